This design comes from an exercise in tuning for small area and a short achievable clock period on the open sky130 flow, not from production work. Only simulation tests tie the RTL to the original design; equivalence was not proved. Order is by start time. A run may have started before the one above it ended, and the first run may already hold edits. Some runs may be left out. An edit can pass the tests and still lose a function that they never use.

[design/flow/design.v]
package cpuPkg;
	localparam int instrWidth = 18;  
	localparam int regAddrWidth = 4;  
	localparam int regCount = 16;  
	localparam int opcodeMsb = 17;
	localparam int opcodeLsb = 12;
	localparam int a1Msb = 11;  
	localparam int a1Lsb = 8;
	localparam int a2Msb = 7;  
	localparam int a2Lsb = 4;
	localparam int immMsb = 3;  
	localparam int immLsb = 0;
	typedef logic [instrWidth-1:0] instr_t;
	typedef logic [regAddrWidth-1:0] regAddr_t;
	typedef enum logic [5:0] {
		opNop = 6'h00,
		opAdd = 6'h01,
		opSub = 6'h02,
		opAnd = 6'h03,
		opOr = 6'h04,
		opXor = 6'h05,
		opSlt = 6'h06,
		opAddi = 6'h07,  
		opMult = 6'h08,  
		opMfhi = 6'h09,
		opMflo = 6'h0A
	} opcode_t;
	typedef enum logic [2:0] {
		aluAdd = 3'd0,
		aluSub = 3'd1,
		aluAnd = 3'd2,
		aluOr = 3'd3,
		aluXor = 3'd4,
		aluSlt = 3'd5  
	} aluOp_t;
	typedef enum logic [1:0] {
		selAlu = 2'd0,
		selHi = 2'd1,
		selLo = 2'd2
	} resultSel_t;
endpackage
module registerFile #(
	parameter int dataWidth = 16
) (
	input logic clk,
	input logic rst,
	input cpuPkg::regAddr_t ra1,  
	input cpuPkg::regAddr_t ra2,  
	output logic [dataWidth-1:0] rd1,
	output logic [dataWidth-1:0] rd2,
	input logic we,  
	input cpuPkg::regAddr_t wa,
	input logic [dataWidth-1:0] wd
);
	logic [dataWidth-1:0] regs [cpuPkg::regCount];  
	always_ff @(posedge clk) begin
		if (rst) begin
			for (int i = 0; i < cpuPkg::regCount; i++) begin
				regs[i] <= '0;  
			end
		end else if (we) begin
			regs[wa] <= wd;
		end
	end
	always_comb begin
		rd1 = regs[ra1];
		rd2 = regs[ra2];
		if (we && (wa == ra1)) rd1 = wd;  
		if (we && (wa == ra2)) rd2 = wd;  
	end
endmodule
module aluUnit #(
	parameter int dataWidth = 16
) (
	input logic [dataWidth-1:0] a,
	input logic [dataWidth-1:0] b,
	input cpuPkg::aluOp_t aluOp,
	output logic [dataWidth-1:0] y
);
	logic less;  
	assign less = $signed(a) < $signed(b);
	always_comb begin
		case (aluOp)
			cpuPkg::aluAdd: begin
				y = a + b;  
			end
			cpuPkg::aluSub: begin
				y = a - b;
			end
			cpuPkg::aluAnd: begin
				y = a & b;
			end
			cpuPkg::aluOr: begin
				y = a | b;
			end
			cpuPkg::aluXor: begin
				y = a ^ b;
			end
			cpuPkg::aluSlt: begin
				y = {{(dataWidth-1){1'b0}}, less};
			end
			default: begin
				y = '0;  
			end
		endcase
	end
endmodule
module hiLoUnit #(
	parameter int dataWidth = 16
) (
	input logic clk,
	input logic rst,
	input logic we,  
	input logic [dataWidth-1:0] a,
	input logic [dataWidth-1:0] b,
	output logic [dataWidth-1:0] hi,
	output logic [dataWidth-1:0] lo
);
	logic [2*dataWidth-1:0] product;  
	assign product = a * b;
	always_ff @(posedge clk) begin
		if (rst) begin
			hi <= '0;
			lo <= '0;
		end else if (we) begin
			hi <= product[2*dataWidth-1:dataWidth];  
			lo <= product[dataWidth-1:0];  
		end
	end
endmodule
module decodeStage #(
	parameter int dataWidth = 16
) (
	input logic clk,
	input logic rst,
	input logic instrValid,  
	input cpuPkg::instr_t instr,
	input logic wbValid,  
	input cpuPkg::regAddr_t wbAddr,
	input logic [dataWidth-1:0] wbData,
	output logic exValid,
	output logic [dataWidth-1:0] exRd1,
	output logic [dataWidth-1:0] exRd2,
	output cpuPkg::regAddr_t exA1,  
	output cpuPkg::regAddr_t exA2,
	output logic [dataWidth-1:0] exImm,
	output cpuPkg::regAddr_t exWriteAddr,
	output logic exWriteEn,
	output logic exAluSrc,  
	output cpuPkg::aluOp_t exAluOp,
	output cpuPkg::resultSel_t exResultSel,
	output logic exHiLoWe
);
	cpuPkg::opcode_t opcode;
	cpuPkg::regAddr_t a1F, a2F, immF;  
	logic [dataWidth-1:0] rd1, rd2;
	cpuPkg::aluOp_t aluOp;
	cpuPkg::resultSel_t resultSel;
	logic aluSrc, writeEn, dstIsA2, hiLoWe;
	assign opcode = cpuPkg::opcode_t'(instr[cpuPkg::opcodeMsb:cpuPkg::opcodeLsb]);
	assign a1F = instr[cpuPkg::a1Msb:cpuPkg::a1Lsb];
	assign a2F = instr[cpuPkg::a2Msb:cpuPkg::a2Lsb];
	assign immF = instr[cpuPkg::immMsb:cpuPkg::immLsb];
	registerFile #(.dataWidth(dataWidth)) registerFile_i (
		.clk(clk), .rst(rst),
		.ra1(a1F), .ra2(a2F), .rd1(rd1), .rd2(rd2),
		.we(wbValid), .wa(wbAddr), .wd(wbData)
	);
	always_comb begin
		aluOp = cpuPkg::aluAdd;
		aluSrc = 1'b0;
		writeEn = 1'b0;
		dstIsA2 = 1'b0;  
		resultSel = cpuPkg::selAlu;
		hiLoWe = 1'b0;
		case (opcode)
			cpuPkg::opAdd: begin aluOp = cpuPkg::aluAdd; writeEn = 1'b1; end
			cpuPkg::opSub: begin aluOp = cpuPkg::aluSub; writeEn = 1'b1; end
			cpuPkg::opAnd: begin aluOp = cpuPkg::aluAnd; writeEn = 1'b1; end
			cpuPkg::opOr: begin aluOp = cpuPkg::aluOr; writeEn = 1'b1; end
			cpuPkg::opXor: begin aluOp = cpuPkg::aluXor; writeEn = 1'b1; end
			cpuPkg::opSlt: begin aluOp = cpuPkg::aluSlt; writeEn = 1'b1; end
			cpuPkg::opAddi: begin
				aluSrc = 1'b1;  
				writeEn = 1'b1;
				dstIsA2 = 1'b1;  
			end
			cpuPkg::opMult: hiLoWe = 1'b1;  
			cpuPkg::opMfhi: begin resultSel = cpuPkg::selHi; writeEn = 1'b1; end
			cpuPkg::opMflo: begin resultSel = cpuPkg::selLo; writeEn = 1'b1; end
			default: ;  
		endcase
	end
	always_ff @(posedge clk) begin
		if (rst) begin
			exValid <= 1'b0;
			exWriteEn <= 1'b0;
			exHiLoWe <= 1'b0;
		end else begin
			exValid <= instrValid;
			exWriteEn <= instrValid & writeEn;  
			exHiLoWe <= instrValid & hiLoWe;
		end
	end
	always_ff @(posedge clk) begin
		exRd1 <= rd1;
		exRd2 <= rd2;
		exA1 <= a1F;
		exA2 <= a2F;
		exImm <= {{(dataWidth-cpuPkg::regAddrWidth){1'b0}}, immF};  
		exWriteAddr <= dstIsA2 ? a2F : immF;
		exAluSrc <= aluSrc;
		exAluOp <= aluOp;
		exResultSel <= resultSel;
	end
endmodule
module executeStage #(
	parameter int dataWidth = 16
) (
	input logic clk,
	input logic rst,
	input logic exValid,
	input logic [dataWidth-1:0] exRd1,  
	input logic [dataWidth-1:0] exRd2,
	input cpuPkg::regAddr_t exA1,
	input cpuPkg::regAddr_t exA2,
	input logic [dataWidth-1:0] exImm,
	input cpuPkg::regAddr_t exWriteAddr,
	input logic exWriteEn,
	input logic exAluSrc,
	input cpuPkg::aluOp_t exAluOp,
	input cpuPkg::resultSel_t exResultSel,
	input logic exHiLoWe,
	output logic wbValid,  
	output cpuPkg::regAddr_t wbAddr,
	output logic [dataWidth-1:0] wbData
);
	logic [dataWidth-1:0] srcA, srcB;  
	logic [dataWidth-1:0] opB;  
	logic [dataWidth-1:0] aluY;
	logic [dataWidth-1:0] hi, lo;
	logic [dataWidth-1:0] result;
	always_comb begin
		srcA = exRd1;
		srcB = exRd2;
		if (wbValid && (wbAddr == exA1)) srcA = wbData;
		if (wbValid && (wbAddr == exA2)) srcB = wbData;
	end
	assign opB = exAluSrc ? exImm : srcB;  
	aluUnit #(.dataWidth(dataWidth)) aluUnit_i (
		.a(srcA),
		.b(opB),
		.aluOp(exAluOp),
		.y(aluY)
	);
	hiLoUnit #(.dataWidth(dataWidth)) hiLoUnit_i (
		.clk(clk),
		.rst(rst),
		.we(exHiLoWe),
		.a(srcA),
		.b(srcB),
		.hi(hi),
		.lo(lo)
	);
	always_comb begin
		case (exResultSel)
			cpuPkg::selHi: result = hi;  
			cpuPkg::selLo: result = lo;  
			default: result = aluY;
		endcase
	end
	always_ff @(posedge clk) begin
		if (rst) begin
			wbValid <= 1'b0;
		end else begin
			wbValid <= exValid & exWriteEn;  
		end
	end
	always_ff @(posedge clk) begin
		wbAddr <= exWriteAddr;
		wbData <= result;
	end
endmodule
module cpuPipeline #(
	parameter int dataWidth = 16
) (
	input logic clk,
	input logic rst,
	input logic instrValid,
	input cpuPkg::instr_t instr,
	output logic wbValid,
	output cpuPkg::regAddr_t wbAddr,
	output logic [dataWidth-1:0] wbData
);
	logic exValid;
	logic [dataWidth-1:0] exRd1, exRd2;
	cpuPkg::regAddr_t exA1, exA2;
	logic [dataWidth-1:0] exImm;
	cpuPkg::regAddr_t exWriteAddr;
	logic exWriteEn;
	logic exAluSrc;
	cpuPkg::aluOp_t exAluOp;
	cpuPkg::resultSel_t exResultSel;
	logic exHiLoWe;
	decodeStage #(.dataWidth(dataWidth)) decodeStage_i (
		.clk(clk), .rst(rst), .instrValid(instrValid), .instr(instr),
		.wbValid(wbValid), .wbAddr(wbAddr), .wbData(wbData),
		.exValid(exValid), .exRd1(exRd1), .exRd2(exRd2),
		.exA1(exA1), .exA2(exA2), .exImm(exImm),
		.exWriteAddr(exWriteAddr), .exWriteEn(exWriteEn),
		.exAluSrc(exAluSrc), .exAluOp(exAluOp),
		.exResultSel(exResultSel), .exHiLoWe(exHiLoWe)
	);
	executeStage #(.dataWidth(dataWidth)) executeStage_i (
		.clk(clk), .rst(rst),
		.exValid(exValid), .exRd1(exRd1), .exRd2(exRd2),
		.exA1(exA1), .exA2(exA2), .exImm(exImm),
		.exWriteAddr(exWriteAddr), .exWriteEn(exWriteEn),
		.exAluSrc(exAluSrc), .exAluOp(exAluOp),
		.exResultSel(exResultSel), .exHiLoWe(exHiLoWe),
		.wbValid(wbValid), .wbAddr(wbAddr), .wbData(wbData)
	);
endmodule
[design/flow/run.sh]
#!/bin/bash
# synth_recipe.tcl (not shown) runs the flow's synth.tcl, then flattens the netlist and writes it again
# the make line also repeats each setting of config.mk as NAME=value (left out here)
make -C /OpenROAD-flow-scripts/flow DESIGN_CONFIG=/design/flow/config.mk WORK_HOME=/design/flow/orfs CLKGATE_MAP_FILE= SYNTH_SCRIPT=/design/flow/synth_recipe.tcl finish
[design/flow/config.mk]
export PLATFORM = sky130hd
export DESIGN_NAME = cpuPipeline
export DESIGN_NICKNAME = cpuPipeline
export VERILOG_FILES = /design/flow/design.v
export SDC_FILE = /design/flow/constraint.sdc
export NUM_CORES = 4
export LEC_CHECK = 0
export CAP_MARGIN = 20
export CORE_MARGIN = 2
export CORE_UTILIZATION = 40
export SLEW_MARGIN = 20
[design/flow/constraint.sdc]
create_clock -name core_clock -period 7.5 [get_ports {clk}]
set_input_delay 1.5000 -clock core_clock [delete_from_list [all_inputs] [get_ports {clk}]]
set_output_delay 1.5000 -clock core_clock [all_outputs]
set_load 0.01 [all_outputs]
==> run notes, run 1 <==
Critical-path top delay cell fa_1; Clk Latency, worst-skew pair 0.60 ns; RR Startpoint executeStage_i.wbAddr[0]$_DFF_P_; design area 31800 um^2; DP Area 30200 um^2; FILL cells 6502; number of synthesized flops with an enable pin 256; Worst Setup Slack, final 0.293 ns; DR vias 19600; Die X 271 um; # setup viols final 0; Root Driver clkbuf_16; GP Congestion 0.964; Final nets 2917; Area Growth Syn to Fin 11.5%; CTS tree built; GR Util All Layers 23.7%; HP Start decodeStage_i.exWriteAddr[2]$_DFF_P_; drt pass-1 iters 5; Worst-path clk slew 0.06 ns; Crit path largest cell delay 0.57 ns; Detail Route Antenna Nets 0; adder-cell share of the synthesized area 20.7%; global-route wire length before repair 131000 um; mux cell area share after synthesis 16.7%; io pins 42; crit-path max FO 16; critical path class flip-flop to flip-flop; antenna violations before repair 2; Via-to-Cell Ratio 5.57; n_diodes 0; GRT overflow 0; Synth Flop Type edfxtp_1; simple-gate share of the synthesized area 14.1%; Hold Violations, Final 0; crit path time final 7.21 ns; WL per Instance 24.4 um; Yosys top cell area share 26.9%; critical path startpoint category flip-flop; Syn Nets 2887; largest net degree at the start of global routing 67; Worst Setup End Kind flip-flop; Compound-Gate Fraction of Synth Area 6.24%; cts hold-fix bufs 0; Peak Freq 139 MHz; ys async rst share 0%; detailed placer's ending HPWL 63900 um; Crit path top cell by count fa_1; commonest non-fill, non-tap cell in the layout and2_1; vias in the first global route 20500; register-to-register setup slack 0.29 ns; clock tree sinks 366; part of the Yosys area used for sequential elements 34.7%; Tcrit/Tclk final 96.1%; Avg Inst Size Synth 11.4 um^2; mapped cell area 28500 um^2; chip height 271 um; die area 73500 um^2; Place WS 0.0863 ns; dominant cell type by area after synthesis edfxtp_1; Port Buffer Count 41; Cell Chain, Critical Path xor2_1 > nor4_4 > buf_12 > mux2_2 > inv_2 > nor2_1 > fa_1 > inv_1 > fa_1 > fa_1 > inv_1 > fa_1 > fa_1 > inv_1 > fa_1 > inv_1 > ha_1 > a21o_1 > a21o_1 > a2111o_1 > o221ai_4 > o31ai_2 > a211o_1 > o311a_1; CP arrival 7.67 ns; crit path from executeStage_i.wbAddr[0]$_DFF_P_; Synth warnings 5; Post-Synthesis Cells 2511; status finished clean; commonest cells after routing, fill and taps aside 261 x and2_1, 256 x edfxtp_1, 255 x inv_1; Final Util 45.2%; Min-Delay Path Class flip-flop to flip-flop; maxcap violations 0; Crit path max-delay family adder cells; Slew HR 24.4%; CTS H-tree lvls 2; flops & latches, synth 366; initial core utilization 40.6%; fraction of layout cells with a size suffix above 1 18.5%; top cells by area, synth edfxtp_1 27%, fa_1 14%, mux4_2 13%; xor/xnor share of the synthesized area 1.44%; Num CTS Buffers 44; DRT iter0 DRCs 1682; DRT Wirelength 85900 um; Clock Tree Buf Depth 3; Req. time, crit path 7.96 ns; Final Skew 0.0371 ns; num rows 97; Tightest Pin Transition 1.12 ns; combinational family with the most area after synthesis adder cells; Distinct cells, synth 88; Buffers & Inverters on Critical Path 6; Pins Over Slew Limit 0; residual DRC count 0; Core Box Area 70300 um^2
-- state kept, by name, summed over array words and instances, names as in the netlist --
name	flops
executeStage_i.wbAddr	4
decodeStage_i.exA2	4
executeStage_i.hiLoUnit_i.lo	16
decodeStage_i.exA1	4
decodeStage_i.exValid	1
executeStage_i.wbValid	1
executeStage_i.hiLoUnit_i.hi	16
decodeStage_i.exImm	4
decodeStage_i.exRd2	16
decodeStage_i.exResultSel	2
decodeStage_i.exAluOp	3
executeStage_i.wbData	16
decodeStage_i.exRd1	16
decodeStage_i.exWriteAddr	4
decodeStage_i.exAluSrc	1
decodeStage_i.exWriteEn	1
decodeStage_i.exHiLoWe	1
decodeStage_i.registerFile_i.regs	256
-- cells in the mapped netlist, drive strengths merged, types with 3 or more instances --
cell / n
inv: 275
and2: 261
edfxtp: 256
fa: 196
nor2: 196
nand2: 182
mux4: 160
ha: 159
clkbuf: 110
dfxtp: 110
mux2: 69
a21oi: 60
buf: 52
o21ai: 44
mux2i: 38
nand2b: 33
xnor2: 26
or2: 25
xor2: 21
a211oi: 19
a21o: 18
nor3: 15
nand3: 12
a31oi: 11
nor2b: 11
o211ai: 11
o22ai: 11
a221oi: 9
a22oi: 9
nor3b: 9
o21bai: 8
a211o: 7
nor4: 7
and3: 6
nand3b: 5
o311ai: 5
nand4b: 4
o21a: 4
o31ai: 4
or3: 4
a2111oi: 3
and4: 3
o221ai: 3
o311a: 3
o31a: 3
-- cell type report --
class | instances | area, um^2 | share of cell area [%]
Tap cell | 940 | 1180 | 3.70
Multi-Input combinational cell | 1707 | 17000 | 53.4
Timing Repair Buffer | 147 | 1250 | 3.92
Inverter | 275 | 1030 | 3.25
Clock inverter | 21 | 220 | 0.693
Sequential cell | 366 | 9890 | 31.1
Clock buffer | 61 | 1260 | 3.95
-- path summary, 6_finish.rpt --
kind | end | cells after the start
worst max register to register | executeStage_i.hiLoUnit_i.hi[15]$_SDFFE_PP0P_ | 24
worst min-delay path | executeStage_i.wbAddr[2]$_DFF_P_ | 0
worst max-delay path | executeStage_i.hiLoUnit_i.hi[15]$_SDFFE_PP0P_ | 24
worst min register to register | executeStage_i.wbAddr[2]$_DFF_P_ | 0
-- repair_timing --
action                     in CTS  in global routing
resized for setup               0                 12
hold endpoints to repair        0                  0
setup buffers                   0                  4
setup endpoints to repair       0                 11
-- metrics by stage --
stage / hold WS (ns) / setup TNS, ns / cells
after floorplan: 0.310 / 0 / 2511
final: 0.325 / 0 / 3517
after global placement: 0.310 / 0 / 3430
after CTS: 0.326 / 0 / 3512
after global routing: 0.335 / -0.0219 / 3517
after detailed placement: 0.312 / 0 / 3430
-- cells by family (layout without fill, tap and decap cells) --
logic type | count (synthesis) | after routing
DFF | 366 | 366
adders and majority gates | 355 | 355
xor gates and xnor gates | 47 | 47
AOI/OAI and AO/OA | 254 | 254
buffers and inverters | 438 | 504
and+or+nand+nor | 784 | 784
muxes | 267 | 267
-- worst register-to-register path, cell delays in order (launching register included) --
cell	delay, ns
dfxtp_2	0.37
xor2_1	0.20
nor4_4	0.34
buf_12	0.21
mux2_2	0.45
inv_2	0.19
nor2_1	0.10
fa_1	0.52
inv_1	0.05
fa_1	0.46
fa_1	0.57
inv_1	0.09
fa_1	0.45
fa_1	0.52
inv_1	0.05
fa_1	0.47
inv_1	0.04
ha_1	0.38
a21o_1	0.19
a21o_1	0.19
a2111o_1	0.44
o221ai_4	0.27
o31ai_2	0.11
a211o_1	0.31
o311a_1	0.12
-- metal layers --
metal,part of all wire (%),global-route usage (%),vias up
met5,0.022,0,-
met4,2.7,6.56,2
met3,6.3,3.34,146
met2,48,39.4,707
met1,43,32.3,9997
li1,-,-,8725
Power of run 1 is not shown: the default activity estimate is doubtful for this run.
==> inputs of run 2 (changes only) <==
==> design/flow/design.v (replaced) <==
package cpuPkg;
	localparam int instrWidth = 18;  
	localparam int regAddrWidth = 4;  
	localparam int regCount = 16;  
	localparam int opcodeMsb = 17;
	localparam int opcodeLsb = 12;
	localparam int a1Msb = 11;  
	localparam int a1Lsb = 8;
	localparam int a2Msb = 7;  
	localparam int a2Lsb = 4;
	localparam int immMsb = 3;  
	localparam int immLsb = 0;
	typedef logic [instrWidth-1:0] instr_t;
	typedef logic [regAddrWidth-1:0] regAddr_t;
	typedef enum logic [5:0] {
		opNop = 6'h00,
		opAdd = 6'h01,
		opSub = 6'h02,
		opAnd = 6'h03,
		opOr = 6'h04,
		opXor = 6'h05,
		opSlt = 6'h06,
		opAddi = 6'h07,  
		opMult = 6'h08,  
		opMfhi = 6'h09,
		opMflo = 6'h0A
	} opcode_t;
	localparam int selCount = 9;
	localparam int selAdd = 0;
	localparam int selSub = 1;
	localparam int selAnd = 2;
	localparam int selOr = 3;
	localparam int selXor = 4;
	localparam int selSlt = 5;
	localparam int selAddi = 6;
	localparam int selHi = 7;
	localparam int selLo = 8;
endpackage
module registerFile #(
	parameter int dataWidth = 16
) (
	input logic clk,
	input logic rst,
	input cpuPkg::regAddr_t ra1,  
	input cpuPkg::regAddr_t ra2,  
	output logic [dataWidth-1:0] rd1,
	output logic [dataWidth-1:0] rd2,
	input logic we,  
	input cpuPkg::regAddr_t wa,
	input logic [dataWidth-1:0] wd
);
	logic [dataWidth-1:0] regs [cpuPkg::regCount];  
	logic [cpuPkg::regCount-1:0] valid;  
	always_ff @(posedge clk) begin
		if (rst) begin
			valid <= '0;
		end else if (we) begin
			valid[wa] <= 1'b1;
		end
	end
	always_ff @(posedge clk) begin
		if (we) begin
			regs[wa] <= wd;
		end
	end
	logic byp1, byp2;
	logic [cpuPkg::regCount-1:0] sel1, sel2;  
	assign byp1 = we && (wa == ra1);
	assign byp2 = we && (wa == ra2);
	always_comb begin
		for (int i = 0; i < cpuPkg::regCount; i++) begin
			sel1[i] = (ra1 == i) && valid[i];
			sel2[i] = (ra2 == i) && valid[i];
		end
	end
	always_comb begin
		rd1 = '0;
		rd2 = '0;
		for (int i = 0; i < cpuPkg::regCount; i++) begin
			rd1 = rd1 | (regs[i] & {dataWidth{sel1[i]}});
			rd2 = rd2 | (regs[i] & {dataWidth{sel2[i]}});
		end
		if (byp1) rd1 = wd;  
		if (byp2) rd2 = wd;  
	end
endmodule
module aluUnit #(
	parameter int dataWidth = 16
) (
	input logic [dataWidth-1:0] a,
	input logic [dataWidth-1:0] b,
	input logic [cpuPkg::regAddrWidth-1:0] imm,
	input logic [cpuPkg::selCount-1:0] sel,  
	output logic [dataWidth-1:0] y
);
	logic [dataWidth-1:0] opB;  
	logic [dataWidth-1:0] sum;
	logic sub, less;
	assign sub = sel[cpuPkg::selSub] | sel[cpuPkg::selSlt];
	always_comb begin
		if (sel[cpuPkg::selAddi]) opB = {{(dataWidth-cpuPkg::regAddrWidth){1'b0}}, imm};
		else if (sub) opB = ~b;
		else opB = b;
	end
	assign sum = a + opB + {{(dataWidth-1){1'b0}}, sub};  
	assign less = (a[dataWidth-1] ^ b[dataWidth-1]) ? a[dataWidth-1] : sum[dataWidth-1];
	always_comb begin
		y = '0;
		if (sel[cpuPkg::selAdd] | sel[cpuPkg::selSub] | sel[cpuPkg::selAddi]) y = y | sum;
		if (sel[cpuPkg::selAnd]) y = y | (a & b);
		if (sel[cpuPkg::selOr]) y = y | (a | b);
		if (sel[cpuPkg::selXor]) y = y | (a ^ b);
		if (sel[cpuPkg::selSlt]) y = y | {{(dataWidth-1){1'b0}}, less};
	end
endmodule
module hiLoUnit #(
	parameter int dataWidth = 16
) (
	input logic clk,
	input logic rst,
	input logic we,  
	input logic [dataWidth-1:0] a,
	input logic [dataWidth-1:0] b,
	output logic [dataWidth-1:0] hi,
	output logic [dataWidth-1:0] lo
);
	logic [2*dataWidth-1:0] x, y;
	logic [2*dataWidth-1:0] hlX, hlY;
	logic hlValid;  
	logic [2*dataWidth-1:0] product;
	csMult csMult_i (.a(a), .b(b), .x(x), .y(y));
	always_ff @(posedge clk) begin
		if (rst) hlValid <= 1'b0;
		else if (we) hlValid <= 1'b1;
	end
	always_ff @(posedge clk) begin
		if (we) begin
			hlX <= x;
			hlY <= y;
		end
	end
	assign product = hlValid ? (hlX + hlY) : '0;
	assign hi = product[2*dataWidth-1:dataWidth];
	assign lo = product[dataWidth-1:0];
endmodule
module csMult (
	input logic [15:0] a,
	input logic [15:0] b,
	output logic [31:0] x,
	output logic [31:0] y
);
	logic pp [16][16];
	for (genvar i = 0; i < 16; i++) begin : g_pp
		for (genvar j = 0; j < 16; j++) begin : g_ppj
			assign pp[i][j] = b[i] & a[j];
		end
	end
	logic c2, c4, c6, c8, c10, c12, c14, c16, c18, c20, c22, c24, c26, c28, c30, c32, c34, c36, c38, c40, c42, c44, c46, c48, c50, c52, c54, c56, c58, c60, c62, c64, c66, c68, c70, c72, c74, c76, c78, c80, c82, c84, c86, c88, c90, c92, c94, c96, c98, c100, c102, c104, c106, c108, c110, c112, c114, c116, c118, c120, c122, c124, c126, c128, c130, c132, c134, c136, c138, c140, c142, c144, c146, c148, c150, c152, c154, c156, c158, c160, c162, c164, c166, c168, c170, c172, c174, c176, c178, c180, c182, c184, c186, c188, c190, c192, c194, c196, c198, c200, c202, c204, c206, c208, c210, c212, c214, c216, c218, c220, c222, c224, c226, c228, c230, c232, c234, c236, c238, c240, c242, c244, c246, c248, c250, c252, c254, c256, c258, c260, c262, c264, c266, c268, c270, c272, c274, c276, c278, c280, c282, c284, c286, c288, c290, c292, c294, c296, c298, c300, c302, c304, c306, c308, c310, c312, c314, c316, c318, c320, c322, c324, c326, c328, c330, c332, c334, c336, c338, c340, c342, c344, c346, c348, c350, c352, c354, c356, c358, c360, c362, c364, c366, c368, c370, c372, c374, c376, c378, c380, c382, c384, c386, c388, c390, c392, c394, c396, c398, c400, c402, c404, c406, c408, c410, c412, c414, c416, c418, c420, s1, s3, s5, s7, s9, s11, s13, s15, s17, s19, s21, s23, s25, s27, s29, s31, s33, s35, s37, s39, s41, s43, s45, s47, s49, s51, s53, s55, s57, s59, s61, s63, s65, s67, s69, s71, s73, s75, s77, s79, s81, s83, s85, s87, s89, s91, s93, s95, s97, s99, s101, s103, s105, s107, s109, s111, s113, s115, s117, s119, s121, s123, s125, s127, s129, s131, s133, s135, s137, s139, s141, s143, s145, s147, s149, s151, s153, s155, s157, s159, s161, s163, s165, s167, s169, s171, s173, s175, s177, s179, s181, s183, s185, s187, s189, s191, s193, s195, s197, s199, s201, s203, s205, s207, s209, s211, s213, s215, s217, s219, s221, s223, s225, s227, s229, s231, s233, s235, s237, s239, s241, s243, s245, s247, s249, s251, s253, s255, s257, s259, s261, s263, s265, s267, s269, s271, s273, s275, s277, s279, s281, s283, s285, s287, s289, s291, s293, s295, s297, s299, s301, s303, s305, s307, s309, s311, s313, s315, s317, s319, s321, s323, s325, s327, s329, s331, s333, s335, s337, s339, s341, s343, s345, s347, s349, s351, s353, s355, s357, s359, s361, s363, s365, s367, s369, s371, s373, s375, s377, s379, s381, s383, s385, s387, s389, s391, s393, s395, s397, s399, s401, s403, s405, s407, s409, s411, s413, s415, s417, s419;
	assign s1 = pp[0][13] ^ pp[10][3];
	assign c2 = pp[0][13] & pp[10][3];
	assign s3 = pp[0][14] ^ pp[10][4] ^ pp[11][3];
	assign c4 = (pp[0][14] & pp[10][4]) | (pp[0][14] & pp[11][3]) | (pp[10][4] & pp[11][3]);
	assign s5 = pp[12][2] ^ pp[13][1];
	assign c6 = pp[12][2] & pp[13][1];
	assign s7 = pp[0][15] ^ pp[10][5] ^ pp[11][4];
	assign c8 = (pp[0][15] & pp[10][5]) | (pp[0][15] & pp[11][4]) | (pp[10][5] & pp[11][4]);
	assign s9 = pp[12][3] ^ pp[13][2] ^ pp[14][1];
	assign c10 = (pp[12][3] & pp[13][2]) | (pp[12][3] & pp[14][1]) | (pp[13][2] & pp[14][1]);
	assign s11 = pp[15][0] ^ pp[1][14];
	assign c12 = pp[15][0] & pp[1][14];
	assign s13 = pp[10][6] ^ pp[11][5] ^ pp[12][4];
	assign c14 = (pp[10][6] & pp[11][5]) | (pp[10][6] & pp[12][4]) | (pp[11][5] & pp[12][4]);
	assign s15 = pp[13][3] ^ pp[14][2] ^ pp[15][1];
	assign c16 = (pp[13][3] & pp[14][2]) | (pp[13][3] & pp[15][1]) | (pp[14][2] & pp[15][1]);
	assign s17 = pp[1][15] ^ pp[2][14];
	assign c18 = pp[1][15] & pp[2][14];
	assign s19 = pp[10][7] ^ pp[11][6] ^ pp[12][5];
	assign c20 = (pp[10][7] & pp[11][6]) | (pp[10][7] & pp[12][5]) | (pp[11][6] & pp[12][5]);
	assign s21 = pp[13][4] ^ pp[14][3] ^ pp[15][2];
	assign c22 = (pp[13][4] & pp[14][3]) | (pp[13][4] & pp[15][2]) | (pp[14][3] & pp[15][2]);
	assign s23 = pp[10][8] ^ pp[11][7] ^ pp[12][6];
	assign c24 = (pp[10][8] & pp[11][7]) | (pp[10][8] & pp[12][6]) | (pp[11][7] & pp[12][6]);
	assign s25 = pp[0][9] ^ pp[1][8];
	assign c26 = pp[0][9] & pp[1][8];
	assign s27 = pp[0][10] ^ pp[10][0] ^ pp[1][9];
	assign c28 = (pp[0][10] & pp[10][0]) | (pp[0][10] & pp[1][9]) | (pp[10][0] & pp[1][9]);
	assign s29 = pp[2][8] ^ pp[3][7];
	assign c30 = pp[2][8] & pp[3][7];
	assign s31 = pp[0][11] ^ pp[10][1] ^ pp[11][0];
	assign c32 = (pp[0][11] & pp[10][1]) | (pp[0][11] & pp[11][0]) | (pp[10][1] & pp[11][0]);
	assign s33 = pp[1][10] ^ pp[2][9] ^ pp[3][8];
	assign c34 = (pp[1][10] & pp[2][9]) | (pp[1][10] & pp[3][8]) | (pp[2][9] & pp[3][8]);
	assign s35 = pp[4][7] ^ pp[5][6];
	assign c36 = pp[4][7] & pp[5][6];
	assign s37 = pp[0][12] ^ pp[10][2] ^ pp[11][1];
	assign c38 = (pp[0][12] & pp[10][2]) | (pp[0][12] & pp[11][1]) | (pp[10][2] & pp[11][1]);
	assign s39 = pp[12][0] ^ pp[1][11] ^ pp[2][10];
	assign c40 = (pp[12][0] & pp[1][11]) | (pp[12][0] & pp[2][10]) | (pp[1][11] & pp[2][10]);
	assign s41 = pp[3][9] ^ pp[4][8] ^ pp[5][7];
	assign c42 = (pp[3][9] & pp[4][8]) | (pp[3][9] & pp[5][7]) | (pp[4][8] & pp[5][7]);
	assign s43 = pp[6][6] ^ pp[7][5];
	assign c44 = pp[6][6] & pp[7][5];
	assign s45 = pp[11][2] ^ pp[12][1] ^ pp[13][0];
	assign c46 = (pp[11][2] & pp[12][1]) | (pp[11][2] & pp[13][0]) | (pp[12][1] & pp[13][0]);
	assign s47 = pp[1][12] ^ pp[2][11] ^ pp[3][10];
	assign c48 = (pp[1][12] & pp[2][11]) | (pp[1][12] & pp[3][10]) | (pp[2][11] & pp[3][10]);
	assign s49 = pp[4][9] ^ pp[5][8] ^ pp[6][7];
	assign c50 = (pp[4][9] & pp[5][8]) | (pp[4][9] & pp[6][7]) | (pp[5][8] & pp[6][7]);
	assign s51 = pp[7][6] ^ pp[8][5] ^ pp[9][4];
	assign c52 = (pp[7][6] & pp[8][5]) | (pp[7][6] & pp[9][4]) | (pp[8][5] & pp[9][4]);
	assign s53 = pp[14][0] ^ pp[1][13] ^ pp[2][12];
	assign c54 = (pp[14][0] & pp[1][13]) | (pp[14][0] & pp[2][12]) | (pp[1][13] & pp[2][12]);
	assign s55 = pp[3][11] ^ pp[4][10] ^ pp[5][9];
	assign c56 = (pp[3][11] & pp[4][10]) | (pp[3][11] & pp[5][9]) | (pp[4][10] & pp[5][9]);
	assign s57 = pp[6][8] ^ pp[7][7] ^ pp[8][6];
	assign c58 = (pp[6][8] & pp[7][7]) | (pp[6][8] & pp[8][6]) | (pp[7][7] & pp[8][6]);
	assign s59 = pp[9][5] ^ c2 ^ s5;
	assign c60 = (pp[9][5] & c2) | (pp[9][5] & s5) | (c2 & s5);
	assign s61 = pp[2][13] ^ pp[3][12] ^ pp[4][11];
	assign c62 = (pp[2][13] & pp[3][12]) | (pp[2][13] & pp[4][11]) | (pp[3][12] & pp[4][11]);
	assign s63 = pp[5][10] ^ pp[6][9] ^ pp[7][8];
	assign c64 = (pp[5][10] & pp[6][9]) | (pp[5][10] & pp[7][8]) | (pp[6][9] & pp[7][8]);
	assign s65 = pp[8][7] ^ pp[9][6] ^ c6;
	assign c66 = (pp[8][7] & pp[9][6]) | (pp[8][7] & c6) | (pp[9][6] & c6);
	assign s67 = s11 ^ c4 ^ s7;
	assign c68 = (s11 & c4) | (s11 & s7) | (c4 & s7);
	assign s69 = pp[3][13] ^ pp[4][12] ^ pp[5][11];
	assign c70 = (pp[3][13] & pp[4][12]) | (pp[3][13] & pp[5][11]) | (pp[4][12] & pp[5][11]);
	assign s71 = pp[6][10] ^ pp[7][9] ^ pp[8][8];
	assign c72 = (pp[6][10] & pp[7][9]) | (pp[6][10] & pp[8][8]) | (pp[7][9] & pp[8][8]);
	assign s73 = pp[9][7] ^ c12 ^ s17;
	assign c74 = (pp[9][7] & c12) | (pp[9][7] & s17) | (c12 & s17);
	assign s75 = c10 ^ c8 ^ s13;
	assign c76 = (c10 & c8) | (c10 & s13) | (c8 & s13);
	assign s77 = pp[2][15] ^ pp[3][14] ^ pp[4][13];
	assign c78 = (pp[2][15] & pp[3][14]) | (pp[2][15] & pp[4][13]) | (pp[3][14] & pp[4][13]);
	assign s79 = pp[5][12] ^ pp[6][11] ^ pp[7][10];
	assign c80 = (pp[5][12] & pp[6][11]) | (pp[5][12] & pp[7][10]) | (pp[6][11] & pp[7][10]);
	assign s81 = pp[8][9] ^ pp[9][8] ^ c18;
	assign c82 = (pp[8][9] & pp[9][8]) | (pp[8][9] & c18) | (pp[9][8] & c18);
	assign s83 = c14 ^ c16 ^ s19;
	assign c84 = (c14 & c16) | (c14 & s19) | (c16 & s19);
	assign s85 = pp[13][5] ^ pp[14][4] ^ pp[15][3];
	assign c86 = (pp[13][5] & pp[14][4]) | (pp[13][5] & pp[15][3]) | (pp[14][4] & pp[15][3]);
	assign s87 = pp[3][15] ^ pp[4][14] ^ pp[5][13];
	assign c88 = (pp[3][15] & pp[4][14]) | (pp[3][15] & pp[5][13]) | (pp[4][14] & pp[5][13]);
	assign s89 = pp[6][12] ^ pp[7][11] ^ pp[8][10];
	assign c90 = (pp[6][12] & pp[7][11]) | (pp[6][12] & pp[8][10]) | (pp[7][11] & pp[8][10]);
	assign s91 = pp[9][9] ^ c20 ^ c22;
	assign c92 = (pp[9][9] & c20) | (pp[9][9] & c22) | (c20 & c22);
	assign s93 = pp[10][9] ^ pp[11][8] ^ pp[12][7];
	assign c94 = (pp[10][9] & pp[11][8]) | (pp[10][9] & pp[12][7]) | (pp[11][8] & pp[12][7]);
	assign s95 = pp[13][6] ^ pp[14][5] ^ pp[15][4];
	assign c96 = (pp[13][6] & pp[14][5]) | (pp[13][6] & pp[15][4]) | (pp[14][5] & pp[15][4]);
	assign s97 = pp[4][15] ^ pp[5][14] ^ pp[6][13];
	assign c98 = (pp[4][15] & pp[5][14]) | (pp[4][15] & pp[6][13]) | (pp[5][14] & pp[6][13]);
	assign s99 = pp[7][12] ^ pp[8][11] ^ pp[9][10];
	assign c100 = (pp[7][12] & pp[8][11]) | (pp[7][12] & pp[9][10]) | (pp[8][11] & pp[9][10]);
	assign s101 = pp[10][10] ^ pp[11][9] ^ pp[12][8];
	assign c102 = (pp[10][10] & pp[11][9]) | (pp[10][10] & pp[12][8]) | (pp[11][9] & pp[12][8]);
	assign s103 = pp[13][7] ^ pp[14][6] ^ pp[15][5];
	assign c104 = (pp[13][7] & pp[14][6]) | (pp[13][7] & pp[15][5]) | (pp[14][6] & pp[15][5]);
	assign s105 = pp[5][15] ^ pp[6][14] ^ pp[7][13];
	assign c106 = (pp[5][15] & pp[6][14]) | (pp[5][15] & pp[7][13]) | (pp[6][14] & pp[7][13]);
	assign s107 = pp[10][11] ^ pp[11][10] ^ pp[12][9];
	assign c108 = (pp[10][11] & pp[11][10]) | (pp[10][11] & pp[12][9]) | (pp[11][10] & pp[12][9]);
	assign s109 = pp[13][8] ^ pp[14][7] ^ pp[15][6];
	assign c110 = (pp[13][8] & pp[14][7]) | (pp[13][8] & pp[15][6]) | (pp[14][7] & pp[15][6]);
	assign s111 = pp[10][12] ^ pp[11][11] ^ pp[12][10];
	assign c112 = (pp[10][12] & pp[11][11]) | (pp[10][12] & pp[12][10]) | (pp[11][11] & pp[12][10]);
	assign s113 = pp[0][6] ^ pp[1][5];
	assign c114 = pp[0][6] & pp[1][5];
	assign s115 = pp[0][7] ^ pp[1][6] ^ pp[2][5];
	assign c116 = (pp[0][7] & pp[1][6]) | (pp[0][7] & pp[2][5]) | (pp[1][6] & pp[2][5]);
	assign s117 = pp[3][4] ^ pp[4][3];
	assign c118 = pp[3][4] & pp[4][3];
	assign s119 = pp[0][8] ^ pp[1][7] ^ pp[2][6];
	assign c120 = (pp[0][8] & pp[1][7]) | (pp[0][8] & pp[2][6]) | (pp[1][7] & pp[2][6]);
	assign s121 = pp[3][5] ^ pp[4][4] ^ pp[5][3];
	assign c122 = (pp[3][5] & pp[4][4]) | (pp[3][5] & pp[5][3]) | (pp[4][4] & pp[5][3]);
	assign s123 = pp[6][2] ^ pp[7][1];
	assign c124 = pp[6][2] & pp[7][1];
	assign s125 = pp[2][7] ^ pp[3][6] ^ pp[4][5];
	assign c126 = (pp[2][7] & pp[3][6]) | (pp[2][7] & pp[4][5]) | (pp[3][6] & pp[4][5]);
	assign s127 = pp[5][4] ^ pp[6][3] ^ pp[7][2];
	assign c128 = (pp[5][4] & pp[6][3]) | (pp[5][4] & pp[7][2]) | (pp[6][3] & pp[7][2]);
	assign s129 = pp[8][1] ^ pp[9][0] ^ s25;
	assign c130 = (pp[8][1] & pp[9][0]) | (pp[8][1] & s25) | (pp[9][0] & s25);
	assign s131 = pp[4][6] ^ pp[5][5] ^ pp[6][4];
	assign c132 = (pp[4][6] & pp[5][5]) | (pp[4][6] & pp[6][4]) | (pp[5][5] & pp[6][4]);
	assign s133 = pp[7][3] ^ pp[8][2] ^ pp[9][1];
	assign c134 = (pp[7][3] & pp[8][2]) | (pp[7][3] & pp[9][1]) | (pp[8][2] & pp[9][1]);
	assign s135 = c26 ^ s29 ^ s27;
	assign c136 = (c26 & s29) | (c26 & s27) | (s29 & s27);
	assign s137 = pp[6][5] ^ pp[7][4] ^ pp[8][3];
	assign c138 = (pp[6][5] & pp[7][4]) | (pp[6][5] & pp[8][3]) | (pp[7][4] & pp[8][3]);
	assign s139 = pp[9][2] ^ c30 ^ s35;
	assign c140 = (pp[9][2] & c30) | (pp[9][2] & s35) | (c30 & s35);
	assign s141 = c28 ^ s31 ^ s33;
	assign c142 = (c28 & s31) | (c28 & s33) | (s31 & s33);
	assign s143 = pp[8][4] ^ pp[9][3] ^ c36;
	assign c144 = (pp[8][4] & pp[9][3]) | (pp[8][4] & c36) | (pp[9][3] & c36);
	assign s145 = s43 ^ c32 ^ c34;
	assign c146 = (s43 & c32) | (s43 & c34) | (c32 & c34);
	assign s147 = s37 ^ s39 ^ s41;
	assign c148 = (s37 & s39) | (s37 & s41) | (s39 & s41);
	assign s149 = c44 ^ s1 ^ c38;
	assign c150 = (c44 & s1) | (c44 & c38) | (s1 & c38);
	assign s151 = c40 ^ c42 ^ s45;
	assign c152 = (c40 & c42) | (c40 & s45) | (c42 & s45);
	assign s153 = s47 ^ s49 ^ s51;
	assign c154 = (s47 & s49) | (s47 & s51) | (s49 & s51);
	assign s155 = c46 ^ c48 ^ c50;
	assign c156 = (c46 & c48) | (c46 & c50) | (c48 & c50);
	assign s157 = c52 ^ s3 ^ s53;
	assign c158 = (c52 & s3) | (c52 & s53) | (s3 & s53);
	assign s159 = s55 ^ s57 ^ s59;
	assign c160 = (s55 & s57) | (s55 & s59) | (s57 & s59);
	assign s161 = c54 ^ c56 ^ c58;
	assign c162 = (c54 & c56) | (c54 & c58) | (c56 & c58);
	assign s163 = s61 ^ s63 ^ s9;
	assign c164 = (s61 & s63) | (s61 & s9) | (s63 & s9);
	assign s165 = c60 ^ s65 ^ s67;
	assign c166 = (c60 & s65) | (c60 & s67) | (s65 & s67);
	assign s167 = c62 ^ c64 ^ s15;
	assign c168 = (c62 & c64) | (c62 & s15) | (c64 & s15);
	assign s169 = s69 ^ s71 ^ c66;
	assign c170 = (s69 & s71) | (s69 & c66) | (s71 & c66);
	assign s171 = s73 ^ c68 ^ s75;
	assign c172 = (s73 & c68) | (s73 & s75) | (c68 & s75);
	assign s173 = c70 ^ c72 ^ s21;
	assign c174 = (c70 & c72) | (c70 & s21) | (c72 & s21);
	assign s175 = s77 ^ s79 ^ c74;
	assign c176 = (s77 & s79) | (s77 & c74) | (s79 & c74);
	assign s177 = s81 ^ c76 ^ s83;
	assign c178 = (s81 & c76) | (s81 & s83) | (c76 & s83);
	assign s179 = c78 ^ c80 ^ s23;
	assign c180 = (c78 & c80) | (c78 & s23) | (c80 & s23);
	assign s181 = s85 ^ s87 ^ s89;
	assign c182 = (s85 & s87) | (s85 & s89) | (s87 & s89);
	assign s183 = c82 ^ c84 ^ s91;
	assign c184 = (c82 & c84) | (c82 & s91) | (c84 & s91);
	assign s185 = c24 ^ c86 ^ c88;
	assign c186 = (c24 & c86) | (c24 & c88) | (c86 & c88);
	assign s187 = c90 ^ s93 ^ s95;
	assign c188 = (c90 & s93) | (c90 & s95) | (s93 & s95);
	assign s189 = s97 ^ s99 ^ c92;
	assign c190 = (s97 & s99) | (s97 & c92) | (s99 & c92);
	assign s191 = pp[8][12] ^ pp[9][11] ^ c100;
	assign c192 = (pp[8][12] & pp[9][11]) | (pp[8][12] & c100) | (pp[9][11] & c100);
	assign s193 = c94 ^ c96 ^ c98;
	assign c194 = (c94 & c96) | (c94 & c98) | (c96 & c98);
	assign s195 = s101 ^ s103 ^ s105;
	assign c196 = (s101 & s103) | (s101 & s105) | (s103 & s105);
	assign s197 = pp[6][15] ^ pp[7][14] ^ pp[8][13];
	assign c198 = (pp[6][15] & pp[7][14]) | (pp[6][15] & pp[8][13]) | (pp[7][14] & pp[8][13]);
	assign s199 = pp[9][12] ^ c102 ^ c104;
	assign c200 = (pp[9][12] & c102) | (pp[9][12] & c104) | (c102 & c104);
	assign s201 = c106 ^ s107 ^ s109;
	assign c202 = (c106 & s107) | (c106 & s109) | (s107 & s109);
	assign s203 = pp[13][9] ^ pp[14][8] ^ pp[15][7];
	assign c204 = (pp[13][9] & pp[14][8]) | (pp[13][9] & pp[15][7]) | (pp[14][8] & pp[15][7]);
	assign s205 = pp[7][15] ^ pp[8][14] ^ pp[9][13];
	assign c206 = (pp[7][15] & pp[8][14]) | (pp[7][15] & pp[9][13]) | (pp[8][14] & pp[9][13]);
	assign s207 = c108 ^ c110 ^ s111;
	assign c208 = (c108 & c110) | (c108 & s111) | (c110 & s111);
	assign s209 = pp[10][13] ^ pp[11][12] ^ pp[12][11];
	assign c210 = (pp[10][13] & pp[11][12]) | (pp[10][13] & pp[12][11]) | (pp[11][12] & pp[12][11]);
	assign s211 = pp[13][10] ^ pp[14][9] ^ pp[15][8];
	assign c212 = (pp[13][10] & pp[14][9]) | (pp[13][10] & pp[15][8]) | (pp[14][9] & pp[15][8]);
	assign s213 = pp[8][15] ^ pp[9][14] ^ c112;
	assign c214 = (pp[8][15] & pp[9][14]) | (pp[8][15] & c112) | (pp[9][14] & c112);
	assign s215 = pp[10][14] ^ pp[11][13] ^ pp[12][12];
	assign c216 = (pp[10][14] & pp[11][13]) | (pp[10][14] & pp[12][12]) | (pp[11][13] & pp[12][12]);
	assign s217 = pp[13][11] ^ pp[14][10] ^ pp[15][9];
	assign c218 = (pp[13][11] & pp[14][10]) | (pp[13][11] & pp[15][9]) | (pp[14][10] & pp[15][9]);
	assign s219 = pp[10][15] ^ pp[11][14] ^ pp[12][13];
	assign c220 = (pp[10][15] & pp[11][14]) | (pp[10][15] & pp[12][13]) | (pp[11][14] & pp[12][13]);
	assign s221 = pp[0][4] ^ pp[1][3];
	assign c222 = pp[0][4] & pp[1][3];
	assign s223 = pp[0][5] ^ pp[1][4] ^ pp[2][3];
	assign c224 = (pp[0][5] & pp[1][4]) | (pp[0][5] & pp[2][3]) | (pp[1][4] & pp[2][3]);
	assign s225 = pp[3][2] ^ pp[4][1];
	assign c226 = pp[3][2] & pp[4][1];
	assign s227 = pp[2][4] ^ pp[3][3] ^ pp[4][2];
	assign c228 = (pp[2][4] & pp[3][3]) | (pp[2][4] & pp[4][2]) | (pp[3][3] & pp[4][2]);
	assign s229 = pp[5][1] ^ pp[6][0] ^ s113;
	assign c230 = (pp[5][1] & pp[6][0]) | (pp[5][1] & s113) | (pp[6][0] & s113);
	assign s231 = pp[5][2] ^ pp[6][1] ^ pp[7][0];
	assign c232 = (pp[5][2] & pp[6][1]) | (pp[5][2] & pp[7][0]) | (pp[6][1] & pp[7][0]);
	assign s233 = c114 ^ s117 ^ s115;
	assign c234 = (c114 & s117) | (c114 & s115) | (s117 & s115);
	assign s235 = pp[8][0] ^ c118 ^ s123;
	assign c236 = (pp[8][0] & c118) | (pp[8][0] & s123) | (c118 & s123);
	assign s237 = c116 ^ s119 ^ s121;
	assign c238 = (c116 & s119) | (c116 & s121) | (s119 & s121);
	assign s239 = c124 ^ c120 ^ c122;
	assign c240 = (c124 & c120) | (c124 & c122) | (c120 & c122);
	assign s241 = s125 ^ s127 ^ s129;
	assign c242 = (s125 & s127) | (s125 & s129) | (s127 & s129);
	assign s243 = c126 ^ c128 ^ s131;
	assign c244 = (c126 & c128) | (c126 & s131) | (c128 & s131);
	assign s245 = s133 ^ c130 ^ s135;
	assign c246 = (s133 & c130) | (s133 & s135) | (c130 & s135);
	assign s247 = c132 ^ c134 ^ s137;
	assign c248 = (c132 & c134) | (c132 & s137) | (c134 & s137);
	assign s249 = s139 ^ c136 ^ s141;
	assign c250 = (s139 & c136) | (s139 & s141) | (c136 & s141);
	assign s251 = c138 ^ c140 ^ s143;
	assign c252 = (c138 & c140) | (c138 & s143) | (c140 & s143);
	assign s253 = c142 ^ s145 ^ s147;
	assign c254 = (c142 & s145) | (c142 & s147) | (s145 & s147);
	assign s255 = c144 ^ c146 ^ c148;
	assign c256 = (c144 & c146) | (c144 & c148) | (c146 & c148);
	assign s257 = s149 ^ s151 ^ s153;
	assign c258 = (s149 & s151) | (s149 & s153) | (s151 & s153);
	assign s259 = c150 ^ c152 ^ c154;
	assign c260 = (c150 & c152) | (c150 & c154) | (c152 & c154);
	assign s261 = s155 ^ s157 ^ s159;
	assign c262 = (s155 & s157) | (s155 & s159) | (s157 & s159);
	assign s263 = c156 ^ c158 ^ s161;
	assign c264 = (c156 & c158) | (c156 & s161) | (c158 & s161);
	assign s265 = s163 ^ c160 ^ s165;
	assign c266 = (s163 & c160) | (s163 & s165) | (c160 & s165);
	assign s267 = c162 ^ c164 ^ s167;
	assign c268 = (c162 & c164) | (c162 & s167) | (c164 & s167);
	assign s269 = s169 ^ c166 ^ s171;
	assign c270 = (s169 & c166) | (s169 & s171) | (c166 & s171);
	assign s271 = c168 ^ s173 ^ c170;
	assign c272 = (c168 & s173) | (c168 & c170) | (s173 & c170);
	assign s273 = s175 ^ c172 ^ s177;
	assign c274 = (s175 & c172) | (s175 & s177) | (c172 & s177);
	assign s275 = c174 ^ s179 ^ s181;
	assign c276 = (c174 & s179) | (c174 & s181) | (s179 & s181);
	assign s277 = c176 ^ c178 ^ s183;
	assign c278 = (c176 & c178) | (c176 & s183) | (c178 & s183);
	assign s279 = c180 ^ c182 ^ s185;
	assign c280 = (c180 & c182) | (c180 & s185) | (c182 & s185);
	assign s281 = s187 ^ c184 ^ s189;
	assign c282 = (s187 & c184) | (s187 & s189) | (c184 & s189);
	assign s283 = c186 ^ c188 ^ s191;
	assign c284 = (c186 & c188) | (c186 & s191) | (c188 & s191);
	assign s285 = s193 ^ s195 ^ c190;
	assign c286 = (s193 & s195) | (s193 & c190) | (s195 & c190);
	assign s287 = s197 ^ c192 ^ c194;
	assign c288 = (s197 & c192) | (s197 & c194) | (c192 & c194);
	assign s289 = c196 ^ s199 ^ s201;
	assign c290 = (c196 & s199) | (c196 & s201) | (s199 & s201);
	assign s291 = c198 ^ s203 ^ s205;
	assign c292 = (c198 & s203) | (c198 & s205) | (s203 & s205);
	assign s293 = c200 ^ c202 ^ s207;
	assign c294 = (c200 & c202) | (c200 & s207) | (c202 & s207);
	assign s295 = c204 ^ c206 ^ s209;
	assign c296 = (c204 & c206) | (c204 & s209) | (c206 & s209);
	assign s297 = s211 ^ c208 ^ s213;
	assign c298 = (s211 & c208) | (s211 & s213) | (c208 & s213);
	assign s299 = pp[9][15] ^ c210 ^ c212;
	assign c300 = (pp[9][15] & c210) | (pp[9][15] & c212) | (c210 & c212);
	assign s301 = s215 ^ s217 ^ c214;
	assign c302 = (s215 & s217) | (s215 & c214) | (s217 & c214);
	assign s303 = pp[13][12] ^ pp[14][11] ^ pp[15][10];
	assign c304 = (pp[13][12] & pp[14][11]) | (pp[13][12] & pp[15][10]) | (pp[14][11] & pp[15][10]);
	assign s305 = c216 ^ c218 ^ s219;
	assign c306 = (c216 & c218) | (c216 & s219) | (c218 & s219);
	assign s307 = pp[11][15] ^ pp[12][14] ^ pp[13][13];
	assign c308 = (pp[11][15] & pp[12][14]) | (pp[11][15] & pp[13][13]) | (pp[12][14] & pp[13][13]);
	assign s309 = pp[14][12] ^ pp[15][11] ^ c220;
	assign c310 = (pp[14][12] & pp[15][11]) | (pp[14][12] & c220) | (pp[15][11] & c220);
	assign s311 = pp[12][15] ^ pp[13][14] ^ pp[14][13];
	assign c312 = (pp[12][15] & pp[13][14]) | (pp[12][15] & pp[14][13]) | (pp[13][14] & pp[14][13]);
	assign s313 = pp[0][3] ^ pp[1][2];
	assign c314 = pp[0][3] & pp[1][2];
	assign s315 = pp[2][2] ^ pp[3][1] ^ pp[4][0];
	assign c316 = (pp[2][2] & pp[3][1]) | (pp[2][2] & pp[4][0]) | (pp[3][1] & pp[4][0]);
	assign s317 = pp[5][0] ^ c222 ^ s225;
	assign c318 = (pp[5][0] & c222) | (pp[5][0] & s225) | (c222 & s225);
	assign s319 = c226 ^ c224 ^ s227;
	assign c320 = (c226 & c224) | (c226 & s227) | (c224 & s227);
	assign s321 = c228 ^ s231 ^ c230;
	assign c322 = (c228 & s231) | (c228 & c230) | (s231 & c230);
	assign s323 = c232 ^ s235 ^ c234;
	assign c324 = (c232 & s235) | (c232 & c234) | (s235 & c234);
	assign s325 = c236 ^ c238 ^ s239;
	assign c326 = (c236 & c238) | (c236 & s239) | (c238 & s239);
	assign s327 = c240 ^ s243 ^ c242;
	assign c328 = (c240 & s243) | (c240 & c242) | (s243 & c242);
	assign s329 = c244 ^ s247 ^ c246;
	assign c330 = (c244 & s247) | (c244 & c246) | (s247 & c246);
	assign s331 = c248 ^ s251 ^ c250;
	assign c332 = (c248 & s251) | (c248 & c250) | (s251 & c250);
	assign s333 = c252 ^ c254 ^ s255;
	assign c334 = (c252 & c254) | (c252 & s255) | (c254 & s255);
	assign s335 = c256 ^ c258 ^ s259;
	assign c336 = (c256 & c258) | (c256 & s259) | (c258 & s259);
	assign s337 = c260 ^ s263 ^ c262;
	assign c338 = (c260 & s263) | (c260 & c262) | (s263 & c262);
	assign s339 = c264 ^ s267 ^ c266;
	assign c340 = (c264 & s267) | (c264 & c266) | (s267 & c266);
	assign s341 = c268 ^ s271 ^ c270;
	assign c342 = (c268 & s271) | (c268 & c270) | (s271 & c270);
	assign s343 = s275 ^ c272 ^ c274;
	assign c344 = (s275 & c272) | (s275 & c274) | (c272 & c274);
	assign s345 = c276 ^ s279 ^ c278;
	assign c346 = (c276 & s279) | (c276 & c278) | (s279 & c278);
	assign s347 = c280 ^ s283 ^ c282;
	assign c348 = (c280 & s283) | (c280 & c282) | (s283 & c282);
	assign s349 = c284 ^ s287 ^ s289;
	assign c350 = (c284 & s287) | (c284 & s289) | (s287 & s289);
	assign s351 = s291 ^ c288 ^ c290;
	assign c352 = (s291 & c288) | (s291 & c290) | (c288 & c290);
	assign s353 = c292 ^ s295 ^ c294;
	assign c354 = (c292 & s295) | (c292 & c294) | (s295 & c294);
	assign s355 = c296 ^ s299 ^ c298;
	assign c356 = (c296 & s299) | (c296 & c298) | (s299 & c298);
	assign s357 = s303 ^ c300 ^ s305;
	assign c358 = (s303 & c300) | (s303 & s305) | (c300 & s305);
	assign s359 = c304 ^ s307 ^ c306;
	assign c360 = (c304 & s307) | (c304 & c306) | (s307 & c306);
	assign s361 = pp[15][12] ^ c308 ^ s311;
	assign c362 = (pp[15][12] & c308) | (pp[15][12] & s311) | (c308 & s311);
	assign s363 = pp[13][15] ^ pp[14][14] ^ pp[15][13];
	assign c364 = (pp[13][15] & pp[14][14]) | (pp[13][15] & pp[15][13]) | (pp[14][14] & pp[15][13]);
	assign s365 = pp[0][2] ^ pp[1][1];
	assign c366 = pp[0][2] & pp[1][1];
	assign s367 = pp[2][1] ^ pp[3][0] ^ s313;
	assign c368 = (pp[2][1] & pp[3][0]) | (pp[2][1] & s313) | (pp[3][0] & s313);
	assign s369 = c314 ^ s221 ^ s315;
	assign c370 = (c314 & s221) | (c314 & s315) | (s221 & s315);
	assign s371 = c316 ^ s223 ^ s317;
	assign c372 = (c316 & s223) | (c316 & s317) | (s223 & s317);
	assign s373 = c318 ^ s229 ^ s319;
	assign c374 = (c318 & s229) | (c318 & s319) | (s229 & s319);
	assign s375 = c320 ^ s233 ^ s321;
	assign c376 = (c320 & s233) | (c320 & s321) | (s233 & s321);
	assign s377 = s237 ^ c322 ^ s323;
	assign c378 = (s237 & c322) | (s237 & s323) | (c322 & s323);
	assign s379 = s241 ^ c324 ^ s325;
	assign c380 = (s241 & c324) | (s241 & s325) | (c324 & s325);
	assign s381 = c326 ^ s245 ^ s327;
	assign c382 = (c326 & s245) | (c326 & s327) | (s245 & s327);
	assign s383 = s249 ^ c328 ^ s329;
	assign c384 = (s249 & c328) | (s249 & s329) | (c328 & s329);
	assign s385 = s253 ^ c330 ^ s331;
	assign c386 = (s253 & c330) | (s253 & s331) | (c330 & s331);
	assign s387 = s257 ^ c332 ^ s333;
	assign c388 = (s257 & c332) | (s257 & s333) | (c332 & s333);
	assign s389 = s261 ^ c334 ^ s335;
	assign c390 = (s261 & c334) | (s261 & s335) | (c334 & s335);
	assign s391 = c336 ^ s265 ^ s337;
	assign c392 = (c336 & s265) | (c336 & s337) | (s265 & s337);
	assign s393 = s269 ^ c338 ^ s339;
	assign c394 = (s269 & c338) | (s269 & s339) | (c338 & s339);
	assign s395 = s273 ^ c340 ^ s341;
	assign c396 = (s273 & c340) | (s273 & s341) | (c340 & s341);
	assign s397 = s277 ^ c342 ^ s343;
	assign c398 = (s277 & c342) | (s277 & s343) | (c342 & s343);
	assign s399 = s281 ^ c344 ^ s345;
	assign c400 = (s281 & c344) | (s281 & s345) | (c344 & s345);
	assign s401 = s285 ^ c346 ^ s347;
	assign c402 = (s285 & c346) | (s285 & s347) | (c346 & s347);
	assign s403 = c286 ^ s349 ^ c348;
	assign c404 = (c286 & s349) | (c286 & c348) | (s349 & c348);
	assign s405 = s293 ^ c350 ^ s351;
	assign c406 = (s293 & c350) | (s293 & s351) | (c350 & s351);
	assign s407 = s297 ^ c352 ^ s353;
	assign c408 = (s297 & c352) | (s297 & s353) | (c352 & s353);
	assign s409 = s301 ^ c354 ^ s355;
	assign c410 = (s301 & c354) | (s301 & s355) | (c354 & s355);
	assign s411 = c302 ^ s357 ^ c356;
	assign c412 = (c302 & s357) | (c302 & c356) | (s357 & c356);
	assign s413 = s309 ^ c358 ^ s359;
	assign c414 = (s309 & c358) | (s309 & s359) | (c358 & s359);
	assign s415 = c310 ^ s361 ^ c360;
	assign c416 = (c310 & s361) | (c310 & c360) | (s361 & c360);
	assign s417 = c312 ^ s363 ^ c362;
	assign c418 = (c312 & s363) | (c312 & c362) | (s363 & c362);
	assign s419 = pp[14][15] ^ pp[15][14] ^ c364;
	assign c420 = (pp[14][15] & pp[15][14]) | (pp[14][15] & c364) | (pp[15][14] & c364);
	assign x[0] = pp[0][0];
	assign y[0] = 1'b0;
	assign x[1] = pp[0][1];
	assign y[1] = pp[1][0];
	assign x[2] = pp[2][0];
	assign y[2] = s365;
	assign x[3] = c366;
	assign y[3] = s367;
	assign x[4] = c368;
	assign y[4] = s369;
	assign x[5] = c370;
	assign y[5] = s371;
	assign x[6] = c372;
	assign y[6] = s373;
	assign x[7] = c374;
	assign y[7] = s375;
	assign x[8] = c376;
	assign y[8] = s377;
	assign x[9] = c378;
	assign y[9] = s379;
	assign x[10] = c380;
	assign y[10] = s381;
	assign x[11] = c382;
	assign y[11] = s383;
	assign x[12] = c384;
	assign y[12] = s385;
	assign x[13] = c386;
	assign y[13] = s387;
	assign x[14] = c388;
	assign y[14] = s389;
	assign x[15] = c390;
	assign y[15] = s391;
	assign x[16] = c392;
	assign y[16] = s393;
	assign x[17] = c394;
	assign y[17] = s395;
	assign x[18] = c396;
	assign y[18] = s397;
	assign x[19] = c398;
	assign y[19] = s399;
	assign x[20] = c400;
	assign y[20] = s401;
	assign x[21] = c402;
	assign y[21] = s403;
	assign x[22] = s405;
	assign y[22] = c404;
	assign x[23] = c406;
	assign y[23] = s407;
	assign x[24] = c408;
	assign y[24] = s409;
	assign x[25] = c410;
	assign y[25] = s411;
	assign x[26] = s413;
	assign y[26] = c412;
	assign x[27] = c414;
	assign y[27] = s415;
	assign x[28] = s417;
	assign y[28] = c416;
	assign x[29] = s419;
	assign y[29] = c418;
	assign x[30] = pp[15][15];
	assign y[30] = c420;
	assign x[31] = 1'b0;
	assign y[31] = 1'b0;
endmodule
module decodeStage #(
	parameter int dataWidth = 16
) (
	input logic clk,
	input logic rst,
	input logic instrValid,  
	input cpuPkg::instr_t instr,
	input logic wbValid,  
	input cpuPkg::regAddr_t wbAddr,
	input logic [dataWidth-1:0] wbData,
	output logic [dataWidth-1:0] exRd1,
	output logic [dataWidth-1:0] exRd2,
	output logic exFwdA,  
	output logic exFwdB,
	output logic [cpuPkg::regAddrWidth-1:0] exImm,
	output cpuPkg::regAddr_t exWriteAddr,
	output logic exWriteEn,
	output logic exMult,  
	output logic [cpuPkg::selCount-1:0] exSel  
);
	logic [5:0] opcode;
	cpuPkg::regAddr_t a1F, a2F, immF;  
	logic [dataWidth-1:0] rd1, rd2;
	logic [cpuPkg::selCount-1:0] sel;
	logic dstIsA2;
	assign opcode = instr[cpuPkg::opcodeMsb:cpuPkg::opcodeLsb];
	assign a1F = instr[cpuPkg::a1Msb:cpuPkg::a1Lsb];
	assign a2F = instr[cpuPkg::a2Msb:cpuPkg::a2Lsb];
	assign immF = instr[cpuPkg::immMsb:cpuPkg::immLsb];
	registerFile #(.dataWidth(dataWidth)) registerFile_i (
		.clk(clk), .rst(rst),
		.ra1(a1F), .ra2(a2F), .rd1(rd1), .rd2(rd2),
		.we(wbValid), .wa(wbAddr), .wd(wbData)
	);
	always_comb begin
		sel = '0;
		case (opcode)
			cpuPkg::opAdd: sel[cpuPkg::selAdd] = 1'b1;
			cpuPkg::opSub: sel[cpuPkg::selSub] = 1'b1;
			cpuPkg::opAnd: sel[cpuPkg::selAnd] = 1'b1;
			cpuPkg::opOr: sel[cpuPkg::selOr] = 1'b1;
			cpuPkg::opXor: sel[cpuPkg::selXor] = 1'b1;
			cpuPkg::opSlt: sel[cpuPkg::selSlt] = 1'b1;
			cpuPkg::opAddi: sel[cpuPkg::selAddi] = 1'b1;
			cpuPkg::opMfhi: sel[cpuPkg::selHi] = 1'b1;
			cpuPkg::opMflo: sel[cpuPkg::selLo] = 1'b1;
			default: ;  
		endcase
	end
	assign dstIsA2 = (opcode == cpuPkg::opAddi);  
	always_ff @(posedge clk) begin
		if (rst) begin
			exWriteEn <= 1'b0;
			exMult <= 1'b0;
		end else begin
			exWriteEn <= instrValid & (|sel);  
			exMult <= instrValid & (opcode == cpuPkg::opMult);
		end
	end
	always_ff @(posedge clk) begin
		exRd1 <= rd1;
		exRd2 <= rd2;
		exFwdA <= exWriteEn && (exWriteAddr == a1F);
		exFwdB <= exWriteEn && (exWriteAddr == a2F);
		exImm <= immF;
		exWriteAddr <= dstIsA2 ? a2F : immF;
		exSel <= sel;
	end
endmodule
module executeStage #(
	parameter int dataWidth = 16
) (
	input logic clk,
	input logic rst,
	input logic [dataWidth-1:0] exRd1,  
	input logic [dataWidth-1:0] exRd2,
	input logic exFwdA,
	input logic exFwdB,
	input logic [cpuPkg::regAddrWidth-1:0] exImm,
	input cpuPkg::regAddr_t exWriteAddr,
	input logic exWriteEn,
	input logic exMult,
	input logic [cpuPkg::selCount-1:0] exSel,
	output logic wbValid,  
	output cpuPkg::regAddr_t wbAddr,
	output logic [dataWidth-1:0] wbData
);
	logic [dataWidth-1:0] srcA, srcB;  
	logic [dataWidth-1:0] aluY;
	logic [dataWidth-1:0] hi, lo;
	logic [dataWidth-1:0] result;
	assign srcA = exFwdA ? wbData : exRd1;
	assign srcB = exFwdB ? wbData : exRd2;
	aluUnit #(.dataWidth(dataWidth)) aluUnit_i (
		.a(srcA),
		.b(srcB),
		.imm(exImm),
		.sel(exSel),
		.y(aluY)
	);
	hiLoUnit #(.dataWidth(dataWidth)) hiLoUnit_i (
		.clk(clk),
		.rst(rst),
		.we(exMult),
		.a(srcA),
		.b(srcB),
		.hi(hi),
		.lo(lo)
	);
	assign result = aluY
		| (hi & {dataWidth{exSel[cpuPkg::selHi]}})
		| (lo & {dataWidth{exSel[cpuPkg::selLo]}});
	always_ff @(posedge clk) begin
		if (rst) begin
			wbValid <= 1'b0;
		end else begin
			wbValid <= exWriteEn;  
		end
	end
	always_ff @(posedge clk) begin
		wbAddr <= exWriteAddr;
		wbData <= result;
	end
endmodule
module cpuPipeline #(
	parameter int dataWidth = 16
) (
	input logic clk,
	input logic rst,
	input logic instrValid,
	input cpuPkg::instr_t instr,
	output logic wbValid,
	output cpuPkg::regAddr_t wbAddr,
	output logic [dataWidth-1:0] wbData
);
	logic [dataWidth-1:0] exRd1, exRd2;
	logic exFwdA, exFwdB;
	logic [cpuPkg::regAddrWidth-1:0] exImm;
	cpuPkg::regAddr_t exWriteAddr;
	logic exWriteEn;
	logic exMult;
	logic [cpuPkg::selCount-1:0] exSel;
	decodeStage #(.dataWidth(dataWidth)) decodeStage_i (
		.clk(clk), .rst(rst), .instrValid(instrValid), .instr(instr),
		.wbValid(wbValid), .wbAddr(wbAddr), .wbData(wbData),
		.exRd1(exRd1), .exRd2(exRd2), .exFwdA(exFwdA), .exFwdB(exFwdB),
		.exImm(exImm), .exWriteAddr(exWriteAddr), .exWriteEn(exWriteEn),
		.exMult(exMult), .exSel(exSel)
	);
	executeStage #(.dataWidth(dataWidth)) executeStage_i (
		.clk(clk), .rst(rst),
		.exRd1(exRd1), .exRd2(exRd2), .exFwdA(exFwdA), .exFwdB(exFwdB),
		.exImm(exImm), .exWriteAddr(exWriteAddr), .exWriteEn(exWriteEn),
		.exMult(exMult), .exSel(exSel),
		.wbValid(wbValid), .wbAddr(wbAddr), .wbData(wbData)
	);
endmodule
==> run notes, run 2 <==
cts hold-fix bufs 0 (unchanged); Tcrit/Tclk final 68.7% (-27 points); residual DRC count 0 (unchanged); global-route wire length before repair 129000 um (-2.0%); register-to-register setup slack 2.35 ns (+2.06 ns); dominant cell type by area after synthesis edfxtp_1; num rows 92 (-5.2%); critical path class flip-flop to flip-flop; mapped cell area 25200 um^2 (-12%); FILL cells 5799 (-11%); Synth warnings 7 (+2); WL per Instance 27.3 um (+12%); RR Startpoint decodeStage_i.exFwdA$_DFF_P_; Cell Chain, Critical Path mux2i_1 > buf_4 > clkinv_1 > nand2_1 > fa_1 > fa_1 > fa_1 > inv_1 > fa_1 > inv_1 > fa_1 > inv_1 > fa_1; commonest non-fill, non-tap cell in the layout edfxtp_1; area of the multi-input gates 12500 um^2 (-26%); # setup viols final 0 (unchanged); RSZ-0062 raised after global routing no; postcts setup bufs 0 (unchanged); total area of sequential cells 11300 um^2 (+15%); Final nets 2632 (-9.8%); DRT Wirelength 87500 um (+1.8%); final setup TNS 0 ns (unchanged); DRT iter0 DRCs 2381 (+42%); Avg Inst Size Synth 11.1 um^2 (-2.3%); most common cell in the netlist edfxtp_1; worst hold stages 0 (unchanged); Area Growth Syn to Fin 12.7%; die area 65100 um^2 (-11%); crit path from decodeStage_i.exFwdA$_DFF_P_; worst hold path endpoint executeStage_i.wbAddr[2]$_DFF_P_; crit path time final 5.15 ns (-2.06 ns); drt pass-1 iters 6 (+1); Tightest Pin Transition 1.23 ns (+0.102 ns); Clock Tree Buf Depth 3 (unchanged); commonest cells after routing, fill and taps aside 317 x edfxtp_1, 275 x nor2_1, 246 x inv_1; CTS tree built; Peak Freq 194 MHz (+40%); Post-synth top cells 317 x edfxtp_1, 290 x nor2_1, 246 x inv_1, 198 x fa_1, 135 x nand2_1; Num CTS Buffers 45 (+2.3%); Critical-path top delay cell dfxtp_1; reg2reg path depth 13 (-46%); clock tree sinks 408 (+11%); Req. time, crit path 7.83 ns (-0.13 ns); Worst-path clk slew 0.06 ns (about the same); Via-to-Cell Ratio 6.01 (+8.0%); Distinct cells, synth 64 (-27%); Clk Latency, worst-skew pair 0.61 ns (about the same); flops & latches, synth 408 (+11%); Yosys top cell area share 37.8% (+11 points); vias in the first global route 20000 (-2.6%); CTS H-tree lvls 2 (unchanged); reg2reg end executeStage_i.hiLoUnit_i.hlY[18]$_DFFE_PP_; Worst Setup End Kind flip-flop; Crit path largest cell delay 1.06 ns (+0.49 ns); Root Driver clkbuf_16; Hold Violations, Final 0 (unchanged); Detail Route Antenna Nets 0 (unchanged); top cells by area, synth edfxtp_1 38%, fa_1 16%, dfxtp_1 7.2%; largest net degree at the start of global routing 63 (-6.0%); antenna violations before repair 0 (-2); CTS resizes 0 (unchanged); critical path startpoint category flip-flop; Die X 255 um (-5.9%); CP arrival 5.48 ns (-2.19 ns); HP Start decodeStage_i.exWriteAddr[2]$_DFF_P_; Min-Delay Path Class flip-flop to flip-flop; largest registers decodeStage_i.registerFile_i.regs (256), executeStage_i.hiLoUnit_i.hlX (31), executeStage_i.hiLoUnit_i.hlY (30); io pins 42 (unchanged); part of the Yosys area used for sequential elements 45.0% (+10 points); Biggest register decodeStage_i.registerFile_i.regs; ys async rst share 0% (unchanged); GP Congestion 0.989 (+2.6%); Slew HR 18.3% (-6.2 points); Final Skew 0.0259 ns (-0.0112 ns); Core Box Area 62700 um^2 (-11%); initial core utilization 40.2% (-0.40 points); detailed placer's ending HPWL 58500 um (-8.5%); fraction of layout cells with a size suffix above 1 8.03% (-10 points); Port Buffer Count 41 (unchanged); Pins Over Slew Limit 0 (unchanged); crit-path max FO 16 (unchanged); Syn Nets 2588 (-10%); chip height 255 um (-5.9%); DR vias 19200 (-1.8%); maxcap violations 0 (unchanged); GR Util All Layers 27.3% (+3.6 points); GRT overflow 0 (unchanged); max reg flops 256 (unchanged); Synth Flop Type edfxtp_1; status finished clean; Post-Synthesis Cells 2273 (-9.5%); Crit path top cell by count fa_1; number of synthesized flops with an enable pin 317 (+24%)
run 2: metal layers:
layer | vias up | track usage (%) | routed length, um
met1 | 9438 | 33.9 | 32300
met5 | - | 0 | 0
met4 | 0 | 15.8 | 5740
met2 | 1265 | 43.8 | 40100
met3 | 379 | 6.20 | 9300
li1 | 8149 | - | -
run 2: worst max-delay path by stage:
stage,to,cells past startpoint
2_1_floorplan,executeStage_i.hiLoUnit_i.hlY[17]$_DFFE_PP_,13
3_3_place_gp,executeStage_i.hiLoUnit_i.hlY[18]$_DFFE_PP_,13
3_5_place_dp,executeStage_i.hiLoUnit_i.hlY[18]$_DFFE_PP_,13
4_1_cts,executeStage_i.hiLoUnit_i.hlY[18]$_DFFE_PP_,13
5_1_grt,executeStage_i.hiLoUnit_i.hlY[18]$_DFFE_PP_,13
6_report,executeStage_i.hiLoUnit_i.hlY[18]$_DFFE_PP_,13
run 2: critical path: cells and delay by family (launching register included):
family                     cells  cell delay, ns
adders and majority gates      6            2.56
buffers and inverters          5            0.75
DFF                            1            1.06
muxes                          1            0.32
and+or+nand+nor                1            0.19
run 2: cell type report:
| class | count | area share (%) |
|---|---|---|
| inverters | 256 | 3.38 |
| clock inverters | 23 | 1.05 |
| clock buffers | 60 | 4.27 |
| multi-input cells | 1489 | 44.2 |
| repair buffers | 117 | 3.48 |
| well taps | 846 | 3.73 |
| flip-flops and latches | 408 | 39.9 |
| diodes | 1 | 0.00881 |
run 2: kinds of logic (layout without fill, tap and decap cells):
logic type / after synthesis / after routing / synth area share, %
and+or+nand+nor: 612 / 612 / 10.8
AOI/OAI and AO/OA: 479 / 479 / 14.3
DFF: 408 / 408 / 45.0
buffers and inverters: 376 / 456 / 5.62
adders and majority gates: 294 / 294 / 20.5
xor gates and xnor gates: 62 / 62 / 2.15
muxes: 42 / 42 / 1.69
other: 0 / 1 / 0
run 2: metrics by stage:
| stage | util [%] | cells | area [um^2] | setup WS, ns | hold slack, ns |
|---|---|---|---|---|---|
| global placement | 42.8 | 3115 | 26900 | 2.46 | 0.392 |
| global route | 45.3 | 3199 | 28400 | 2.18 | 0.409 |
| finish | 45.3 | 3200 | 28400 | 2.35 | 0.404 |
| floorplan | - | 2273 | 25200 | 2.91 | 0.373 |
| CTS | 45.3 | 3198 | 28400 | 2.36 | 0.400 |
| detailed placement | 42.8 | 3115 | 26900 | 2.38 | 0.386 |
Power of run 2 is not shown: the default activity estimate is doubtful for this run.
==> inputs of run 3 (changes only) <==
--- a/design/flow/config.mk
+++ b/design/flow/config.mk
@@ -10,2 +10,3 @@
 export CORE_UTILIZATION = 40
+export SETUP_SLACK_MARGIN = 4.0
 export SLEW_MARGIN = 20
==> run notes, run 3 <==
status finished clean; Core Box Area 62700 um^2 (unchanged); # setup viols final 0 (unchanged); Syn Nets 2588 (unchanged); Biggest register decodeStage_i.registerFile_i.regs; DR vias 20100 (+4.6%); DRT Wirelength 92700 um (+6.0%); chip height 255 um (unchanged); Num CTS Buffers 45 (unchanged); GRT overflow 0 (unchanged); final setup TNS 0 ns (unchanged); HP Start decodeStage_i.exWriteAddr[3]$_DFF_P_; ys async rst share 0% (unchanged); Met1 Routed Length 34300 um (+6.0%); Port Buffer Count 41 (unchanged); Clk Latency, worst-skew pair 0.61 ns (about the same); met3 wire len 10100 um (+8.1%); RSZ-0062 raised after global routing yes; Yosys top cell area share 37.8% (unchanged); CTS H-tree lvls 2 (unchanged); CP arrival 4.55 ns (-0.93 ns); clock tree sinks 408 (unchanged); Final Skew 0.0148 ns (-0.0111 ns); Post-synth top cells 317 x edfxtp_1, 290 x nor2_1, 246 x inv_1, 198 x fa_1, 135 x nand2_1; top cells by area, synth edfxtp_1 38%, fa_1 16%, dfxtp_1 7.2%; commonest cells after routing, fill and taps aside 317 x edfxtp_1, 255 x nor2_1, 171 x inv_1; Worst-path clk slew 0.06 ns (about the same); Synth warnings 7 (unchanged); Tcrit/Tclk final 56.2% (-12 points); Top Metal Used met4; crit path time final 4.21 ns (-0.937 ns); antenna violations before repair 0 (unchanged); RR Startpoint decodeStage_i.exFwdB$_DFF_P_; cts hold-fix bufs 0 (unchanged); die area 65100 um^2 (unchanged); Via-to-Cell Ratio 6.00 (-0.15%); Tightest Pin Transition 0.918 ns (-0.308 ns); global-route wire length before repair 135000 um (+4.8%); Distinct cells, synth 64 (unchanged); WL per Instance 27.7 um (+1.2%); Root Driver clkbuf_16; GP Congestion 0.961 (-2.8%); mapped cell area 25200 um^2 (unchanged); io pins 42 (unchanged); largest net degree at the start of global routing 63 (unchanged); DRT iter0 DRCs 2487 (+4.5%); critical path startpoint category flip-flop; largest registers decodeStage_i.registerFile_i.regs (256), executeStage_i.hiLoUnit_i.hlX (31), executeStage_i.hiLoUnit_i.hlY (30); drt pass-1 iters 6 (unchanged); DR WL met2 42000 um (+4.8%); critical path class flip-flop to flip-flop; dominant cell type by area after synthesis edfxtp_1; commonest non-fill, non-tap cell in the layout edfxtp_1; worst hold stages 0 (unchanged); CTS tree built; reg2reg path depth 13 (unchanged); Post-Synthesis Cells 2273 (unchanged); Peak Freq 237 MHz (+22%); max reg flops 256 (unchanged); fraction of layout cells with a size suffix above 1 25.3% (+17 points); maxcap violations 0 (unchanged); flops & latches, synth 408 (unchanged); num rows 92 (unchanged); Slew HR 38.6% (+20 points); Hold Violations, Final 0 (unchanged); Area Growth Syn to Fin 24.1%; Detail Route Antenna Nets 0 (unchanged); reg2reg end executeStage_i.hiLoUnit_i.hlY[17]$_DFFE_PP_; Synth Flop Type edfxtp_1; vias in the first global route 20500 (+2.9%); worst hold path endpoint executeStage_i.wbAddr[3]$_DFF_P_; Req. time, crit path 7.84 ns (about the same); Final nets 2786 (+5.9%); part of the Yosys area used for sequential elements 45.0% (unchanged); Pins Over Slew Limit 0 (unchanged); Avg Inst Size Synth 11.1 um^2 (unchanged); Die X 255 um (unchanged); residual DRC count 0 (unchanged); number of synthesized flops with an enable pin 317 (unchanged); Worst Setup End Kind flip-flop; Clock Tree Buf Depth 3 (unchanged); register-to-register setup slack 3.29 ns (+0.94 ns); GR Util All Layers 28.6% (+1.4 points); initial core utilization 40.2% (unchanged); Min-Delay Path Class flip-flop to flip-flop; crit-path max FO 10 (-6); FILL cells 5470 (-5.7%); most common cell in the netlist edfxtp_1; detailed placer's ending HPWL 58300 um (-0.31%); n_diodes 0 (-1)
-- run 3: cell types whose count changed in the layout (fill, tap and decap cells not counted), moves of 19 or more --
cell	delta
fa_1	-74
buf_4	+51
buf_12	+23
inv_2	+60
nor2_1	-20
fa_2	+74
mux2i_1	-28
mux2i_4	+19
inv_1	-75
buf_6	+74
-- run 3: repair_timing --
| action | in CTS | in global routing |
|---|---|---|
| setup buffers | 129 | 40 |
| gates resized for setup | 238 | 155 |
| pin swaps | 66 | 71 |
| gates cloned | 0 | 0 |
| setup endpoints to repair | 97 | 71 |
-- run 3: cell families (layout without fill, tap and decap cells) --
family                   Yosys count  count (layout)  synth area share [%]
AND/OR/NAND/NOR                  612             612                  10.8
AO/OA/AOI/OAI                    479             479                  14.3
flip-flops                       408             408                  45.0
buffers and inverters            376             610                  5.62
adder cells (fa/ha/maj)          294             294                  20.5
XOR/XNOR                          62              62                  2.15
multiplexers                      42              42                  1.69
-- run 3: worst max-delay path by stage --
stage | to | startpoint
floorplan | executeStage_i.hiLoUnit_i.hlY[18]$_DFFE_PP_ | decodeStage_i.exFwdB$_DFF_P_
global placement | executeStage_i.hiLoUnit_i.hlY[17]$_DFFE_PP_ | decodeStage_i.exFwdB$_DFF_P_
detailed placement | executeStage_i.hiLoUnit_i.hlY[17]$_DFFE_PP_ | decodeStage_i.exFwdB$_DFF_P_
CTS | executeStage_i.hiLoUnit_i.hlY[18]$_DFFE_PP_ | decodeStage_i.exFwdA$_DFF_P_
global route | executeStage_i.hiLoUnit_i.hlY[16]$_DFFE_PP_ | decodeStage_i.exFwdA$_DFF_P_
finish | executeStage_i.hiLoUnit_i.hlY[17]$_DFFE_PP_ | decodeStage_i.exFwdB$_DFF_P_
-- run 3: cell type report --
class	count	area [um^2]	area share, %
clock buffers	57	1280	4.09
clock inverters	26	320	1.02
inverters	256	1070	3.41
multi-input cells	1489	13400	42.9
flip-flops and latches	408	11400	36.4
well taps	846	1060	3.38
repair buffers	271	2760	8.80
-- run 3: critical path, cell delays in order (launching register included) --
cell and delay, ns:
dfxtp_4 0.43, buf_12 0.15, mux2i_4 0.32, clkinv_2 0.29, ha_1 0.29, inv_1 0.09, fa_2 0.43, fa_1 0.54
inv_1 0.07, fa_2 0.38, inv_2 0.06, fa_1 0.40, inv_1 0.08, fa_2 0.42
-- run 3: per-stage QoR --
stage / util [%] / worst slack, ns / instances / hold WS, ns / area (um^2)
after floorplan: - / 3.46 / 2273 / 0.373 / 25700
after global placement: 43.1 / 2.17 / 3101 / 0.378 / 27000
after detailed placement: 43.1 / 2.22 / 3101 / 0.384 / 27000
after CTS: 48.7 / 3.30 / 3313 / 0.393 / 30500
after global routing: 49.9 / 3.20 / 3353 / 0.402 / 31300
final: 49.9 / 3.29 / 3353 / 0.394 / 31300
-- run 3: metal layers --
metal  GRT usage [%]  vias up
met5               0        -
met4            16.9        0
met3            6.39      409
met2            45.7     1403
met1            35.7     9827
li1                -     8481
Power of run 3 is not shown: the default activity estimate is doubtful for this run.
==> inputs of run 4 (changes only) <==
--- a/design/flow/design.v
+++ b/design/flow/design.v
@@ -104,3 +104,5 @@
 	end
-	assign sum = a + opB + {{(dataWidth-1){1'b0}}, sub};  
+	logic [dataWidth:0] sumC;
+	assign sumC = {a, sub} + {opB, sub};
+	assign sum = sumC[dataWidth:1];
 	assign less = (a[dataWidth-1] ^ b[dataWidth-1]) ? a[dataWidth-1] : sum[dataWidth-1];
@@ -653,6 +655,5 @@
 	input logic [dataWidth-1:0] wbData,
+	input logic [dataWidth-1:0] exResult,  
 	output logic [dataWidth-1:0] exRd1,
 	output logic [dataWidth-1:0] exRd2,
-	output logic exFwdA,  
-	output logic exFwdB,
 	output logic [cpuPkg::regAddrWidth-1:0] exImm,
@@ -703,6 +704,4 @@
 	always_ff @(posedge clk) begin
-		exRd1 <= rd1;
-		exRd2 <= rd2;
-		exFwdA <= exWriteEn && (exWriteAddr == a1F);
-		exFwdB <= exWriteEn && (exWriteAddr == a2F);
+		exRd1 <= (exWriteEn && (exWriteAddr == a1F)) ? exResult : rd1;
+		exRd2 <= (exWriteEn && (exWriteAddr == a2F)) ? exResult : rd2;
 		exImm <= immF;
@@ -719,4 +718,2 @@
 	input logic [dataWidth-1:0] exRd2,
-	input logic exFwdA,
-	input logic exFwdB,
 	input logic [cpuPkg::regAddrWidth-1:0] exImm,
@@ -728,5 +725,6 @@
 	output cpuPkg::regAddr_t wbAddr,
-	output logic [dataWidth-1:0] wbData
+	output logic [dataWidth-1:0] wbData,
+	output logic [dataWidth-1:0] exResult  
 );
-	logic [dataWidth-1:0] srcA, srcB;  
+	logic [dataWidth-1:0] srcA, srcB;
 	logic [dataWidth-1:0] aluY;
@@ -734,4 +732,4 @@
 	logic [dataWidth-1:0] result;
-	assign srcA = exFwdA ? wbData : exRd1;
-	assign srcB = exFwdB ? wbData : exRd2;
+	assign srcA = exRd1;
+	assign srcB = exRd2;
 	aluUnit #(.dataWidth(dataWidth)) aluUnit_i (
@@ -755,2 +753,3 @@
 		| (lo & {dataWidth{exSel[cpuPkg::selLo]}});
+	assign exResult = result;
 	always_ff @(posedge clk) begin
@@ -779,3 +778,3 @@
 	logic [dataWidth-1:0] exRd1, exRd2;
-	logic exFwdA, exFwdB;
+	logic [dataWidth-1:0] exResult;
 	logic [cpuPkg::regAddrWidth-1:0] exImm;
@@ -788,3 +787,3 @@
 		.wbValid(wbValid), .wbAddr(wbAddr), .wbData(wbData),
-		.exRd1(exRd1), .exRd2(exRd2), .exFwdA(exFwdA), .exFwdB(exFwdB),
+		.exRd1(exRd1), .exRd2(exRd2), .exResult(exResult),
 		.exImm(exImm), .exWriteAddr(exWriteAddr), .exWriteEn(exWriteEn),
@@ -794,6 +793,7 @@
 		.clk(clk), .rst(rst),
-		.exRd1(exRd1), .exRd2(exRd2), .exFwdA(exFwdA), .exFwdB(exFwdB),
+		.exRd1(exRd1), .exRd2(exRd2),
 		.exImm(exImm), .exWriteAddr(exWriteAddr), .exWriteEn(exWriteEn),
 		.exMult(exMult), .exSel(exSel),
-		.wbValid(wbValid), .wbAddr(wbAddr), .wbData(wbData)
+		.wbValid(wbValid), .wbAddr(wbAddr), .wbData(wbData),
+		.exResult(exResult)
 	);
==> run notes, run 4 <==
Port Buffer Count 41 (unchanged); Finished Layout Cells 3372 (+0.57%); Clk Latency, worst-skew pair 0.60 ns (about the same); io pins 42 (unchanged); Pins Over Slew Limit 0 (unchanged); num rows 93 (+1.1%); DR vias 20700 (+3.1%); Area Growth Syn to Fin 18.3%; Root Driver clkbuf_16; largest net degree at the start of global routing 63 (unchanged); GP Congestion 0.968 (+0.76%); Post-synth top cells 317 x edfxtp_1, 289 x nor2_1, 274 x inv_1, 197 x fa_1, 145 x nand2_1; Slew HR 38.8% (+0.13 points); HP Start decodeStage_i.exWriteAddr[1]$_DFF_P_; die area 66500 um^2 (+2.2%); Peak Freq 263 MHz (+11%); largest registers decodeStage_i.registerFile_i.regs (256), executeStage_i.hiLoUnit_i.hlX (31), executeStage_i.hiLoUnit_i.hlY (30); cts hold-fix bufs 0 (unchanged); Biggest register decodeStage_i.registerFile_i.regs; critical path class flip-flop to flip-flop; Tightest Pin Transition 0.917 ns (-0.00190 ns); Die X 258 um (+1.1%); Synth Flop Type edfxtp_1; part of the Yosys area used for sequential elements 43.8% (-1.1 points); crit path time final 3.81 ns (-0.405 ns); antenna violations before repair 1 (+1); GR Util All Layers 27.9% (-0.73 points); most common cell in the netlist edfxtp_1; # setup viols final 0 (unchanged); FILL cells 5688 (+4.0%); Avg Inst Size Synth 11.0 um^2 (-0.91%); commonest non-fill, non-tap cell in the layout edfxtp_1; residual DRC count 0 (unchanged); RSZ-0062 raised after global routing yes; number of synthesized flops with an enable pin 317 (unchanged); GRT overflow 0 (unchanged); crit-path max FO 3 (-7); flops & latches, synth 406 (-0.49%); max reg flops 256 (unchanged); detailed placer's ending HPWL 60400 um (+3.6%); RR Startpoint decodeStage_i.exRd1[4]$_DFF_P_; WL per Instance 27.8 um (+0.69%); Via-to-Cell Ratio 6.15 (+2.5%); global-route wire length before repair 137000 um (+1.3%); Detail Route Antenna Nets 0 (unchanged); worst hold stages 0 (unchanged); Post-Synthesis Cells 2345 (+3.2%); status finished clean; vias in the first global route 20700 (+0.93%); initial core utilization 40.2% (about the same); Req. time, crit path 7.83 ns (about the same); dpl cells 3152 (+1.6%); DRT iter0 DRCs 2983 (+20%); reg2reg path depth 12 (-1); Worst-path clk slew 0.06 ns (about the same); register-to-register setup slack 3.69 ns (+0.41 ns); fraction of layout cells with a size suffix above 1 20.8% (-4.5 points); Hold Violations, Final 0 (unchanged); Yosys top cell area share 36.9% (-0.82 points); CP arrival 4.14 ns (-0.41 ns); top cells by area, synth edfxtp_1 37%, fa_1 15%, dfxtp_1 6.9%; Final Util 47.6% (-2.3 points); Clock Tree Buf Depth 3 (unchanged); drt pass-1 iters 7 (+1); CTS H-tree lvls 2 (unchanged); Syn Nets 2660 (+2.8%); Min-Delay Path Class flip-flop to flip-flop; worst hold path endpoint executeStage_i.wbAddr[1]$_DFF_P_; reg2reg end executeStage_i.hiLoUnit_i.hlY[17]$_DFFE_PP_; clock tree sinks 406 (-0.49%); maxcap violations 0 (unchanged); Distinct cells, synth 88 (+38%); ys async rst share 0% (unchanged); Final nets 2797 (+0.39%); Final Skew 0.0205 ns (+0.00561 ns); chip height 258 um (+1.1%); mapped cell area 25800 um^2 (+2.2%); Synth warnings 7 (unchanged); Worst Setup End Kind flip-flop; CTS tree built; Num CTS Buffers 43 (-4.4%); commonest cells after routing, fill and taps aside 317 x edfxtp_1, 245 x nor2_1, 223 x inv_1; Core Box Area 64100 um^2 (+2.2%); DRT Wirelength 93900 um (+1.3%); dominant cell type by area after synthesis edfxtp_1; final setup TNS 0 ns (unchanged); Tcrit/Tclk final 50.8% (-5.4 points); critical path startpoint category flip-flop
[run 4: changes by cell type after synthesis, sizes merged, moves of 9 or more]
cell / delta
clkbuf: -9
mux2: +9
inv: +34
nand4: +20
a22oi: +10
a211oi: +10
nand3: -20
nand2: +10
and3: -23
and4b: +9
clkinv: -9
buf: +20
a41oi: -16
[run 4: area by class of cell]
cell class,instances,area [um^2],share of cell area [%]
Multi-Input combinational cell,1527,13400,44.1
Sequential cell,406,11400,37.5
Timing Repair Buffer,222,1950,6.40
Inverter,281,1200,3.94
Clock buffer,54,1140,3.73
Tap cell,855,1070,3.51
Clock inverter,24,233,0.763
Timing Repair inverter,1,8.76,0.0287
Antenna cell,2,5.00,0.0164
[run 4: routing by layer]
metal / up-vias / wire length (um) / global-route usage (%)
met3: 452 / 10500 / 6.53
met2: 1434 / 42500 / 44.6
met1: 10200 / 34700 / 35.4
met4: 0 / 6230 / 14.5
li1: 8607 / - / -
met5: - / 0 / 0
[run 4: kinds of logic after synthesis]
family / count (synthesis) / share of synthesized area, %
adders and majority gates: 294 / 20.0
xor gates and xnor gates: 59 / 2.00
AOI/OAI and AO/OA: 494 / 14.6
buffers and inverters: 412 / 6.12
DFF: 406 / 43.8
and+or+nand+nor: 632 / 11.5
muxes: 48 / 1.93
[run 4: worst max path at each step]
| stage | endpoint | from | slack [ns] |
|---|---|---|---|
| final | executeStage_i.hiLoUnit_i.hlY[17]$_DFFE_PP_ | decodeStage_i.exRd1[4]$_DFF_P_ | 3.69 |
| after global routing | executeStage_i.hiLoUnit_i.hlY[17]$_DFFE_PP_ | decodeStage_i.exRd1[4]$_DFF_P_ | 3.62 |
| after CTS | executeStage_i.hiLoUnit_i.hlY[17]$_DFFE_PP_ | decodeStage_i.exRd1[4]$_DFF_P_ | 3.76 |
| after detailed placement | decodeStage_i.exRd2[2]$_DFF_P_ | instr[5] | 2.61 |
| after global placement | decodeStage_i.exRd2[2]$_DFF_P_ | instr[7] | 2.68 |
| after floorplan | executeStage_i.hiLoUnit_i.hlY[18]$_DFFE_PP_ | decodeStage_i.exRd2[10]$_DFF_P_ | 3.84 |
[run 4: per-stage QoR]
| step | hold slack (ns) | setup slack, ns | cell area, um^2 |
|---|---|---|---|
| 2_1_floorplan | 0.373 | 3.84 | 25900 |
| 5_1_grt | 0.408 | 3.62 | 30500 |
| 6_report | 0.400 | 3.69 | 30500 |
| 3_5_place_dp | 0.389 | 2.61 | 27200 |
| 4_1_cts | 0.393 | 3.76 | 29900 |
| 3_3_place_gp | 0.385 | 2.68 | 27200 |
[run 4: worst max-delay path, cell delays in order (launching register included)]
cell and delay (ns):
dfxtp_4 0.42, clkinvlp_4 0.23, nor2_2 0.15, fa_1 0.43
inv_1 0.08, fa_1 0.42, fa_1 0.51, inv_2 0.04
fa_2 0.32, inv_2 0.06, fa_1 0.39, inv_1 0.08
fa_1 0.41
[run 4: repair_timing]
item	4_1_cts	5_1_grt
setup buffers	104	35
pin swaps	12	33
resized for setup	179	119
setup endpoints to repair	86	68
cloned	0	1
Power of run 4 is not shown: the default activity estimate is doubtful for this run.
==> inputs of run 5 (changes only) <==
--- a/design/flow/config.mk
+++ b/design/flow/config.mk
@@ -10,3 +10,3 @@
 export CORE_UTILIZATION = 40
-export SETUP_SLACK_MARGIN = 4.0
+export SETUP_SLACK_MARGIN = 4.6
 export SLEW_MARGIN = 20
==> run notes, run 5 <==
Area Growth Syn to Fin 24.1%; GR Util All Layers 28.5% (+0.58 points); Syn Nets 2660 (unchanged); ys async rst share 0% (unchanged); largest net degree at the start of global routing 63 (unchanged); initial core utilization 40.2% (unchanged); critical path class flip-flop to flip-flop; RR Startpoint decodeStage_i.exRd1[3]$_DFF_P_; GP Congestion 0.950 (-1.9%); number of synthesized flops with an enable pin 317 (unchanged); Distinct cells, synth 88 (unchanged); flops & latches, synth 406 (unchanged); Crit path max-delay family adder cells; detailed placer's ending HPWL 60500 um (+0.10%); reg2reg end executeStage_i.hiLoUnit_i.hlY[17]$_DFFE_PP_; Avg Inst Size Synth 11.0 um^2 (unchanged); commonest cells after routing, fill and taps aside 317 x edfxtp_1, 237 x nor2_1, 201 x inv_1; drt pass-1 iters 8 (+1); Yosys top cell area share 36.9% (unchanged); crit path from decodeStage_i.exRd1[3]$_DFF_P_; maxcap violations 0 (unchanged); Detail Route Antenna Nets 0 (unchanged); die area 66500 um^2 (unchanged); Worst-path clk slew 0.06 ns (about the same); register-to-register setup slack 3.75 ns (+0.06 ns); Die X 258 um (unchanged); Final Util 49.9% (+2.3 points); DRT iter0 DRCs 2907 (-2.5%); Biggest register decodeStage_i.registerFile_i.regs; Core Box Area 64100 um^2 (unchanged); Synth warnings 7 (unchanged); cts hold-fix bufs 0 (unchanged); Buffers & Inverters on Critical Path 5 (unchanged); largest registers decodeStage_i.registerFile_i.regs (256), executeStage_i.hiLoUnit_i.hlX (31), executeStage_i.hiLoUnit_i.hlY (30); Critical-path top delay cell fa_1; fraction of layout cells with a size suffix above 1 29.0% (+8.1 points); CTS H-tree lvls 2 (unchanged); DR vias 20900 (+0.88%); Clock Tree Buf Depth 3 (unchanged); critical path startpoint category flip-flop; CP endpoint executeStage_i.hiLoUnit_i.hlY[17]$_DFFE_PP_; Post-synth top cells 317 x edfxtp_1, 289 x nor2_1, 274 x inv_1, 197 x fa_1, 145 x nand2_1; DRT Wirelength 95900 um (+2.1%); residual DRC count 0 (unchanged); WL per Instance 28.3 um (+1.8%); GRT overflow 0 (unchanged); chip height 258 um (unchanged); n_diodes 0 (-2); Slew HR 35.2% (-3.5 points); Tcrit/Tclk final 50.0% (-0.81 points); Num CTS Buffers 43 (unchanged); num rows 93 (unchanged); Clk Latency, worst-skew pair 0.61 ns (about the same); Via-to-Cell Ratio 6.18 (+0.52%); Min-Delay Path Class flip-flop to flip-flop; CTS tree built; io pins 42 (unchanged); antenna violations before repair 1 (unchanged); global-route wire length before repair 139000 um (+1.7%); reg2reg path depth 12 (unchanged); final setup TNS 0 ns (unchanged); most common cell in the netlist edfxtp_1; Req. time, crit path 7.85 ns (+0.02 ns); clock tree sinks 406 (unchanged); Synth Flop Type edfxtp_1; Worst Setup End Kind flip-flop; Peak Freq 267 MHz (+1.6%); max reg flops 256 (unchanged); Hold Violations, Final 0 (unchanged); DP Area 27700 um^2 (+1.9%); Pins Over Slew Limit 0 (unchanged); Worst Setup Slack, final 3.75 ns (+0.0610 ns); Place WS 2.83 ns (+0.221 ns); top cells by area, synth edfxtp_1 37%, fa_1 15%, dfxtp_1 6.9%; Port Buffer Count 41 (unchanged); part of the Yosys area used for sequential elements 43.8% (unchanged); WP depth 12 (unchanged); Final Skew 0.0299 ns (+0.00942 ns); crit path time final 3.75 ns (-0.0610 ns); Root Driver clkbuf_16; mapped cell area 25800 um^2 (unchanged); Crit path top cell by count fa_1; CP arrival 4.10 ns (-0.04 ns); commonest non-fill, non-tap cell in the layout edfxtp_1; Post-Synthesis Cells 2345 (unchanged); Tightest Pin Transition 0.969 ns (+0.0525 ns); vias in the first global route 20900 (+0.68%); Cell Chain, Critical Path clkinvlp_4 > nor2_2 > fa_2 > inv_2 > fa_1 > fa_1 > inv_1 > fa_2 > inv_2 > fa_1 > inv_1 > fa_1; crit-path max FO 6 (+3); RSZ-0062 raised after global routing yes; Final nets 2809 (+0.43%); Crit path largest cell delay 0.53 ns (+0.02 ns); dominant cell type by area after synthesis edfxtp_1; design area 32000 um^2 (+4.9%); status finished clean; # setup viols final 0 (unchanged)
run 5: cell counts after synthesis:
No cell type changed its count.
run 5: logic make-up (layout without fill, tap and decap cells):
logic type	count (synthesis)	after routing	synth area share, %
and+or+nand+nor	632	632	11.5
AOI/OAI and AO/OA	494	494	14.6
buffers and inverters	412	596	6.12
DFF	406	406	43.8
adders and majority gates	294	294	20.0
xor gates and xnor gates	59	59	2.00
muxes	48	48	1.93
run 5: cell type report:
cell class                      instances  area [um^2]
Fill cell                            5540        32100
Multi-Input combinational cell       1527        14500
Inverter                              281         1250
Clock inverter                         28          395
Timing Repair inverter                  1         8.76
Sequential cell                       406        11500
Clock buffer                           52         1160
Tap cell                              855         1070
Timing Repair Buffer                  234         2120
run 5: worst min-delay path by stage:
stage               slack (ns)                            startpoint  cells after the start                          endpoint
global route              0.40  decodeStage_i.exWriteAddr[1]$_DFF_P_                      0  executeStage_i.wbAddr[1]$_DFF_P_
global placement          0.38  decodeStage_i.exWriteAddr[1]$_DFF_P_                      0  executeStage_i.wbAddr[1]$_DFF_P_
CTS                       0.40  decodeStage_i.exWriteAddr[0]$_DFF_P_                      0  executeStage_i.wbAddr[0]$_DFF_P_
detailed placement        0.39  decodeStage_i.exWriteAddr[1]$_DFF_P_                      0  executeStage_i.wbAddr[1]$_DFF_P_
floorplan                 0.37  decodeStage_i.exWriteAddr[0]$_DFF_P_                      0  executeStage_i.wbAddr[0]$_DFF_P_
finish                    0.39  decodeStage_i.exWriteAddr[1]$_DFF_P_                      0  executeStage_i.wbAddr[1]$_DFF_P_
run 5: metrics by stage:
stage / std cells / hold slack (ns)
6_report: 3384 / 0.394
2_1_floorplan: 2345 / 0.373
5_1_grt: 3384 / 0.399
3_3_place_gp: 3155 / 0.382
4_1_cts: 3351 / 0.398
3_5_place_dp: 3157 / 0.392
run 5: timing repair:
action,in CTS,in global routing
pin swaps,75,74
resized for setup,394,159
setup buffers,113,33
endpoints found under the setup margin,110,92
gates cloned,1,0
run 5: routing by layer:
metal	routed length, um	share of wire (%)	vias up	track usage (%)
met1	36100	38	10300	36.6
met3	10300	11	455	6.32
met4	6450	6.7	4	15.3
li1	-	-	8640	-
met5	70	0.073	-	0.712
met2	43000	45	1477	45.0
Power of run 5 is not shown: the default activity estimate is doubtful for this run.
==> inputs of run 6 (changes only) <==
--- a/design/flow/design.v
+++ b/design/flow/design.v
@@ -93,2 +93,3 @@
 	input logic [cpuPkg::selCount-1:0] sel,  
+	input logic sub,  
 	output logic [dataWidth-1:0] y
@@ -97,4 +98,3 @@
 	logic [dataWidth-1:0] sum;
-	logic sub, less;
-	assign sub = sel[cpuPkg::selSub] | sel[cpuPkg::selSlt];
+	logic less;
 	always_comb begin
@@ -128,7 +128,8 @@
 );
-	logic [2*dataWidth-1:0] x, y;
-	logic [2*dataWidth-1:0] hlX, hlY;
+	logic [2*dataWidth-1:0] x, y, z;
+	logic [2*dataWidth-1:0] hlX, hlY, hlZ;
+	logic [2*dataWidth-1:0] fs, fc;  
 	logic hlValid;  
 	logic [2*dataWidth-1:0] product;
-	csMult csMult_i (.a(a), .b(b), .x(x), .y(y));
+	csMult csMult_i (.a(a), .b(b), .x(x), .y(y), .z(z));
 	always_ff @(posedge clk) begin
@@ -141,5 +142,10 @@
 			hlY <= y;
+			hlZ <= z;
 		end
 	end
-	assign product = hlValid ? (hlX + hlY) : '0;
+	assign fs = hlX ^ hlY ^ hlZ;
+	assign fc = {(hlX[2*dataWidth-2:0] & hlY[2*dataWidth-2:0])
+		| (hlX[2*dataWidth-2:0] & hlZ[2*dataWidth-2:0])
+		| (hlY[2*dataWidth-2:0] & hlZ[2*dataWidth-2:0]), 1'b0};
+	assign product = hlValid ? (fs + fc) : '0;
 	assign hi = product[2*dataWidth-1:dataWidth];
@@ -151,3 +157,4 @@
 	output logic [31:0] x,
-	output logic [31:0] y
+	output logic [31:0] y,
+	output logic [31:0] z
 );
@@ -159,3 +166,21 @@
 	end
-	logic c2, c4, c6, c8, c10, c12, c14, c16, c18, c20, c22, c24, c26, c28, c30, c32, c34, c36, c38, c40, c42, c44, c46, c48, c50, c52, c54, c56, c58, c60, c62, c64, c66, c68, c70, c72, c74, c76, c78, c80, c82, c84, c86, c88, c90, c92, c94, c96, c98, c100, c102, c104, c106, c108, c110, c112, c114, c116, c118, c120, c122, c124, c126, c128, c130, c132, c134, c136, c138, c140, c142, c144, c146, c148, c150, c152, c154, c156, c158, c160, c162, c164, c166, c168, c170, c172, c174, c176, c178, c180, c182, c184, c186, c188, c190, c192, c194, c196, c198, c200, c202, c204, c206, c208, c210, c212, c214, c216, c218, c220, c222, c224, c226, c228, c230, c232, c234, c236, c238, c240, c242, c244, c246, c248, c250, c252, c254, c256, c258, c260, c262, c264, c266, c268, c270, c272, c274, c276, c278, c280, c282, c284, c286, c288, c290, c292, c294, c296, c298, c300, c302, c304, c306, c308, c310, c312, c314, c316, c318, c320, c322, c324, c326, c328, c330, c332, c334, c336, c338, c340, c342, c344, c346, c348, c350, c352, c354, c356, c358, c360, c362, c364, c366, c368, c370, c372, c374, c376, c378, c380, c382, c384, c386, c388, c390, c392, c394, c396, c398, c400, c402, c404, c406, c408, c410, c412, c414, c416, c418, c420, s1, s3, s5, s7, s9, s11, s13, s15, s17, s19, s21, s23, s25, s27, s29, s31, s33, s35, s37, s39, s41, s43, s45, s47, s49, s51, s53, s55, s57, s59, s61, s63, s65, s67, s69, s71, s73, s75, s77, s79, s81, s83, s85, s87, s89, s91, s93, s95, s97, s99, s101, s103, s105, s107, s109, s111, s113, s115, s117, s119, s121, s123, s125, s127, s129, s131, s133, s135, s137, s139, s141, s143, s145, s147, s149, s151, s153, s155, s157, s159, s161, s163, s165, s167, s169, s171, s173, s175, s177, s179, s181, s183, s185, s187, s189, s191, s193, s195, s197, s199, s201, s203, s205, s207, s209, s211, s213, s215, s217, s219, s221, s223, s225, s227, s229, s231, s233, s235, s237, s239, s241, s243, s245, s247, s249, s251, s253, s255, s257, s259, s261, s263, s265, s267, s269, s271, s273, s275, s277, s279, s281, s283, s285, s287, s289, s291, s293, s295, s297, s299, s301, s303, s305, s307, s309, s311, s313, s315, s317, s319, s321, s323, s325, s327, s329, s331, s333, s335, s337, s339, s341, s343, s345, s347, s349, s351, s353, s355, s357, s359, s361, s363, s365, s367, s369, s371, s373, s375, s377, s379, s381, s383, s385, s387, s389, s391, s393, s395, s397, s399, s401, s403, s405, s407, s409, s411, s413, s415, s417, s419;
+	logic c2, c4, c6, c8, c10, c12, c14, c16, c18, c20, c22, c24, c26, c28, c30, c32, c34, c36, c38, c40;
+	logic c42, c44, c46, c48, c50, c52, c54, c56, c58, c60, c62, c64, c66, c68, c70, c72, c74, c76, c78, c80;
+	logic c82, c84, c86, c88, c90, c92, c94, c96, c98, c100, c102, c104, c106, c108, c110, c112, c114, c116, c118, c120;
+	logic c122, c124, c126, c128, c130, c132, c134, c136, c138, c140, c142, c144, c146, c148, c150, c152, c154, c156, c158, c160;
+	logic c162, c164, c166, c168, c170, c172, c174, c176, c178, c180, c182, c184, c186, c188, c190, c192, c194, c196, c198, c200;
+	logic c202, c204, c206, c208, c210, c212, c214, c216, c218, c220, c222, c224, c226, c228, c230, c232, c234, c236, c238, c240;
+	logic c242, c244, c246, c248, c250, c252, c254, c256, c258, c260, c262, c264, c266, c268, c270, c272, c274, c276, c278, c280;
+	logic c282, c284, c286, c288, c290, c292, c294, c296, c298, c300, c302, c304, c306, c308, c310, c312, c314, c316, c318, c320;
+	logic c322, c324, c326, c328, c330, c332, c334, c336, c338, c340, c342, c344, c346, c348, c350, c352, c354, c356, c358, c360;
+	logic c362, c364, c366, c368, c370, c372, c374, c376, c378, c380, s1, s3, s5, s7, s9, s11, s13, s15, s17, s19;
+	logic s21, s23, s25, s27, s29, s31, s33, s35, s37, s39, s41, s43, s45, s47, s49, s51, s53, s55, s57, s59;
+	logic s61, s63, s65, s67, s69, s71, s73, s75, s77, s79, s81, s83, s85, s87, s89, s91, s93, s95, s97, s99;
+	logic s101, s103, s105, s107, s109, s111, s113, s115, s117, s119, s121, s123, s125, s127, s129, s131, s133, s135, s137, s139;
+	logic s141, s143, s145, s147, s149, s151, s153, s155, s157, s159, s161, s163, s165, s167, s169, s171, s173, s175, s177, s179;
+	logic s181, s183, s185, s187, s189, s191, s193, s195, s197, s199, s201, s203, s205, s207, s209, s211, s213, s215, s217, s219;
+	logic s221, s223, s225, s227, s229, s231, s233, s235, s237, s239, s241, s243, s245, s247, s249, s251, s253, s255, s257, s259;
+	logic s261, s263, s265, s267, s269, s271, s273, s275, s277, s279, s281, s283, s285, s287, s289, s291, s293, s295, s297, s299;
+	logic s301, s303, s305, s307, s309, s311, s313, s315, s317, s319, s321, s323, s325, s327, s329, s331, s333, s335, s337, s339;
+	logic s341, s343, s345, s347, s349, s351, s353, s355, s357, s359, s361, s363, s365, s367, s369, s371, s373, s375, s377, s379;
 	assign s1 = pp[0][13] ^ pp[10][3];
@@ -524,122 +549,21 @@
 	assign c364 = (pp[13][15] & pp[14][14]) | (pp[13][15] & pp[15][13]) | (pp[14][14] & pp[15][13]);
-	assign s365 = pp[0][2] ^ pp[1][1];
-	assign c366 = pp[0][2] & pp[1][1];
-	assign s367 = pp[2][1] ^ pp[3][0] ^ s313;
-	assign c368 = (pp[2][1] & pp[3][0]) | (pp[2][1] & s313) | (pp[3][0] & s313);
-	assign s369 = c314 ^ s221 ^ s315;
-	assign c370 = (c314 & s221) | (c314 & s315) | (s221 & s315);
-	assign s371 = c316 ^ s223 ^ s317;
-	assign c372 = (c316 & s223) | (c316 & s317) | (s223 & s317);
-	assign s373 = c318 ^ s229 ^ s319;
-	assign c374 = (c318 & s229) | (c318 & s319) | (s229 & s319);
-	assign s375 = c320 ^ s233 ^ s321;
-	assign c376 = (c320 & s233) | (c320 & s321) | (s233 & s321);
-	assign s377 = s237 ^ c322 ^ s323;
-	assign c378 = (s237 & c322) | (s237 & s323) | (c322 & s323);
-	assign s379 = s241 ^ c324 ^ s325;
-	assign c380 = (s241 & c324) | (s241 & s325) | (c324 & s325);
-	assign s381 = c326 ^ s245 ^ s327;
-	assign c382 = (c326 & s245) | (c326 & s327) | (s245 & s327);
-	assign s383 = s249 ^ c328 ^ s329;
-	assign c384 = (s249 & c328) | (s249 & s329) | (c328 & s329);
-	assign s385 = s253 ^ c330 ^ s331;
-	assign c386 = (s253 & c330) | (s253 & s331) | (c330 & s331);
-	assign s387 = s257 ^ c332 ^ s333;
-	assign c388 = (s257 & c332) | (s257 & s333) | (c332 & s333);
-	assign s389 = s261 ^ c334 ^ s335;
-	assign c390 = (s261 & c334) | (s261 & s335) | (c334 & s335);
-	assign s391 = c336 ^ s265 ^ s337;
-	assign c392 = (c336 & s265) | (c336 & s337) | (s265 & s337);
-	assign s393 = s269 ^ c338 ^ s339;
-	assign c394 = (s269 & c338) | (s269 & s339) | (c338 & s339);
-	assign s395 = s273 ^ c340 ^ s341;
-	assign c396 = (s273 & c340) | (s273 & s341) | (c340 & s341);
-	assign s397 = s277 ^ c342 ^ s343;
-	assign c398 = (s277 & c342) | (s277 & s343) | (c342 & s343);
-	assign s399 = s281 ^ c344 ^ s345;
-	assign c400 = (s281 & c344) | (s281 & s345) | (c344 & s345);
-	assign s401 = s285 ^ c346 ^ s347;
-	assign c402 = (s285 & c346) | (s285 & s347) | (c346 & s347);
-	assign s403 = c286 ^ s349 ^ c348;
-	assign c404 = (c286 & s349) | (c286 & c348) | (s349 & c348);
-	assign s405 = s293 ^ c350 ^ s351;
-	assign c406 = (s293 & c350) | (s293 & s351) | (c350 & s351);
-	assign s407 = s297 ^ c352 ^ s353;
-	assign c408 = (s297 & c352) | (s297 & s353) | (c352 & s353);
-	assign s409 = s301 ^ c354 ^ s355;
-	assign c410 = (s301 & c354) | (s301 & s355) | (c354 & s355);
-	assign s411 = c302 ^ s357 ^ c356;
-	assign c412 = (c302 & s357) | (c302 & c356) | (s357 & c356);
-	assign s413 = s309 ^ c358 ^ s359;
-	assign c414 = (s309 & c358) | (s309 & s359) | (c358 & s359);
-	assign s415 = c310 ^ s361 ^ c360;
-	assign c416 = (c310 & s361) | (c310 & c360) | (s361 & c360);
-	assign s417 = c312 ^ s363 ^ c362;
-	assign c418 = (c312 & s363) | (c312 & c362) | (s363 & c362);
-	assign s419 = pp[14][15] ^ pp[15][14] ^ c364;
-	assign c420 = (pp[14][15] & pp[15][14]) | (pp[14][15] & c364) | (pp[15][14] & c364);
-	assign x[0] = pp[0][0];
-	assign y[0] = 1'b0;
-	assign x[1] = pp[0][1];
-	assign y[1] = pp[1][0];
-	assign x[2] = pp[2][0];
-	assign y[2] = s365;
-	assign x[3] = c366;
-	assign y[3] = s367;
-	assign x[4] = c368;
-	assign y[4] = s369;
-	assign x[5] = c370;
-	assign y[5] = s371;
-	assign x[6] = c372;
-	assign y[6] = s373;
-	assign x[7] = c374;
-	assign y[7] = s375;
-	assign x[8] = c376;
-	assign y[8] = s377;
-	assign x[9] = c378;
-	assign y[9] = s379;
-	assign x[10] = c380;
-	assign y[10] = s381;
-	assign x[11] = c382;
-	assign y[11] = s383;
-	assign x[12] = c384;
-	assign y[12] = s385;
-	assign x[13] = c386;
-	assign y[13] = s387;
-	assign x[14] = c388;
-	assign y[14] = s389;
-	assign x[15] = c390;
-	assign y[15] = s391;
-	assign x[16] = c392;
-	assign y[16] = s393;
-	assign x[17] = c394;
-	assign y[17] = s395;
-	assign x[18] = c396;
-	assign y[18] = s397;
-	assign x[19] = c398;
-	assign y[19] = s399;
-	assign x[20] = c400;
-	assign y[20] = s401;
-	assign x[21] = c402;
-	assign y[21] = s403;
-	assign x[22] = s405;
-	assign y[22] = c404;
-	assign x[23] = c406;
-	assign y[23] = s407;
-	assign x[24] = c408;
-	assign y[24] = s409;
-	assign x[25] = c410;
-	assign y[25] = s411;
-	assign x[26] = s413;
-	assign y[26] = c412;
-	assign x[27] = c414;
-	assign y[27] = s415;
-	assign x[28] = s417;
-	assign y[28] = c416;
-	assign x[29] = s419;
-	assign y[29] = c418;
-	assign x[30] = pp[15][15];
-	assign y[30] = c420;
-	assign x[31] = 1'b0;
-	assign y[31] = 1'b0;
+	assign s365 = s293 ^ c350 ^ s351;
+	assign c366 = (s293 & c350) | (s293 & s351) | (c350 & s351);
+	assign s367 = s297 ^ c352 ^ s353;
+	assign c368 = (s297 & c352) | (s297 & s353) | (c352 & s353);
+	assign s369 = s301 ^ c354 ^ s355;
+	assign c370 = (s301 & c354) | (s301 & s355) | (c354 & s355);
+	assign s371 = c302 ^ s357 ^ c356;
+	assign c372 = (c302 & s357) | (c302 & c356) | (s357 & c356);
+	assign s373 = s309 ^ c358 ^ s359;
+	assign c374 = (s309 & c358) | (s309 & s359) | (c358 & s359);
+	assign s375 = c310 ^ s361 ^ c360;
+	assign c376 = (c310 & s361) | (c310 & c360) | (s361 & c360);
+	assign s377 = c312 ^ s363 ^ c362;
+	assign c378 = (c312 & s363) | (c312 & c362) | (s363 & c362);
+	assign s379 = pp[14][15] ^ pp[15][14] ^ c364;
+	assign c380 = (pp[14][15] & pp[15][14]) | (pp[14][15] & c364) | (pp[15][14] & c364);
+	assign x = {1'b0, pp[15][15], s379, s377, c374, s373, c370, c368, c366, s365, c286, s285, s281, s277, s273, s269, c336, s261, s257, s253, s249, c326, s241, s237, c320, c318, c316, c314, pp[2][1], pp[0][2], pp[0][1], pp[0][0]};
+	assign y = {1'b0, c380, c378, c376, s375, c372, s371, s369, s367, 1'b0, s349, c346, c344, c342, c340, c338, s265, c334, c332, c330, c328, s245, c324, c322, s233, s229, s223, s221, pp[3][0], pp[1][1], pp[1][0], 1'b0};
+	assign z = {1'b0, 1'b0, 1'b0, 1'b0, 1'b0, 1'b0, 1'b0, 1'b0, 1'b0, 1'b0, c348, s347, s345, s343, s341, s339, s337, s335, s333, s331, s329, s327, s325, s323, s321, s319, s317, s315, s313, pp[2][0], 1'b0, 1'b0};
 endmodule
@@ -662,3 +586,4 @@
 	output logic exMult,  
-	output logic [cpuPkg::selCount-1:0] exSel  
+	output logic [cpuPkg::selCount-1:0] exSel,  
+	output logic exSub  
 );
@@ -709,2 +634,3 @@
 		exSel <= sel;
+		exSub <= sel[cpuPkg::selSub] | sel[cpuPkg::selSlt];
 	end
@@ -723,2 +649,3 @@
 	input logic [cpuPkg::selCount-1:0] exSel,
+	input logic exSub,
 	output logic wbValid,  
@@ -739,2 +666,3 @@
 		.sel(exSel),
+		.sub(exSub),
 		.y(aluY)
@@ -784,2 +712,3 @@
 	logic [cpuPkg::selCount-1:0] exSel;
+	logic exSub;
 	decodeStage #(.dataWidth(dataWidth)) decodeStage_i (
@@ -789,3 +718,3 @@
 		.exImm(exImm), .exWriteAddr(exWriteAddr), .exWriteEn(exWriteEn),
-		.exMult(exMult), .exSel(exSel)
+		.exMult(exMult), .exSel(exSel), .exSub(exSub)
 	);
@@ -795,3 +724,3 @@
 		.exImm(exImm), .exWriteAddr(exWriteAddr), .exWriteEn(exWriteEn),
-		.exMult(exMult), .exSel(exSel),
+		.exMult(exMult), .exSel(exSel), .exSub(exSub),
 		.wbValid(wbValid), .wbAddr(wbAddr), .wbData(wbData),
--- a/design/flow/config.mk
+++ b/design/flow/config.mk
@@ -10,3 +10,3 @@
 export CORE_UTILIZATION = 40
-export SETUP_SLACK_MARGIN = 4.6
+export SETUP_SLACK_MARGIN = 3.8
 export SLEW_MARGIN = 20
==> run notes, run 6 <==
Req. time, crit path 7.85 ns (about the same); num rows 94 (+1.1%); detailed placer's ending HPWL 61200 um (+1.2%); largest net degree at the start of global routing 82 (+30%); largest registers decodeStage_i.registerFile_i.regs (256), executeStage_i.hiLoUnit_i.hlX (31), executeStage_i.hiLoUnit_i.hlY (29); Tightest Pin Transition 1.26 ns (+0.294 ns); crit-path max FO 10 (+4); chip height 261 um (+1.2%); vias in the first global route 21000 (+0.48%); Worst-path clk slew 0.06 ns (about the same); CTS tree built; GR Util All Layers 27.1% (-1.4 points); ys async rst share 0% (unchanged); Post-Synthesis Cells 2354 (+0.38%); antenna violations before repair 1 (unchanged); DRT Wirelength 91900 um (-4.2%); RSZ-0062 raised after global routing yes; most common cell in the netlist edfxtp_1; residual DRC count 0 (unchanged); io pins 42 (unchanged); WL per Instance 27.7 um (-2.2%); Clock Tree Buf Depth 3 (unchanged); Yosys top cell area share 38.2% (+1.3 points); FILL cells 5933 (+7.1%); part of the Yosys area used for sequential elements 45.0% (+1.2 points); Biggest register decodeStage_i.registerFile_i.regs; GP Congestion 0.978 (+3.0%); Detail Route Antenna Nets 0 (unchanged); Synth Flop Type edfxtp_1; Crit path top cell by count fa_1; mapped cell area 26400 um^2 (+2.5%); crit path time final 3.72 ns (-0.0277 ns); Num CTS Buffers 46 (+7.0%); n_diodes 0 (unchanged); Core Box Area 65500 um^2 (+2.2%); Area Growth Syn to Fin 13.7%; Post-synth top cells 336 x edfxtp_1, 283 x nor2_1, 240 x inv_1, 198 x fa_1, 140 x nand2_1; Final nets 2736 (-2.6%); final setup TNS 0 ns (unchanged); Distinct cells, synth 88 (unchanged); Clk Latency, worst-skew pair 0.62 ns (about the same); Pins Over Slew Limit 0 (unchanged); initial core utilization 40.3% (+0.11 points); GRT overflow 0 (unchanged); number of synthesized flops with an enable pin 336 (+6.0%); Port Buffer Count 41 (unchanged); top cells by area, synth edfxtp_1 38%, fa_1 15%, dfxtp_1 6.8%; Synth warnings 7 (unchanged); Root Driver clkbuf_16; Final Skew 0.0291 ns (-0.000761 ns); Avg Inst Size Synth 11.2 um^2 (+2.1%); fraction of layout cells with a size suffix above 1 12.9% (-16 points); Hold Violations, Final 0 (unchanged); Syn Nets 2676 (+0.60%); flops & latches, synth 426 (+4.9%); Min-Delay Path Class flip-flop to flip-flop; DRT iter0 DRCs 2858 (-1.7%); drt pass-1 iters 8 (unchanged); Tcrit/Tclk final 49.6% (-0.37 points); commonest cells after routing, fill and taps aside 336 x edfxtp_1, 283 x nor2_1, 222 x inv_1; global-route wire length before repair 136000 um (-2.6%); Slew HR 15.7% (-20 points); Worst Setup End Kind flip-flop; Final Util 45.8% (-4.1 points); # setup viols final 0 (unchanged); Peak Freq 269 MHz (+0.75%); cts hold-fix bufs 0 (unchanged); Critical-path top delay cell dfxtp_1; CTS H-tree lvls 2 (unchanged); max reg flops 256 (unchanged); Crit path largest cell delay 0.81 ns (+0.28 ns); CP arrival 4.07 ns (-0.03 ns); Cell Chain, Critical Path inv_2 > nor2_1 > fa_1 > inv_1 > fa_1 > fa_1 > fa_1 > inv_1 > fa_1; Die X 261 um (+1.2%); maxcap violations 0 (unchanged); critical path startpoint category flip-flop; dominant cell type by area after synthesis edfxtp_1; clock tree sinks 426 (+4.9%); DR vias 20500 (-2.1%); Via-to-Cell Ratio 6.18 (about the same); critical path class flip-flop to flip-flop; commonest non-fill, non-tap cell in the layout edfxtp_1; status finished clean; die area 68100 um^2 (+2.4%)
[run 6: kinds of logic after synthesis]
family	after synthesis	synth area share [%]
AOI/OAI and AO/OA	532	15.1
DFF	426	45.0
muxes	31	1.25
buffers and inverters	378	5.48
and+or+nand+nor	630	11.4
adders and majority gates	301	19.9
xor gates and xnor gates	56	1.86
[run 6: final cells by class]
class,count,area [um^2],share of cell area [%]
clock buffer,60,1280,4.28
clock inverter,26,285,0.950
inverter,251,1010,3.37
multi-input combinational,1550,13300,44.1
sequential,426,11900,39.8
tap,864,1080,3.60
timing repair buffer,139,1170,3.91
[run 6: timing repair]
item	4_1_cts	5_1_grt
gates cloned	0	0
pin swaps	0	1
setup endpoints to repair	48	54
gates resized for setup	49	49
setup buffers	36	16
[run 6: critical path, delay by kind of cell (launching register included)]
family                     cells  cell delay, ns
buffers and inverters          3            0.46
DFF                            1            0.81
adders and majority gates      5            1.94
and+or+nand+nor                1            0.24
[run 6: worst paths after layout]
kind / from / endpoint / slack [ns] / cells past startpoint
worst max-delay path: decodeStage_i.exRd2[7]$_DFF_P_ / executeStage_i.hiLoUnit_i.hlX[22]$_DFFE_PP_ / 3.78 / 9
worst min register to register: decodeStage_i.exWriteAddr[2]$_DFF_P_ / executeStage_i.wbAddr[2]$_DFF_P_ / 0.40 / 0
worst max register to register: decodeStage_i.exRd2[7]$_DFF_P_ / executeStage_i.hiLoUnit_i.hlX[22]$_DFFE_PP_ / 3.78 / 9
worst min-delay path: decodeStage_i.exWriteAddr[2]$_DFF_P_ / executeStage_i.wbAddr[2]$_DFF_P_ / 0.40 / 0
[run 6: per-layer routing]
layer,part of all wire (%),vias up,global-route usage (%)
li1,-,8575,-
met2,46,1391,43.9
met3,11,417,6.72
met5,0,-,0
met4,6.1,0,13.6
met1,38,10100,33.7
[run 6: per-stage QoR]
step | hold slack (ns) | cell area (um^2) | cells | worst slack (ns)
floorplan | 0.373 | 26400 | 2354 | 4.00
global placement | 0.401 | 27800 | 3177 | 2.81
detailed placement | 0.390 | 27800 | 3177 | 2.85
CTS | 0.399 | 29800 | 3299 | 3.70
global route | 0.413 | 30000 | 3316 | 3.74
finish | 0.399 | 30000 | 3316 | 3.78
Power of run 6 is not shown: the default activity estimate is doubtful for this run.
==> inputs of run 7 (changes only) <==
--- a/design/flow/config.mk
+++ b/design/flow/config.mk
@@ -10,3 +10,3 @@
 export CORE_UTILIZATION = 40
-export SETUP_SLACK_MARGIN = 3.8
+export SETUP_SLACK_MARGIN = 4.2
 export SLEW_MARGIN = 20
==> run notes, run 7 <==
Clock Tree Buf Depth 3 (unchanged); RSZ-0062 raised after global routing yes; CTS tree built; GR Util All Layers 27.8% (+0.70 points); dominant cell type by area after synthesis edfxtp_1; Worst Setup Slack, final 4.10 ns (+0.316 ns); flops & latches, synth 426 (unchanged); fraction of layout cells with a size suffix above 1 21.4% (+8.5 points); Peak Freq 294 MHz (+9.3%); Final Skew 0.0162 ns (-0.0129 ns); top cells by area, synth edfxtp_1 38%, fa_1 15%, dfxtp_1 6.8%; Root Driver clkbuf_16; detailed placer's ending HPWL 61000 um (-0.32%); initial core utilization 40.3% (unchanged); vias in the first global route 21400 (+1.8%); Worst Setup End Kind flip-flop; GRT met3 Usage 6.88% (+0.16 points); Yosys top cell area share 38.2% (unchanged); commonest non-fill, non-tap cell in the layout edfxtp_1; cts hold-fix bufs 0 (unchanged); drt pass-1 iters 8 (unchanged); Global Route met2 Usage 44.0% (+0.088 points); maxcap violations 0 (unchanged); most common cell in the netlist edfxtp_1; max reg flops 256 (unchanged); CTS H-tree lvls 2 (unchanged); Hold Violations, Final 0 (unchanged); Min-Delay Path Class flip-flop to flip-flop; largest registers decodeStage_i.registerFile_i.regs (256), executeStage_i.hiLoUnit_i.hlX (31), executeStage_i.hiLoUnit_i.hlY (29); GRT overflow 0 (unchanged); Via-to-Cell Ratio 6.21 (+0.60%); Critical-path top delay cell fa_1; Core Box Area 65500 um^2 (unchanged); global-route wire length before repair 139000 um (+2.6%); GP Congestion 0.974 (-0.48%); gr busiest metal met2; number of synthesized flops with an enable pin 336 (unchanged); Syn Nets 2676 (unchanged); commonest cells after routing, fill and taps aside 336 x edfxtp_1, 259 x nor2_1, 209 x inv_1; Buffers & Inverters on Critical Path 3 (unchanged); num rows 94 (unchanged); Tightest Pin Transition 1.08 ns (-0.179 ns); Synth warnings 7 (unchanged); Crit path largest cell delay 0.49 ns (-0.32 ns); Place WS 2.81 ns (-0.0407 ns); ys async rst share 0% (unchanged); DRT Wirelength 94500 um (+2.9%); Port Buffer Count 41 (unchanged); clock tree sinks 426 (unchanged); CP arrival 3.74 ns (-0.33 ns); Tcrit/Tclk final 45.4% (-4.2 points); residual DRC count 0 (unchanged); Num CTS Buffers 45 (-2.2%); WL per Instance 27.8 um (+0.45%); Crit path max-delay family adder cells; Detail Route Antenna Nets 0 (unchanged); Final nets 2814 (+2.9%); critical path class flip-flop to flip-flop; Post-Synthesis Cells 2354 (unchanged); Crit path top cell by count fa_1; largest net degree at the start of global routing 82 (unchanged); # setup viols final 0 (unchanged); Final Util 48.2% (+2.3 points); status finished clean; Die X 261 um (unchanged); DRT iter0 DRCs 2814 (-1.5%); io pins 42 (unchanged); final hold slack 0.391 ns (-0.00789 ns); Biggest register decodeStage_i.registerFile_i.regs; crit path time final 3.40 ns (-0.316 ns); Avg Inst Size Synth 11.2 um^2 (unchanged); Distinct cells, synth 88 (unchanged); Slew HR 27.7% (+12 points); Pins Over Slew Limit 0 (unchanged); Area Growth Syn to Fin 19.5%; Post-synth top cells 336 x edfxtp_1, 283 x nor2_1, 240 x inv_1, 198 x fa_1, 140 x nand2_1; DR vias 21100 (+3.0%); Clk Latency, worst-skew pair 0.60 ns (-0.02 ns); Cell Chain, Critical Path clkinvlp_4 > nor2_4 > fa_1 > fa_1 > inv_1 > fa_2 > fa_1 > inv_1 > fa_2; met1 usage 35.1% (+1.5 points); chip height 261 um (unchanged); Req. time, crit path 7.84 ns (about the same); die area 68100 um^2 (unchanged); mapped cell area 26400 um^2 (unchanged); Synth Flop Type edfxtp_1; final setup TNS 0 ns (unchanged); part of the Yosys area used for sequential elements 45.0% (unchanged); Worst-path clk slew 0.06 ns (about the same); critical path startpoint category flip-flop; crit-path max FO 6 (-4); antenna violations before repair 1 (unchanged)
-- run 7: timing repair --
action	CTS	global route
setup buffers	101	25
resized for setup	240	114
pin swaps	35	68
endpoints found under the setup margin	99	66
-- run 7: worst paths after layout --
check	depth (start not counted)	slack, ns	endpoint	start
max	9	4.10	executeStage_i.hiLoUnit_i.hlX[22]$_DFFE_PP_	decodeStage_i.exRd1[6]$_DFF_P_
min	0	0.39	executeStage_i.wbAddr[1]$_DFF_P_	decodeStage_i.exWriteAddr[1]$_DFF_P_
min reg2reg	0	0.39	executeStage_i.wbAddr[1]$_DFF_P_	decodeStage_i.exWriteAddr[1]$_DFF_P_
max reg2reg	9	4.10	executeStage_i.hiLoUnit_i.hlX[22]$_DFFE_PP_	decodeStage_i.exRd1[6]$_DFF_P_
-- run 7: worst reg2reg max path: stages (launching register included) --
cell and delay (ns):
dfxtp_4 0.41, clkinvlp_4 0.28, nor2_4 0.20, fa_1 0.44
fa_1 0.49, inv_1 0.05, fa_2 0.33, fa_1 0.43
inv_1 0.09, fa_2 0.42
-- run 7: metrics by stage --
stage / instance area (um^2) / cells
6_report: 31600 / 3396
2_1_floorplan: 26400 / 2354
5_1_grt: 31600 / 3393
4_1_cts: 30900 / 3368
3_5_place_dp: 27900 / 3183
3_3_place_gp: 27800 / 3182
-- run 7: cell families (layout without fill, tap and decap cells) --
logic type,after synthesis,after routing,synth area share (%)
buf+inv,378,553,5.48
other cells,0,3,0
flops,426,426,45.0
fa+ha+maj,301,301,19.9
simple gates,630,630,11.4
xor+xnor,56,56,1.86
compound gates,532,532,15.1
mux,31,31,1.25
-- run 7: layout make-up --
type	count	area (um^2)
fillers	5768	33900
repair buffers	218	1880
diodes	3	7.51
clock inverters	31	403
multi-input cells	1550	13900
well taps	864	1080
clock buffers	53	1190
inverters	251	1040
flip-flops and latches	426	12000
-- run 7: routing by layer --
| layer | share of wire [%] | vias to the layer above |
|---|---|---|
| li1 | - | 8726 |
| met2 | 45 | 1483 |
| met5 | 0 | - |
| met4 | 6.6 | 0 |
| met3 | 12 | 449 |
| met1 | 37 | 10400 |
Power of run 7 is not shown: the default activity estimate is doubtful for this run.
==> inputs of run 8 (changes only) <==
--- a/design/flow/design.v
+++ b/design/flow/design.v
@@ -65,6 +65,3 @@
 	end
-	logic byp1, byp2;
 	logic [cpuPkg::regCount-1:0] sel1, sel2;  
-	assign byp1 = we && (wa == ra1);
-	assign byp2 = we && (wa == ra2);
 	always_comb begin
@@ -82,4 +79,2 @@
 		end
-		if (byp1) rd1 = wd;  
-		if (byp2) rd2 = wd;  
 	end
@@ -90,4 +85,3 @@
 	input logic [dataWidth-1:0] a,
-	input logic [dataWidth-1:0] b,
-	input logic [cpuPkg::regAddrWidth-1:0] imm,
+	input logic [dataWidth-1:0] b,  
 	input logic [cpuPkg::selCount-1:0] sel,  
@@ -96,14 +90,8 @@
 );
-	logic [dataWidth-1:0] opB;  
 	logic [dataWidth-1:0] sum;
 	logic less;
-	always_comb begin
-		if (sel[cpuPkg::selAddi]) opB = {{(dataWidth-cpuPkg::regAddrWidth){1'b0}}, imm};
-		else if (sub) opB = ~b;
-		else opB = b;
-	end
 	logic [dataWidth:0] sumC;
-	assign sumC = {a, sub} + {opB, sub};
+	assign sumC = {a, sub} + {b, sub};
 	assign sum = sumC[dataWidth:1];
-	assign less = (a[dataWidth-1] ^ b[dataWidth-1]) ? a[dataWidth-1] : sum[dataWidth-1];
+	assign less = (a[dataWidth-1] ^ ~b[dataWidth-1]) ? a[dataWidth-1] : sum[dataWidth-1];
 	always_comb begin
@@ -576,9 +564,5 @@
 	input cpuPkg::instr_t instr,
-	input logic wbValid,  
-	input cpuPkg::regAddr_t wbAddr,
-	input logic [dataWidth-1:0] wbData,
 	input logic [dataWidth-1:0] exResult,  
 	output logic [dataWidth-1:0] exRd1,
-	output logic [dataWidth-1:0] exRd2,
-	output logic [cpuPkg::regAddrWidth-1:0] exImm,
+	output logic [dataWidth-1:0] exRd2,  
 	output cpuPkg::regAddr_t exWriteAddr,
@@ -601,3 +585,3 @@
 		.ra1(a1F), .ra2(a2F), .rd1(rd1), .rd2(rd2),
-		.we(wbValid), .wa(wbAddr), .wd(wbData)
+		.we(exWriteEn), .wa(exWriteAddr), .wd(exResult)
 	);
@@ -630,4 +614,8 @@
 		exRd1 <= (exWriteEn && (exWriteAddr == a1F)) ? exResult : rd1;
-		exRd2 <= (exWriteEn && (exWriteAddr == a2F)) ? exResult : rd2;
-		exImm <= immF;
+		if (sel[cpuPkg::selAddi]) begin
+			exRd2 <= {{(dataWidth-cpuPkg::regAddrWidth){1'b0}}, immF};
+		end else begin
+			exRd2 <= ((exWriteEn && (exWriteAddr == a2F)) ? exResult : rd2)
+				^ {dataWidth{sel[cpuPkg::selSub] | sel[cpuPkg::selSlt]}};
+		end
 		exWriteAddr <= dstIsA2 ? a2F : immF;
@@ -644,3 +632,2 @@
 	input logic [dataWidth-1:0] exRd2,
-	input logic [cpuPkg::regAddrWidth-1:0] exImm,
 	input cpuPkg::regAddr_t exWriteAddr,
@@ -664,3 +651,2 @@
 		.b(srcB),
-		.imm(exImm),
 		.sel(exSel),
@@ -707,3 +693,2 @@
 	logic [dataWidth-1:0] exResult;
-	logic [cpuPkg::regAddrWidth-1:0] exImm;
 	cpuPkg::regAddr_t exWriteAddr;
@@ -715,5 +700,4 @@
 		.clk(clk), .rst(rst), .instrValid(instrValid), .instr(instr),
-		.wbValid(wbValid), .wbAddr(wbAddr), .wbData(wbData),
 		.exRd1(exRd1), .exRd2(exRd2), .exResult(exResult),
-		.exImm(exImm), .exWriteAddr(exWriteAddr), .exWriteEn(exWriteEn),
+		.exWriteAddr(exWriteAddr), .exWriteEn(exWriteEn),
 		.exMult(exMult), .exSel(exSel), .exSub(exSub)
@@ -723,3 +707,3 @@
 		.exRd1(exRd1), .exRd2(exRd2),
-		.exImm(exImm), .exWriteAddr(exWriteAddr), .exWriteEn(exWriteEn),
+		.exWriteAddr(exWriteAddr), .exWriteEn(exWriteEn),
 		.exMult(exMult), .exSel(exSel), .exSub(exSub),
--- a/design/flow/config.mk
+++ b/design/flow/config.mk
@@ -10,3 +10,3 @@
 export CORE_UTILIZATION = 40
-export SETUP_SLACK_MARGIN = 4.2
+export SETUP_SLACK_MARGIN = 3.8
 export SLEW_MARGIN = 20
==> run notes, run 8 <==
status finished clean; DRT iter0 DRCs 2904 (+3.2%); largest registers decodeStage_i.registerFile_i.regs (256), executeStage_i.hiLoUnit_i.hlX (31), executeStage_i.hiLoUnit_i.hlY (29); Hold Violations, Final 0 (unchanged); Biggest register decodeStage_i.registerFile_i.regs; clock tree sinks 422 (-0.94%); part of the Yosys area used for sequential elements 46.1% (+1.1 points); total area of sequential cells 11900 um^2 (-1.4%); Worst-path clk slew 0.06 ns (about the same); worst hold path endpoint decodeStage_i.registerFile_i.valid[0]$_SDFFE_PP0P_; worst hold stages 2 (+2); dpl cells 3070 (-3.6%); Detail Route Antenna Nets 0 (unchanged); area of the multi-input gates 12900 um^2 (-7.1%); Min-Delay Path Class flip-flop to flip-flop; top cells by area, synth edfxtp_1 39%, fa_1 16%, dfxtp_1 6.7%; die area 66100 um^2 (-3.0%); cts hold-fix bufs 0 (unchanged); Clk Latency, worst-skew pair 0.62 ns (+0.02 ns); Yosys top cell area share 39.4% (+1.2 points); CTS tree built; CTS H-tree lvls 2 (unchanged); WL per Instance 28.3 um (+1.8%); # setup viols final 0 (unchanged); antenna violations before repair 1 (unchanged); HP Start decodeStage_i.registerFile_i.valid[0]$_SDFFE_PP0P_; Tcrit/Tclk final 49.5% (+4.1 points); vias in the first global route 20300 (-5.1%); Peak Freq 269 MHz (-8.4%); Root Driver clkbuf_16; largest net degree at the start of global routing 61 (-26%); CP arrival 4.19 ns (+0.45 ns); chip height 257 um (-1.5%); Syn Nets 2584 (-3.4%); Via-to-Cell Ratio 6.18 (-0.47%); Final nets 2640 (-6.2%); max reg flops 256 (unchanged); Synth Flop Type edfxtp_1; register-to-register setup slack 3.83 ns (-0.27 ns); Avg Inst Size Synth 11.3 um^2 (+0.33%); Synth warnings 7 (unchanged); Port Buffer Count 41 (unchanged); io pins 42 (unchanged); Distinct cells, synth 84 (-4.5%); GP Congestion 0.996 (+2.3%); DRT Wirelength 91200 um (-3.6%); Final Skew 0.0227 ns (+0.00652 ns); drt pass-1 iters 11 (+3); Tightest Pin Transition 1.23 ns (+0.150 ns); final setup TNS 0 ns (unchanged); Req. time, crit path 7.98 ns (+0.14 ns); RR Startpoint decodeStage_i.exRd2[6]$_SDFF_PP0_; critical path startpoint category primary input; detailed placer's ending HPWL 61100 um (+0.10%); reg2reg path depth 14 (+5); Post-Synthesis Cells 2276 (-3.3%); Core Box Area 63200 um^2 (-3.5%); commonest non-fill, non-tap cell in the layout edfxtp_1; ys async rst share 0% (unchanged); Final Util 47.1% (-1.1 points); RSZ-0062 raised after global routing yes; initial core utilization 40.5% (+0.22 points); Worst Setup End Kind flip-flop; crit path time final 3.71 ns (+0.311 ns); reg2reg end decodeStage_i.registerFile_i.regs[9][15]$_DFFE_PP_; Finished Layout Cells 3217 (-5.3%); number of synthesized flops with an enable pin 336 (unchanged); GR Util All Layers 27.3% (-0.42 points); dominant cell type by area after synthesis edfxtp_1; Die X 257 um (-1.5%); Slew HR 17.7% (-10 points); Post-synth top cells 336 x edfxtp_1, 271 x nor2_1, 223 x inv_1, 199 x fa_1, 166 x nand2_1; Clock Tree Buf Depth 3 (unchanged); fraction of layout cells with a size suffix above 1 15.6% (-5.8 points); residual DRC count 0 (unchanged); Area Growth Syn to Fin 16.1%; FILL cells 5623 (-2.5%); critical path class primary input to flip-flop; flops & latches, synth 422 (-0.94%); Num CTS Buffers 46 (+2.2%); global-route wire length before repair 133000 um (-4.1%); maxcap violations 0 (unchanged); commonest cells after routing, fill and taps aside 336 x edfxtp_1, 254 x nor2_1, 199 x inv_1; Pins Over Slew Limit 0 (unchanged); DR vias 19900 (-5.7%); crit-path max FO 16 (+10); num rows 92 (-2.1%); most common cell in the netlist edfxtp_1; mapped cell area 25600 um^2 (-3.0%); GRT overflow 0 (unchanged)
==> run 8: through the flow <==
step           hold slack (ns)  setup WS, ns  instance area (um^2)
5_1_grt                  0.538          3.74                 29700
4_1_cts                  0.515          3.74                 29200
6_report                 0.514          3.79                 29700
2_1_floorplan            0.384          3.88                 25600
3_3_place_gp             0.494          2.81                 26900
3_5_place_dp             0.497          2.79                 26900
==> run 8: cell families after synthesis <==
family	share of synthesized area [%]
simple gates	11.5
compound gates	14.6
flops	46.1
buf+inv	5.51
fa+ha+maj	19.8
mux	1.35
xor+xnor	1.09
==> run 8: how the worst max path moves through the flow <==
stage	start	end	slack [ns]	cells past startpoint
final	instr[10]	decodeStage_i.exRd1[7]$_DFF_P_	3.79	7
after detailed placement	instr[6]	decodeStage_i.exRd2[5]$_SDFF_PP0_	2.79	10
after global placement	instr[7]	decodeStage_i.exRd2[2]$_DFF_P_	2.81	7
after global routing	executeStage_i.hiLoUnit_i.hlZ[2]$_DFFE_PP_	decodeStage_i.exRd2[6]$_SDFF_PP0_	3.74	14
after CTS	executeStage_i.hiLoUnit_i.hlX[21]$_DFFE_PP_	decodeStage_i.exRd1[15]$_DFF_P_	3.74	10
after floorplan	decodeStage_i.exRd1[6]$_DFF_P_	decodeStage_i.exRd1[15]$_DFF_P_	3.88	16
==> run 8: final cells by class <==
type	instances	share of cell area, %
Multi-Input combinational cell	1493	43.5
Sequential cell	422	39.9
Timing Repair Buffer	139	4.27
Clock buffer	53	4.10
Tap cell	846	3.56
Inverter	230	3.25
Clock inverter	33	1.43
Antenna cell	1	0.00841
==> run 8: worst max-delay path: stages <==
cell and delay (ns):
clkdlybuf4s50_1 0.56, nor2b_1 0.30, and3_1 1.03, a22oi_1 0.23
nand3_1 0.15, nor3_1 0.10, a21oi_1 0.31
==> run 8: timing repair <==
item	4_1_cts	5_1_grt
endpoints found under the setup margin	234	230
gates cloned	1	2
setup buffers	39	18
pin swaps	2	17
resized for setup	104	89
==> run 8: routing by layer <==
| layer | vias up | track usage, % | routed length (um) |
|---|---|---|---|
| met5 | - | 0 | 0 |
| met4 | 0 | 15.2 | 6620 |
| met3 | 458 | 5.85 | 8800 |
| met2 | 1396 | 44.7 | 41900 |
| met1 | 9749 | 33.7 | 33900 |
| li1 | 8291 | - | - |
Power of run 8 is not shown: the default activity estimate is doubtful for this run.
==> inputs of run 9 (changes only) <==
==> design/flow/flow/run.sh (new file) <==
#!/bin/bash
# The standard layout, with the port buffers made of buf_4 cells
# rather than the delay cells buffer_ports picks by itself
set -euo pipefail
export BUFFER_PORTS_ARGS="-buffer_cell sky130_fd_sc_hd__buf_4"
bash standard.sh > standard.log 2>&1
==> design/flow/standard.sh (new file) <==
#!/bin/bash
# synth_recipe.tcl (not shown) runs the flow's synth.tcl, then flattens the netlist and writes it again
# the make line also repeats each setting of config.mk as NAME=value (left out here)
make -C /OpenROAD-flow-scripts/flow DESIGN_CONFIG=/design/flow/config.mk WORK_HOME=/design/flow/orfs CLKGATE_MAP_FILE= SYNTH_SCRIPT=/design/flow/synth_recipe.tcl "${@:-finish}"
removed: design/flow/run.sh
==> run notes, run 9 <==
drt pass-1 iters 8 (-3); chip height 257 um (unchanged); DR vias 20300 (+2.3%); Post-synth top cells 336 x edfxtp_1, 271 x nor2_1, 223 x inv_1, 199 x fa_1, 166 x nand2_1; global-route wire length before repair 135000 um (+1.4%); residual DRC count 0 (unchanged); top cells by area, synth edfxtp_1 39%, fa_1 16%, dfxtp_1 6.7%; RSZ-0062 raised after global routing yes; Final Skew 0.0193 ns (-0.00340 ns); reg2reg end decodeStage_i.exRd1[15]$_DFF_P_; Yosys top cell area share 39.4% (unchanged); mux cell area share after synthesis 1.35% (unchanged); clock tree sinks 422 (unchanged); crit path time final 3.70 ns (-0.0179 ns); commonest non-fill, non-tap cell in the layout edfxtp_1; Pins Over Slew Limit 0 (unchanged); Core Box Area 63200 um^2 (unchanged); Clock Tree Buf Depth 3 (unchanged); most common cell in the netlist edfxtp_1; crit-path max FO 10 (-6); RR Startpoint executeStage_i.hiLoUnit_i.hlX[20]$_DFFE_PP_; dominant cell type by area after synthesis edfxtp_1; cts hold-fix bufs 0 (unchanged); Root Driver clkbuf_16; ys async rst share 0% (unchanged); xor/xnor share of the synthesized area 1.09% (unchanged); Hold Violations, Final 0 (unchanged); flops & latches, synth 422 (unchanged); largest net degree at the start of global routing 59 (-3.3%); Synth Flop Type edfxtp_1; DRT iter0 DRCs 2797 (-3.7%); initial core utilization 40.5% (unchanged); worst hold path endpoint decodeStage_i.registerFile_i.valid[15]$_SDFFE_PP0P_; worst hold stages 2 (unchanged); Area Growth Syn to Fin 16.4%; crit path from executeStage_i.hiLoUnit_i.hlX[20]$_DFFE_PP_; Synth warnings 7 (unchanged); FILL cells 5668 (+0.80%); HP Start decodeStage_i.registerFile_i.valid[15]$_SDFFE_PP0P_; status finished clean; Die X 257 um (unchanged); critical path startpoint category flip-flop; Distinct cells, synth 84 (unchanged); Num CTS Buffers 45 (-2.2%); number of synthesized flops with an enable pin 336 (unchanged); area of the multi-input gates 12900 um^2 (about the same); part of the Yosys area used for sequential elements 46.1% (unchanged); fraction of layout cells with a size suffix above 1 18.0% (+2.4 points); CP arrival 4.19 ns (about the same); total area of sequential cells 11900 um^2 (+0.13%); Req. time, crit path 7.99 ns (about the same); io pins 42 (unchanged); Tightest Pin Transition 0.986 ns (-0.248 ns); Detail Route Antenna Nets 0 (unchanged); Post-Synthesis Cells 2276 (unchanged); GP Congestion 0.965 (-3.1%); Worst Setup End Kind flip-flop; Port Buffer Count 41 (unchanged); Peak Freq 271 MHz (+0.48%); num rows 92 (unchanged); critical path class flip-flop to flip-flop; DRT Wirelength 93500 um (+2.5%); commonest cells after routing, fill and taps aside 336 x edfxtp_1, 256 x nor2_1, 199 x inv_1; Biggest register decodeStage_i.registerFile_i.regs; Final nets 2671 (+1.2%); Clk Latency, worst-skew pair 0.62 ns (about the same); max reg flops 256 (unchanged); mapped cell area 25600 um^2 (unchanged); Slew HR 34.3% (+17 points); largest registers decodeStage_i.registerFile_i.regs (256), executeStage_i.hiLoUnit_i.hlX (31), executeStage_i.hiLoUnit_i.hlY (29); GR Util All Layers 27.8% (+0.44 points); die area 66100 um^2 (unchanged); antenna violations before repair 4 (+3); simple-gate share of the synthesized area 11.5% (unchanged); vias in the first global route 20300 (+0.025%); WL per Instance 28.8 um (+1.6%); CTS tree built; adder-cell share of the synthesized area 19.8% (unchanged); Avg Inst Size Synth 11.3 um^2 (unchanged); register-to-register setup slack 3.80 ns (-0.03 ns); # setup viols final 0 (unchanged); Tcrit/Tclk final 49.3% (-0.24 points); maxcap violations 0 (unchanged); Compound-Gate Fraction of Synth Area 14.6% (unchanged); CTS H-tree lvls 2 (unchanged); combinational family with the most area after synthesis adder cells; Syn Nets 2584 (unchanged); Via-to-Cell Ratio 6.27 (+1.4%); GRT overflow 0 (unchanged); Worst-path clk slew 0.06 ns (about the same); detailed placer's ending HPWL 61600 um (+0.82%); Min-Delay Path Class flip-flop to flip-flop; final setup TNS 0 ns (unchanged); reg2reg path depth 10 (-4)
run 9: worst max-delay path by stage:
| stage | endpoint | slack (ns) | depth (start not counted) |
|---|---|---|---|
| 6_report | decodeStage_i.exRd1[15]$_DFF_P_ | 3.80 | 10 |
| 5_1_grt | decodeStage_i.exRd1[15]$_DFF_P_ | 3.76 | 10 |
| 4_1_cts | decodeStage_i.exRd1[14]$_DFF_P_ | 3.73 | 12 |
| 3_5_place_dp | decodeStage_i.exRd1[12]$_DFF_P_ | 3.08 | 10 |
| 3_3_place_gp | decodeStage_i.exRd1[12]$_DFF_P_ | 3.10 | 10 |
| 2_1_floorplan | decodeStage_i.exRd1[15]$_DFF_P_ | 3.88 | 16 |
run 9: worst max-delay path, stage by stage (launching register included):
cell and delay [ns]:
edfxtp_1 0.39, fa_1 0.56, ha_1 0.49, a21oi_2 0.37, o211ai_1 0.15, and3_1 0.23, nor4_1 0.18, o41ai_1 0.14
or3_1 0.47, a31o_4 0.33, mux2_2 0.28
run 9: layout make-up:
| class | count | area share, % |
|---|---|---|
| Multi-Input combinational cell | 1493 | 43.4 |
| Clock inverter | 27 | 0.940 |
| Clock buffer | 56 | 4.23 |
| Timing Repair inverter | 2 | 0.0420 |
| Sequential cell | 422 | 39.9 |
| Inverter | 230 | 3.25 |
| Timing Repair Buffer | 169 | 4.71 |
| Antenna cell | 1 | 0.00839 |
| Tap cell | 846 | 3.55 |
run 9: metal layers:
layer | GRT usage, % | vias to the layer above | routed length [um]
met5 | 0 | - | 56
met4 | 13.9 | 8 | 5370
met3 | 6.04 | 384 | 10800
met2 | 44.6 | 1432 | 42800
met1 | 35.5 | 10200 | 34400
li1 | - | 8371 | -
run 9: cell families (layout without fill, tap and decap cells):
group	after synthesis	count (layout)
AO/OA/AOI/OAI	488	489
XOR/XNOR	32	32
adder cells (fa/ha/maj)	287	287
buffers and inverters	362	484
flip-flops	422	422
multiplexers	33	33
other	0	1
AND/OR/NAND/NOR	652	652
run 9: per-stage QoR:
stage | cells | hold slack (ns) | setup slack, ns | area, um^2 | utilization [%]
global placement | 3085 | 0.469 | 3.10 | 26900 | 42.6
global route | 3245 | 0.507 | 3.76 | 29800 | 47.2
floorplan | 2276 | 0.384 | 3.88 | 25600 | -
finish | 3246 | 0.490 | 3.80 | 29800 | 47.2
CTS | 3200 | 0.488 | 3.73 | 29000 | 45.9
detailed placement | 3085 | 0.474 | 3.08 | 26900 | 42.6
run 9: repair_timing:
| item | 4_1_cts | 5_1_grt |
|---|---|---|
| pin swaps | 4 | 32 |
| setup endpoints to repair | 181 | 182 |
| gates resized for setup | 82 | 104 |
| setup buffers | 32 | 37 |
| cloned | 0 | 7 |
Power of run 9 is not shown: the default activity estimate is doubtful for this run.
==> inputs of run 10 (changes only) <==
--- a/design/flow/config.mk
+++ b/design/flow/config.mk
@@ -10,3 +10,3 @@
 export CORE_UTILIZATION = 40
-export SETUP_SLACK_MARGIN = 3.8
+export SETUP_SLACK_MARGIN = 3.4
 export SLEW_MARGIN = 20
==> run notes, run 10 <==
Min-Delay Path Class flip-flop to flip-flop; Hold Violations, Final 0 (unchanged); maxcap violations 0 (unchanged); Syn Nets 2584 (unchanged); critical path class flip-flop to flip-flop; CTS H-tree lvls 2 (unchanged); number of synthesized flops with an enable pin 336 (unchanged); drt pass-1 iters 8 (unchanged); max reg flops 256 (unchanged); antenna violations before repair 5 (+1); Detail Route Antenna Nets 0 (unchanged); Clock Tree Buf Depth 3 (unchanged); worst hold path endpoint decodeStage_i.registerFile_i.valid[15]$_SDFFE_PP0P_; part of the Yosys area used for sequential elements 46.1% (unchanged); top cells by area, synth edfxtp_1 39%, fa_1 16%, dfxtp_1 6.7%; cts hold-fix bufs 0 (unchanged); DRT Wirelength 91700 um (-1.9%); initial core utilization 40.5% (unchanged); Worst-path clk slew 0.06 ns (about the same); critical path startpoint category flip-flop; Area Growth Syn to Fin 12.2%; Worst Setup End Kind flip-flop; final setup TNS 0 ns (unchanged); mapped cell area 25600 um^2 (unchanged); commonest cells after routing, fill and taps aside 336 x edfxtp_1, 257 x nor2_1, 207 x inv_1; GRT overflow 0 (unchanged); chip height 257 um (unchanged); Clk Latency, worst-skew pair 0.61 ns (about the same); worst hold stages 2 (unchanged); HP Start decodeStage_i.registerFile_i.valid[15]$_SDFFE_PP0P_; vias in the first global route 20100 (-0.92%); Root Driver clkbuf_16; Place WS 3.08 ns (unchanged); RSZ-0062 raised after global routing yes; Synth warnings 7 (unchanged); status finished clean; detailed placer's ending HPWL 61600 um (unchanged); crit path time final 4.04 ns (+0.347 ns); Yosys top cell area share 39.4% (unchanged); most common cell in the netlist edfxtp_1; CP arrival 4.31 ns (+0.12 ns); Tightest Pin Transition 0.928 ns (-0.0580 ns); Avg Inst Size Synth 11.3 um^2 (unchanged); Synth Flop Type edfxtp_1; Tcrit/Tclk final 53.9% (+4.6 points); Final nets 2615 (-2.1%); commonest non-fill, non-tap cell in the layout edfxtp_1; # setup viols final 0 (unchanged); residual DRC count 0 (unchanged); flops & latches, synth 422 (unchanged); global-route wire length before repair 134000 um (-0.84%); Biggest register decodeStage_i.registerFile_i.regs; ys async rst share 0% (unchanged); WL per Instance 28.8 um (-0.13%); Req. time, crit path 7.77 ns (-0.22 ns); Post-Synthesis Cells 2276 (unchanged); Core Box Area 63200 um^2 (unchanged); n_diodes 0 (-1); GR Util All Layers 27.6% (-0.22 points); FILL cells 5765 (+1.7%); Peak Freq 247 MHz (-8.6%); largest net degree at the start of global routing 59 (unchanged); dominant cell type by area after synthesis edfxtp_1; Via-to-Cell Ratio 6.27 (about the same); clock tree sinks 422 (unchanged); register-to-register setup slack 3.46 ns (-0.35 ns); Num CTS Buffers 45 (unchanged); reg2reg end decodeStage_i.registerFile_i.regs[14][11]$_DFFE_PP_; Distinct cells, synth 84 (unchanged); crit-path max FO 17 (+7); Die X 257 um (unchanged); Final Skew 0.0159 ns (-0.00337 ns); largest registers decodeStage_i.registerFile_i.regs (256), executeStage_i.hiLoUnit_i.hlX (31), executeStage_i.hiLoUnit_i.hlY (29); DR vias 20000 (-1.7%); num rows 92 (unchanged); DRT iter0 DRCs 2840 (+1.5%); io pins 42 (unchanged); CTS tree built; fraction of layout cells with a size suffix above 1 12.5% (-5.5 points); Slew HR 38.0% (+3.7 points); Pins Over Slew Limit 0 (unchanged); reg2reg path depth 9 (-1); Port Buffer Count 41 (unchanged); Post-synth top cells 336 x edfxtp_1, 271 x nor2_1, 223 x inv_1, 199 x fa_1, 166 x nand2_1; die area 66100 um^2 (unchanged); GP Congestion 0.965 (unchanged); Worst Setup Slack, final 3.46 ns (-0.347 ns); RR Startpoint executeStage_i.hiLoUnit_i.hlX[18]$_DFFE_PP_
run 10: cell counts after synthesis:
No cell type changed its count.
run 10: timing repair:
item                                    in CTS  in global routing
gates resized for setup                     19                 24
setup buffers                               10                 10
pin swaps                                    1                  1
endpoints found under the setup margin      72                108
cloned                                       0                  0
run 10: stage by stage:
step | cells | cell area (um^2) | util, % | hold WS [ns]
2_1_floorplan | 2276 | 25600 | - | 0.384
3_3_place_gp | 3085 | 26900 | 42.6 | 0.469
3_5_place_dp | 3085 | 26900 | 42.6 | 0.474
4_1_cts | 3178 | 28600 | 45.2 | 0.488
5_1_grt | 3189 | 28800 | 45.5 | 0.507
6_report | 3189 | 28800 | 45.5 | 0.486
run 10: how the worst max path moves through the flow:
stage / from / endpoint / slack [ns]
6_report: executeStage_i.hiLoUnit_i.hlX[18]$_DFFE_PP_ / decodeStage_i.registerFile_i.regs[14][11]$_DFFE_PP_ / 3.46
5_1_grt: decodeStage_i.exRd1[1]$_DFF_P_ / decodeStage_i.exRd1[15]$_DFF_P_ / 3.37
4_1_cts: executeStage_i.hiLoUnit_i.hlX[2]$_DFFE_PP_ / decodeStage_i.exRd1[14]$_DFF_P_ / 3.41
3_5_place_dp: decodeStage_i.exRd2[8]$_SDFF_PP0_ / decodeStage_i.exRd1[12]$_DFF_P_ / 3.08
3_3_place_gp: decodeStage_i.exRd2[8]$_SDFF_PP0_ / decodeStage_i.exRd1[12]$_DFF_P_ / 3.10
2_1_floorplan: decodeStage_i.exRd1[6]$_DFF_P_ / decodeStage_i.exRd1[15]$_DFF_P_ / 3.88
run 10: area by class of cell:
class	count	area [um^2]	share of cell area, %
Clock buffer	56	1260	4.38
Timing Repair Buffer	116	878	3.06
Sequential cell	422	11800	41.1
Tap cell	846	1060	3.68
Clock inverter	27	280	0.975
Inverter	230	926	3.22
Multi-Input combinational cell	1492	12500	43.5
run 10: logic make-up (layout without fill, tap and decap cells):
family | after synthesis | after routing | synth area share (%)
mux | 33 | 33 | 1.35
buf+inv | 362 | 429 | 5.51
flops | 422 | 422 | 46.1
compound gates | 488 | 488 | 14.6
fa+ha+maj | 287 | 287 | 19.8
xor+xnor | 32 | 32 | 1.09
simple gates | 652 | 652 | 11.5
run 10: worst max-delay path: stages, from the launching register on:
cell	delay (ns)
edfxtp_1	0.40
fa_1	0.55
ha_1	0.49
a21oi_1	0.36
nor2_1	0.10
a21oi_1	0.49
nand2_1	0.13
a211oi_1	0.50
mux2i_2	0.40
nand2_2	0.28
run 10: routing by layer:
layer / part of all wire (%) / up-vias / GRT usage [%]
li1: - / 8230 / -
met1: 37 / 9928 / 35.5
met2: 46 / 1457 / 44.1
met3: 12 / 382 / 5.80
met4: 5.9 / 6 / 13.9
met5: 0.039 / - / 0
Power of run 10 is not shown: the default activity estimate is doubtful for this run.
==> inputs of run 11 (changes only) <==
--- a/design/flow/config.mk
+++ b/design/flow/config.mk
@@ -10,3 +10,3 @@
 export CORE_UTILIZATION = 40
-export SETUP_SLACK_MARGIN = 3.4
+export SETUP_SLACK_MARGIN = 4.2
 export SLEW_MARGIN = 20
==> run notes, run 11 <==
maxcap violations 0 (unchanged); design area 32000 um^2 (+11%); Buffers & Inverters on Critical Path 4 (+4); RSZ-0062 raised after global routing yes; die area 66100 um^2 (unchanged); crit path time final 3.54 ns (-0.505 ns); ys async rst share 0% (unchanged); residual DRC count 0 (unchanged); Min-Delay Path Class flip-flop to flip-flop; Num CTS Buffers 46 (+2.2%); critical path startpoint category flip-flop; RR Startpoint decodeStage_i.exRd1[2]$_DFF_P_; most common cell in the netlist edfxtp_1; DR vias 21000 (+5.0%); Worst Setup Slack, final 3.96 ns (+0.505 ns); antenna violations before repair 2 (-3); Crit path largest cell delay 0.40 ns (-0.15 ns); io pins 42 (unchanged); Pins Over Slew Limit 0 (unchanged); CTS tree built; max reg flops 256 (unchanged); FILL cells 5435 (-5.7%); CTS H-tree lvls 2 (unchanged); DRT iter0 DRCs 2719 (-4.3%); chip height 257 um (unchanged); Worst Setup End Kind flip-flop; Final nets 2768 (+5.9%); Critical-path top delay cell dfxtp_4; Peak Freq 283 MHz (+14%); Yosys top cell area share 39.4% (unchanged); Tightest Pin Transition 1.29 ns (+0.365 ns); Hold Violations, Final 0 (unchanged); number of synthesized flops with an enable pin 336 (unchanged); CP arrival 3.90 ns (-0.41 ns); WL per Instance 28.8 um (about the same); crit-path max FO 4 (-13); Final Skew 0.0248 ns (+0.00891 ns); initial core utilization 40.5% (unchanged); Area Growth Syn to Fin 25.1%; Via-to-Cell Ratio 6.28 (+0.10%); Die X 257 um (unchanged); GR Util All Layers 28.6% (+1.0 points); clock tree sinks 422 (unchanged); largest net degree at the start of global routing 57 (-3.4%); Biggest register decodeStage_i.registerFile_i.regs; largest registers decodeStage_i.registerFile_i.regs (256), executeStage_i.hiLoUnit_i.hlX (31), executeStage_i.hiLoUnit_i.hlY (29); Tcrit/Tclk final 47.2% (-6.7 points); GRT overflow 0 (unchanged); mapped cell area 25600 um^2 (unchanged); Port Buffer Count 41 (unchanged); Post-Synthesis Cells 2276 (unchanged); num rows 92 (unchanged); Detail Route Antenna Nets 0 (unchanged); Cell Chain, Critical Path clkinvlp_4 > ha_4 > nand3_2 > o211a_1 > a21oi_2 > a41oi_2 > nor2b_1 > o21ai_1 > nand2b_1 > fa_2 > inv_2 > a221o_1 > a221o_2 > buf_12 > buf_6 > a21o_4; Clk Latency, worst-skew pair 0.62 ns (about the same); commonest cells after routing, fill and taps aside 336 x edfxtp_1, 233 x nor2_1, 189 x buf_4; Root Driver clkbuf_16; Distinct cells, synth 84 (unchanged); part of the Yosys area used for sequential elements 46.1% (unchanged); Syn Nets 2584 (unchanged); drt pass-1 iters 6 (-2); GP Congestion 0.966 (+0.17%); vias in the first global route 21200 (+5.4%); Place WS 2.97 ns (-0.114 ns); Req. time, crit path 7.86 ns (+0.09 ns); Clock Tree Buf Depth 3 (unchanged); Slew HR 13.9% (-24 points); commonest non-fill, non-tap cell in the layout edfxtp_1; Crit path max-delay family compound AO/OA/AOI/OAI gates; Core Box Area 63200 um^2 (unchanged); Avg Inst Size Synth 11.3 um^2 (unchanged); Synth Flop Type edfxtp_1; critical path class flip-flop to flip-flop; Worst-path clk slew 0.06 ns (about the same); detailed placer's ending HPWL 60100 um (-2.4%); Synth warnings 7 (unchanged); # setup viols final 0 (unchanged); flops & latches, synth 422 (unchanged); top cells by area, synth edfxtp_1 39%, fa_1 16%, dfxtp_1 6.7%; DRT Wirelength 96300 um (+5.0%); dominant cell type by area after synthesis edfxtp_1; final setup TNS 0 ns (unchanged); DP Area 27000 um^2 (+0.19%); Post-synth top cells 336 x edfxtp_1, 271 x nor2_1, 223 x inv_1, 199 x fa_1, 166 x nand2_1; fraction of layout cells with a size suffix above 1 26.7% (+14 points); status finished clean; HP Start decodeStage_i.registerFile_i.valid[11]$_SDFFE_PP0P_; crit path from decodeStage_i.exRd1[2]$_DFF_P_; global-route wire length before repair 139000 um (+4.1%)
==> run 11: cell counts after synthesis <==
No cell type changed its count.
==> run 11: layout make-up <==
cell class	count	area, um^2	share of cell area, %
inverters	230	986	3.08
clock buffers	55	1260	3.92
clock inverters	31	440	1.37
flip-flops and latches	422	11900	37.2
repair buffers	258	2470	7.71
well taps	846	1060	3.30
multi-input cells	1502	13900	43.4
diodes	1	2.50	0.00781
==> run 11: what timing repair did <==
action / in CTS / in global routing
gates resized for setup: 300 / 150
setup buffers: 115 / 44
pin swaps: 65 / 65
gates cloned: 4 / 10
hold buffers: 0 / 0
endpoints found under the setup margin: 302 / 302
==> run 11: per-stage QoR <==
step           cells  hold slack [ns]  util (%)
3_3_place_gp    3085            0.495      42.7
2_1_floorplan   2276            0.384         -
4_1_cts         3290            0.508      48.8
6_report        3345            0.520      50.7
5_1_grt         3344            0.541      50.7
3_5_place_dp    3085            0.493      42.7
==> run 11: final timing paths <==
| path | cells after the start | endpoint | slack (ns) |
|---|---|---|---|
| hold reg to reg | 2 | decodeStage_i.registerFile_i.valid[11]$_SDFFE_PP0P_ | 0.52 |
| setup / recovery | 16 | decodeStage_i.registerFile_i.regs[13][0]$_DFFE_PP_ | 3.96 |
| setup reg to reg | 16 | decodeStage_i.registerFile_i.regs[13][0]$_DFFE_PP_ | 3.96 |
| hold / removal | 2 | decodeStage_i.registerFile_i.valid[11]$_SDFFE_PP0P_ | 0.52 |
==> run 11: routing by layer <==
layer	share of wire (%)	vias to the layer above	routed length, um	global-route usage [%]
li1	-	8575	-	-
met1	35	10300	33300	34.5
met2	45	1596	43700	46.2
met3	13	483	12200	7.33
met4	7.4	4	7120	17.1
met5	0.027	-	26	0
==> run 11: logic make-up after synthesis <==
group / count (synthesis) / synth area share (%)
AOI/OAI and AO/OA: 488 / 14.6
and+or+nand+nor: 652 / 11.5
muxes: 33 / 1.35
xor gates and xnor gates: 32 / 1.09
buffers and inverters: 362 / 5.51
DFF: 422 / 46.1
adders and majority gates: 287 / 19.8
==> run 11: tightest hold or removal path: stages, from the launching register on <==
cell and delay (ns):
dfxtp_1 0.36, a21oi_1 0.05, nor2_1 0.07
Power of run 11 is not shown: the default activity estimate is doubtful for this run.
==> inputs of run 12 (changes only) <==
--- a/design/flow/design.v
+++ b/design/flow/design.v
@@ -93,5 +93,5 @@
 	logic [dataWidth:0] sumC;
-	assign sumC = {a, sub} + {b, sub};
+	assign sumC = {a, sub} + {b ^ {dataWidth{sub}}, sub};
 	assign sum = sumC[dataWidth:1];
-	assign less = (a[dataWidth-1] ^ ~b[dataWidth-1]) ? a[dataWidth-1] : sum[dataWidth-1];
+	assign less = (a[dataWidth-1] ^ b[dataWidth-1]) ? a[dataWidth-1] : sum[dataWidth-1];
 	always_comb begin
@@ -114,3 +114,4 @@
 	output logic [dataWidth-1:0] hi,
-	output logic [dataWidth-1:0] lo
+	output logic [dataWidth-1:0] lo,
+	output logic valid  
 );
@@ -137,3 +138,4 @@
 		| (hlY[2*dataWidth-2:0] & hlZ[2*dataWidth-2:0]), 1'b0};
-	assign product = hlValid ? (fs + fc) : '0;
+	assign product = fs + fc;
+	assign valid = hlValid;
 	assign hi = product[2*dataWidth-1:dataWidth];
@@ -564,2 +566,5 @@
 	input cpuPkg::instr_t instr,
+	input logic wbValid,  
+	input cpuPkg::regAddr_t wbAddr,
+	input logic [dataWidth-1:0] wbData,
 	input logic [dataWidth-1:0] exResult,  
@@ -578,2 +583,3 @@
 	logic dstIsA2;
+	logic fwdEx1, fwdEx2, fwdWb1, fwdWb2, fwdRf1, fwdRf2;
 	assign opcode = instr[cpuPkg::opcodeMsb:cpuPkg::opcodeLsb];
@@ -585,3 +591,3 @@
 		.ra1(a1F), .ra2(a2F), .rd1(rd1), .rd2(rd2),
-		.we(exWriteEn), .wa(exWriteAddr), .wd(exResult)
+		.we(wbValid), .wa(wbAddr), .wd(wbData)
 	);
@@ -603,2 +609,8 @@
 	assign dstIsA2 = (opcode == cpuPkg::opAddi);  
+	assign fwdEx1 = exWriteEn && (exWriteAddr == a1F);
+	assign fwdEx2 = exWriteEn && (exWriteAddr == a2F);
+	assign fwdWb1 = !fwdEx1 && wbValid && (wbAddr == a1F);
+	assign fwdWb2 = !fwdEx2 && wbValid && (wbAddr == a2F);
+	assign fwdRf1 = !fwdEx1 && !fwdWb1;
+	assign fwdRf2 = !fwdEx2 && !fwdWb2;
 	always_ff @(posedge clk) begin
@@ -613,3 +625,5 @@
 	always_ff @(posedge clk) begin
-		exRd1 <= (exWriteEn && (exWriteAddr == a1F)) ? exResult : rd1;
+		exRd1 <= (exResult & {dataWidth{fwdEx1}})
+			| (wbData & {dataWidth{fwdWb1}})
+			| (rd1 & {dataWidth{fwdRf1}});
 		if (sel[cpuPkg::selAddi]) begin
@@ -617,4 +631,5 @@
 		end else begin
-			exRd2 <= ((exWriteEn && (exWriteAddr == a2F)) ? exResult : rd2)
-				^ {dataWidth{sel[cpuPkg::selSub] | sel[cpuPkg::selSlt]}};
+			exRd2 <= (exResult & {dataWidth{fwdEx2}})
+				| (wbData & {dataWidth{fwdWb2}})
+				| (rd2 & {dataWidth{fwdRf2}});
 		end
@@ -645,2 +660,3 @@
 	logic [dataWidth-1:0] hi, lo;
+	logic hiLoValid;  
 	logic [dataWidth-1:0] result;
@@ -662,7 +678,8 @@
 		.hi(hi),
-		.lo(lo)
+		.lo(lo),
+		.valid(hiLoValid)
 	);
 	assign result = aluY
-		| (hi & {dataWidth{exSel[cpuPkg::selHi]}})
-		| (lo & {dataWidth{exSel[cpuPkg::selLo]}});
+		| (hi & {dataWidth{exSel[cpuPkg::selHi] & hiLoValid}})
+		| (lo & {dataWidth{exSel[cpuPkg::selLo] & hiLoValid}});
 	assign exResult = result;
@@ -700,2 +717,3 @@
 		.clk(clk), .rst(rst), .instrValid(instrValid), .instr(instr),
+		.wbValid(wbValid), .wbAddr(wbAddr), .wbData(wbData),
 		.exRd1(exRd1), .exRd2(exRd2), .exResult(exResult),
==> design/flow/run.sh (new file) <==
#!/bin/bash
# synth_recipe.tcl (not shown) runs the flow's synth.tcl, then flattens the netlist and writes it again
# the make line also repeats each setting of config.mk as NAME=value (left out here)
make -C /OpenROAD-flow-scripts/flow DESIGN_CONFIG=/design/flow/config.mk WORK_HOME=/design/flow/orfs CLKGATE_MAP_FILE= SYNTH_SCRIPT=/design/flow/synth_recipe.tcl finish
--- a/design/flow/config.mk
+++ b/design/flow/config.mk
@@ -10,3 +10,3 @@
 export CORE_UTILIZATION = 40
-export SETUP_SLACK_MARGIN = 4.2
+export SETUP_SLACK_MARGIN = 3.8
 export SLEW_MARGIN = 20
removed: design/flow/flow/run.sh
removed: design/flow/standard.sh
==> run notes, run 12 <==
status finished clean; part of the Yosys area used for sequential elements 45.0% (-1.1 points); design area 30200 um^2 (-5.9%); Crit path max-delay family adder cells; Req. time, crit path 7.83 ns (-0.03 ns); vias in the first global route 20900 (-1.3%); GP Congestion 0.952 (-1.5%); CTS tree built; die area 67600 um^2 (+2.3%); WL per Instance 28.0 um (-2.7%); RSZ-0062 raised after global routing yes; Pins Over Slew Limit 0 (unchanged); Avg Inst Size Synth 11.1 um^2 (-1.1%); top cells by area, synth edfxtp_1 38%, fa_1 15%, dfxtp_1 6.6%; flops & latches, synth 422 (unchanged); DR vias 20700 (-1.6%); commonest non-fill, non-tap cell in the layout edfxtp_1; initial core utilization 40.6% (+0.068 points); DP Area 27800 um^2 (+2.9%); clock tree sinks 422 (unchanged); Min-Delay Path Class flip-flop to flip-flop; cts hold-fix bufs 0 (unchanged); Slew HR 20.0% (+6.1 points); CP arrival 4.00 ns (+0.10 ns); reg2reg end executeStage_i.hiLoUnit_i.hlX[22]$_DFFE_PP_; area of the multi-input gates 13400 um^2 (-3.5%); commonest cells after routing, fill and taps aside 336 x edfxtp_1, 254 x nor2_1, 223 x inv_1; GR Util All Layers 27.4% (-1.2 points); Area Growth Syn to Fin 15.0%; Peak Freq 273 MHz (-3.5%); Via-to-Cell Ratio 6.23 (-0.76%); n_diodes 0 (-1); Worst Setup End Kind flip-flop; Clock Tree Buf Depth 3 (unchanged); Detail Route Antenna Nets 0 (unchanged); most common cell in the netlist edfxtp_1; DRT iter0 DRCs 3164 (+16%); RR Startpoint decodeStage_i.exRd2[9]$_SDFF_PP0_; crit path time final 3.67 ns (+0.130 ns); detailed placer's ending HPWL 60700 um (+0.89%); maxcap violations 0 (unchanged); Post-synth top cells 336 x edfxtp_1, 271 x nor2_1, 244 x inv_1, 197 x fa_1, 167 x nand2_1; Cell Chain, Critical Path buf_4 > clkinvlp_4 > nor2_1 > fa_1 > fa_1 > inv_1 > fa_1 > inv_1 > fa_1; largest net degree at the start of global routing 51 (-11%); io pins 42 (unchanged); Num CTS Buffers 45 (-2.2%); num rows 93 (+1.1%); Tcrit/Tclk final 48.9% (+1.7 points); mapped cell area 26200 um^2 (+2.4%); Core Box Area 64600 um^2 (+2.2%); ys async rst share 0% (unchanged); critical path startpoint category flip-flop; register-to-register setup slack 3.83 ns (-0.13 ns); Die X 260 um (+1.2%); GRT overflow 0 (unchanged); Synth Flop Type edfxtp_1; worst hold stages 0 (-2); fraction of layout cells with a size suffix above 1 13.6% (-13 points); Final Skew 0.0338 ns (+0.00896 ns); Distinct cells, synth 85 (+1.2%); reg2reg path depth 9 (-7); total area of sequential cells 11900 um^2 (-0.36%); Root Driver clkbuf_16; number of synthesized flops with an enable pin 336 (unchanged); Yosys top cell area share 38.5% (-0.91 points); critical path class flip-flop to flip-flop; drt pass-1 iters 8 (+2); antenna violations before repair 0 (-2); largest registers decodeStage_i.registerFile_i.regs (256), executeStage_i.hiLoUnit_i.hlX (31), executeStage_i.hiLoUnit_i.hlY (29); Post-Synthesis Cells 2355 (+3.5%); Buffers & Inverters on Critical Path 4 (unchanged); Port Buffer Count 41 (unchanged); # setup viols final 0 (unchanged); global-route wire length before repair 136000 um (-2.2%); Clk Latency, worst-skew pair 0.62 ns (about the same); Biggest register decodeStage_i.registerFile_i.regs; Final nets 2749 (-0.69%); Crit path largest cell delay 0.53 ns (+0.13 ns); residual DRC count 0 (unchanged); Syn Nets 2679 (+3.7%); Crit path top cell by count fa_1; Critical-path top delay cell fa_1; chip height 260 um (+1.2%); Tightest Pin Transition 1.20 ns (-0.0916 ns); DRT Wirelength 92900 um (-3.5%); final setup TNS 0 ns (unchanged); Worst-path clk slew 0.06 ns (about the same); dominant cell type by area after synthesis edfxtp_1; worst hold path endpoint executeStage_i.wbAddr[3]$_DFF_P_; FILL cells 5834 (+7.3%); crit-path max FO 10 (+6); CTS H-tree lvls 2 (unchanged); HP Start decodeStage_i.exWriteAddr[3]$_DFF_P_; max reg flops 256 (unchanged); Hold Violations, Final 0 (unchanged); Synth warnings 7 (unchanged)
run 12: cell type report:
type	instances	share of cell area (%)
Tap cell	855	3.55
Multi-Input combinational cell	1553	44.5
Inverter	253	3.43
Timing Repair Buffer	150	4.09
Clock inverter	28	1.08
Clock buffer	56	3.94
Sequential cell	422	39.4
run 12: per-stage QoR:
stage	setup WS, ns	std cells	util [%]	hold slack (ns)
2_1_floorplan	4.00	2355	-	0.362
3_3_place_gp	2.68	3166	43.0	0.385
3_5_place_dp	2.67	3166	43.0	0.381
4_1_cts	3.80	3291	46.2	0.396
5_1_grt	3.72	3317	46.7	0.406
6_report	3.83	3317	46.7	0.389
run 12: worst max-delay path by stage:
stage	depth (start not counted)	startpoint	to
after floorplan	11	decodeStage_i.exRd2[14]$_SDFF_PP0_	executeStage_i.hiLoUnit_i.hlX[22]$_DFFE_PP_
after global placement	10	instr[10]	decodeStage_i.exRd1[0]$_DFF_P_
after detailed placement	10	instr[10]	decodeStage_i.exRd1[0]$_DFF_P_
after CTS	9	executeStage_i.hiLoUnit_i.hlX[14]$_DFFE_PP_	decodeStage_i.exRd2[10]$_SDFF_PP0_
after global routing	11	executeStage_i.hiLoUnit_i.hlX[2]$_DFFE_PP_	decodeStage_i.exRd1[14]$_DFF_P_
final	9	decodeStage_i.exRd2[9]$_SDFF_PP0_	executeStage_i.hiLoUnit_i.hlX[22]$_DFFE_PP_
run 12: what timing repair did:
action / in CTS / in global routing
setup buffers: 41 / 26
pin swaps: 6 / 4
resized for setup: 67 / 50
gates cloned: 0 / 0
setup endpoints to repair: 54 / 53
run 12: kinds of logic (layout without fill, tap and decap cells):
kind of cell / count (synthesis) / in the layout / share of synthesized area [%]
AOI/OAI and AO/OA: 514 / 514 / 14.5
muxes: 37 / 37 / 1.43
xor gates and xnor gates: 62 / 62 / 2.07
and+or+nand+nor: 637 / 637 / 11.3
adders and majority gates: 303 / 303 / 20.1
DFF: 422 / 422 / 45.0
buffers and inverters: 380 / 487 / 5.52
run 12: per-layer routing:
layer / track usage [%] / share of wire (%) / vias to the layer above
met5: 0 / 0 / -
met4: 13.3 / 5.9 / 0
met3: 6.47 / 11 / 433
met2: 44.2 / 45 / 1532
met1: 34.7 / 37 / 10100
li1: - / - / 8583
Power of run 12 is not shown: the default activity estimate is doubtful for this run.
==> inputs of run 13 (changes only) <==
--- a/design/flow/design.v
+++ b/design/flow/design.v
@@ -93,5 +93,5 @@
 	logic [dataWidth:0] sumC;
-	assign sumC = {a, sub} + {b ^ {dataWidth{sub}}, sub};
+	assign sumC = {a, sub} + {b, sub};
 	assign sum = sumC[dataWidth:1];
-	assign less = (a[dataWidth-1] ^ b[dataWidth-1]) ? a[dataWidth-1] : sum[dataWidth-1];
+	assign less = (a[dataWidth-1] ^ ~b[dataWidth-1]) ? a[dataWidth-1] : sum[dataWidth-1];
 	always_comb begin
@@ -631,5 +631,6 @@
 		end else begin
-			exRd2 <= (exResult & {dataWidth{fwdEx2}})
+			exRd2 <= ((exResult & {dataWidth{fwdEx2}})
 				| (wbData & {dataWidth{fwdWb2}})
-				| (rd2 & {dataWidth{fwdRf2}});
+				| (rd2 & {dataWidth{fwdRf2}}))
+				^ {dataWidth{sel[cpuPkg::selSub] | sel[cpuPkg::selSlt]}};
 		end
==> run notes, run 13 <==
status finished clean; residual DRC count 0 (unchanged); Yosys top cell area share 38.8% (+0.29 points); detailed placer's ending HPWL 62600 um (+3.2%); die area 67100 um^2 (-0.74%); Final Util 46.3% (-0.42 points); n_diodes 0 (unchanged); Peak Freq 273 MHz (+0.18%); register-to-register setup slack 3.84 ns (about the same); dominant cell type by area after synthesis edfxtp_1; Detail Route Antenna Nets 0 (unchanged); DRT iter0 DRCs 2877 (-9.1%); fraction of layout cells with a size suffix above 1 13.7% (+0.086 points); flops & latches, synth 422 (unchanged); Post-synth top cells 336 x edfxtp_1, 279 x nor2_1, 228 x inv_1, 199 x fa_1, 173 x nand2_1; Die X 259 um (-0.37%); part of the Yosys area used for sequential elements 45.4% (+0.34 points); Port Buffer Count 41 (unchanged); initial core utilization 40.4% (-0.16 points); DR WL met2 43700 um (+3.5%); mapped cell area 26000 um^2 (-0.75%); Tcrit/Tclk final 48.8% (-0.087 points); most common cell in the netlist edfxtp_1; Via-to-Cell Ratio 6.14 (-1.5%); Avg Inst Size Synth 11.1 um^2 (-0.45%); number of synthesized flops with an enable pin 336 (unchanged); critical path class flip-flop to flip-flop; CTS H-tree lvls 2 (unchanged); Slew HR 35.8% (+16 points); commonest non-fill, non-tap cell in the layout edfxtp_1; Critical-path top delay cell fa_1; Crit path largest cell delay 0.50 ns (-0.03 ns); crit-path max FO 3 (-7); crit path time final 3.66 ns (-0.00654 ns); top cells by area, synth edfxtp_1 39%, fa_1 15%, dfxtp_1 6.6%; CP arrival 4.19 ns (+0.19 ns); Clock Tree Buf Depth 3 (unchanged); DRT Wirelength 93500 um (+0.74%); GR Util All Layers 27.7% (+0.25 points); max reg flops 256 (unchanged); Syn Nets 2656 (-0.86%); # setup viols final 0 (unchanged); met3 wire len 9660 um (-8.5%); GRT overflow 0 (unchanged); Worst Setup End Kind flip-flop; Pins Over Slew Limit 0 (unchanged); DR vias 20200 (-2.4%); final setup TNS 0 ns (unchanged); WL per Instance 28.5 um (+1.7%); largest registers decodeStage_i.registerFile_i.regs (256), executeStage_i.hiLoUnit_i.hlX (31), executeStage_i.hiLoUnit_i.hlY (29); Synth Flop Type edfxtp_1; ys async rst share 0% (unchanged); Final Skew 0.0215 ns (-0.0123 ns); chip height 259 um (-0.37%); GP Congestion 0.958 (+0.69%); io pins 42 (unchanged); Root Driver clkbuf_16; Worst-path clk slew 0.06 ns (about the same); num rows 93 (unchanged); Num CTS Buffers 46 (+2.2%); commonest cells after routing, fill and taps aside 336 x edfxtp_1, 264 x nor2_1, 209 x inv_1; largest net degree at the start of global routing 55 (+7.8%); Met1 Routed Length 34400 um (-0.44%); RSZ-0062 raised after global routing yes; CTS tree built; Clk Latency, worst-skew pair 0.62 ns (about the same); Cell Chain, Critical Path fa_1 > ha_2 > fa_2 > a211oi_4 > o21ai_4 > o211ai_4 > nand2_4 > a221oi_2 > xnor2_1 > a221o_2 > a21oi_2 > mux2i_1; critical path startpoint category flip-flop; vias in the first global route 20400 (-2.2%); maxcap violations 0 (unchanged); clock tree sinks 422 (unchanged); antenna violations before repair 0 (unchanged); Tightest Pin Transition 0.961 ns (-0.239 ns); Post-Synthesis Cells 2348 (-0.30%); Core Box Area 64300 um^2 (-0.36%); Distinct cells, synth 88 (+3.5%); drt pass-1 iters 10 (+2); Hold Violations, Final 0 (unchanged); global-route wire length before repair 136000 um (-0.41%); Top Metal Used met4; Min-Delay Path Class flip-flop to flip-flop; Synth warnings 7 (unchanged); Biggest register decodeStage_i.registerFile_i.regs; Req. time, crit path 8.03 ns (+0.20 ns); Area Growth Syn to Fin 14.4%; Final nets 2702 (-1.7%)
-- run 13: path summary, 6_finish.rpt --
kind | start | end | cells past startpoint
hold reg to reg | decodeStage_i.exWriteAddr[1]$_DFF_P_ | executeStage_i.wbAddr[1]$_DFF_P_ | 0
setup / recovery | executeStage_i.hiLoUnit_i.hlX[2]$_DFFE_PP_ | decodeStage_i.exRd2[8]$_SDFF_PP0_ | 12
hold / removal | decodeStage_i.exWriteAddr[1]$_DFF_P_ | executeStage_i.wbAddr[1]$_DFF_P_ | 0
setup reg to reg | executeStage_i.hiLoUnit_i.hlX[2]$_DFFE_PP_ | decodeStage_i.exRd2[8]$_SDFF_PP0_ | 12
-- run 13: routing by layer --
metal  track usage (%)  vias to the layer above
li1                  -                     8491
met1              33.9                     9957
met2              45.7                     1352
met3              6.44                      376
met4              14.2                        0
met5                 0                        -
-- run 13: cell type report --
cell class,count,area [um^2]
clock inverters,20,241
well taps,855,1070
clock buffers,66,1340
repair buffers,140,1210
flip-flops and latches,422,11800
fillers,5813,34600
inverters,238,967
multi-input cells,1546,13100
-- run 13: logic make-up after synthesis --
logic type | synth area share (%)
xor+xnor | 1.62
mux | 1.38
flops | 45.4
simple gates | 11.6
compound gates | 14.7
buf+inv | 5.75
fa+ha+maj | 19.5
-- run 13: stage by stage --
| stage | hold WS [ns] | setup WS [ns] | instances | instance area [um^2] |
|---|---|---|---|---|
| floorplan | 0.373 | 4.08 | 2348 | 26000 |
| global placement | 0.393 | 2.71 | 3143 | 27300 |
| detailed placement | 0.388 | 2.63 | 3143 | 27300 |
| CTS | 0.399 | 3.74 | 3265 | 29400 |
| global route | 0.412 | 3.69 | 3287 | 29800 |
| finish | 0.403 | 3.84 | 3287 | 29800 |
-- run 13: critical path, delay by kind of cell (launching register included) --
kind | cells | cell delay [ns]
flip-flops | 1 | 0.39
AO/OA/AOI/OAI | 6 | 1.60
multiplexers | 1 | 0.20
XOR/XNOR | 1 | 0.14
AND/OR/NAND/NOR | 1 | 0.12
adder cells (fa/ha/maj) | 3 | 1.12
-- run 13: timing repair --
action,CTS,global route
resized for setup,76,56
setup buffers,36,22
setup endpoints to repair,39,40
hold buffers,0,0
pin swaps,11,4
Power of run 13 is not shown: the default activity estimate is doubtful for this run.
==> inputs of run 14 (changes only) <==
==> design/flow/flow/run.sh (new file) <==
#!/bin/bash
# The standard layout (standard.sh, standard synthesis included) with two
# changes: the port buffers are buf_4 cells rather than the delay cells
# buffer_ports picks by itself, and clock tree synthesis adds no dummy loads.
set -euo pipefail
export BUFFER_PORTS_ARGS="-buffer_cell sky130_fd_sc_hd__buf_4"
export CTS_ARGS="-sink_clustering_enable -repair_clock_nets -dont_use_dummy_load"
bash standard.sh > standard.log 2>&1
==> design/flow/standard.sh (new file) <==
#!/bin/bash
# synth_recipe.tcl (not shown) runs the flow's synth.tcl, then flattens the netlist and writes it again
# the make line also repeats each setting of config.mk as NAME=value (left out here)
make -C /OpenROAD-flow-scripts/flow DESIGN_CONFIG=/design/flow/config.mk WORK_HOME=/design/flow/orfs CLKGATE_MAP_FILE= SYNTH_SCRIPT=/design/flow/synth_recipe.tcl "${@:-finish}"
removed: design/flow/run.sh
==> run notes, run 14 <==
status finished clean; simple-gate share of the synthesized area 11.6% (unchanged); chip height 259 um (unchanged); Tcrit/Tclk final 49.7% (+0.90 points); detailed placer's ending HPWL 63400 um (+1.3%); dpl cells 3152 (+0.29%); # setup viols final 0 (unchanged); initial core utilization 40.4% (unchanged); critical path class flip-flop to flip-flop; number of synthesized flops with an enable pin 336 (unchanged); Num CTS Buffers 45 (-2.2%); Area Growth Syn to Fin 12.2%; Post-synth top cells 336 x edfxtp_1, 279 x nor2_1, 228 x inv_1, 199 x fa_1, 173 x nand2_1; final setup TNS 0 ns (unchanged); fraction of layout cells with a size suffix above 1 14.5% (+0.80 points); largest registers decodeStage_i.registerFile_i.regs (256), executeStage_i.hiLoUnit_i.hlX (31), executeStage_i.hiLoUnit_i.hlY (29); Via-to-Cell Ratio 6.15 (+0.14%); xor/xnor share of the synthesized area 1.62% (unchanged); global-route wire length before repair 135000 um (-0.82%); DRT Wirelength 91400 um (-2.3%); Req. time, crit path 7.95 ns (-0.08 ns); Compound-Gate Fraction of Synth Area 14.7% (unchanged); largest net degree at the start of global routing 56 (+1.8%); RSZ-0062 raised after global routing yes; Distinct cells, synth 88 (unchanged); commonest non-fill, non-tap cell in the layout edfxtp_1; Hold Violations, Final 0 (unchanged); Final Util 45.4% (-0.87 points); dominant cell type by area after synthesis edfxtp_1; Final nets 2711 (+0.33%); Yosys top cell area share 38.8% (unchanged); top cells by area, synth edfxtp_1 39%, fa_1 15%, dfxtp_1 6.6%; io pins 42 (unchanged); most common cell in the netlist edfxtp_1; flops & latches, synth 422 (unchanged); mux cell area share after synthesis 1.38% (unchanged); vias in the first global route 20400 (-0.073%); Die X 259 um (unchanged); maxcap violations 0 (unchanged); num rows 93 (unchanged); CP arrival 4.17 ns (-0.02 ns); Worst-path clk slew 0.06 ns (about the same); Synth Flop Type edfxtp_1; Clk Latency, worst-skew pair 0.59 ns (-0.03 ns); clock tree sinks 422 (unchanged); Worst Setup End Kind flip-flop; Post-Synthesis Cells 2348 (unchanged); DR vias 20000 (-0.80%); Biggest register decodeStage_i.registerFile_i.regs; CTS tree built; residual DRC count 0 (unchanged); Port Buffer Count 41 (unchanged); Tightest Pin Transition 1.12 ns (+0.161 ns); commonest cells after routing, fill and taps aside 336 x edfxtp_1, 263 x nor2_1, 208 x inv_1; Core Box Area 64300 um^2 (unchanged); Pins Over Slew Limit 0 (unchanged); Min-Delay Path Class flip-flop to flip-flop; Peak Freq 268 MHz (-1.8%); GP Congestion 1.00 (+4.7%); die area 67100 um^2 (unchanged); cts hold-fix bufs 0 (unchanged); antenna violations before repair 1 (+1); ys async rst share 0% (unchanged); CTS H-tree lvls 2 (unchanged); crit-path max FO 3 (unchanged); DRT iter0 DRCs 2852 (-0.87%); Finished Layout Cells 3256 (-0.94%); part of the Yosys area used for sequential elements 45.4% (unchanged); Root Driver clkbuf_16; Syn Nets 2656 (unchanged); crit path time final 3.73 ns (+0.0677 ns); Final Skew 0.0565 ns (+0.0350 ns); Avg Inst Size Synth 11.1 um^2 (unchanged); drt pass-1 iters 6 (-4); GRT overflow 0 (unchanged); Synth warnings 7 (unchanged); mapped cell area 26000 um^2 (unchanged); n_diodes 0 (unchanged); critical path startpoint category flip-flop; GR Util All Layers 27.3% (-0.42 points); Detail Route Antenna Nets 0 (unchanged); WL per Instance 28.1 um (-1.4%); adder-cell share of the synthesized area 19.5% (unchanged); Clock Tree Buf Depth 3 (unchanged); max reg flops 256 (unchanged); Slew HR 25.2% (-11 points); combinational family with the most area after synthesis adder cells
[run 14: area by class of cell]
cell class / instances / area [um^2]
clock buffer: 45 / 1130
fill: 5921 / 35100
inverter: 238 / 971
multi-input combinational: 1546 / 13100
sequential: 422 / 11900
tap: 855 / 1070
timing repair buffer: 150 / 1140
[run 14: worst paths after layout]
check / from / to / slack, ns / depth (start not counted)
setup / recovery: executeStage_i.hiLoUnit_i.hlZ[2]$_DFFE_PP_ / decodeStage_i.exRd2[8]$_SDFF_PP0_ / 3.77 / 12
hold / removal: decodeStage_i.exWriteAddr[1]$_DFF_P_ / executeStage_i.wbAddr[1]$_DFF_P_ / 0.39 / 0
setup reg to reg: executeStage_i.hiLoUnit_i.hlZ[2]$_DFFE_PP_ / decodeStage_i.exRd2[8]$_SDFF_PP0_ / 3.77 / 12
hold reg to reg: decodeStage_i.exWriteAddr[1]$_DFF_P_ / executeStage_i.wbAddr[1]$_DFF_P_ / 0.39 / 0
[run 14: worst max-delay path, cell delays in order (launching register included)]
cell,delay (ns)
edfxtp_1,0.40
fa_1,0.54
ha_4,0.19
fa_2,0.39
a211oi_4,0.29
o21ai_4,0.12
o211ai_4,0.26
nand2_4,0.12
a221oi_4,0.27
xnor2_2,0.13
a221o_2,0.43
a21oi_2,0.17
mux2i_2,0.30
[run 14: per-stage QoR]
step	hold slack, ns	worst slack (ns)	cell area, um^2
global route	0.407	3.75	29200
finish	0.393	3.77	29200
CTS	0.396	3.69	28900
floorplan	0.373	4.08	26000
global placement	0.388	3.31	27200
detailed placement	0.387	3.17	27200
[run 14: cell families after synthesis]
group | count (synthesis)
multiplexers | 35
AND/OR/NAND/NOR | 664
flip-flops | 422
XOR/XNOR | 48
adder cells (fa/ha/maj) | 287
AO/OA/AOI/OAI | 512
buffers and inverters | 380
[run 14: what timing repair did]
| action | CTS | global route |
|---|---|---|
| gates resized for setup | 46 | 65 |
| setup buffers | 43 | 16 |
| hold endpoints to repair | 0 | 0 |
| pin swaps | 6 | 10 |
| setup endpoints to repair | 24 | 35 |
[run 14: per-layer routing]
layer  vias to the layer above  wire [um]  global-route usage, %
met1                      9803      34000                   33.9
li1                       8479          -                      -
met2                      1337      42800                   45.3
met3                       395       8460                   4.38
met5                         -          0                      0
met4                         0       6140                   15.6
Power of run 14 is not shown: the default activity estimate is doubtful for this run.
==> inputs of run 15 (changes only) <==
==> design/flow/flow/run.sh (replaced) <==
#!/bin/bash
# The standard layout (standard.sh, standard synthesis included) with two
# changes: the port buffers are buf_4 cells rather than the delay cells
# buffer_ports picks by itself, and clock tree synthesis adds no dummy loads and
# clusters up to 20 registers per leaf buffer.
set -euo pipefail
export BUFFER_PORTS_ARGS="-buffer_cell sky130_fd_sc_hd__buf_4"
export CTS_ARGS="-sink_clustering_enable -repair_clock_nets -dont_use_dummy_load -sink_clustering_size 20 -sink_clustering_max_diameter 100"
bash standard.sh > standard.log 2>&1
==> run notes, run 15 <==
Avg Inst Size Synth 11.1 um^2 (unchanged); Worst-path clk slew 0.10 ns (+0.04 ns); global-route wire length before repair 134000 um (-0.73%); Root Driver clkbuf_16; DR vias 19900 (-0.43%); CP endpoint decodeStage_i.exRd2[8]$_SDFF_PP0_; Post-synth top cells 336 x edfxtp_1, 279 x nor2_1, 228 x inv_1, 199 x fa_1, 173 x nand2_1; Yosys top cell area share 38.8% (unchanged); CTS H-tree lvls 1 (-1); antenna violations before repair 0 (-1); area of the multi-input gates 13000 um^2 (-0.59%); Final nets 2691 (-0.74%); crit path time final 3.69 ns (-0.0347 ns); RSZ-0062 raised after global routing yes; WL per Instance 28.1 um (+0.16%); GRT overflow 0 (unchanged); largest registers decodeStage_i.registerFile_i.regs (256), executeStage_i.hiLoUnit_i.hlX (31), executeStage_i.hiLoUnit_i.hlY (29); Tcrit/Tclk final 49.3% (-0.46 points); dominant cell type by area after synthesis edfxtp_1; drt pass-1 iters 6 (unchanged); Cell Chain, Critical Path fa_1 > ha_2 > fa_2 > a211oi_4 > o21ai_4 > o211ai_4 > nand2_4 > a221oi_2 > xnor2_1 > a221o_2 > a21oi_2 > mux2i_2; Finished Layout Cells 3236 (-0.61%); status finished clean; xor/xnor share of the synthesized area 1.62% (unchanged); Hold Violations, Final 0 (unchanged); Distinct cells, synth 88 (unchanged); flops & latches, synth 422 (unchanged); Core Box Area 64300 um^2 (unchanged); Pins Over Slew Limit 0 (unchanged); Final Util 44.6% (-0.82 points); Area Growth Syn to Fin 10.2%; Synth warnings 7 (unchanged); Clk Latency, worst-skew pair 0.62 ns (+0.03 ns); cts hold-fix bufs 0 (unchanged); CTS tree built; RR Startpoint executeStage_i.hiLoUnit_i.hlX[2]$_DFFE_PP_; # setup viols final 0 (unchanged); register-to-register setup slack 3.81 ns (+0.03 ns); Critical-path top delay cell fa_1; part of the Yosys area used for sequential elements 45.4% (unchanged); Clock Tree Buf Depth 3 (unchanged); crit-path max FO 3 (unchanged); mux cell area share after synthesis 1.38% (unchanged); Crit path largest cell delay 0.49 ns (-0.05 ns); simple-gate share of the synthesized area 11.6% (unchanged); critical path class flip-flop to flip-flop; Die X 259 um (unchanged); largest net degree at the start of global routing 56 (unchanged); commonest cells after routing, fill and taps aside 336 x edfxtp_1, 265 x nor2_1, 208 x inv_1; most common cell in the netlist edfxtp_1; commonest non-fill, non-tap cell in the layout edfxtp_1; FILL cells 5949 (+0.47%); final setup TNS 0 ns (unchanged); number of synthesized flops with an enable pin 336 (unchanged); Detail Route Antenna Nets 0 (unchanged); fraction of layout cells with a size suffix above 1 13.5% (-1.1 points); Min-Delay Path Class flip-flop to flip-flop; Worst Setup End Kind flip-flop; Slew HR 25.2% (about the same); CP arrival 4.18 ns (about the same); Num CTS Buffers 26 (-42%); die area 67100 um^2 (unchanged); num rows 93 (unchanged); total area of sequential cells 11800 um^2 (about the same); clock tree sinks 422 (unchanged); detailed placer's ending HPWL 63400 um (unchanged); mapped cell area 26000 um^2 (unchanged); adder-cell share of the synthesized area 19.5% (unchanged); Tightest Pin Transition 1.12 ns (+0.0000717 ns); Compound-Gate Fraction of Synth Area 14.7% (unchanged); io pins 42 (unchanged); DRT iter0 DRCs 2678 (-6.1%); initial core utilization 40.4% (unchanged); Port Buffer Count 41 (unchanged); top cells by area, synth edfxtp_1 39%, fa_1 15%, dfxtp_1 6.6%; Post-Synthesis Cells 2348 (unchanged); max reg flops 256 (unchanged); reg2reg end decodeStage_i.exRd2[8]$_SDFF_PP0_; chip height 259 um (unchanged); crit path from executeStage_i.hiLoUnit_i.hlX[2]$_DFFE_PP_; Req. time, crit path 7.99 ns (+0.04 ns); DRT Wirelength 91000 um (-0.46%); Final Skew 0.0858 ns (+0.0293 ns); n_diodes 0 (unchanged); residual DRC count 0 (unchanged); GP Congestion 1.00 (unchanged); Peak Freq 271 MHz (+0.94%); Via-to-Cell Ratio 6.16 (+0.18%); critical path startpoint category flip-flop; HP Start decodeStage_i.exWriteAddr[3]$_DFF_P_; reg2reg path depth 12 (unchanged); dpl cells 3152 (unchanged); combinational family with the most area after synthesis adder cells; vias in the first global route 20100 (-1.3%); maxcap violations 0 (unchanged); GR Util All Layers 27.0% (-0.30 points); Syn Nets 2656 (unchanged); ys async rst share 0% (unchanged); Synth Flop Type edfxtp_1; final hold slack 0.402 ns (+0.00928 ns); Biggest register decodeStage_i.registerFile_i.regs
run 15: cell count changes in the layout (fill, tap and decap cells not counted), sizes merged:
cell,before,now
clkbuf,45,26
buf,150,149
run 15: per-stage QoR:
step / setup slack, ns / instance area [um^2]
6_report: 3.81 / 28700
3_5_place_dp: 3.17 / 27200
2_1_floorplan: 4.08 / 26000
5_1_grt: 3.70 / 28700
3_3_place_gp: 3.31 / 27200
4_1_cts: 3.67 / 28300
run 15: what timing repair did:
action	in CTS	in global routing
endpoints found under the setup margin	25	35
setup buffers	42	15
pin swaps	4	6
gates resized for setup	41	57
endpoints found under the hold margin	0	0
run 15: kinds of logic (layout without fill, tap and decap cells):
kind of cell	after synthesis	after routing
buffers and inverters	380	413
multiplexers	35	35
XOR/XNOR	48	48
adder cells (fa/ha/maj)	287	287
AND/OR/NAND/NOR	664	664
AO/OA/AOI/OAI	512	512
flip-flops	422	422
run 15: layout make-up:
class / instances / share of cell area (%)
timing repair buffer: 149 / 4.06
multi-input combinational: 1546 / 45.3
sequential: 422 / 41.3
clock buffer: 26 / 2.27
inverter: 238 / 3.38
tap: 855 / 3.73
run 15: metal layers:
layer	wire length [um]	vias up	GRT usage, %	part of all wire (%)
met3	7860	337	3.97	8.6
met4	5430	0	13.6	6.0
met5	0	-	0	0
met1	34500	9919	34.0	38
met2	43200	1231	45.3	47
li1	-	8440	-	-
run 15: critical path: cells and delay by family, from the launching register on:
kind	cells	cell delay (ns)
compound gates	6	1.56
simple gates	1	0.10
mux	1	0.29
fa+ha+maj	3	1.09
flops	1	0.40
xor+xnor	1	0.16
run 15: worst min path at each step:
| stage | cells past startpoint | end |
|---|---|---|
| final | 0 | executeStage_i.wbAddr[3]$_DFF_P_ |
| after global routing | 0 | executeStage_i.wbAddr[3]$_DFF_P_ |
| after CTS | 0 | executeStage_i.wbAddr[3]$_DFF_P_ |
| after detailed placement | 0 | executeStage_i.wbAddr[0]$_DFF_P_ |
| after global placement | 0 | executeStage_i.wbAddr[3]$_DFF_P_ |
| after floorplan | 0 | executeStage_i.wbAddr[0]$_DFF_P_ |
Power of run 15 is not shown: the default activity estimate is doubtful for this run.
==> inputs of run 16 (changes only) <==
--- a/design/flow/config.mk
+++ b/design/flow/config.mk
@@ -10,3 +10,3 @@
 export CORE_UTILIZATION = 40
-export SETUP_SLACK_MARGIN = 3.8
+export SETUP_SLACK_MARGIN = 4.1
 export SLEW_MARGIN = 20
==> run notes, run 16 <==
status finished clean; maxcap violations 0 (unchanged); DRT iter0 DRCs 2629 (-1.8%); vias in the first global route 20400 (+1.2%); part of the Yosys area used for sequential elements 45.4% (unchanged); Port Buffer Count 41 (unchanged); clock tree sinks 422 (unchanged); Hold Violations, Final 0 (unchanged); residual DRC count 0 (unchanged); Core Box Area 64300 um^2 (unchanged); detailed placer's ending HPWL 60100 um (-5.2%); Synth warnings 7 (unchanged); Avg Inst Size Synth 11.1 um^2 (unchanged); area of the multi-input gates 13600 um^2 (+4.4%); reg2reg path depth 12 (unchanged); Req. time, crit path 7.97 ns (-0.02 ns); worst hold path endpoint executeStage_i.wbAddr[3]$_DFF_P_; Via-to-Cell Ratio 6.16 (about the same); GRT overflow 0 (unchanged); io pins 42 (unchanged); crit-path max FO 2 (-1); critical path startpoint category flip-flop; RSZ-0062 raised after global routing yes; GP Congestion 0.978 (-2.5%); max reg flops 256 (unchanged); total area of sequential cells 11900 um^2 (+0.50%); Die X 259 um (unchanged); largest net degree at the start of global routing 82 (+46%); Post-Synthesis Cells 2348 (unchanged); Pins Over Slew Limit 0 (unchanged); register-to-register setup slack 3.89 ns (+0.09 ns); Min-Delay Path Class flip-flop to flip-flop; DR vias 20200 (+1.5%); Post-synth top cells 336 x edfxtp_1, 279 x nor2_1, 228 x inv_1, 199 x fa_1, 173 x nand2_1; most common cell in the netlist edfxtp_1; Tightest Pin Transition 1.16 ns (+0.0422 ns); commonest non-fill, non-tap cell in the layout edfxtp_1; drt pass-1 iters 8 (+2); final setup TNS 0 ns (unchanged); global-route wire length before repair 131000 um (-1.9%); Slew HR 22.4% (-2.8 points); DP Area 27200 um^2 (-0.13%); # setup viols final 0 (unchanged); die area 67100 um^2 (unchanged); Biggest register decodeStage_i.registerFile_i.regs; HP Start decodeStage_i.exWriteAddr[3]$_DFF_P_; crit path time final 3.61 ns (-0.0862 ns); worst hold stages 0 (unchanged); Final nets 2738 (+1.7%); Clk Latency, worst-skew pair 0.60 ns (-0.02 ns); initial core utilization 40.4% (unchanged); DRT Wirelength 89800 um (-1.3%); Num CTS Buffers 25 (-3.8%); ys async rst share 0% (unchanged); Distinct cells, synth 88 (unchanged); Yosys top cell area share 38.8% (unchanged); dpl cells 3148 (-0.13%); chip height 259 um (unchanged); top cells by area, synth edfxtp_1 39%, fa_1 15%, dfxtp_1 6.6%; Syn Nets 2656 (unchanged); CTS H-tree lvls 1 (unchanged); RR Startpoint executeStage_i.hiLoUnit_i.hlX[2]$_DFFE_PP_; WL per Instance 27.3 um (-2.7%); Detail Route Antenna Nets 0 (unchanged); dominant cell type by area after synthesis edfxtp_1; Clock Tree Buf Depth 3 (unchanged); Finished Layout Cells 3284 (+1.5%); Worst-path clk slew 0.09 ns (about the same); flops & latches, synth 422 (unchanged); Root Driver clkbuf_16; Final Skew 0.0353 ns (-0.0505 ns); commonest cells after routing, fill and taps aside 336 x edfxtp_1, 250 x nor2_1, 199 x inv_1; CTS tree built; CP arrival 4.08 ns (-0.10 ns); Tcrit/Tclk final 48.1% (-1.1 points); Synth Flop Type edfxtp_1; design area 29700 um^2 (+3.7%); num rows 93 (unchanged); fraction of layout cells with a size suffix above 1 19.3% (+5.8 points); GR Util All Layers 26.4% (-0.61 points); Peak Freq 277 MHz (+2.4%); reg2reg end decodeStage_i.exRd2[8]$_SDFF_PP0_; FILL cells 5794 (-2.6%); Worst Setup End Kind flip-flop; Area Growth Syn to Fin 14.3%; largest registers decodeStage_i.registerFile_i.regs (256), executeStage_i.hiLoUnit_i.hlX (31), executeStage_i.hiLoUnit_i.hlY (29); number of synthesized flops with an enable pin 336 (unchanged); antenna violations before repair 2 (+2); mapped cell area 26000 um^2 (unchanged); critical path class flip-flop to flip-flop
==> run 16: worst max-delay path by stage <==
stage / start / to / slack [ns] / depth (start not counted)
floorplan: decodeStage_i.exRd2[15]$_SDFF_PP0_ / executeStage_i.hiLoUnit_i.hlX[22]$_DFFE_PP_ / 4.10 / 10
global placement: instr[7] / decodeStage_i.exRd2[3]$_DFF_P_ / 3.30 / 9
detailed placement: instr[7] / decodeStage_i.exRd2[3]$_DFF_P_ / 3.23 / 9
CTS: executeStage_i.hiLoUnit_i.hlX[2]$_DFFE_PP_ / decodeStage_i.exRd2[8]$_SDFF_PP0_ / 3.75 / 12
global route: executeStage_i.hiLoUnit_i.hlX[2]$_DFFE_PP_ / decodeStage_i.exRd2[8]$_SDFF_PP0_ / 3.82 / 12
finish: executeStage_i.hiLoUnit_i.hlX[2]$_DFFE_PP_ / decodeStage_i.exRd2[8]$_SDFF_PP0_ / 3.89 / 12
==> run 16: area by class of cell <==
class	count	area share, %
Antenna cell	1	0.00841
Clock buffer	25	2.10
Inverter	238	3.34
Multi-Input combinational cell	1546	45.6
Sequential cell	422	40.0
Tap cell	855	3.60
Timing Repair Buffer	197	5.37
==> run 16: critical path: stages (launching register included) <==
cell and delay, ns:
edfxtp_1 0.40, fa_1 0.49, ha_2 0.20, fa_2 0.38, a211oi_4 0.28, buf_4 0.16
o21bai_1 0.07, a21oi_1 0.17, xor2_1 0.30, o21ai_1 0.13, a221o_2 0.41, a21oi_2 0.18
mux2i_2 0.32
==> run 16: logic make-up after synthesis <==
kind of cell               Yosys count  synth area share [%]
DFF                                422                  45.4
AOI/OAI and AO/OA                  512                  14.7
and+or+nand+nor                    664                  11.6
muxes                               35                  1.38
adders and majority gates          287                  19.5
xor gates and xnor gates            48                  1.62
buffers and inverters              380                  5.75
==> run 16: metal layers <==
| layer | part of all wire, % | global-route usage (%) |
|---|---|---|
| met1 | 37 | 32.2 |
| met3 | 9.5 | 4.95 |
| met2 | 47 | 44.3 |
| met4 | 6.9 | 14.1 |
| met5 | 0 | 0 |
==> run 16: repair_timing <==
item                       4_1_cts  5_1_grt
pin swaps                       27       52
gates resized for setup        138      158
hold buffers                     0        0
setup endpoints to repair       56       55
setup buffers                   74       33
hold endpoints to repair         0        0
==> run 16: metrics by stage <==
stage               setup slack, ns  hold WS [ns]  util, %
detailed placement             3.23         0.391     42.3
floorplan                      4.10         0.373        -
global placement               3.30         0.389     42.3
global route                   3.82         0.398     46.2
CTS                            3.75         0.391     44.8
finish                         3.89         0.389     46.2
Power of run 16 is not shown: the default activity estimate is doubtful for this run.
==> inputs of run 17 (changes only) <==
--- a/design/flow/design.v
+++ b/design/flow/design.v
@@ -93,5 +93,5 @@
 	logic [dataWidth:0] sumC;
-	assign sumC = {a, sub} + {b, sub};
+	assign sumC = {a, sub} + {b ^ {dataWidth{sub}}, sub};
 	assign sum = sumC[dataWidth:1];
-	assign less = (a[dataWidth-1] ^ ~b[dataWidth-1]) ? a[dataWidth-1] : sum[dataWidth-1];
+	assign less = (a[dataWidth-1] ^ b[dataWidth-1]) ? a[dataWidth-1] : sum[dataWidth-1];
 	always_comb begin
@@ -631,6 +631,5 @@
 		end else begin
-			exRd2 <= ((exResult & {dataWidth{fwdEx2}})
+			exRd2 <= (exResult & {dataWidth{fwdEx2}})
 				| (wbData & {dataWidth{fwdWb2}})
-				| (rd2 & {dataWidth{fwdRf2}}))
-				^ {dataWidth{sel[cpuPkg::selSub] | sel[cpuPkg::selSlt]}};
+				| (rd2 & {dataWidth{fwdRf2}});
 		end
--- a/design/flow/config.mk
+++ b/design/flow/config.mk
@@ -10,3 +10,3 @@
 export CORE_UTILIZATION = 40
-export SETUP_SLACK_MARGIN = 4.1
+export SETUP_SLACK_MARGIN = 3.8
 export SLEW_MARGIN = 20
==> run notes, run 17 <==
status finished clean; Pins Over Slew Limit 0 (unchanged); met1 usage 34.4% (+2.3 points); Avg Inst Size Synth 11.1 um^2 (+0.46%); Critical-path top delay cell dfxtp_1; Post-synth top cells 336 x edfxtp_1, 271 x nor2_1, 244 x inv_1, 197 x fa_1, 167 x nand2_1; CP arrival 3.97 ns (-0.11 ns); part of the Yosys area used for sequential elements 45.0% (-0.34 points); final hold slack 0.385 ns (-0.00389 ns); commonest cells after routing, fill and taps aside 336 x edfxtp_1, 257 x nor2_1, 223 x inv_1; DR vias 20100 (-0.75%); critical path class flip-flop to flip-flop; clock tree sinks 422 (unchanged); Synth Flop Type edfxtp_1; CTS H-tree lvls 1 (unchanged); flops & latches, synth 422 (unchanged); Via-to-Cell Ratio 6.17 (+0.11%); vias in the first global route 20700 (+1.5%); Port Buffer Count 41 (unchanged); fraction of layout cells with a size suffix above 1 12.7% (-6.6 points); crit path time final 3.66 ns (+0.0533 ns); antenna violations before repair 0 (-2); Num CTS Buffers 26 (+4.0%); commonest non-fill, non-tap cell in the layout edfxtp_1; dominant cell type by area after synthesis edfxtp_1; Cell Chain, Critical Path inv_1 > nor2_1 > ha_1 > inv_1 > fa_1 > fa_1 > inv_1 > fa_1 > fa_1; Min-Delay Path Class flip-flop to flip-flop; n_diodes 0 (-1); Root Driver clkbuf_16; DRT Wirelength 90500 um (+0.77%); CTS tree built; GP Congestion 0.965 (-1.4%); DP Area 27700 um^2 (+2.0%); Final Util 44.9% (-1.3 points); number of synthesized flops with an enable pin 336 (unchanged); Tcrit/Tclk final 48.8% (+0.71 points); ys async rst share 0% (unchanged); cts hold-fix bufs 0 (unchanged); Global Route met2 Usage 44.1% (-0.19 points); Area Growth Syn to Fin 10.6%; Syn Nets 2679 (+0.87%); largest net degree at the start of global routing 58 (-29%); simple-gate share of the synthesized area 11.3% (-0.29 points); largest registers decodeStage_i.registerFile_i.regs (256), executeStage_i.hiLoUnit_i.hlX (31), executeStage_i.hiLoUnit_i.hlY (29); area of the multi-input gates 13300 um^2 (-1.9%); GRT overflow 0 (unchanged); top cells by area, synth edfxtp_1 38%, fa_1 15%, dfxtp_1 6.6%; WL per Instance 27.8 um (+1.6%); Hold Violations, Final 0 (unchanged); adder-cell share of the synthesized area 20.1% (+0.56 points); mux cell area share after synthesis 1.43% (+0.047 points); Die X 260 um (+0.37%); initial core utilization 40.6% (+0.16 points); DRT iter0 DRCs 2407 (-8.4%); Yosys top cell area share 38.5% (-0.29 points); Worst Setup End Kind flip-flop; Synth warnings 7 (unchanged); detailed placer's ending HPWL 61400 um (+2.1%); combinational family with the most area after synthesis adder cells; RSZ-0062 raised after global routing yes; Post-Synthesis Cells 2355 (+0.30%); GRT met3 Usage 4.68% (-0.27 points); residual DRC count 0 (unchanged); design area 29000 um^2 (-2.5%); gr busiest metal met2; crit-path max FO 14 (+12); critical path startpoint category flip-flop; io pins 42 (unchanged); Core Box Area 64600 um^2 (+0.36%); Detail Route Antenna Nets 0 (unchanged); Tightest Pin Transition 1.24 ns (+0.0723 ns); Worst-path clk slew 0.09 ns (about the same); most common cell in the netlist edfxtp_1; die area 67600 um^2 (+0.74%); max reg flops 256 (unchanged); total area of sequential cells 11900 um^2 (-0.39%); num rows 93 (unchanged); GR Util All Layers 26.9% (+0.49 points); global-route wire length before repair 134000 um (+2.4%); Slew HR 17.5% (-4.8 points); final setup TNS 0 ns (unchanged); Compound-Gate Fraction of Synth Area 14.5% (-0.20 points); maxcap violations 0 (unchanged); Crit path largest cell delay 0.57 ns (+0.08 ns); xor/xnor share of the synthesized area 2.07% (+0.46 points); Clock Tree Buf Depth 3 (unchanged); Clk Latency, worst-skew pair 0.61 ns (about the same); # setup viols final 0 (unchanged); Peak Freq 273 MHz (-1.5%); Biggest register decodeStage_i.registerFile_i.regs; Crit path top cell by count fa_1; drt pass-1 iters 6 (-2); FILL cells 5980 (+3.2%); mapped cell area 26200 um^2 (+0.75%); Req. time, crit path 7.81 ns (-0.16 ns); Final Skew 0.0546 ns (+0.0192 ns); Distinct cells, synth 85 (-3.4%); chip height 260 um (+0.37%); Final nets 2727 (-0.40%)
## run 17: changes by cell type in the layout (fill, tap and decap cells not counted), sizes merged, moves of 10 or more
cell    previous run  this run
inv              215       230
ha                88       106
o21ai             72        53
nor2b             17         7
a22oi             68       146
a221oi            84        66
a222oi            19         1
a21oi             90        75
xor2              25        38
buf              197       147
nor3              36        18
a22o              77        60
## run 17: final timing paths
path | startpoint | to | slack (ns) | cells past startpoint
worst max-delay path | decodeStage_i.exRd2[1]$_DFF_P_ | executeStage_i.hiLoUnit_i.hlZ[17]$_DFFE_PP_ | 3.84 | 9
worst min-delay path | decodeStage_i.exWriteAddr[2]$_DFF_P_ | executeStage_i.wbAddr[2]$_DFF_P_ | 0.38 | 0
worst max register to register | decodeStage_i.exRd2[1]$_DFF_P_ | executeStage_i.hiLoUnit_i.hlZ[17]$_DFFE_PP_ | 3.84 | 9
worst min register to register | decodeStage_i.exWriteAddr[2]$_DFF_P_ | executeStage_i.wbAddr[2]$_DFF_P_ | 0.38 | 0
## run 17: per-stage QoR
step,instances,setup WS (ns)
floorplan,2355,4.00
global placement,3182,3.18
detailed placement,3182,3.22
CTS,3247,3.80
global route,3256,3.75
finish,3256,3.84
## run 17: cells by family after synthesis
group,Yosys count
multiplexers,37
buffers and inverters,380
AND/OR/NAND/NOR,637
adder cells (fa/ha/maj),303
AO/OA/AOI/OAI,514
XOR/XNOR,62
flip-flops,422
## run 17: worst max-delay path, delay by kind of cell, from the launching register on
kind                     cells  cell delay [ns]
adder cells (fa/ha/maj)      5             2.05
AND/OR/NAND/NOR              1             0.21
flip-flops                   1             0.57
buffers and inverters        3             0.56
## run 17: routing by layer
layer  share of wire [%]  vias up
met4                 5.8        0
met1                  38     9988
met3                  10      335
li1                    -     8491
met2                  47     1269
met5                   0        -
## run 17: area by class of cell
class	count	area share, %
inverter	253	3.55
sequential	422	40.9
timing repair buffer	147	3.82
tap	855	3.69
clock buffer	26	2.24
multi-input combinational	1553	45.8
## run 17: timing repair
action | CTS | global route
pin swaps | 1 | 6
gates resized for setup | 42 | 36
setup buffers | 39 | 9
setup endpoints to repair | 40 | 43
endpoints found under the hold margin | 0 | 0
Power of run 17 is not shown: the default activity estimate is doubtful for this run.
==> inputs of run 18 (changes only) <==
--- a/design/flow/design.v
+++ b/design/flow/design.v
@@ -93,5 +93,5 @@
 	logic [dataWidth:0] sumC;
-	assign sumC = {a, sub} + {b ^ {dataWidth{sub}}, sub};
+	assign sumC = {a, sub} + {b, sub};
 	assign sum = sumC[dataWidth:1];
-	assign less = (a[dataWidth-1] ^ b[dataWidth-1]) ? a[dataWidth-1] : sum[dataWidth-1];
+	assign less = (a[dataWidth-1] ^ ~b[dataWidth-1]) ? a[dataWidth-1] : sum[dataWidth-1];
 	always_comb begin
@@ -631,5 +631,6 @@
 		end else begin
-			exRd2 <= (exResult & {dataWidth{fwdEx2}})
+			exRd2 <= ((exResult & {dataWidth{fwdEx2}})
 				| (wbData & {dataWidth{fwdWb2}})
-				| (rd2 & {dataWidth{fwdRf2}});
+				| (rd2 & {dataWidth{fwdRf2}}))
+				^ {dataWidth{sel[cpuPkg::selSub] | sel[cpuPkg::selSlt]}};
 		end
--- a/design/flow/config.mk
+++ b/design/flow/config.mk
@@ -10,3 +10,3 @@
 export CORE_UTILIZATION = 40
-export SETUP_SLACK_MARGIN = 3.8
+export SETUP_SLACK_MARGIN = 3.6
 export SLEW_MARGIN = 20
==> run notes, run 18 <==
met3 wire len 7830 um (-13%); largest registers decodeStage_i.registerFile_i.regs (256), executeStage_i.hiLoUnit_i.hlX (31), executeStage_i.hiLoUnit_i.hlY (29); Final nets 2680 (-1.7%); Biggest register decodeStage_i.registerFile_i.regs; detailed placer's ending HPWL 63400 um (+3.3%); max reg flops 256 (unchanged); HP Start decodeStage_i.exWriteAddr[3]$_DFF_P_; chip height 259 um (-0.37%); Tcrit/Tclk final 52.0% (+3.2 points); global-route wire length before repair 132000 um (-1.5%); commonest non-fill, non-tap cell in the layout edfxtp_1; CTS H-tree lvls 1 (unchanged); Via-to-Cell Ratio 6.13 (-0.66%); Post-Synthesis Cells 2348 (-0.30%); Core Box Area 64300 um^2 (-0.36%); Tightest Pin Transition 1.17 ns (-0.0623 ns); io pins 42 (unchanged); Critical-path top delay cell fa_1; Die X 259 um (-0.37%); Clk Latency, worst-skew pair 0.62 ns (about the same); Worst-path clk slew 0.10 ns (about the same); critical path startpoint category flip-flop; Pins Over Slew Limit 0 (unchanged); Port Buffer Count 41 (unchanged); Finished Layout Cells 3225 (-0.95%); dominant cell type by area after synthesis edfxtp_1; largest net degree at the start of global routing 56 (-3.4%); vias in the first global route 20000 (-3.4%); Yosys top cell area share 38.8% (+0.29 points); most common cell in the netlist edfxtp_1; final setup TNS 0 ns (unchanged); register-to-register setup slack 3.60 ns (-0.24 ns); Num CTS Buffers 26 (unchanged); fraction of layout cells with a size suffix above 1 11.1% (-1.6 points); Met1 Routed Length 34300 um (+1.0%); crit-path max FO 3 (-11); maxcap violations 0 (unchanged); flops & latches, synth 422 (unchanged); DR vias 19800 (-1.6%); CP arrival 4.38 ns (+0.41 ns); Worst Setup End Kind flip-flop; Area Growth Syn to Fin 9.28%; drt pass-1 iters 6 (unchanged); Clock Tree Buf Depth 3 (unchanged); mapped cell area 26000 um^2 (-0.75%); Buffers & Inverters on Critical Path 0 (-3); commonest cells after routing, fill and taps aside 336 x edfxtp_1, 265 x nor2_1, 215 x inv_1; dpl cells 3152 (-0.94%); GRT overflow 0 (unchanged); Slew HR 21.7% (+4.2 points); Min-Delay Path Class flip-flop to flip-flop; Avg Inst Size Synth 11.1 um^2 (-0.45%); Top Metal Used met4; # setup viols final 0 (unchanged); number of synthesized flops with an enable pin 336 (unchanged); Req. time, crit path 7.98 ns (+0.17 ns); Synth Flop Type edfxtp_1; crit path time final 3.90 ns (+0.238 ns); worst hold path endpoint executeStage_i.wbAddr[3]$_DFF_P_; n_diodes 0 (unchanged); antenna violations before repair 0 (unchanged); Hold Violations, Final 0 (unchanged); Root Driver clkbuf_16; reg2reg end decodeStage_i.exRd2[8]$_SDFF_PP0_; Synth warnings 7 (unchanged); FILL cells 5973 (-0.12%); clock tree sinks 422 (unchanged); DRT Wirelength 90500 um (about the same); RR Startpoint executeStage_i.hiLoUnit_i.hlX[2]$_DFFE_PP_; Peak Freq 256 MHz (-6.1%); CTS tree built; GR Util All Layers 26.6% (-0.20 points); Post-synth top cells 336 x edfxtp_1, 279 x nor2_1, 228 x inv_1, 199 x fa_1, 173 x nand2_1; RSZ-0062 raised after global routing yes; Crit path largest cell delay 0.49 ns (-0.08 ns); reg2reg path depth 12 (+3); cts hold-fix bufs 0 (unchanged); Final Skew 0.0877 ns (+0.0332 ns); status finished clean; num rows 93 (unchanged); Distinct cells, synth 88 (+3.5%); DR WL met2 43100 um (+2.0%); Crit path max-delay family compound AO/OA/AOI/OAI gates; Syn Nets 2656 (-0.86%); top cells by area, synth edfxtp_1 39%, fa_1 15%, dfxtp_1 6.6%; worst hold stages 0 (unchanged); Final Util 44.2% (-0.72 points); Detail Route Antenna Nets 0 (unchanged); initial core utilization 40.4% (-0.16 points); Cell Chain, Critical Path fa_1 > ha_2 > fa_2 > a211oi_4 > o21ai_4 > o211ai_4 > nand2_4 > a221oi_2 > xnor2_1 > a221o_2 > a21oi_2 > mux2i_2; residual DRC count 0 (unchanged); critical path class flip-flop to flip-flop; ys async rst share 0% (unchanged); die area 67100 um^2 (-0.74%); DRT iter0 DRCs 2558 (+6.3%); part of the Yosys area used for sequential elements 45.4% (+0.34 points); WL per Instance 28.1 um (+0.98%); GP Congestion 1.00 (+4.0%)
[run 18: cell types whose count changed after synthesis, moves of 16 or more]
cell / previous run / this run
buf_2: 10 / 39
a22o_1: 60 / 77
inv_1: 244 / 228
nor3_1: 18 / 36
ha_1: 106 / 88
a22oi_1: 146 / 68
a222oi_1: 1 / 19
[run 18: cells by family (layout without fill, tap and decap cells)]
kind of cell | count (synthesis) | count (layout) | share of synthesized area, %
multiplexers | 35 | 35 | 1.38
adder cells (fa/ha/maj) | 287 | 287 | 19.5
XOR/XNOR | 48 | 48 | 1.62
buffers and inverters | 380 | 402 | 5.75
flip-flops | 422 | 422 | 45.4
AND/OR/NAND/NOR | 664 | 664 | 11.6
AO/OA/AOI/OAI | 512 | 512 | 14.7
[run 18: how the worst max path moves through the flow]
stage,start,end,slack (ns),depth (start not counted)
after global placement,instr[7],decodeStage_i.exRd2[3]$_DFF_P_,3.31,9
after detailed placement,instr[7],decodeStage_i.exRd2[3]$_DFF_P_,3.17,9
final,executeStage_i.hiLoUnit_i.hlX[2]$_DFFE_PP_,decodeStage_i.exRd2[8]$_SDFF_PP0_,3.60,12
after global routing,executeStage_i.hiLoUnit_i.hlX[2]$_DFFE_PP_,decodeStage_i.exRd2[8]$_SDFF_PP0_,3.56,12
after floorplan,decodeStage_i.exRd1[7]$_DFF_P_,executeStage_i.hiLoUnit_i.hlX[22]$_DFFE_PP_,4.08,10
after CTS,executeStage_i.hiLoUnit_i.hlX[2]$_DFFE_PP_,decodeStage_i.exRd2[8]$_SDFF_PP0_,3.55,12
[run 18: metrics by stage]
stage	setup slack, ns	hold WS, ns	instance area, um^2
after global routing	3.56	0.412	28400
after global placement	3.31	0.388	27200
after detailed placement	3.17	0.387	27200
final	3.60	0.401	28400
after CTS	3.55	0.401	27900
after floorplan	4.08	0.373	26000
[run 18: layout make-up]
type	count	area, um^2	share of cell area (%)
clock buffer	26	651	2.29
inverter	238	947	3.33
multi-input combinational	1546	12900	45.3
sequential	422	11800	41.6
tap	855	1070	3.76
timing repair buffer	138	1070	3.75
[run 18: what timing repair did]
item	CTS	global route
setup buffers	4	42
endpoints found under the hold margin	0	0
gates resized for setup	6	38
pin swaps	0	10
setup endpoints to repair	5	20
[run 18: layer usage]
metal	up-vias	track usage, %
met3	333	3.99
met2	1244	44.8
li1	8404	-
met1	9779	33.8
met5	-	0
met4	0	12.6
Power of run 18 is not shown: the default activity estimate is doubtful for this run.
==> inputs of run 19 (changes only) <==
--- a/design/flow/design.v
+++ b/design/flow/design.v
@@ -52,8 +52,8 @@
 	logic [dataWidth-1:0] regs [cpuPkg::regCount];  
-	logic [cpuPkg::regCount-1:0] valid;  
-	always_ff @(posedge clk) begin
-		if (rst) begin
-			valid <= '0;
-		end else if (we) begin
-			valid[wa] <= 1'b1;
+	logic [dataWidth-1:0] wdR;
+	logic [cpuPkg::regCount-1:0] weR;
+	assign wdR = wd & {dataWidth{~rst}};
+	always_comb begin
+		for (int i = 0; i < cpuPkg::regCount; i++) begin
+			weR[i] = rst | (we && (wa == i));
 		end
@@ -61,4 +61,4 @@
 	always_ff @(posedge clk) begin
-		if (we) begin
-			regs[wa] <= wd;
+		for (int i = 0; i < cpuPkg::regCount; i++) begin
+			if (weR[i]) regs[i] <= wdR;
 		end
@@ -68,4 +68,4 @@
 		for (int i = 0; i < cpuPkg::regCount; i++) begin
-			sel1[i] = (ra1 == i) && valid[i];
-			sel2[i] = (ra2 == i) && valid[i];
+			sel1[i] = (ra1 == i);
+			sel2[i] = (ra2 == i);
 		end
--- a/design/flow/config.mk
+++ b/design/flow/config.mk
@@ -10,3 +10,3 @@
 export CORE_UTILIZATION = 40
-export SETUP_SLACK_MARGIN = 3.6
+export SETUP_SLACK_MARGIN = 3.8
 export SLEW_MARGIN = 20
==> run notes, run 19 <==
status finished clean; Post-synth top cells 336 x edfxtp_1, 254 x nor2_1, 221 x inv_1, 199 x fa_1, 168 x nand2_1; fraction of layout cells with a size suffix above 1 13.4% (+2.3 points); Num CTS Buffers 25 (-3.8%); Core Box Area 63300 um^2 (-1.6%); Final Skew 0.0748 ns (-0.0129 ns); top cells by area, synth edfxtp_1 39%, fa_1 15%, dfxtp_1 5.4%; Hold Violations, Final 0 (unchanged); most common cell in the netlist edfxtp_1; design area 28300 um^2 (-0.45%); Port Buffer Count 41 (unchanged); die area 66400 um^2 (-1.1%); number of synthesized flops with an enable pin 336 (unchanged); Tcrit/Tclk final 50.3% (-1.7 points); Yosys top cell area share 39.2% (+0.44 points); residual DRC count 0 (unchanged); cts hold-fix bufs 0 (unchanged); RSZ-0062 raised after global routing yes; critical path startpoint category flip-flop; commonest non-fill, non-tap cell in the layout edfxtp_1; Worst Setup End Kind flip-flop; initial core utilization 40.6% (+0.20 points); Post-Synthesis Cells 2266 (-3.5%); Avg Inst Size Synth 11.4 um^2 (+2.5%); num rows 92 (-1.1%); Clk Latency, worst-skew pair 0.62 ns (about the same); GRT overflow 0 (unchanged); mapped cell area 25700 um^2 (-1.1%); flops & latches, synth 406 (-3.8%); io pins 42 (unchanged); Final nets 2599 (-3.0%); GR Util All Layers 27.3% (+0.67 points); Detail Route Antenna Nets 0 (unchanged); DR vias 19800 (+0.025%); DRT Wirelength 92100 um (+1.7%); chip height 258 um (-0.56%); n_diodes 0 (unchanged); Min-Delay Path Class flip-flop to flip-flop; crit path time final 3.77 ns (-0.130 ns); GP Congestion 1.01 (+0.37%); DRT iter0 DRCs 2353 (-8.0%); commonest cells after routing, fill and taps aside 336 x edfxtp_1, 254 x nor2_1, 201 x inv_1; Pins Over Slew Limit 0 (unchanged); ys async rst share 0% (unchanged); largest registers decodeStage_i.registerFile_i.regs (256), executeStage_i.hiLoUnit_i.hlX (31), executeStage_i.hiLoUnit_i.hlY (29); Area Growth Syn to Fin 10.0%; drt pass-1 iters 8 (+2); global-route wire length before repair 134000 um (+1.0%); Synth Flop Type edfxtp_1; Via-to-Cell Ratio 6.29 (+2.7%); Worst-path clk slew 0.09 ns (about the same); DP Area 27000 um^2 (-0.74%); dominant cell type by area after synthesis edfxtp_1; WL per Instance 29.3 um (+4.4%); part of the Yosys area used for sequential elements 44.7% (-0.73 points); Clock Tree Buf Depth 3 (unchanged); critical path class flip-flop to flip-flop; CTS tree built; Synth warnings 8 (+1); detailed placer's ending HPWL 62300 um (-1.8%); Distinct cells, synth 98 (+11%); Biggest register decodeStage_i.registerFile_i.regs; antenna violations before repair 0 (unchanged); maxcap violations 0 (unchanged); dpl cells 3072 (-2.5%); # setup viols final 0 (unchanged); Peak Freq 265 MHz (+3.5%); Slew HR 19.8% (-1.9 points); final setup TNS 0 ns (unchanged); Final Util 44.7% (+0.52 points); clock tree sinks 406 (-3.8%); Tightest Pin Transition 1.20 ns (+0.0260 ns); CP arrival 4.27 ns (-0.11 ns); vias in the first global route 20100 (+0.59%); CTS H-tree lvls 1 (unchanged); Finished Layout Cells 3140 (-2.6%); max reg flops 256 (unchanged); Syn Nets 2569 (-3.3%); largest net degree at the start of global routing 61 (+8.9%); Root Driver clkbuf_16; Req. time, crit path 8.00 ns (+0.02 ns); Die X 258 um (-0.56%); crit-path max FO 7 (+4)
==> run 19: changes by cell type in the layout (fill, tap and decap cells not counted), sizes merged, moves of 15 or more <==
cell,previous run,this run
nor2,280,254
a21oi,90,57
a21o,11,26
and3,45,8
dfxtp,86,70
==> run 19: layer usage <==
layer | up-vias | GRT usage (%) | share of wire (%)
met5 | - | 0 | 0
met4 | 0 | 14.2 | 6.8
met3 | 394 | 5.74 | 10
met2 | 1294 | 44.9 | 46
met1 | 9841 | 34.1 | 37
li1 | 8236 | - | -
==> run 19: final cells by class <==
class                      count  area, um^2
clock buffer                  25         626
sequential                   406       11500
tap                          846        1060
multi-input combinational   1507       13200
inverter                     229         937
timing repair buffer         127         991
fill                        5871       35000
==> run 19: timing repair <==
item,in CTS,in global routing
pin swaps,4,2
endpoints found under the setup margin,32,32
resized for setup,44,46
setup buffers,29,14
==> run 19: path summary, 6_finish.rpt <==
check,startpoint,endpoint,slack [ns],depth (start not counted)
worst max-delay path,executeStage_i.hiLoUnit_i.hlX[21]$_DFFE_PP_,decodeStage_i.exRd2[15]$_SDFF_PP0_,3.73,9
worst min-delay path,decodeStage_i.exWriteAddr[2]$_DFF_P_,executeStage_i.wbAddr[2]$_DFF_P_,0.41,0
worst max register to register,executeStage_i.hiLoUnit_i.hlX[21]$_DFFE_PP_,decodeStage_i.exRd2[15]$_SDFF_PP0_,3.73,9
worst min register to register,decodeStage_i.exWriteAddr[2]$_DFF_P_,executeStage_i.wbAddr[2]$_DFF_P_,0.41,0
==> run 19: cells by family after synthesis <==
group | count (synthesis) | share of synthesized area, %
AOI/OAI and AO/OA | 511 | 15.3
xor gates and xnor gates | 43 | 1.46
adders and majority gates | 282 | 19.5
buffers and inverters | 353 | 5.71
DFF | 406 | 44.7
muxes | 45 | 1.80
and+or+nand+nor | 626 | 11.6
==> run 19: per-stage QoR <==
step | setup slack (ns) | hold slack [ns]
after global placement | 3.12 | 0.391
final | 3.73 | 0.409
after CTS | 3.75 | 0.405
after floorplan | 3.99 | 0.373
after global routing | 3.66 | 0.420
after detailed placement | 3.09 | 0.386
==> run 19: worst max-delay path: stages (launching register included) <==
cell,delay (ns)
edfxtp_1,0.41
fa_1,0.49
ha_1,0.52
and2_1,0.37
a21o_1,0.31
nor4_1,0.66
o21ai_0,0.24
xor2_1,0.21
a221oi_2,0.27
mux2i_1,0.22
Power of run 19 is not shown: the default activity estimate is doubtful for this run.
==> inputs of run 20 (changes only) <==
--- a/design/flow/config.mk
+++ b/design/flow/config.mk
@@ -10,3 +10,3 @@
 export CORE_UTILIZATION = 40
-export SETUP_SLACK_MARGIN = 3.8
+export SETUP_SLACK_MARGIN = 3.95
 export SLEW_MARGIN = 20
==> run notes, run 20 <==
Req. time, crit path 7.94 ns (-0.06 ns); Tightest Pin Transition 1.15 ns (-0.0509 ns); DR vias 19800 (+0.39%); Synth warnings 8 (unchanged); cts hold-fix bufs 0 (unchanged); CP arrival 4.06 ns (-0.21 ns); global-route wire length before repair 134000 um (+0.58%); critical path startpoint category flip-flop; Avg Inst Size Synth 11.4 um^2 (unchanged); maxcap violations 0 (unchanged); Worst-path clk slew 0.08 ns (about the same); chip height 258 um (unchanged); GRT overflow 0 (unchanged); clock tree sinks 406 (unchanged); top cells by area, synth edfxtp_1 39%, fa_1 15%, dfxtp_1 5.4%; Pins Over Slew Limit 0 (unchanged); Min-Delay Path Class flip-flop to flip-flop; part of the Yosys area used for sequential elements 44.7% (unchanged); drt pass-1 iters 8 (unchanged); detailed placer's ending HPWL 62300 um (unchanged); CTS tree built; simple-gate share of the synthesized area 11.6% (unchanged); Distinct cells, synth 98 (unchanged); die area 66400 um^2 (unchanged); adder-cell share of the synthesized area 19.5% (unchanged); Post-synth top cells 336 x edfxtp_1, 254 x nor2_1, 221 x inv_1, 199 x fa_1, 168 x nand2_1; GP Congestion 1.01 (unchanged); Compound-Gate Fraction of Synth Area 15.3% (unchanged); Port Buffer Count 41 (unchanged); HP Start decodeStage_i.exWriteAddr[2]$_DFF_P_; residual DRC count 0 (unchanged); number of synthesized flops with an enable pin 336 (unchanged); Worst Setup End Kind flip-flop; crit path time final 3.62 ns (-0.147 ns); Peak Freq 276 MHz (+4.1%); Slew HR 23.2% (+3.4 points); Clk Latency, worst-skew pair 0.62 ns (about the same); critical path class flip-flop to flip-flop; FILL cells 5823 (-0.82%); Synth Flop Type edfxtp_1; area of the multi-input gates 13500 um^2 (+2.3%); WL per Instance 29.3 um (-0.10%); Crit path max-delay family adder cells; Final nets 2616 (+0.65%); Die X 258 um (unchanged); reg2reg end decodeStage_i.exRd2[9]$_SDFF_PP0_; Tcrit/Tclk final 48.3% (-2.0 points); final setup TNS 0 ns (unchanged); combinational family with the most area after synthesis adder cells; flops & latches, synth 406 (unchanged); Via-to-Cell Ratio 6.29 (-0.15%); antenna violations before repair 0 (unchanged); Detail Route Antenna Nets 0 (unchanged); largest registers decodeStage_i.registerFile_i.regs (256), executeStage_i.hiLoUnit_i.hlX (31), executeStage_i.hiLoUnit_i.hlY (29); xor/xnor share of the synthesized area 1.46% (unchanged); mux cell area share after synthesis 1.80% (unchanged); n_diodes 0 (unchanged); GR Util All Layers 27.5% (+0.16 points); reg2reg path depth 9 (unchanged); Post-Synthesis Cells 2266 (unchanged); RSZ-0062 raised after global routing yes; fraction of layout cells with a size suffix above 1 16.2% (+2.8 points); vias in the first global route 20300 (+1.0%); Core Box Area 63300 um^2 (unchanged); DRT iter0 DRCs 2445 (+3.9%); commonest cells after routing, fill and taps aside 336 x edfxtp_1, 248 x nor2_1, 201 x inv_1; Crit path top cell by count mux2i_1; commonest non-fill, non-tap cell in the layout edfxtp_1; initial core utilization 40.6% (unchanged); Num CTS Buffers 25 (unchanged); Cell Chain, Critical Path fa_1 > ha_2 > nand2_1 > nor3_1 > o21a_1 > o2111a_1 > mux2i_1 > a221oi_2 > mux2i_1; CTS H-tree lvls 1 (unchanged); # setup viols final 0 (unchanged); Final Skew 0.0750 ns (+0.000164 ns); Clock Tree Buf Depth 3 (unchanged); register-to-register setup slack 3.88 ns (+0.15 ns); dominant cell type by area after synthesis edfxtp_1; Biggest register decodeStage_i.registerFile_i.regs; Area Growth Syn to Fin 11.9%; io pins 42 (unchanged); mapped cell area 25700 um^2 (unchanged); max reg flops 256 (unchanged); num rows 92 (unchanged); total area of sequential cells 11600 um^2 (+0.28%); ys async rst share 0% (unchanged); worst hold path endpoint executeStage_i.wbAddr[2]$_DFF_P_; Hold Violations, Final 0 (unchanged); crit-path max FO 7 (unchanged); status finished clean; Crit path largest cell delay 0.54 ns (-0.12 ns); Root Driver clkbuf_16; worst hold stages 0 (unchanged); Critical-path top delay cell fa_1; Yosys top cell area share 39.2% (unchanged); RR Startpoint executeStage_i.hiLoUnit_i.hlX[19]$_DFFE_PP_; DRT Wirelength 92500 um (+0.44%); most common cell in the netlist edfxtp_1; largest net degree at the start of global routing 61 (unchanged); final hold slack 0.407 ns (-0.00182 ns); Syn Nets 2569 (unchanged); Buffers & Inverters on Critical Path 0 (unchanged)
-- run 20: timing repair --
action | in CTS | in global routing
gates resized for setup | 91 | 86
endpoints found under the setup margin | 51 | 47
setup buffers | 36 | 24
pin swaps | 7 | 25
-- run 20: worst max path at each step --
stage	from	end	slack, ns	depth (start not counted)
after detailed placement	instr[6]	decodeStage_i.exRd2[8]$_SDFF_PP0_	3.09	9
final	executeStage_i.hiLoUnit_i.hlX[19]$_DFFE_PP_	decodeStage_i.exRd2[9]$_SDFF_PP0_	3.88	9
after CTS	decodeStage_i.exRd2[4]$_SDFF_PP0_	decodeStage_i.exRd2[15]$_SDFF_PP0_	3.89	14
after global placement	instr[6]	decodeStage_i.exRd2[8]$_SDFF_PP0_	3.12	9
after global routing	decodeStage_i.exRd1[12]$_DFF_P_	decodeStage_i.exRd2[15]$_SDFF_PP0_	3.80	13
after floorplan	decodeStage_i.exRd1[4]$_DFF_P_	decodeStage_i.exRd2[15]$_SDFF_PP0_	3.99	15
-- run 20: layout make-up --
cell class                 instances  share of cell area [%]
multi-input combinational       1507                    46.8
clock buffer                      25                    2.17
tap                              846                    3.68
inverter                         229                    3.27
timing repair buffer             144                    3.97
sequential                       406                    40.2
-- run 20: layer usage --
metal / vias to the layer above / GRT usage, % / share of wire, %
met3: 400 / 5.73 / 10
met2: 1276 / 44.8 / 46
met5: - / 0 / 0
li1: 8255 / - / -
met4: 0 / 15.2 / 6.9
met1: 9911 / 34.2 / 37
-- run 20: cell families (layout without fill, tap and decap cells) --
kind of cell	after synthesis	after routing
simple gates	626	626
compound gates	511	511
flops	406	406
buf+inv	353	398
fa+ha+maj	282	282
mux	45	45
xor+xnor	43	43
-- run 20: through the flow --
| stage | setup slack (ns) | std cells | utilization (%) | area, um^2 |
|---|---|---|---|---|
| after floorplan | 3.99 | 2266 | - | 25700 |
| after global placement | 3.12 | 3072 | 42.7 | 27000 |
| after detailed placement | 3.09 | 3072 | 42.7 | 27000 |
| after CTS | 3.89 | 3133 | 44.6 | 28300 |
| after global routing | 3.80 | 3157 | 45.5 | 28800 |
| final | 3.88 | 3157 | 45.5 | 28800 |
Power of run 20 is not shown: the default activity estimate is doubtful for this run.
==> inputs of run 21 (changes only) <==
--- a/design/flow/config.mk
+++ b/design/flow/config.mk
@@ -10,3 +10,3 @@
 export CORE_UTILIZATION = 40
-export SETUP_SLACK_MARGIN = 3.95
+export SETUP_SLACK_MARGIN = 4.1
 export SLEW_MARGIN = 20
==> run notes, run 21 <==
Core Box Area 63300 um^2 (unchanged); Post-Synthesis Cells 2266 (unchanged); Yosys top cell area share 39.2% (unchanged); Area Growth Syn to Fin 14.9%; Tcrit/Tclk final 47.0% (-1.3 points); Distinct cells, synth 98 (unchanged); fraction of layout cells with a size suffix above 1 19.8% (+3.6 points); part of the Yosys area used for sequential elements 44.7% (unchanged); combinational family with the most area after synthesis adder cells; GP Congestion 1.00 (-0.65%); Final nets 2662 (+1.8%); Detail Route Antenna Nets 0 (unchanged); final hold slack 0.390 ns (-0.0165 ns); Port Buffer Count 41 (unchanged); clock tree sinks 406 (unchanged); global-route wire length before repair 136000 um (+0.92%); Crit path largest cell delay 0.50 ns (-0.04 ns); Biggest register decodeStage_i.registerFile_i.regs; Min-Delay Path Class flip-flop to flip-flop; adder-cell share of the synthesized area 19.5% (unchanged); crit-path max FO 3 (-4); initial core utilization 40.6% (unchanged); Pins Over Slew Limit 0 (unchanged); DRT iter0 DRCs 2733 (+12%); Hold Violations, Final 0 (unchanged); Clk Latency, worst-skew pair 0.61 ns (about the same); io pins 42 (unchanged); CP arrival 3.99 ns (-0.07 ns); num rows 92 (unchanged); critical path startpoint category flip-flop; Peak Freq 284 MHz (+2.7%); die area 66400 um^2 (unchanged); residual DRC count 0 (unchanged); Slew HR 25.9% (+2.7 points); CTS H-tree lvls 1 (unchanged); xor/xnor share of the synthesized area 1.46% (unchanged); dominant cell type by area after synthesis edfxtp_1; commonest cells after routing, fill and taps aside 336 x edfxtp_1, 238 x nor2_1, 198 x inv_1; antenna violations before repair 3 (+3); status finished clean; maxcap violations 0 (unchanged); most common cell in the netlist edfxtp_1; Avg Inst Size Synth 11.4 um^2 (unchanged); Tightest Pin Transition 1.11 ns (-0.0408 ns); Worst Setup Slack, final 3.97 ns (+0.0967 ns); # setup viols final 0 (unchanged); DR vias 20200 (+1.6%); Place WS 3.19 ns (+0.104 ns); GR Util All Layers 27.6% (+0.11 points); Post-synth top cells 336 x edfxtp_1, 254 x nor2_1, 221 x inv_1, 199 x fa_1, 168 x nand2_1; mapped cell area 25700 um^2 (unchanged); Die X 258 um (unchanged); Num CTS Buffers 25 (unchanged); crit path time final 3.53 ns (-0.0967 ns); Worst Setup End Kind flip-flop; largest net degree at the start of global routing 70 (+15%); RSZ-0062 raised after global routing yes; GRT overflow 0 (unchanged); WL per Instance 29.1 um (-0.80%); vias in the first global route 20500 (+0.77%); mux cell area share after synthesis 1.80% (unchanged); Compound-Gate Fraction of Synth Area 15.3% (unchanged); commonest non-fill, non-tap cell in the layout edfxtp_1; largest registers decodeStage_i.registerFile_i.regs (256), executeStage_i.hiLoUnit_i.hlX (31), executeStage_i.hiLoUnit_i.hlY (29); Critical-path top delay cell fa_1; Root Driver clkbuf_16; DRT Wirelength 93100 um (+0.68%); critical path class flip-flop to flip-flop; Final Skew 0.0755 ns (+0.000565 ns); Buffers & Inverters on Critical Path 1 (+1); Synth warnings 8 (unchanged); flops & latches, synth 406 (unchanged); chip height 258 um (unchanged); simple-gate share of the synthesized area 11.6% (unchanged); final setup TNS 0 ns (unchanged); Req. time, crit path 7.96 ns (+0.02 ns); ys async rst share 0% (unchanged); Synth Flop Type edfxtp_1; detailed placer's ending HPWL 62200 um (-0.17%); Final Util 46.7% (+1.2 points); top cells by area, synth edfxtp_1 39%, fa_1 15%, dfxtp_1 5.4%; Clock Tree Buf Depth 3 (unchanged); Crit path max-delay family compound AO/OA/AOI/OAI gates; Cell Chain, Critical Path fa_1 > ha_2 > fa_2 > a211oi_4 > buf_4 > o21ai_2 > a31o_2 > o21a_1 > o31ai_2 > mux2i_1 > xnor2_1 > o21ai_1; Via-to-Cell Ratio 6.29 (about the same); max reg flops 256 (unchanged); number of synthesized flops with an enable pin 336 (unchanged); Worst-path clk slew 0.09 ns (about the same); CTS tree built; Syn Nets 2569 (unchanged); drt pass-1 iters 8 (unchanged)
run 21: layer usage:
metal	part of all wire (%)	track usage [%]	vias to the layer above
met5	0	0	-
met4	6.6	14.6	0
li1	-	-	8344
met3	11	6.05	375
met2	46	45.1	1386
met1	37	34.3	10000
run 21: cell type report:
| type | count | area [um^2] |
|---|---|---|
| clock buffers | 25 | 626 |
| fillers | 5742 | 33800 |
| inverters | 229 | 951 |
| multi-input cells | 1507 | 13800 |
| flip-flops and latches | 406 | 11600 |
| well taps | 846 | 1060 |
| repair buffers | 190 | 1560 |
| diodes | 1 | 2.50 |
run 21: per-stage QoR:
stage	instances	cell area (um^2)
after floorplan	2266	25700
after CTS	3160	28700
final	3204	29600
after detailed placement	3076	27000
after global placement	3075	27000
after global routing	3203	29600
run 21: worst reg2reg max path, cell delays in order (launching register included):
cell      delay [ns]
edfxtp_1        0.41
fa_1            0.50
ha_2            0.21
fa_2            0.37
a211oi_4        0.26
buf_4           0.15
o21ai_2         0.10
a31o_2          0.23
o21a_1          0.18
o31ai_2         0.48
mux2i_1         0.18
xnor2_1         0.16
o21ai_1         0.19
run 21: worst paths after layout:
path | start | endpoint | cells after the start | slack, ns
worst min register to register | decodeStage_i.exWriteAddr[3]$_DFF_P_ | executeStage_i.wbAddr[3]$_DFF_P_ | 0 | 0.39
worst min-delay path | decodeStage_i.exWriteAddr[3]$_DFF_P_ | executeStage_i.wbAddr[3]$_DFF_P_ | 0 | 0.39
worst max-delay path | executeStage_i.hiLoUnit_i.hlX[2]$_DFFE_PP_ | decodeStage_i.exRd2[2]$_DFF_P_ | 12 | 3.97
worst max register to register | executeStage_i.hiLoUnit_i.hlX[2]$_DFFE_PP_ | decodeStage_i.exRd2[2]$_DFF_P_ | 12 | 3.97
run 21: cells by family after synthesis:
kind of cell | Yosys count
compound gates | 511
xor+xnor | 43
fa+ha+maj | 282
buf+inv | 353
flops | 406
mux | 45
simple gates | 626
run 21: repair_timing:
| action | 4_1_cts | 5_1_grt |
|---|---|---|
| gates resized for setup | 166 | 113 |
| pin swaps | 21 | 43 |
| setup buffers | 59 | 43 |
| setup endpoints to repair | 59 | 42 |
| hold buffers | 0 | 0 |
Power of run 21 is not shown: the default activity estimate is doubtful for this run.
==> inputs of run 22 (changes only) <==
--- a/design/flow/config.mk
+++ b/design/flow/config.mk
@@ -10,3 +10,3 @@
 export CORE_UTILIZATION = 40
-export SETUP_SLACK_MARGIN = 4.1
+export SETUP_SLACK_MARGIN = 4.25
 export SLEW_MARGIN = 20
==> run notes, run 22 <==
Final nets 2697 (+1.3%); critical path startpoint category flip-flop; DR WL met2 44100 um (+3.2%); CTS H-tree lvls 1 (unchanged); Via-to-Cell Ratio 6.33 (+0.69%); Yosys top cell area share 39.2% (unchanged); DP Area 27100 um^2 (+0.26%); Num CTS Buffers 24 (-4.0%); GR Util All Layers 27.9% (+0.25 points); initial core utilization 40.6% (unchanged); die area 66400 um^2 (unchanged); Synth warnings 8 (unchanged); Worst Setup End Kind flip-flop; met3 wire len 10000 um (+0.17%); DR vias 20500 (+1.8%); Core Box Area 63300 um^2 (unchanged); Clk Latency, worst-skew pair 0.60 ns (about the same); num rows 92 (unchanged); Top Metal Used met4; commonest non-fill, non-tap cell in the layout edfxtp_1; final setup TNS 0 ns (unchanged); CTS tree built; design area 30300 um^2 (+2.5%); Met1 Routed Length 34200 um (about the same); Slew HR 25.4% (-0.50 points); Biggest register decodeStage_i.registerFile_i.regs; Die X 258 um (unchanged); Post-synth top cells 336 x edfxtp_1, 254 x nor2_1, 221 x inv_1, 199 x fa_1, 168 x nand2_1; WL per Instance 29.2 um (+0.47%); maxcap violations 0 (unchanged); Clock Tree Buf Depth 3 (unchanged); Final Skew 0.0502 ns (-0.0253 ns); ys async rst share 0% (unchanged); part of the Yosys area used for sequential elements 44.7% (unchanged); dominant cell type by area after synthesis edfxtp_1; crit-path max FO 3 (unchanged); reg2reg path depth 12 (unchanged); status finished clean; GRT overflow 0 (unchanged); top cells by area, synth edfxtp_1 39%, fa_1 15%, dfxtp_1 5.4%; Synth Flop Type edfxtp_1; Root Driver clkbuf_16; number of synthesized flops with an enable pin 336 (unchanged); vias in the first global route 20800 (+1.5%); mapped cell area 25700 um^2 (unchanged); Detail Route Antenna Nets 0 (unchanged); antenna violations before repair 1 (-2); DRT iter0 DRCs 2862 (+4.7%); Syn Nets 2569 (unchanged); Tightest Pin Transition 1.12 ns (+0.00713 ns); chip height 258 um (unchanged); Hold Violations, Final 0 (unchanged); critical path class flip-flop to flip-flop; # setup viols final 0 (unchanged); Avg Inst Size Synth 11.4 um^2 (unchanged); DRT Wirelength 94500 um (+1.5%); flops & latches, synth 406 (unchanged); largest registers decodeStage_i.registerFile_i.regs (256), executeStage_i.hiLoUnit_i.hlX (31), executeStage_i.hiLoUnit_i.hlY (29); largest net degree at the start of global routing 66 (-5.7%); most common cell in the netlist edfxtp_1; Port Buffer Count 41 (unchanged); CP arrival 3.89 ns (-0.10 ns); Worst-path clk slew 0.09 ns (about the same); fraction of layout cells with a size suffix above 1 23.8% (+4.0 points); Tcrit/Tclk final 45.7% (-1.3 points); Pins Over Slew Limit 0 (unchanged); n_diodes 0 (-1); Min-Delay Path Class flip-flop to flip-flop; Peak Freq 292 MHz (+2.8%); area of the multi-input gates 14100 um^2 (+2.5%); io pins 42 (unchanged); commonest cells after routing, fill and taps aside 336 x edfxtp_1, 228 x nor2_1, 188 x inv_1; clock tree sinks 406 (unchanged); max reg flops 256 (unchanged); GP Congestion 1.00 (+0.37%); total area of sequential cells 11600 um^2 (about the same); Post-Synthesis Cells 2266 (unchanged); residual DRC count 0 (unchanged); global-route wire length before repair 137000 um (+1.3%); Area Growth Syn to Fin 17.7%; drt pass-1 iters 5 (-3); FILL cells 5690 (-0.91%); Req. time, crit path 7.96 ns (about the same); worst hold stages 0 (unchanged); RSZ-0062 raised after global routing yes; Distinct cells, synth 98 (unchanged); crit path time final 3.43 ns (-0.0967 ns); detailed placer's ending HPWL 62700 um (+0.82%)
run 22: repair_timing:
action	4_1_cts	5_1_grt
pin swaps	61	75
endpoints found under the setup margin	71	55
setup buffers	94	39
gates cloned	0	2
resized for setup	240	146
hold buffers	0	0
run 22: kinds of logic after synthesis:
| group | share of synthesized area (%) |
|---|---|
| compound gates | 15.3 |
| buf+inv | 5.71 |
| flops | 44.7 |
| simple gates | 11.6 |
| xor+xnor | 1.46 |
| fa+ha+maj | 19.5 |
| mux | 1.80 |
run 22: layer usage:
layer,GRT usage (%),up-vias
met3,5.65,408
met2,46.3,1443
li1,-,8417
met1,34.9,10200
met5,0,-
met4,13.1,0
run 22: cell type report:
cell class | count | share of cell area (%)
inverters | 229 | 3.13
repair buffers | 224 | 6.51
well taps | 846 | 3.49
flip-flops and latches | 406 | 38.3
multi-input cells | 1509 | 46.6
clock buffers | 24 | 1.98
run 22: path summary, 6_finish.rpt:
path	startpoint	to	slack, ns
worst max-delay path	executeStage_i.hiLoUnit_i.hlZ[2]$_DFFE_PP_	decodeStage_i.exRd2[2]$_DFF_P_	4.07
worst min-delay path	decodeStage_i.exWriteAddr[1]$_DFF_P_	executeStage_i.wbAddr[1]$_DFF_P_	0.40
worst max register to register	executeStage_i.hiLoUnit_i.hlZ[2]$_DFFE_PP_	decodeStage_i.exRd2[2]$_DFF_P_	4.07
worst min register to register	decodeStage_i.exWriteAddr[1]$_DFF_P_	executeStage_i.wbAddr[1]$_DFF_P_	0.40
run 22: through the flow:
| stage | util (%) | instances | setup WS (ns) | hold slack (ns) |
|---|---|---|---|---|
| floorplan | - | 2266 | 4.20 | 0.373 |
| global placement | 42.8 | 3079 | 3.16 | 0.389 |
| detailed placement | 42.8 | 3079 | 3.17 | 0.384 |
| CTS | 46.4 | 3197 | 4.09 | 0.400 |
| global route | 47.9 | 3238 | 3.99 | 0.419 |
| finish | 47.9 | 3238 | 4.07 | 0.403 |
run 22: worst max-delay path, stage by stage, from the launching register on:
cell	delay, ns
edfxtp_1	0.41
fa_1	0.49
ha_2	0.21
fa_2	0.39
a211oi_4	0.24
buf_4	0.16
o21ai_4	0.07
a31o_2	0.23
o21a_1	0.22
o31ai_4	0.35
mux2i_1	0.16
xnor2_1	0.16
o21ai_2	0.23
Power of run 22 is not shown: the default activity estimate is doubtful for this run.
==> inputs of run 23 (changes only) <==
--- a/design/flow/config.mk
+++ b/design/flow/config.mk
@@ -10,3 +10,3 @@
 export CORE_UTILIZATION = 40
-export SETUP_SLACK_MARGIN = 4.25
+export SETUP_SLACK_MARGIN = 4.45
 export SLEW_MARGIN = 20
==> run notes, run 23 <==
Root Driver clkbuf_16; Num CTS Buffers 25 (+4.2%); dominant cell type by area after synthesis edfxtp_1; Slew HR 28.0% (+2.6 points); commonest non-fill, non-tap cell in the layout edfxtp_1; Hold Violations, Final 0 (unchanged); Worst-path clk slew 0.09 ns (about the same); Final nets 2700 (+0.11%); combinational family with the most area after synthesis adder cells; GR Util All Layers 28.1% (+0.27 points); residual DRC count 0 (unchanged); drt pass-1 iters 10 (+5); io pins 42 (unchanged); Distinct cells, synth 98 (unchanged); Post-synth top cells 336 x edfxtp_1, 254 x nor2_1, 221 x inv_1, 199 x fa_1, 168 x nand2_1; Synth Flop Type edfxtp_1; Biggest register decodeStage_i.registerFile_i.regs; Clk Latency, worst-skew pair 0.61 ns (about the same); number of synthesized flops with an enable pin 336 (unchanged); Area Growth Syn to Fin 19.1%; FILL cells 5643 (-0.83%); initial core utilization 40.6% (unchanged); Critical-path top delay cell fa_2; Min-Delay Path Class flip-flop to flip-flop; Die X 258 um (unchanged); crit path time final 3.43 ns (+0.000520 ns); vias in the first global route 20600 (-0.71%); most common cell in the netlist edfxtp_1; dpl cells 3079 (unchanged); crit-path max FO 3 (unchanged); Port Buffer Count 41 (unchanged); CTS H-tree lvls 1 (unchanged); DR vias 20300 (-0.85%); WL per Instance 29.1 um (-0.17%); CP arrival 3.89 ns (about the same); mapped cell area 25700 um^2 (unchanged); DRT iter0 DRCs 2685 (-6.2%); Syn Nets 2569 (unchanged); Peak Freq 292 MHz (about the same); Detail Route Antenna Nets 0 (unchanged); maxcap violations 0 (unchanged); mux cell area share after synthesis 1.80% (unchanged); Tightest Pin Transition 1.08 ns (-0.0405 ns); top cells by area, synth edfxtp_1 39%, fa_1 15%, dfxtp_1 5.4%; total area of sequential cells 11600 um^2 (about the same); Crit path top cell by count fa_2; chip height 258 um (unchanged); final setup TNS 0 ns (unchanged); simple-gate share of the synthesized area 11.6% (unchanged); max reg flops 256 (unchanged); largest registers decodeStage_i.registerFile_i.regs (256), executeStage_i.hiLoUnit_i.hlX (31), executeStage_i.hiLoUnit_i.hlY (29); clock tree sinks 406 (unchanged); die area 66400 um^2 (unchanged); Final Skew 0.0534 ns (+0.00320 ns); critical path class flip-flop to flip-flop; Cell Chain, Critical Path fa_2 > ha_4 > fa_2 > a211oi_4 > o211a_4 > o41a_1 > nor2_2 > o2111ai_2 > mux2i_2 > a41oi_2 > a21oi_2; # setup viols final 0 (unchanged); ys async rst share 0% (unchanged); Clock Tree Buf Depth 3 (unchanged); RSZ-0062 raised after global routing yes; Compound-Gate Fraction of Synth Area 15.3% (unchanged); CTS tree built; Finished Layout Cells 3243 (+0.15%); commonest cells after routing, fill and taps aside 336 x edfxtp_1, 219 x nor2_1, 183 x buf_4; DRT Wirelength 94500 um (about the same); global-route wire length before repair 138000 um (about the same); Worst Setup End Kind flip-flop; Yosys top cell area share 39.2% (unchanged); xor/xnor share of the synthesized area 1.46% (unchanged); antenna violations before repair 4 (+3); detailed placer's ending HPWL 62700 um (about the same); critical path startpoint category flip-flop; GP Congestion 1.02 (+1.6%); largest net degree at the start of global routing 65 (-1.5%); Core Box Area 63300 um^2 (unchanged); Req. time, crit path 7.96 ns (about the same); adder-cell share of the synthesized area 19.5% (unchanged); status finished clean; Post-Synthesis Cells 2266 (unchanged); num rows 92 (unchanged); GRT overflow 0 (unchanged); Tcrit/Tclk final 45.7% (about the same); flops & latches, synth 406 (unchanged); area of the multi-input gates 14400 um^2 (+1.6%); Via-to-Cell Ratio 6.27 (-1.0%); part of the Yosys area used for sequential elements 44.7% (unchanged); Synth warnings 8 (unchanged); Avg Inst Size Synth 11.4 um^2 (unchanged); Crit path largest cell delay 0.50 ns (about the same); cts hold-fix bufs 0 (unchanged); fraction of layout cells with a size suffix above 1 26.3% (+2.4 points); Pins Over Slew Limit 0 (unchanged)
## run 23: changes by cell type in the layout (fill, tap and decap cells not counted), moves of 7 or more
cell        before  now
fa_1           172  154
fa_2            27   45
inv_1          188  174
clkinvlp_4      18    6
inv_8            0   10
inv_2           16   25
nor2_1         228  219
ha_4            23   30
## run 23: per-layer routing
layer  vias to the layer above  global-route usage, %  part of all wire (%)
li1                       8438                      -                     -
met1                     10100                   35.0                    37
met2                      1358                   46.6                    46
met3                       405                   5.50                   9.8
met4                         2                   14.6                   7.1
met5                         -                      0                 0.013
## run 23: final cells by class
type,instances,area share [%]
multi-input combinational,1507,46.8
sequential,406,37.9
timing repair buffer,226,6.38
tap,846,3.45
inverter,229,3.38
clock buffer,25,2.04
timing repair inverter,2,0.0408
antenna,2,0.0163
## run 23: path summary, 6_finish.rpt
path                                               from                           endpoint  slack [ns]  cells after the start
max          executeStage_i.hiLoUnit_i.hlZ[2]$_DFFE_PP_  decodeStage_i.exRd2[8]$_SDFF_PP0_        4.07                     11
min                decodeStage_i.exWriteAddr[1]$_DFF_P_   executeStage_i.wbAddr[1]$_DFF_P_        0.40                      0
max reg2reg  executeStage_i.hiLoUnit_i.hlZ[2]$_DFFE_PP_  decodeStage_i.exRd2[8]$_SDFF_PP0_        4.07                     11
min reg2reg        decodeStage_i.exWriteAddr[1]$_DFF_P_   executeStage_i.wbAddr[1]$_DFF_P_        0.40                      0
## run 23: worst max-delay path, delay by kind of cell, from the launching register on
family,cells,cell delay (ns)
compound gates,6,1.41
fa+ha+maj,3,1.07
flops,1,0.41
mux,1,0.37
simple gates,1,0.06
## run 23: kinds of logic (layout without fill, tap and decap cells)
group | after synthesis | count (layout)
AND/OR/NAND/NOR | 626 | 626
AO/OA/AOI/OAI | 511 | 511
flip-flops | 406 | 406
buffers and inverters | 353 | 482
adder cells (fa/ha/maj) | 282 | 282
multiplexers | 45 | 45
XOR/XNOR | 43 | 43
other | 0 | 2
## run 23: per-stage QoR
| stage | hold WS, ns | setup slack (ns) | cell area, um^2 | utilization, % |
|---|---|---|---|---|
| 3_5_place_dp | 0.384 | 3.24 | 27400 | 43.3 |
| 2_1_floorplan | 0.373 | 4.20 | 26400 | - |
| 3_3_place_gp | 0.397 | 3.22 | 27400 | 43.3 |
| 5_1_grt | 0.409 | 3.99 | 30600 | 48.4 |
| 6_report | 0.398 | 4.07 | 30700 | 48.4 |
| 4_1_cts | 0.397 | 4.09 | 30000 | 47.3 |
## run 23: what timing repair did
item,in CTS,in global routing
endpoints found under the setup margin,84,69
setup buffers,103,32
pin swaps,90,69
gates resized for setup,307,125
cloned,2,0
Power of run 23 is not shown: the default activity estimate is doubtful for this run.
==> inputs of run 24 (changes only) <==
--- a/design/flow/config.mk
+++ b/design/flow/config.mk
@@ -10,3 +10,3 @@
 export CORE_UTILIZATION = 40
-export SETUP_SLACK_MARGIN = 4.45
+export SETUP_SLACK_MARGIN = 4.7
 export SLEW_MARGIN = 20
==> run notes, run 24 <==
Clock Tree Buf Depth 3 (unchanged); Detail Route Antenna Nets 0 (unchanged); Worst Setup End Kind flip-flop; fraction of layout cells with a size suffix above 1 29.1% (+2.9 points); Crit path largest cell delay 0.51 ns (about the same); Peak Freq 289 MHz (-1.0%); final setup TNS 0 ns (unchanged); total area of sequential cells 11600 um^2 (+0.21%); Via-to-Cell Ratio 6.31 (+0.71%); Synth Flop Type edfxtp_1; dominant cell type by area after synthesis edfxtp_1; Die X 258 um (unchanged); Port Buffer Count 41 (unchanged); critical path startpoint category flip-flop; Critical-path top delay cell fa_1; area of the multi-input gates 14600 um^2 (+1.8%); chip height 258 um (unchanged); GP Congestion 0.962 (-5.8%); Tcrit/Tclk final 46.2% (+0.48 points); Num CTS Buffers 26 (+4.0%); number of synthesized flops with an enable pin 336 (unchanged); final hold slack 0.407 ns (+0.00950 ns); Cell Chain, Critical Path fa_1 > ha_2 > fa_2 > a211oi_4 > o21ai_2 > a32oi_4 > nand3b_1 > xor2_2 > a21oi_2 > mux2i_1 > nor3_1; status finished clean; worst hold stages 0 (unchanged); residual DRC count 0 (unchanged); GRT overflow 0 (unchanged); most common cell in the netlist edfxtp_1; design area 31200 um^2 (+1.8%); mapped cell area 25700 um^2 (unchanged); die area 66400 um^2 (unchanged); detailed placer's ending HPWL 63200 um (+0.67%); ys async rst share 0% (unchanged); part of the Yosys area used for sequential elements 44.7% (unchanged); CTS H-tree lvls 1 (unchanged); Avg Inst Size Synth 11.4 um^2 (unchanged); n_diodes 0 (-2); Root Driver clkbuf_16; critical path class flip-flop to flip-flop; FILL cells 5534 (-1.9%); maxcap violations 0 (unchanged); DRT iter0 DRCs 2715 (+1.1%); Slew HR 28.4% (+0.34 points); CP arrival 3.94 ns (+0.05 ns); RSZ-0062 raised after global routing yes; Area Growth Syn to Fin 21.2%; antenna violations before repair 1 (-3); Worst-path clk slew 0.08 ns (about the same); largest net degree at the start of global routing 68 (+4.6%); top cells by area, synth edfxtp_1 39%, fa_1 15%, dfxtp_1 5.4%; Synth warnings 8 (unchanged); Final Skew 0.0873 ns (+0.0339 ns); flops & latches, synth 406 (unchanged); Syn Nets 2569 (unchanged); Tightest Pin Transition 1.07 ns (-0.00365 ns); commonest cells after routing, fill and taps aside 336 x edfxtp_1, 203 x nor2_1, 192 x buf_4; Distinct cells, synth 98 (unchanged); num rows 92 (unchanged); clock tree sinks 406 (unchanged); Biggest register decodeStage_i.registerFile_i.regs; Min-Delay Path Class flip-flop to flip-flop; cts hold-fix bufs 0 (unchanged); CTS tree built; GR Util All Layers 28.5% (+0.39 points); Core Box Area 63300 um^2 (unchanged); reg2reg path depth 11 (unchanged); crit path time final 3.47 ns (+0.0362 ns); DP Area 27600 um^2 (+0.74%); initial core utilization 40.6% (unchanged); largest registers decodeStage_i.registerFile_i.regs (256), executeStage_i.hiLoUnit_i.hlX (31), executeStage_i.hiLoUnit_i.hlY (29); drt pass-1 iters 8 (-2); max reg flops 256 (unchanged); io pins 42 (unchanged); Final nets 2721 (+0.78%); DRT Wirelength 96500 um (+2.1%); # setup viols final 0 (unchanged); global-route wire length before repair 140000 um (+1.8%); Pins Over Slew Limit 0 (unchanged); crit-path max FO 3 (unchanged); Clk Latency, worst-skew pair 0.62 ns (about the same); commonest non-fill, non-tap cell in the layout edfxtp_1; Post-synth top cells 336 x edfxtp_1, 254 x nor2_1, 221 x inv_1, 199 x fa_1, 168 x nand2_1; WL per Instance 29.6 um (+1.5%); Hold Violations, Final 0 (unchanged); Post-Synthesis Cells 2266 (unchanged); DR vias 20600 (+1.3%); Yosys top cell area share 39.2% (unchanged); Req. time, crit path 7.98 ns (+0.02 ns); vias in the first global route 21100 (+2.4%); Final Util 49.3% (+0.86 points)
[run 24: area by class of cell]
class,instances,share of cell area (%)
Multi-Input combinational cell,1507,46.8
Sequential cell,406,37.3
Timing Repair Buffer,246,6.91
Inverter,229,3.45
Tap cell,846,3.39
Clock buffer,26,2.09
Timing Repair inverter,2,0.0642
[run 24: layer usage]
metal / wire (um) / track usage, % / part of all wire (%) / up-vias
li1: - / - / - / 8466
met1: 34600 / 34.3 / 36 / 10200
met2: 44000 / 46.4 / 46 / 1442
met3: 9400 / 6.08 / 9.7 / 507
met4: 8500 / 18.9 / 8.8 / 0
met5: 0 / 0 / 0 / -
[run 24: worst paths after layout]
path	from	to	slack, ns
min	decodeStage_i.exWriteAddr[0]$_DFF_P_	executeStage_i.wbAddr[0]$_DFF_P_	0.41
max	executeStage_i.hiLoUnit_i.hlZ[2]$_DFFE_PP_	decodeStage_i.exRd2[6]$_SDFF_PP0_	4.03
max reg2reg	executeStage_i.hiLoUnit_i.hlZ[2]$_DFFE_PP_	decodeStage_i.exRd2[6]$_SDFF_PP0_	4.03
min reg2reg	decodeStage_i.exWriteAddr[0]$_DFF_P_	executeStage_i.wbAddr[0]$_DFF_P_	0.41
[run 24: kinds of logic after synthesis]
family	share of synthesized area (%)
and+or+nand+nor	11.6
AOI/OAI and AO/OA	15.3
DFF	44.7
buffers and inverters	5.71
adders and majority gates	19.5
muxes	1.80
xor gates and xnor gates	1.46
[run 24: repair_timing]
item	CTS	global route
setup endpoints to repair	170	93
setup buffers	126	45
gates cloned	1	1
pin swaps	72	64
resized for setup	321	135
[run 24: metrics by stage]
stage                     worst slack, ns  instances
after floorplan                      4.20       2266
after global placement               3.41       3063
after detailed placement             3.31       3063
after CTS                            4.11       3216
after global routing                 3.95       3262
final                                4.03       3262
[run 24: critical path, delay by kind of cell (launching register included)]
family          cells  cell delay [ns]
mux                 1             0.23
fa+ha+maj           3             1.10
compound gates      4             1.06
flops               1             0.41
xor+xnor            1             0.24
simple gates        2             0.32
Power of run 24 is not shown: the default activity estimate is doubtful for this run.
==> inputs of run 25 (changes only) <==
--- a/design/flow/design.v
+++ b/design/flow/design.v
@@ -117,8 +117,19 @@
 );
-	logic [2*dataWidth-1:0] x, y, z;
-	logic [2*dataWidth-1:0] hlX, hlY, hlZ;
-	logic [2*dataWidth-1:0] fs, fc;  
+	localparam int lowBits = 6;
+	localparam int w = 2 * dataWidth;
+	logic [w-1:0] x, y, z;
+	logic [lowBits-1:0] lfs, lfc;  
+	logic [lowBits:0] lowSum;
+	logic [lowBits-1:0] hlLow;  
+	logic hlCa, hlCb;  
+	logic [w-1:lowBits] hlX, hlY, hlZ;  
+	logic [w-1:lowBits] fs, fc;  
+	logic [w-lowBits:0] upSum;
 	logic hlValid;  
-	logic [2*dataWidth-1:0] product;
+	logic [w-1:0] product;
 	csMult csMult_i (.a(a), .b(b), .x(x), .y(y), .z(z));
+	assign lfs = x[lowBits-1:0] ^ y[lowBits-1:0] ^ z[lowBits-1:0];
+	assign lfc = (x[lowBits-1:0] & y[lowBits-1:0]) | (x[lowBits-1:0] & z[lowBits-1:0])
+		| (y[lowBits-1:0] & z[lowBits-1:0]);
+	assign lowSum = {1'b0, lfs} + {1'b0, lfc[lowBits-2:0], 1'b0};
 	always_ff @(posedge clk) begin
@@ -129,5 +140,8 @@
 		if (we) begin
-			hlX <= x;
-			hlY <= y;
-			hlZ <= z;
+			hlLow <= lowSum[lowBits-1:0];
+			hlCa <= lowSum[lowBits];
+			hlCb <= lfc[lowBits-1];
+			hlX <= x[w-1:lowBits];
+			hlY <= y[w-1:lowBits];
+			hlZ <= z[w-1:lowBits];
 		end
@@ -135,8 +149,9 @@
 	assign fs = hlX ^ hlY ^ hlZ;
-	assign fc = {(hlX[2*dataWidth-2:0] & hlY[2*dataWidth-2:0])
-		| (hlX[2*dataWidth-2:0] & hlZ[2*dataWidth-2:0])
-		| (hlY[2*dataWidth-2:0] & hlZ[2*dataWidth-2:0]), 1'b0};
-	assign product = fs + fc;
+	assign fc = {(hlX[w-2:lowBits] & hlY[w-2:lowBits])
+		| (hlX[w-2:lowBits] & hlZ[w-2:lowBits])
+		| (hlY[w-2:lowBits] & hlZ[w-2:lowBits]), hlCb};
+	assign upSum = {fs, hlCa} + {fc, hlCa};
+	assign product = {upSum[w-lowBits:1], hlLow};
 	assign valid = hlValid;
-	assign hi = product[2*dataWidth-1:dataWidth];
+	assign hi = product[w-1:dataWidth];
 	assign lo = product[dataWidth-1:0];
--- a/design/flow/config.mk
+++ b/design/flow/config.mk
@@ -10,3 +10,3 @@
 export CORE_UTILIZATION = 40
-export SETUP_SLACK_MARGIN = 4.7
+export SETUP_SLACK_MARGIN = 4.25
 export SLEW_MARGIN = 20
==> run notes, run 25 <==
Place WS 3.29 ns (-0.0182 ns); Post-synth top cells 329 x edfxtp_1, 254 x nor2_1, 234 x inv_1, 200 x fa_1, 177 x nand2_1; # setup viols final 0 (unchanged); antenna violations before repair 0 (-1); Min-Delay Path Class flip-flop to flip-flop; HP Start decodeStage_i.exWriteAddr[0]$_DFF_P_; register-to-register setup slack 3.87 ns (-0.16 ns); Detail Route Antenna Nets 0 (unchanged); chip height 255 um (-0.89%); Synth Flop Type edfxtp_1; detailed placer's ending HPWL 61000 um (-3.5%); Tightest Pin Transition 1.11 ns (+0.0411 ns); maxcap violations 0 (unchanged); Clk Latency, worst-skew pair 0.60 ns (-0.02 ns); adder-cell share of the synthesized area 20.0% (+0.44 points); crit path from executeStage_i.hiLoUnit_i.hlX[6]$_DFFE_PP_; mapped cell area 25300 um^2 (-1.8%); vias in the first global route 20300 (-3.9%); WL per Instance 28.5 um (-3.6%); crit-path max FO 3 (unchanged); CP arrival 4.11 ns (+0.17 ns); number of synthesized flops with an enable pin 329 (-2.1%); clock tree sinks 399 (-1.7%); drt pass-1 iters 6 (-2); ys async rst share 0% (unchanged); die area 65200 um^2 (-1.8%); dominant cell type by area after synthesis edfxtp_1; most common cell in the netlist edfxtp_1; commonest non-fill, non-tap cell in the layout edfxtp_1; fraction of layout cells with a size suffix above 1 23.3% (-5.8 points); num rows 92 (unchanged); Area Growth Syn to Fin 18.2%; Final Skew 0.0652 ns (-0.0221 ns); Num CTS Buffers 24 (-7.7%); crit path time final 3.63 ns (+0.162 ns); Syn Nets 2579 (+0.39%); Post-Synthesis Cells 2275 (+0.40%); initial core utilization 40.3% (-0.37 points); Slew HR 25.8% (-2.6 points); Root Driver clkbuf_16; Pins Over Slew Limit 0 (unchanged); largest net degree at the start of global routing 60 (-12%); DRT Wirelength 92600 um (-4.1%); Worst-path clk slew 0.09 ns (about the same); io pins 42 (unchanged); Distinct cells, synth 88 (-10%); Finished Layout Cells 3245 (-0.52%); Core Box Area 62700 um^2 (-0.91%); simple-gate share of the synthesized area 11.9% (+0.37 points); Worst Setup Slack, final 3.87 ns (-0.162 ns); Biggest register decodeStage_i.registerFile_i.regs; DR vias 20000 (-2.9%); Die X 255 um (-0.89%); Synth warnings 8 (unchanged); critical path class flip-flop to flip-flop; flops & latches, synth 399 (-1.7%); CTS H-tree lvls 1 (unchanged); Peak Freq 276 MHz (-4.5%); final setup TNS 0 ns (unchanged); Clock Tree Buf Depth 3 (unchanged); Worst Setup End Kind flip-flop; xor/xnor share of the synthesized area 1.56% (+0.096 points); GR Util All Layers 27.9% (-0.60 points); RSZ-0062 raised after global routing yes; cts hold-fix bufs 0 (unchanged); Compound-Gate Fraction of Synth Area 14.6% (-0.69 points); Yosys top cell area share 39.1% (-0.11 points); GP Congestion 0.973 (+1.2%); global-route wire length before repair 135000 um (-3.3%); Via-to-Cell Ratio 6.16 (-2.4%); n_diodes 0 (unchanged); DRT iter0 DRCs 2593 (-4.5%); dpl cells 3086 (+0.75%); top cells by area, synth edfxtp_1 39%, fa_1 16%, dfxtp_1 5.5%; CTS tree built; Port Buffer Count 41 (unchanged); RR Startpoint executeStage_i.hiLoUnit_i.hlX[6]$_DFFE_PP_; combinational family with the most area after synthesis adder cells; Req. time, crit path 7.98 ns (about the same); Final nets 2705 (-0.59%); status finished clean; Avg Inst Size Synth 11.1 um^2 (-2.2%); largest registers decodeStage_i.registerFile_i.regs (256), executeStage_i.hiLoUnit_i.hlX (25), executeStage_i.hiLoUnit_i.hlY (24); FILL cells 5591 (+1.0%); part of the Yosys area used for sequential elements 44.6% (about the same); mux cell area share after synthesis 1.73% (-0.071 points); critical path startpoint category flip-flop; residual DRC count 0 (unchanged); Hold Violations, Final 0 (unchanged); GRT overflow 0 (unchanged); commonest cells after routing, fill and taps aside 329 x edfxtp_1, 233 x nor2_1, 191 x inv_1; max reg flops 256 (unchanged); Tcrit/Tclk final 48.4% (+2.2 points)
-- run 25: changes by cell type in the layout (fill, tap and decap cells not counted), sizes merged, moves of 12 or more --
cell    change
a22oi      +23
o21ai      +25
buf        -24
a21o       -12
a21oi      +13
inv        +14
a221oi     -15
-- run 25: cell type report --
class                           count  area (um^2)  area share [%]
Timing Repair Buffer              221         1940            6.50
Sequential cell                   399        11400            38.1
Clock buffer                       24          601            2.01
Multi-Input combinational cell   1510        13800            46.4
Inverter                          245         1040            3.48
Tap cell                          846         1060            3.54
-- run 25: worst paths after layout --
path / to / depth (start not counted)
worst min-delay path: executeStage_i.wbAddr[0]$_DFF_P_ / 0
worst max register to register: decodeStage_i.exRd2[10]$_SDFF_PP0_ / 12
worst min register to register: executeStage_i.wbAddr[0]$_DFF_P_ / 0
worst max-delay path: decodeStage_i.exRd2[10]$_SDFF_PP0_ / 12
-- run 25: cell families (layout without fill, tap and decap cells) --
family | count (synthesis) | after routing
DFF | 399 | 399
buffers and inverters | 366 | 490
adders and majority gates | 283 | 283
xor gates and xnor gates | 45 | 45
AOI/OAI and AO/OA | 500 | 500
muxes | 41 | 41
and+or+nand+nor | 641 | 641
-- run 25: metrics by stage --
step | instance area (um^2) | hold WS [ns] | util [%]
after floorplan | 25700 | 0.373 | -
after global placement | 26900 | 0.409 | 42.9
after detailed placement | 26900 | 0.402 | 42.9
after CTS | 28900 | 0.374 | 46.1
after global routing | 29900 | 0.386 | 47.6
final | 29900 | 0.385 | 47.6
-- run 25: worst max-delay path: stages (launching register included) --
cell and delay [ns]:
edfxtp_1 0.41, fa_1 0.51, ha_1 0.33, a21oi_2 0.14
nor2b_2 0.06, a311o_2 0.36, a211oi_4 0.26, buf_12 0.17
a31o_4 0.18, mux2_4 0.34, a221oi_4 0.36, mux2_4 0.34
a21oi_2 0.10
-- run 25: timing repair --
item	CTS	global route
setup buffers	88	47
pin swaps	39	66
gates resized for setup	196	155
endpoints found under the setup margin	75	59
-- run 25: routing by layer --
metal | routed length, um | GRT usage, %
met1 | 33900 | 34.7
met2 | 42700 | 44.9
met3 | 8890 | 5.47
met4 | 7080 | 17.3
met5 | 0 | 0
Power of run 25 is not shown: the default activity estimate is doubtful for this run.
==> inputs of run 26 (changes only) <==
--- a/design/flow/config.mk
+++ b/design/flow/config.mk
@@ -10,3 +10,3 @@
 export CORE_UTILIZATION = 40
-export SETUP_SLACK_MARGIN = 4.25
+export SETUP_SLACK_MARGIN = 4.1
 export SLEW_MARGIN = 20
==> run notes, run 26 <==
Via-to-Cell Ratio 6.16 (about the same); Port Buffer Count 41 (unchanged); Synth warnings 8 (unchanged); most common cell in the netlist edfxtp_1; drt pass-1 iters 6 (unchanged); Tightest Pin Transition 1.12 ns (+0.00422 ns); reg2reg end decodeStage_i.exRd2[10]$_SDFF_PP0_; Synth Flop Type edfxtp_1; status finished clean; Num CTS Buffers 24 (unchanged); dominant cell type by area after synthesis edfxtp_1; Clock Tree Buf Depth 3 (unchanged); largest registers decodeStage_i.registerFile_i.regs (256), executeStage_i.hiLoUnit_i.hlX (25), executeStage_i.hiLoUnit_i.hlY (24); Die X 255 um (unchanged); RSZ-0062 raised after global routing yes; residual DRC count 0 (unchanged); reg2reg path depth 12 (unchanged); Finished Layout Cells 3208 (-1.1%); Slew HR 25.5% (-0.36 points); RR Startpoint executeStage_i.hiLoUnit_i.hlX[8]$_DFFE_PP_; io pins 42 (unchanged); Critical-path top delay cell fa_1; chip height 255 um (unchanged); initial core utilization 40.3% (unchanged); CTS tree built; Avg Inst Size Synth 11.1 um^2 (unchanged); GR Util All Layers 27.7% (-0.26 points); critical path class flip-flop to flip-flop; mapped cell area 25300 um^2 (unchanged); Pins Over Slew Limit 0 (unchanged); DRT Wirelength 91500 um (-1.1%); max reg flops 256 (unchanged); Hold Violations, Final 0 (unchanged); global-route wire length before repair 134000 um (-1.4%); CP arrival 4.12 ns (about the same); Crit path largest cell delay 0.60 ns (+0.09 ns); Buffers & Inverters on Critical Path 1 (unchanged); WL per Instance 28.5 um (about the same); num rows 92 (unchanged); Area Growth Syn to Fin 15.2%; Post-synth top cells 329 x edfxtp_1, 254 x nor2_1, 234 x inv_1, 200 x fa_1, 177 x nand2_1; part of the Yosys area used for sequential elements 44.6% (unchanged); DR vias 19800 (-1.1%); die area 65200 um^2 (unchanged); Req. time, crit path 7.99 ns (about the same); largest net degree at the start of global routing 60 (unchanged); detailed placer's ending HPWL 61100 um (+0.19%); Post-Synthesis Cells 2275 (unchanged); CTS H-tree lvls 1 (unchanged); crit-path max FO 5 (+2); crit path time final 3.64 ns (+0.00959 ns); maxcap violations 0 (unchanged); register-to-register setup slack 3.86 ns (about the same); Detail Route Antenna Nets 0 (unchanged); GP Congestion 0.933 (-4.1%); Final nets 2668 (-1.4%); Cell Chain, Critical Path fa_1 > ha_4 > a21oi_2 > nor2b_1 > a311o_2 > a211oi_4 > buf_12 > a31o_4 > mux2_4 > a221oi_4 > mux2_4 > a21oi_2; Crit path max-delay family compound AO/OA/AOI/OAI gates; ys async rst share 0% (unchanged); Syn Nets 2579 (unchanged); design area 29100 um^2 (-2.6%); final setup TNS 0 ns (unchanged); Root Driver clkbuf_16; Distinct cells, synth 88 (unchanged); worst hold path endpoint executeStage_i.wbAddr[2]$_DFF_P_; DP Area 26800 um^2 (-0.27%); DRT iter0 DRCs 2453 (-5.4%); Tcrit/Tclk final 48.5% (+0.13 points); fraction of layout cells with a size suffix above 1 18.9% (-4.4 points); Peak Freq 275 MHz (-0.26%); Biggest register decodeStage_i.registerFile_i.regs; clock tree sinks 399 (unchanged); Worst-path clk slew 0.09 ns (about the same); vias in the first global route 19900 (-1.8%); Final Util 46.4% (-1.2 points); antenna violations before repair 1 (+1); n_diodes 0 (unchanged); commonest non-fill, non-tap cell in the layout edfxtp_1; number of synthesized flops with an enable pin 329 (unchanged); Worst Setup End Kind flip-flop; Yosys top cell area share 39.1% (unchanged); worst hold stages 0 (unchanged); top cells by area, synth edfxtp_1 39%, fa_1 16%, dfxtp_1 5.5%; GRT overflow 0 (unchanged); critical path startpoint category flip-flop; commonest cells after routing, fill and taps aside 329 x edfxtp_1, 237 x nor2_1, 210 x inv_1; Core Box Area 62700 um^2 (unchanged); Final Skew 0.0720 ns (+0.00673 ns); dpl cells 3084 (-0.065%); Min-Delay Path Class flip-flop to flip-flop; HP Start decodeStage_i.exWriteAddr[2]$_DFF_P_; flops & latches, synth 399 (unchanged); # setup viols final 0 (unchanged); Clk Latency, worst-skew pair 0.61 ns (about the same)
run 26: cell counts after synthesis:
Identical to the previous run, type by type.
run 26: logic make-up (layout without fill, tap and decap cells):
group           after synthesis  in the layout  synth area share [%]
compound gates              500            500                  14.6
xor+xnor                     45             45                  1.56
simple gates                641            641                  11.9
fa+ha+maj                   283            283                  20.0
mux                          41             41                  1.73
buf+inv                     366            453                  5.58
flops                       399            399                  44.6
run 26: worst max-delay path by stage:
stage,startpoint,to,slack (ns),cells after the start
2_1_floorplan,decodeStage_i.exRd1[6]$_DFF_P_,decodeStage_i.exRd2[15]$_SDFF_PP0_,4.07,19
3_3_place_gp,decodeStage_i.exRd2[9]$_SDFF_PP0_,decodeStage_i.exRd2[0]$_DFF_P_,3.13,18
3_5_place_dp,decodeStage_i.exRd2[9]$_SDFF_PP0_,decodeStage_i.exRd2[15]$_SDFF_PP0_,3.10,16
4_1_cts,executeStage_i.hiLoUnit_i.hlY[6]$_DFFE_PP_,decodeStage_i.exRd2[10]$_SDFF_PP0_,3.78,12
5_1_grt,executeStage_i.hiLoUnit_i.hlX[8]$_DFFE_PP_,decodeStage_i.exRd2[10]$_SDFF_PP0_,3.78,12
6_report,executeStage_i.hiLoUnit_i.hlX[8]$_DFFE_PP_,decodeStage_i.exRd2[10]$_SDFF_PP0_,3.86,12
run 26: timing repair:
action / in CTS / in global routing
hold buffers: 0 / 0
pin swaps: 32 / 43
endpoints found under the hold margin: 0 / 0
setup endpoints to repair: 64 / 60
setup buffers: 70 / 29
resized for setup: 141 / 86
gates cloned: 1 / 0
run 26: worst register-to-register path: cells and delay by family (launching register included):
family,cells,cell delay (ns)
compound gates,6,1.44
fa+ha+maj,2,0.83
mux,2,0.68
flops,1,0.40
buf+inv,1,0.16
simple gates,1,0.05
run 26: stage by stage:
step	setup WS [ns]	hold slack, ns
final	3.86	0.381
after global routing	3.78	0.407
after CTS	3.78	0.394
after detailed placement	3.10	0.396
after global placement	3.13	0.397
after floorplan	4.07	0.373
run 26: metal layers:
layer  vias to the layer above  track usage [%]  share of wire, %
met5                         -                0                 0
met4                         0             14.7               6.2
met3                       317             5.06                10
met2                      1260             45.3                46
met1                      9882             34.9                37
li1                       8307                -                 -
run 26: final cells by class:
| class | count | area (um^2) |
|---|---|---|
| sequential | 399 | 11400 |
| tap | 846 | 1060 |
| multi-input combinational | 1510 | 13600 |
| clock buffer | 24 | 601 |
| timing repair buffer | 183 | 1500 |
| timing repair inverter | 1 | 5.00 |
| fill | 5741 | 33600 |
| inverter | 245 | 1020 |
Power of run 26 is not shown: the default activity estimate is doubtful for this run.

==> port drivers added, routing unchanged <==
The results above use ideal ports. As a check the final layouts listed here were re-extracted and re-timed, cells and wires unchanged. Step 1 assumes that a clkbuf_16 drives the clock port and a buf_2 every other input. Step 2 also shifts input and output timing later by t, the mid clock arrival at the registers, as if the neighbouring blocks saw the same clock. a / b / c = ideal ports / drivers / drivers and shift; a / b = the first two.
run	shift t [ns]	setup slack, ns	worst slew at a driven data input, ns	pins driven straight from the clock port
run 1	0.649	0.293 / 0.293 / 0.293	0.04	1
run 2	0.659	2.350 / 2.350 / 2.350	0.04	1
run 3	0.657	3.287 / 3.287 / 3.287	0.05	1
run 4	0.647	3.692 / 3.692 / 3.421	0.05	1
run 5	0.664	3.753 / 3.753 / 3.753	0.04	1
run 6	0.671	3.781 / 3.781 / 3.158	0.04	1
run 7	0.653	4.097 / 4.097 / 3.585	0.04	1
run 8	0.669	3.786 / 3.819 / 3.150	0.05	1
run 9	0.665	3.804 / 3.804 / 3.351	0.04	1
run 10	0.666	3.457 / 3.457 / 3.332	0.04	1
run 11	0.667	3.962 / 3.962 / 3.383	0.04	1
run 12	0.661	3.832 / 3.832 / 3.242	0.05	1
run 13	0.665	3.838 / 3.838 / 3.243	0.05	1
run 14	0.631	3.771 / 3.771 / 3.250	0.04	1
run 15	0.637	3.805 / 3.805 / 3.260	0.04	1
run 16	0.649	3.891 / 3.891 / 3.405	0.04	1
run 17	0.647	3.838 / 3.838 / 3.268	0.06	1
run 18	0.637	3.600 / 3.600 / 3.032	0.04	1
run 19	0.639	3.731 / 3.731 / 3.312	0.04	1
run 20	0.639	3.877 / 3.877 / 3.442	0.04	1
run 21	0.635	3.974 / 3.974 / 3.519	0.04	1
run 22	0.637	4.071 / 4.071 / 3.516	0.06	1
run 23	0.643	4.070 / 4.070 / 3.505	0.04	1
run 24	0.639	4.034 / 4.034 / 3.580	0.04	1
run 25	0.623	3.872 / 3.872 / 3.458	0.06	1
run 26	0.635	3.862 / 3.862 / 3.342	0.05	1
After both steps every run listed still meets setup and hold. For run 8, which loses most, drivers alone change the setup slack by +0.033 ns; drivers and shift together by -0.636 ns.
